This is an optimization exercise on Yosys and OpenROAD, whose aim is small area, a short achievable clock period and few clock cycles per item, not a production implementation.
Only simulation tests tie the RTL to the original design; equivalence was not proved.
Order is by start time. A run may have started before the one above it ended, and the first run may already hold edits.
Not every run is shown, and edits may drop behaviour that the tests do not exercise.
Power and IR drop assume default switching activity.

==> design/flow/design.v <==
package ttf_pkg;
   localparam int DW = 33;
   localparam int AW = 67;
   localparam int NORM_BITS = 30;
   localparam int Q_SHIFT = 14;
   localparam int QW = 16;
   localparam int RW = 34;
   localparam int ROOT_IN_W = 62;
   localparam int ROOT_W = 31;
   localparam int NUM_W = 45;
   localparam int SQRT_STEPS = 31;
   localparam int DIV_STEPS = 16;
   localparam logic [1:0] MAC_LOAD = 2'd0;
   localparam logic [1:0] MAC_ADD  = 2'd1;
   localparam logic [1:0] MAC_SUB  = 2'd2;
endpackage
import ttf_pkg::*;
module ttf_mac (
   input  logic                              clock,
   input  logic                              reset,
   input  logic                              cmd_valid,
   input  logic [1:0]                        cmd_op,
   input  logic signed [ttf_pkg::DW-1:0]     op_a,
   input  logic signed [ttf_pkg::DW-1:0]     op_b,
   output logic signed [ttf_pkg::AW-1:0]     acc
);
   logic signed [2*DW-1:0] prod_ff, prod_in;
   logic                   pv_ff, pv_in;
   logic [1:0]             pop_ff, pop_in;
   logic signed [AW-1:0]   acc_ff, acc_in;
   logic signed [AW-1:0]   prod_ext;
   always_comb begin
      prod_in = op_a * op_b;
      pv_in   = cmd_valid;
      pop_in  = cmd_op;
   end
   always_comb begin
      prod_ext = AW'(prod_ff);
      acc_in   = acc_ff;
      if (pv_ff) begin
         case (pop_ff)
            MAC_LOAD: acc_in = prod_ext;
            MAC_ADD:  acc_in = acc_ff + prod_ext;
            MAC_SUB:  acc_in = acc_ff - prod_ext;
            default:  acc_in = acc_ff;
         endcase
      end
   end
   always_ff @(posedge clock) begin
      if (reset) begin
         pv_ff <= 1'b0;
      end else begin
         pv_ff <= pv_in;
      end
   end
   always_ff @(posedge clock) begin
      prod_ff <= prod_in;
      pop_ff  <= pop_in;
      acc_ff  <= acc_in;
   end
   assign acc = acc_ff;
endmodule
import ttf_pkg::*;
module ttf_rdu (
   input  logic                              clock,
   input  logic                              reset,
   input  logic                              cmd_start,
   input  logic                              cmd_is_div,
   input  logic [ttf_pkg::ROOT_IN_W-1:0]     num,
   input  logic [ttf_pkg::ROOT_W-1:0]        den,
   output logic                              done,
   output logic [ttf_pkg::ROOT_W-1:0]        result
);
   logic                 busy_ff, busy_in;
   logic                 done_ff, done_in;
   logic                 div_ff, div_in;
   logic [4:0]           cnt_ff, cnt_in;
   logic [ROOT_IN_W-1:0] x_ff, x_in;
   logic [RW-1:0]        rem_ff, rem_in;
   logic [ROOT_W-1:0]    root_ff, root_in;
   logic [ROOT_W-1:0]    den_ff, den_in;
   logic [RW-1:0]        rem_sh, trial;
   logic [RW:0]          diff;
   logic                 ge;
   always_comb begin
      rem_sh = div_ff ? {rem_ff[RW-2:0], x_ff[ROOT_IN_W-1]}
                      : {rem_ff[RW-3:0], x_ff[ROOT_IN_W-1 -: 2]};
      trial  = div_ff ? RW'(den_ff) : RW'({root_ff, 2'b01});
      diff   = {1'b0, rem_sh} - {1'b0, trial};
      ge     = ~diff[RW];
   end
   always_comb begin
      busy_in = busy_ff;
      done_in = 1'b0;
      div_in  = div_ff;
      cnt_in  = cnt_ff;
      x_in    = x_ff;
      rem_in  = rem_ff;
      root_in = root_ff;
      den_in  = den_ff;
      if (cmd_start) begin
         busy_in = 1'b1;
         div_in  = cmd_is_div;
         den_in  = den;
         root_in = '0;
         if (cmd_is_div) begin
            x_in   = {num[DIV_STEPS-1:0], (ROOT_IN_W-DIV_STEPS)'(0)};
            rem_in = RW'(num[NUM_W-1:DIV_STEPS]);
            cnt_in = 5'(DIV_STEPS - 1);
         end else begin
            x_in   = num;
            rem_in = '0;
            cnt_in = 5'(SQRT_STEPS - 1);
         end
      end else if (busy_ff) begin
         rem_in  = ge ? diff[RW-1:0] : rem_sh;
         root_in = {root_ff[ROOT_W-2:0], ge};
         x_in    = div_ff ? (x_ff << 1) : (x_ff << 2);
         cnt_in  = cnt_ff - 5'd1;
         if (cnt_ff == 5'd0) begin
            busy_in = 1'b0;
            done_in = 1'b1;
         end
      end
   end
   always_ff @(posedge clock) begin
      if (reset) begin
         busy_ff <= 1'b0;
         done_ff <= 1'b0;
      end else begin
         busy_ff <= busy_in;
         done_ff <= done_in;
      end
   end
   always_ff @(posedge clock) begin
      div_ff  <= div_in;
      cnt_ff  <= cnt_in;
      x_ff    <= x_in;
      rem_ff  <= rem_in;
      root_ff <= root_in;
      den_ff  <= den_in;
   end
   assign done   = done_ff;
   assign result = root_ff;
endmodule
import ttf_pkg::*;
module triangle_tangent_frame (
   input  logic        clock,
   input  logic        reset,
   input  logic        req_valid,
   output logic        req_ready,
   input  logic [31:0] req_pos_x,
   input  logic [31:0] req_pos_y,
   input  logic [31:0] req_pos_z,
   input  logic [31:0] req_tex_u,
   input  logic [31:0] req_tex_v,
   output logic        rsp_valid,
   input  logic        rsp_ready,
   output logic [15:0] rsp_tangent_x,
   output logic [15:0] rsp_tangent_y,
   output logic [15:0] rsp_tangent_z,
   output logic [15:0] rsp_bitan_x,
   output logic [15:0] rsp_bitan_y,
   output logic [15:0] rsp_bitan_z,
   output logic [1:0]  rsp_vertex_slot,
   output logic        rsp_degenerate,
   output logic        rsp_last_of_triangle
);
   localparam logic [7:0] ST_IDLE = 8'b00000001;
   localparam logic [7:0] ST_MUL  = 8'b00000010;
   localparam logic [7:0] ST_LOAD = 8'b00000100;
   localparam logic [7:0] ST_NORM = 8'b00001000;
   localparam logic [7:0] ST_SQ   = 8'b00010000;
   localparam logic [7:0] ST_ROOT = 8'b00100000;
   localparam logic [7:0] ST_DIV  = 8'b01000000;
   localparam logic [7:0] ST_OUT  = 8'b10000000;
   logic [7:0]           state_ff, state_in;
   logic [1:0]           corner_ff, corner_in;
   logic [3:0]           cnt_ff, cnt_in;
   logic                 vec_ff, vec_in;
   logic [1:0]           comp_ff, comp_in;
   logic                 run_ff, run_in;
   logic [1:0]           slot_ff, slot_in;
   logic                 degen_ff, degen_in;
   logic [5:0][31:0]     held_pos_ff, held_pos_in;
   logic [3:0][31:0]     held_tex_ff, held_tex_in;
   logic [2:0][DW-1:0]   e0_ff, e0_in;
   logic [2:0][DW-1:0]   e1_ff, e1_in;
   logic signed [DW-1:0] du0_ff, du0_in, dv0_ff, dv0_in;
   logic signed [DW-1:0] du1_ff, du1_in, dv1_ff, dv1_in;
   logic [6:0][AW-1:0]   res_ff, res_in;
   logic [2:0][AW-1:0]   m_ff, m_in;
   logic [2:0]           neg_ff, neg_in;
   logic [ROOT_W-1:0]    n_ff, n_in;
   logic [5:0][QW-1:0]   outv_ff, outv_in;
   logic                 mac_cmd_valid;
   logic [1:0]           mac_cmd_op;
   logic signed [DW-1:0] mac_a, mac_b;
   logic signed [AW-1:0] mac_acc;
   logic                 rdu_cmd_start;
   logic                 rdu_cmd_is_div;
   logic [ROOT_IN_W-1:0] rdu_num;
   logic [ROOT_W-1:0]    rdu_den;
   logic                 rdu_done;
   logic [ROOT_W-1:0]    rdu_result;
   logic                 req_fire;
   logic [AW-1:0]        w_or;
   logic signed [AW-1:0] csel;
   logic [NUM_W-1:0]     numer;
   logic [QW-1:0]        q;
   logic [2:0]           cap_idx;
   logic [2:0]           out_idx;
   ttf_mac u_mac (
      .clock (clock),
      .reset (reset),
      .cmd_valid (mac_cmd_valid),
      .cmd_op    (mac_cmd_op),
      .op_a  (mac_a),
      .op_b  (mac_b),
      .acc   (mac_acc)
   );
   ttf_rdu u_rdu (
      .clock  (clock),
      .reset  (reset),
      .cmd_start  (rdu_cmd_start),
      .cmd_is_div (rdu_cmd_is_div),
      .num    (rdu_num),
      .den    (rdu_den),
      .done   (rdu_done),
      .result (rdu_result)
   );
   assign req_ready = (state_ff == ST_IDLE);
   assign rsp_valid = (state_ff == ST_OUT);
   assign req_fire  = req_valid && req_ready;
   always_comb begin
      state_in  = state_ff;
      corner_in = corner_ff;
      cnt_in    = cnt_ff;
      vec_in    = vec_ff;
      comp_in   = comp_ff;
      run_in    = run_ff;
      slot_in   = slot_ff;
      degen_in  = degen_ff;
      held_pos_in = held_pos_ff;
      held_tex_in = held_tex_ff;
      e0_in  = e0_ff;
      e1_in  = e1_ff;
      du0_in = du0_ff;
      dv0_in = dv0_ff;
      du1_in = du1_ff;
      dv1_in = dv1_ff;
      res_in  = res_ff;
      m_in    = m_ff;
      neg_in  = neg_ff;
      n_in    = n_ff;
      outv_in = outv_ff;
      mac_cmd_valid = 1'b0;
      mac_cmd_op    = MAC_LOAD;
      mac_a   = '0;
      mac_b   = '0;
      rdu_cmd_start  = 1'b0;
      rdu_cmd_is_div = 1'b0;
      rdu_den = n_ff;
      numer   = NUM_W'({m_ff[comp_ff][NORM_BITS-1:0], Q_SHIFT'(0)}) + NUM_W'(n_ff >> 1);
      rdu_num = ROOT_IN_W'(numer);
      q       = rdu_result[QW-1:0];
      w_or    = m_ff[0] | m_ff[1] | m_ff[2];
      cap_idx = 3'((cnt_ff - 4'd3) >> 1);
      out_idx = (vec_ff ? 3'd3 : 3'd0) + 3'(comp_ff);
      csel    = '0;
      case (state_ff)
         ST_IDLE: begin
            if (req_fire) begin
               if (corner_ff == 2'd0) begin
                  held_pos_in[0] = req_pos_x;
                  held_pos_in[1] = req_pos_y;
                  held_pos_in[2] = req_pos_z;
                  held_tex_in[0] = req_tex_u;
                  held_tex_in[1] = req_tex_v;
                  corner_in = 2'd1;
               end else if (corner_ff == 2'd1) begin
                  held_pos_in[3] = req_pos_x;
                  held_pos_in[4] = req_pos_y;
                  held_pos_in[5] = req_pos_z;
                  held_tex_in[2] = req_tex_u;
                  held_tex_in[3] = req_tex_v;
                  corner_in = 2'd2;
               end else begin
                  e0_in[0] = {held_pos_ff[3][31], held_pos_ff[3]}
                           - {held_pos_ff[0][31], held_pos_ff[0]};
                  e0_in[1] = {held_pos_ff[4][31], held_pos_ff[4]}
                           - {held_pos_ff[1][31], held_pos_ff[1]};
                  e0_in[2] = {held_pos_ff[5][31], held_pos_ff[5]}
                           - {held_pos_ff[2][31], held_pos_ff[2]};
                  e1_in[0] = {req_pos_x[31], req_pos_x}
                           - {held_pos_ff[0][31], held_pos_ff[0]};
                  e1_in[1] = {req_pos_y[31], req_pos_y}
                           - {held_pos_ff[1][31], held_pos_ff[1]};
                  e1_in[2] = {req_pos_z[31], req_pos_z}
                           - {held_pos_ff[2][31], held_pos_ff[2]};
                  du0_in = {held_tex_ff[2][31], held_tex_ff[2]}
                         - {held_tex_ff[0][31], held_tex_ff[0]};
                  dv0_in = {held_tex_ff[3][31], held_tex_ff[3]}
                         - {held_tex_ff[1][31], held_tex_ff[1]};
                  du1_in = {req_tex_u[31], req_tex_u}
                         - {held_tex_ff[0][31], held_tex_ff[0]};
                  dv1_in = {req_tex_v[31], req_tex_v}
                         - {held_tex_ff[1][31], held_tex_ff[1]};
                  corner_in = 2'd0;
                  cnt_in    = '0;
                  state_in  = ST_MUL;
               end
            end
         end
         ST_MUL: begin
            cnt_in = cnt_ff + 4'd1;
            mac_cmd_valid = (cnt_ff < 4'd14);
            mac_cmd_op    = cnt_ff[0] ? MAC_SUB : MAC_LOAD;
            case (cnt_ff)
               4'd0:  begin mac_a = du0_ff; mac_b = dv1_ff;   end
               4'd1:  begin mac_a = dv0_ff; mac_b = du1_ff;   end
               4'd2:  begin mac_a = dv1_ff; mac_b = e0_ff[0]; end
               4'd3:  begin mac_a = dv0_ff; mac_b = e1_ff[0]; end
               4'd4:  begin mac_a = dv1_ff; mac_b = e0_ff[1]; end
               4'd5:  begin mac_a = dv0_ff; mac_b = e1_ff[1]; end
               4'd6:  begin mac_a = dv1_ff; mac_b = e0_ff[2]; end
               4'd7:  begin mac_a = dv0_ff; mac_b = e1_ff[2]; end
               4'd8:  begin mac_a = du0_ff; mac_b = e1_ff[0]; end
               4'd9:  begin mac_a = du1_ff; mac_b = e0_ff[0]; end
               4'd10: begin mac_a = du0_ff; mac_b = e1_ff[1]; end
               4'd11: begin mac_a = du1_ff; mac_b = e0_ff[1]; end
               4'd12: begin mac_a = du0_ff; mac_b = e1_ff[2]; end
               4'd13: begin mac_a = du1_ff; mac_b = e0_ff[2]; end
               default: begin mac_a = '0; mac_b = '0; end
            endcase
            if (cnt_ff[0] && cnt_ff >= 4'd3) begin
               res_in[cap_idx] = mac_acc;
            end
            if (cnt_ff == 4'd15) begin
               if (res_ff[0] == '0) begin
                  degen_in = 1'b1;
                  for (int i = 0; i < 6; i++) outv_in[i] = '0;
                  slot_in  = '0;
                  state_in = ST_OUT;
               end else begin
                  degen_in = 1'b0;
                  vec_in   = 1'b0;
                  state_in = ST_LOAD;
               end
            end
         end
         ST_LOAD: begin
            for (int i = 0; i < 3; i++) begin
               csel = vec_ff ? res_ff[4+i] : res_ff[1+i];
               m_in[i]   = csel[AW-1] ? (~csel + 1'b1) : csel;
               neg_in[i] = csel[AW-1] ^ res_ff[0][AW-1];
            end
            state_in = ST_NORM;
         end
         ST_NORM: begin
            if (w_or == '0) begin
               for (int i = 0; i < 3; i++) begin
                  outv_in[(vec_ff ? 3 : 0) + i] = '0;
               end
               if (!vec_ff) begin
                  vec_in   = 1'b1;
                  state_in = ST_LOAD;
               end else begin
                  slot_in  = '0;
                  state_in = ST_OUT;
               end
            end else if (|w_or[AW-1:NORM_BITS]) begin
               for (int i = 0; i < 3; i++) m_in[i] = m_ff[i] >> 1;
            end else if (!w_or[NORM_BITS-1]) begin
               for (int i = 0; i < 3; i++) m_in[i] = m_ff[i] << 1;
            end else begin
               cnt_in   = '0;
               state_in = ST_SQ;
            end
         end
         ST_SQ: begin
            cnt_in = cnt_ff + 4'd1;
            mac_cmd_valid = (cnt_ff < 4'd3);
            mac_cmd_op    = (cnt_ff == 4'd0) ? MAC_LOAD : MAC_ADD;
            case (cnt_ff)
               4'd0:    mac_a = DW'(m_ff[0][NORM_BITS-1:0]);
               4'd1:    mac_a = DW'(m_ff[1][NORM_BITS-1:0]);
               4'd2:    mac_a = DW'(m_ff[2][NORM_BITS-1:0]);
               default: mac_a = '0;
            endcase
            mac_b = mac_a;
            if (cnt_ff == 4'd4) begin
               rdu_cmd_start  = 1'b1;
               rdu_cmd_is_div = 1'b0;
               rdu_num  = mac_acc[ROOT_IN_W-1:0];
               state_in = ST_ROOT;
            end
         end
         ST_ROOT: begin
            if (rdu_done) begin
               n_in     = rdu_result;
               comp_in  = '0;
               run_in   = 1'b0;
               state_in = ST_DIV;
            end
         end
         ST_DIV: begin
            if (!run_ff) begin
               rdu_cmd_start  = 1'b1;
               rdu_cmd_is_div = 1'b1;
               run_in  = 1'b1;
            end else if (rdu_done) begin
               outv_in[out_idx] = neg_ff[comp_ff] ? (~q + 1'b1) : q;
               run_in = 1'b0;
               if (comp_ff == 2'd2) begin
                  if (!vec_ff) begin
                     vec_in   = 1'b1;
                     state_in = ST_LOAD;
                  end else begin
                     slot_in  = '0;
                     state_in = ST_OUT;
                  end
               end else begin
                  comp_in = comp_ff + 2'd1;
               end
            end
         end
         ST_OUT: begin
            if (rsp_ready) begin
               slot_in = slot_ff + 2'd1;
               if (slot_ff == 2'd2) begin
                  state_in = ST_IDLE;
               end
            end
         end
         default: begin
            state_in = ST_IDLE;
         end
      endcase
   end
   always_ff @(posedge clock) begin
      if (reset) begin
         state_ff  <= ST_IDLE;
         corner_ff <= '0;
         slot_ff   <= '0;
         run_ff    <= 1'b0;
      end else begin
         state_ff  <= state_in;
         corner_ff <= corner_in;
         slot_ff   <= slot_in;
         run_ff    <= run_in;
      end
   end
   always_ff @(posedge clock) begin
      cnt_ff      <= cnt_in;
      vec_ff      <= vec_in;
      comp_ff     <= comp_in;
      degen_ff    <= degen_in;
      held_pos_ff <= held_pos_in;
      held_tex_ff <= held_tex_in;
      e0_ff       <= e0_in;
      e1_ff       <= e1_in;
      du0_ff      <= du0_in;
      dv0_ff      <= dv0_in;
      du1_ff      <= du1_in;
      dv1_ff      <= dv1_in;
      res_ff      <= res_in;
      m_ff        <= m_in;
      neg_ff      <= neg_in;
      n_ff        <= n_in;
      outv_ff     <= outv_in;
   end
   assign rsp_tangent_x        = outv_ff[0];
   assign rsp_tangent_y        = outv_ff[1];
   assign rsp_tangent_z        = outv_ff[2];
   assign rsp_bitan_x          = outv_ff[3];
   assign rsp_bitan_y          = outv_ff[4];
   assign rsp_bitan_z          = outv_ff[5];
   assign rsp_vertex_slot      = slot_ff;
   assign rsp_degenerate       = degen_ff;
   assign rsp_last_of_triangle = (slot_ff == 2'd2);
endmodule
==> design/flow/run.sh <==
#!/bin/bash
# synth_recipe.tcl (not shown) runs the flow's synth.tcl, then flattens the netlist and writes it again
# the make line also repeats each setting of config.mk as NAME=value (left out here)
make -C /OpenROAD-flow-scripts/flow DESIGN_CONFIG=/design/flow/config.mk WORK_HOME=/design/flow/orfs CLKGATE_MAP_FILE= SYNTH_SCRIPT=/design/flow/synth_recipe.tcl finish
==> design/flow/config.mk <==
export PLATFORM = sky130hd
export DESIGN_NAME = triangle_tangent_frame
export DESIGN_NICKNAME = triangle_tangent_frame
export VERILOG_FILES = /design/flow/design.v
export SDC_FILE = /design/flow/constraint.sdc
export NUM_CORES = 4
export LEC_CHECK = 0
export CAP_MARGIN = 20
export CORE_MARGIN = 2
export CORE_UTILIZATION = 40
export SLEW_MARGIN = 20
==> design/flow/constraint.sdc <==
create_clock -name core_clock -period 11.0 [get_ports {clock}]
set_input_delay 2.2000 -clock core_clock [delete_from_list [all_inputs] [get_ports {clock}]]
set_output_delay 2.2000 -clock core_clock [all_outputs]
set_load 0.01 [all_outputs]
==> summary.txt, run 1 <==
Clock Sinks - 1772
final hold violations - 0
htree depth - 4
clk slew on worst S/H paths - 70 ps
Min Clock Period, post-route - 10610 ps
Static Leak - 63.5 nW
CP max stage delay - 680 ps
Yosys cell types - 103
vias in the first global route - 103k
Max Buffers Root-to-Sink - 4
post-route ant nets - 0
VDD IR max - 0.000338 V
Via-to-Cell Ratio - 5.72
Cells after Synth - 13.4k
hpwl dp - 353 mm
WP data arrival - 11380 ps
EDFF count, synth - 1657
slowest cell on the critical path - edfxtp_1
fin nets - 15.5k
status - timing/DRC/antenna clean
DR iter-0 viols - 11.3k
layout cell share with drive strength beyond 1 - 0.0763
row count - 216
first-pass GRT wire length - 682 mm
CTS root buf - clkbuf_16
CP Max Fanout - 18
Syn. warnings - 3
power density over cell area - 166 nW/µm²
WP buf/inv - 6
Core ar. - 346000 µm²
Die ar. - 353000 µm²
Worst Hold Class - register to register
Mean Syn Cell Area - 10.4 µm²
Die Wd - 594 µm
Layout Cells excl Fill - 18.3k
Wirelength per Cell - 25.3 µm
syn nets - 15.4k
CP most frequent cell - fa_1
Final Cycle Share - 0.965
initial antenna violation count - 29
DR vias - 105k
FFs w/ async S/R, synth - 0
final WL - 463 mm
Seq cells post-synth - 1772
GP Congestion - 0.980
Primary FF master, synth - edfxtp_1
Synth-to-Final Area Change - 11.1%
Setup Skew - 94.4 ps
Worst Max-Slew Pin Slew - 1190 ps
class of the most critical setup path - register to register
number of CTS-inserted buffers - 198
setup violators final - 0
Slew Limit Fails - 0
synth top area cells - edfxtp_1, fa_1, ha_1
Starting Density - 0.402
Post-Place Cells - 17.9k
io pins - 266
worst skew pair latency - 900 ps
Post-synth top cells - edfxtp_1, inv_1, nand2_1, fa_1, nor2_1
largest net degree at the start of global routing - 174
most area-hungry cell type in the Yosys netlist - edfxtp_1
Buffers on Ports - 265
dpl cell area - 148000 µm²
Slew headroom - 0.204
startpoint types - register
post-synthesis sequential area ratio - 0.374
Die Y - 594 µm
required time worst endpoint - 11770 ps
final instance area - 155000 µm²
DRC violations left - 0
count leader, synth - edfxtp_1
CTS tree - done
Mapped Area - 139000 µm²
endpoint class of the critical path - register
Achievable Freq - 0.0942 GHz
post-synth top area share - 0.357
global route overflow - 0
GRT Util Overall - 0.256
Worst path top cell family by delay - adder cells
max-cap viol count - 0
cts-stage hold buffer count - 0
TritonRoute pass-1 iters - 10
-- placed cells by master, fill, tap and decap left out, types with 252 or more instances in the layout --
master           instances
edfxtp_1              1657
inv_1                 1545
nand2_1               1450
fa_1                  1157
nor2_1                 946
ha_1                   673
a21oi_1                614
o21ai_0                589
xnor2_1                438
mux2i_1                395
mux2_2                 324
a22o_1                 300
clkdlybuf4s50_1        265
xor2_1                 257
buf_4                  252
-- per-layer routing --
metal	track usage	vias up	share of wire
met5	0	-	0.000056
met4	0.105	4	0.046
met3	0.0400	818	0.080
met2	0.408	4468	0.45
met1	0.349	52375	0.42
li1	-	46925	-
-- worst reg2reg max path, delay by kind of cell (launching register included) --
family	cells	cell delay, ps
adders and majority gates	9	4500
DFF	1	680
xor gates and xnor gates	1	130
AOI/OAI and AO/OA	12	3210
and+or+nand+nor	5	1140
buffers and inverters	6	850
-- registers in the layout, summed over array words and instances, names as in the netlist, 62 cells and up --
signal,cells
u_mac.prod_ff,66
res_ff,469
e0_ff,99
held_pos_ff,192
m_ff,201
outv_ff,96
e1_ff,99
held_tex_ff,128
u_mac.acc_ff,67
u_rdu.x_ff,62
-- cells by family after synthesis --
family,Yosys count,synth area share
buffers and inverters,2140,0.0586
flip-flops,1772,0.374
adder cells (fa/ha/maj),1834,0.227
AND/OR/NAND/NOR,3501,0.113
multiplexers,723,0.0549
XOR/XNOR,695,0.0437
AO/OA/AOI/OAI,2704,0.129
-- power breakdown --
group | internal [mW] | switching [mW]
registers | 8.55 | 0.260
logic | 3.81 | 6.24
clock network | 3.91 | 2.87
total | 16.3 | 9.37
-- stage by stage --
stage | hold slack (ps) | setup WS [ps] | TNS (ps) | total power, mW | util
after floorplan | 400 | 515 | 0 | 15.8 | -
after global placement | 409 | 17.9 | 0 | 18.8 | 0.428
after detailed placement | 417 | -90.3 | -168 | 18.8 | 0.428
after CTS | 430 | 58.2 | 0 | 25.6 | 0.446
after global routing | 449 | -10.0 | -10.0 | 26.8 | 0.447
final | 424 | 387 | 0 | 25.6 | 0.447
-- what timing repair did --
action                                  in CTS  in global routing
endpoints found under the setup margin       3                 12
gates cloned                                 0                  1
resized for setup                            1                 35
setup buffers                                0                  2
pin swaps                                    0                  6
-- worst paths after layout --
| path | startpoint | end | slack (ps) | cells past startpoint |
|---|---|---|---|---|
| max | cnt_ff[3] | u_mac.prod_ff[64] | 390 | 33 |
| min | n_ff[0] | u_rdu.den_ff[0] | 420 | 0 |
| max reg2reg | cnt_ff[3] | u_mac.prod_ff[64] | 390 | 33 |
| min reg2reg | n_ff[0] | u_rdu.den_ff[0] | 420 | 0 |
-- final cells by class --
type                       count  area (µm²)
fill                       32649      192000
multi-input combinational   9458       79500
sequential                  1772       52100
inverter                    1550        5820
tap                         4578        5730
clock buffer                 241        5230
timing repair buffer         549        5140
clock inverter               111        1170
antenna                       13        32.5
Testbench counts, summed over its fixed seeds: cycles 56,287, triangles 256.
==> inputs of run 2 (changes only) <==
==> design/flow/design.v (replaced) <==
package ttf_pkg;
   localparam int DW = 33;
   localparam int AW = 67;
   localparam int NBR = (DW + 1) / 2;
   localparam int NORM_BITS = 30;
   localparam int Q_SHIFT = 14;
   localparam int QW = 16;
   localparam int SQ_IN_W = 62;
   localparam int ROOT_W = 31;
   localparam int SQ_K = 3;
   localparam int SQ_CYC = (ROOT_W + SQ_K - 1) / SQ_K;
   localparam int SQ_STEPS = SQ_CYC * SQ_K;
   localparam int SQ_RW = ROOT_W + 3;
   localparam int DV_K = 2;
   localparam int DV_CYC = (15 + DV_K - 1) / DV_K;
   localparam int DV_STEPS = DV_CYC * DV_K;
   localparam int NUM_W = 45;
endpackage
import ttf_pkg::*;
module ttf_booth_enc (
   input  logic                              sub,
   input  logic signed [ttf_pkg::DW-1:0]     op_b,
   output logic [3*ttf_pkg::NBR-1:0]         enc
);
   logic [DW+1:0] b_ext;
   assign b_ext = {op_b[DW-1], op_b, 1'b0};
   always_comb begin
      logic [2:0] g;
      for (int j = 0; j < NBR; j++) begin
         g = b_ext[2*j +: 3];
         enc[3*j]     = g[2] ^ sub;                           
         enc[3*j + 1] = g[1] ^ g[0];                          
         enc[3*j + 2] = (g == 3'b011) || (g == 3'b100);       
      end
   end
endmodule
module ttf_mac (
   input  logic                              acc_en,
   input  logic signed [ttf_pkg::DW-1:0]     op_a,
   input  logic [3*ttf_pkg::NBR-1:0]         enc,
   input  logic [ttf_pkg::AW-1:0]            acc,
   output logic [ttf_pkg::AW-1:0]            y
);
   always_comb begin
      logic          neg, one, two;
      logic [DW:0]   m;
      logic [AW-1:0] sum;
      sum = acc_en ? acc : '0;
      for (int j = 0; j < NBR; j++) begin
         neg = enc[3*j];
         one = enc[3*j + 1];
         two = enc[3*j + 2];
         m   = one ? {op_a[DW-1], op_a} : (two ? {op_a, 1'b0} : '0);
         m   = neg ? ~m : m;
         sum = sum + (AW'({~m[DW], m}) << (2*j)) + (AW'(neg) << (2*j))
                   - (AW'(1) << (DW + 1 + 2*j));
      end
      y = sum;
   end
endmodule
import ttf_pkg::*;
module ttf_sqrt (
   input  logic                           clock,
   input  logic                           reset,
   input  logic                           in_valid,
   output logic                           in_ready,
   input  logic                           in_deg,
   input  logic [ttf_pkg::SQ_IN_W-1:0]    in_rad,
   output logic                           out_valid,
   input  logic                           out_ready,
   output logic                           out_deg,
   output logic [ttf_pkg::ROOT_W-1:0]     out_root
);
   localparam int XW = 2 * SQ_STEPS;
   logic                busy_ff, full_ff, deg_ff;
   logic [3:0]          cnt_ff;
   logic [XW-1:0]       x_ff;
   logic [SQ_RW-1:0]    rem_ff;
   logic [ROOT_W-1:0]   root_ff;
   logic [XW-1:0]       x_nx;
   logic [SQ_RW-1:0]    rem_nx;
   logic [ROOT_W-1:0]   root_nx;
   logic                take;
   always_comb begin
      logic [SQ_RW-1:0] rs, tr;
      logic [SQ_RW:0]   df;
      x_nx    = x_ff;
      rem_nx  = rem_ff;
      root_nx = root_ff;
      for (int k = 0; k < SQ_K; k++) begin
         rs = {rem_nx[SQ_RW-3:0], x_nx[XW-1 -: 2]};
         tr = SQ_RW'({root_nx, 2'b01});
         df = {1'b0, rs} - {1'b0, tr};
         if (!df[SQ_RW]) rem_nx = df[SQ_RW-1:0];
         else            rem_nx = rs;
         root_nx = {root_nx[ROOT_W-2:0], ~df[SQ_RW]};
         x_nx    = x_nx << 2;
      end
   end
   assign out_valid = full_ff;
   assign out_deg   = deg_ff;
   assign out_root  = root_ff;
   assign in_ready  = !busy_ff && !full_ff;
   assign take      = in_valid && in_ready;
   always_ff @(posedge clock) begin
      if (reset) begin
         busy_ff <= 1'b0;
         full_ff <= 1'b0;
      end else begin
         if (take) begin
            busy_ff <= !in_deg;
            full_ff <= in_deg;
         end else if (busy_ff) begin
            if (cnt_ff == 4'd0) begin
               busy_ff <= 1'b0;
               full_ff <= 1'b1;
            end
         end else if (full_ff && out_ready) begin
            full_ff <= 1'b0;
         end
      end
   end
   always_ff @(posedge clock) begin
      if (take) begin
         deg_ff  <= in_deg;
         x_ff    <= XW'(in_rad);
         rem_ff  <= '0;
         root_ff <= '0;
         cnt_ff  <= 4'(SQ_CYC - 1);
      end else if (busy_ff) begin
         x_ff    <= x_nx;
         rem_ff  <= rem_nx;
         root_ff <= root_nx;
         cnt_ff  <= cnt_ff - 4'd1;
      end
   end
endmodule
module ttf_div_lane (
   input  logic                           clock,
   input  logic                           load,
   input  logic                           run,
   input  logic [ttf_pkg::NUM_W-1:0]      num,
   input  logic [ttf_pkg::ROOT_W-1:0]     den,
   output logic [ttf_pkg::DV_STEPS-1:0]   quot,
   output logic [ttf_pkg::DV_STEPS-1:0]   quot_nx   
);
   localparam int RW = ROOT_W + 1;
   logic [RW-1:0]       rem_ff;
   logic [DV_STEPS-1:0] xq_ff;    
   logic [RW-1:0]       rem_nx;
   logic [DV_STEPS-1:0] xq_nx;
   always_comb begin
      logic [RW:0] df;
      rem_nx = rem_ff;
      xq_nx  = xq_ff;
      for (int k = 0; k < DV_K; k++) begin
         rem_nx = {rem_nx[RW-2:0], xq_nx[DV_STEPS-1]};
         df     = {1'b0, rem_nx} - {2'b0, den};
         if (!df[RW]) rem_nx = df[RW-1:0];
         xq_nx  = {xq_nx[DV_STEPS-2:0], ~df[RW]};
      end
   end
   always_ff @(posedge clock) begin
      if (load) begin
         rem_ff <= RW'(num >> DV_STEPS);
         xq_ff  <= num[DV_STEPS-1:0];
      end else if (run) begin
         rem_ff <= rem_nx;
         xq_ff  <= xq_nx;
      end
   end
   assign quot    = xq_ff;
   assign quot_nx = xq_nx;
endmodule
import ttf_pkg::*;
module triangle_tangent_frame (
   input  logic        clock,
   input  logic        reset,
   input  logic        req_valid,
   output logic        req_ready,
   input  logic [31:0] req_pos_x,
   input  logic [31:0] req_pos_y,
   input  logic [31:0] req_pos_z,
   input  logic [31:0] req_tex_u,
   input  logic [31:0] req_tex_v,
   output logic        rsp_valid,
   input  logic        rsp_ready,
   output logic [15:0] rsp_tangent_x,
   output logic [15:0] rsp_tangent_y,
   output logic [15:0] rsp_tangent_z,
   output logic [15:0] rsp_bitan_x,
   output logic [15:0] rsp_bitan_y,
   output logic [15:0] rsp_bitan_z,
   output logic [1:0]  rsp_vertex_slot,
   output logic        rsp_degenerate,
   output logic        rsp_last_of_triangle
);
   localparam int NB = NORM_BITS;
   localparam logic [4:0] C_DET  = 5'd2;
   localparam logic [4:0] C_NT   = 5'd8;
   localparam logic [4:0] C_PEND = 5'd13;   
   localparam logic [4:0] C_NB   = 5'd15;
   localparam logic [4:0] C_PT   = 5'd16;
   localparam logic [4:0] C_LAST = 5'd19;
   logic [1:0]           corner_ff;
   logic [4:0][31:0]     c0_ff;                  
   logic signed [DW-1:0] e0_ff [3];
   logic signed [DW-1:0] e1_ff [3];
   logic signed [DW-1:0] du0_ff, dv0_ff, du1_ff, dv1_ff;
   logic                 pend_ff;                
   logic                 req_fire, prod_busy, c2_fire;
   logic [4:0][31:0]     rv;
   logic signed [DW-1:0] dl [5];
   logic                 mrun_ff;
   logic [4:0]           mcyc_ff;
   logic [AW-1:0]        acc_ff;
   logic [AW-1:0]        raw_ff [3];
   logic                 flip_ff;
   logic [NB-1:0]        sv_ff [2][3];           
   logic [2:0]           neg_ff [2];
   logic                 zero_ff [2];
   logic [1:0]           sbusy_ff;               
   logic [1:0]           sfree;
   logic [AW-1:0]        m_y;
   logic                 m_stall, m_start, m_last, m_adv;
   logic                 is_deg, push_deg, push_t, push_b;
   logic [4:0]           m_nx;
   logic                 m_fetch;
   logic signed [DW-1:0] f_a, f_b, f_dv1;
   logic                 f_sub, f_acc;
   logic signed [DW-1:0] opa_ff;
   logic [3*NBR-1:0]     enc_ff, f_enc;
   logic                 accen_ff;
   logic [1:0]           sq_in_ready, sq_out_valid, sq_out_ready, sq_out_deg;
   logic [1:0]           sq_in_valid;
   logic [ROOT_W-1:0]    sq_root [2];
   logic                 dv_next_ff;             
   logic                 dv_busy_ff, dv_full_ff;
   logic [3:0]           dv_cnt_ff;
   logic                 dv_kind_ff, dv_deg_ff;
   logic [2:0]           dv_neg_ff;
   logic [ROOT_W-1:0]    dv_den_ff;
   logic                 dv_zero_ff;
   logic                 dv_load, dv_done, dv_write, dv_ldeg;
   logic [ROOT_W-1:0]    dv_root;
   logic [DV_STEPS-1:0]  dv_q [3], dv_qn [3];
   logic [NUM_W-1:0]     dv_num [3];
   logic [1:0]           ost_ff;                 
   logic [1:0]           slot_ff;
   logic [QW-1:0]        outv_ff [6];
   logic                 degen_ff;
   logic                 rsp_fire;
   assign rv = {req_pos_x, req_pos_y, req_pos_z, req_tex_u, req_tex_v};
   assign prod_busy = pend_ff || (mrun_ff && mcyc_ff <= C_PEND);
   assign req_ready = (corner_ff == 2'd0) || !prod_busy;
   assign req_fire  = req_valid && req_ready;
   assign c2_fire   = req_fire && (corner_ff == 2'd2);
   always_comb begin
      for (int i = 0; i < 5; i++) dl[i] = {rv[4-i][31], rv[4-i]} - {c0_ff[4-i][31], c0_ff[4-i]};
   end
   always_ff @(posedge clock) begin
      if (req_fire) begin
         if (corner_ff == 2'd0) begin
            c0_ff <= rv;
         end else if (corner_ff == 2'd1) begin
            for (int i = 0; i < 3; i++) e0_ff[i] <= dl[i];
            du0_ff <= dl[3];
            dv0_ff <= dl[4];
         end else begin
            for (int i = 0; i < 3; i++) e1_ff[i] <= dl[i];
            du1_ff <= dl[3];
            dv1_ff <= dl[4];
         end
      end
   end
   assign f_dv1   = c2_fire ? dl[4] : dv1_ff;
   assign m_nx    = m_start ? 5'd0 : mcyc_ff + 5'd1;
   assign m_fetch = m_start || (m_adv && !m_last);
   always_comb begin
      logic [NB-1:0] sq;
      f_acc = m_nx[0];
      f_sub = m_nx[0];
      f_a   = '0;
      f_b   = '0;
      sq    = '0;
      case (m_nx)
         5'd0:  begin f_a = f_dv1;    f_b = du0_ff; end
         5'd1:  begin f_a = du1_ff;   f_b = dv0_ff; end
         5'd2:  begin f_a = e0_ff[0]; f_b = dv1_ff; end
         5'd3:  begin f_a = e1_ff[0]; f_b = dv0_ff; end
         5'd4:  begin f_a = e0_ff[1]; f_b = dv1_ff; end
         5'd5:  begin f_a = e1_ff[1]; f_b = dv0_ff; end
         5'd6:  begin f_a = e0_ff[2]; f_b = dv1_ff; end
         5'd7:  begin f_a = e1_ff[2]; f_b = dv0_ff; end
         5'd8:  begin f_a = e1_ff[0]; f_b = du0_ff; end
         5'd9:  begin f_a = e0_ff[0]; f_b = du1_ff; end
         5'd10: begin f_a = e1_ff[1]; f_b = du0_ff; end
         5'd11: begin f_a = e0_ff[1]; f_b = du1_ff; end
         5'd12: begin f_a = e1_ff[2]; f_b = du0_ff; end
         5'd13: begin f_a = e0_ff[2]; f_b = du1_ff; end
         default: ;
      endcase
      if (m_nx >= 5'd14) begin
         case (m_nx)
            5'd14: sq = sv_ff[0][0];
            5'd15: sq = sv_ff[0][1];
            5'd16: sq = sv_ff[0][2];
            5'd17: sq = sv_ff[1][0];
            5'd18: sq = sv_ff[1][1];
            default: sq = sv_ff[1][2];
         endcase
         f_a   = DW'(sq);
         f_b   = DW'(sq);
         f_sub = 1'b0;
         f_acc = (m_nx != 5'd14) && (m_nx != 5'd17);
      end
   end
   ttf_booth_enc u_enc (
      .sub  (f_sub),
      .op_b (f_b),
      .enc  (f_enc)
   );
   always_ff @(posedge clock) begin
      if (m_fetch) begin
         opa_ff   <= f_a;
         enc_ff   <= f_enc;
         accen_ff <= f_acc;
      end
   end
   ttf_mac u_mac (
      .acc_en (accen_ff),
      .op_a   (opa_ff),
      .enc    (enc_ff),
      .acc    (acc_ff),
      .y      (m_y)
   );
   logic [NB-1:0] nz_s [3];
   logic [2:0]    nz_neg;
   logic          nz_zero;
   always_comb begin
      logic [AW-1:0] mg [3];
      logic [AW-1:0] w;
      logic [6:0]    lz;
      for (int i = 0; i < 3; i++) begin
         mg[i]     = raw_ff[i][AW-1] ? (~raw_ff[i] + 1'b1) : raw_ff[i];
         nz_neg[i] = raw_ff[i][AW-1] ^ flip_ff;
      end
      w  = mg[0] | mg[1] | mg[2];
      lz = 7'd0;
      for (int k = 0; k < AW; k++) begin
         if (w[k]) lz = 7'(AW - 1 - k);
      end
      nz_zero = (w == '0);
      for (int i = 0; i < 3; i++) begin
         logic [AW-1:0] sh;
         sh = mg[i] << lz;
         nz_s[i] = sh[AW-1 -: NB];
      end
   end
   assign sfree[0] = dv_load && !dv_ldeg && !dv_next_ff;
   assign sfree[1] = dv_load && !dv_ldeg && dv_next_ff;
   assign is_deg   = (acc_ff == '0);
   assign push_deg = mrun_ff && (mcyc_ff == C_DET) && is_deg;
   assign push_t   = mrun_ff && (mcyc_ff == C_PT);
   assign push_b   = mrun_ff && (mcyc_ff == C_LAST);
   assign m_stall  = mrun_ff && ((push_deg && (sq_in_ready != 2'b11)) ||
                                 (push_t && !sq_in_ready[0]) ||
                                 (push_b && !sq_in_ready[1]) ||
                                 ((mcyc_ff == C_NT) && sbusy_ff[0] && !sfree[0]) ||
                                 ((mcyc_ff == C_NB) && sbusy_ff[1] && !sfree[1]));
   assign m_adv    = mrun_ff && !m_stall;
   assign m_last   = m_adv && (push_deg || push_b);
   assign m_start  = (!mrun_ff || m_last) && (pend_ff || c2_fire);
   assign sq_in_valid[0] = m_adv && (push_deg || push_t);
   assign sq_in_valid[1] = m_adv && (push_deg || push_b);
   always_ff @(posedge clock) begin
      if (reset) begin
         corner_ff <= '0;
         pend_ff   <= 1'b0;
         mrun_ff   <= 1'b0;
         mcyc_ff   <= '0;
         sbusy_ff  <= '0;
      end else begin
         if (req_fire) corner_ff <= (corner_ff == 2'd2) ? 2'd0 : corner_ff + 2'd1;
         if (m_start) begin
            pend_ff <= 1'b0;
            mrun_ff <= 1'b1;
            mcyc_ff <= '0;
         end else begin
            if (c2_fire) pend_ff <= 1'b1;
            if (m_last) mrun_ff <= 1'b0;
            else if (m_adv) mcyc_ff <= mcyc_ff + 5'd1;
         end
         for (int v = 0; v < 2; v++) begin
            if (m_adv && mcyc_ff == (v == 0 ? C_NT : C_NB)) sbusy_ff[v] <= 1'b1;
            else if (sfree[v]) sbusy_ff[v] <= 1'b0;
         end
      end
   end
   always_ff @(posedge clock) begin
      if (m_adv) begin
         acc_ff <= m_y;
         if (mcyc_ff == C_DET) flip_ff <= acc_ff[AW-1];
         if (mcyc_ff == 5'd3 || mcyc_ff == 5'd9)  raw_ff[0] <= m_y;
         if (mcyc_ff == 5'd5 || mcyc_ff == 5'd11) raw_ff[1] <= m_y;
         if (mcyc_ff == 5'd7 || mcyc_ff == 5'd13) raw_ff[2] <= m_y;
         if (mcyc_ff == C_NT || mcyc_ff == C_NB) begin
            for (int i = 0; i < 3; i++) sv_ff[mcyc_ff == C_NB][i] <= nz_s[i];
            neg_ff[mcyc_ff == C_NB]  <= nz_neg;
            zero_ff[mcyc_ff == C_NB] <= nz_zero;
         end
      end
   end
   for (genvar v = 0; v < 2; v++) begin : g_sq
      ttf_sqrt u_sqrt (
         .clock     (clock),
         .reset     (reset),
         .in_valid  (sq_in_valid[v]),
         .in_ready  (sq_in_ready[v]),
         .in_deg    (push_deg),
         .in_rad    (m_y[SQ_IN_W-1:0]),
         .out_valid (sq_out_valid[v]),
         .out_ready (sq_out_ready[v]),
         .out_deg   (sq_out_deg[v]),
         .out_root  (sq_root[v])
      );
   end
   assign dv_load  = sq_out_valid[dv_next_ff] && (!dv_busy_ff || dv_write) && (!dv_full_ff || dv_write);
   assign sq_out_ready[0] = dv_load && !dv_next_ff;
   assign sq_out_ready[1] = dv_load && dv_next_ff;
   assign dv_ldeg  = sq_out_deg[dv_next_ff];
   assign dv_root  = sq_root[dv_next_ff];
   assign dv_done  = dv_busy_ff && (dv_cnt_ff == 4'd0);
   always_comb begin
      for (int i = 0; i < 3; i++) begin
         dv_num[i] = NUM_W'({sv_ff[dv_next_ff][i], Q_SHIFT'(0)}) + NUM_W'(dv_root >> 1);
      end
   end
   for (genvar i = 0; i < 3; i++) begin : g_div
      ttf_div_lane u_lane (
         .clock (clock),
         .load  (dv_load),
         .run   (dv_busy_ff),
         .num   (dv_num[i]),
         .den   (dv_den_ff),
         .quot  (dv_q[i]),
         .quot_nx (dv_qn[i])
      );
   end
   assign dv_write = (dv_full_ff || dv_done) && (ost_ff == {1'b0, dv_kind_ff});
   assign rsp_fire = rsp_valid && rsp_ready;
   always_ff @(posedge clock) begin
      if (reset) begin
         dv_next_ff <= 1'b0;
         dv_busy_ff <= 1'b0;
         dv_full_ff <= 1'b0;
         ost_ff     <= 2'd0;
         slot_ff    <= 2'd0;
      end else begin
         if (dv_load) begin
            dv_next_ff <= !dv_next_ff;
            dv_busy_ff <= !dv_ldeg;
            dv_full_ff <= dv_ldeg;
         end else if (dv_done) begin
            dv_busy_ff <= 1'b0;
            dv_full_ff <= !dv_write;
         end else if (dv_write) begin
            dv_full_ff <= 1'b0;
         end
         if (dv_write) begin
            ost_ff <= dv_kind_ff ? 2'd2 : 2'd1;
         end else if (rsp_fire && slot_ff == 2'd2) begin
            ost_ff <= 2'd0;
         end
         if (rsp_fire) slot_ff <= (slot_ff == 2'd2) ? 2'd0 : slot_ff + 2'd1;
      end
   end
   always_ff @(posedge clock) begin
      if (dv_load) begin
         dv_kind_ff <= dv_next_ff;
         dv_deg_ff  <= dv_ldeg;
         dv_den_ff  <= dv_root;
         dv_neg_ff  <= neg_ff[dv_next_ff];
         dv_zero_ff <= zero_ff[dv_next_ff];
         dv_cnt_ff  <= 4'(DV_CYC - 1);
      end else if (dv_busy_ff) begin
         dv_cnt_ff  <= dv_cnt_ff - 4'd1;
      end
      if (dv_write) begin
         for (int i = 0; i < 3; i++) begin
            logic [QW-1:0] q;
            q = (dv_zero_ff || dv_deg_ff) ? '0 : (dv_busy_ff ? dv_qn[i][QW-1:0] : dv_q[i][QW-1:0]);
            outv_ff[(dv_kind_ff ? 3 : 0) + i] <= dv_neg_ff[i] ? (~q + 1'b1) : q;
         end
         if (!dv_kind_ff) degen_ff <= dv_deg_ff;
      end
   end
   assign rsp_valid            = (ost_ff == 2'd2);
   assign rsp_tangent_x        = outv_ff[0];
   assign rsp_tangent_y        = outv_ff[1];
   assign rsp_tangent_z        = outv_ff[2];
   assign rsp_bitan_x          = outv_ff[3];
   assign rsp_bitan_y          = outv_ff[4];
   assign rsp_bitan_z          = outv_ff[5];
   assign rsp_vertex_slot      = slot_ff;
   assign rsp_degenerate       = degen_ff;
   assign rsp_last_of_triangle = (slot_ff == 2'd2);
endmodule
==> summary.txt, run 2 <==
Die Wd - 596 µm (was 594 µm)
DR iter-0 viols - 11.4k (was 11.3k)
Primary FF master, synth - edfxtp_1 (unchanged)
Worst Max-Slew Pin Slew - 1270 ps (was 1190 ps)
post-CTS sizing - 0 (was 1)
WP data arrival - 10820 ps (was 11380 ps)
Wirelength per Cell - 26.1 µm (was 25.3 µm)
post-CTS setup buffer count - 0 (unchanged)
hold path cells - 2 (was 0)
syn nets - 16.8k (was 15.4k)
CP max stage delay - 600 ps (was 680 ps)
post-synthesis sequential area ratio - 0.327 (was 0.374)
slowest cell on the critical path - o21ai_0 (was edfxtp_1)
global route overflow - 0 (unchanged)
Buffers on Ports - 265 (unchanged)
CTS root buf - clkbuf_16 (unchanged)
Mapped Area - 140000 µm² (was 139000 µm²)
TNS Setup - 0 ps (unchanged)
most frequent cells in the layout - nand2_1, edfxtp_1, inv_1 (was edfxtp_1, inv_1, nand2_1)
max-cap viol count - 0 (unchanged)
Worst R2R End - g_sq[0].u_sqrt.rem_ff[13] (was u_mac.prod_ff[64])
final hold violations - 0 (unchanged)
largest register by flop count - raw_ff (was res_ff)
count leader, synth - nand2_1 (was edfxtp_1)
Post-synth top cells - nand2_1, edfxtp_1, inv_1, o21ai_0, nor2_1 (was edfxtp_1, inv_1, nand2_1, fa_1, nor2_1)
max reg flops - 201 (was 469)
setup violators final - 0 (unchanged)
DRC violations left - 0 (unchanged)
io pins - 266 (unchanged)
layout cell share with drive strength beyond 1 - 0.0738 (was 0.0763)
Slew headroom - 0.129 (was 0.204)
min-delay src - g_sq[1].u_sqrt.x_ff[56] (was n_ff[0])
Critical Path Start - g_sq[0].u_sqrt.root_ff[13] (was cnt_ff[3])
number of CTS-inserted buffers - 187 (was 198)
commonest non-fill, non-tap cell in the layout - nand2_1 (was edfxtp_1)
Cells after Synth - 15.2k (was 13.4k)
Yosys cell types - 119 (was 103)
Register Area - 45800 µm² (was 52100 µm²)
# fillers - 33.8k (was 32.6k)
CTS tree - done (unchanged)
most area-hungry cell type in the Yosys netlist - edfxtp_1 (unchanged)
final WL - 519 mm (was 463 mm)
startpoint types - register (unchanged)
Mean Syn Cell Area - 9.25 µm² (was 10.4 µm²)
DR vias - 118k (was 105k)
class of the most critical setup path - register to register (unchanged)
Die ar. - 356000 µm² (was 353000 µm²)
first-pass GRT wire length - 758 mm (was 682 mm)
status - timing/DRC/antenna clean (unchanged)
GRT Util Overall - 0.283 (was 0.256)
Syn. warnings - 22 (was 3)
Min Clock Period, post-route - 10090 ps (was 10610 ps)
synth top area cells - edfxtp_1, fa_1, ha_1 (unchanged)
vias in the first global route - 113k (was 103k)
r2r worst-path depth - 37 (was 33)
multi-input logic area - 87400 µm² (was 79500 µm²)
Core ar. - 349000 µm² (was 346000 µm²)
reg2reg setup slack - 910 ps (was 390 ps)
required time worst endpoint - 11730 ps (was 11770 ps)
clk slew on worst S/H paths - 60 ps (was 70 ps)
Die Y - 596 µm (was 594 µm)
CP Max Fanout - 28 (was 18)
Via-to-Cell Ratio - 5.93 (was 5.72)
Worst Hold Class - register to register (unchanged)
initial antenna violation count - 24 (was 29)
TritonRoute pass-1 iters - 9 (was 10)
Setup Skew - 103 ps (was 94.4 ps)
unrepaired setup endpoints after global routing - false
GP Congestion - 1.05 (was 0.980)
cts-stage hold buffer count - 0 (unchanged)
htree depth - 4 (unchanged)
endpoint class of the critical path - register (unchanged)
worst skew pair latency - 930 ps (was 900 ps)
Starting Density - 0.402 (about the same)
FFs w/ async S/R, synth - 0 (unchanged)
Clock Sinks - 1600 (was 1772)
Slew Limit Fails - 0 (unchanged)
row count - 217 (was 216)
worst-case hold path end point - g_sq[1].u_sqrt.x_ff[62] (was u_rdu.den_ff[0])
Seq cells post-synth - 1600 (was 1772)
Synth-to-Final Area Change - 10.4% (was 11.1%)
Achievable Freq - 0.0991 GHz (was 0.0942 GHz)
fin nets - 16.7k (was 15.5k)
EDFF count, synth - 1378 (was 1657)
hpwl dp - 405 mm (was 353 mm)
post-route ant nets - 0 (unchanged)
largest registers - raw_ff (201), sv_ff (180), c0_ff (160) (was res_ff (469), m_ff (201), held_pos_ff (192))
largest net degree at the start of global routing - 166 (was 174)
Final Cycle Share - 0.917 (was 0.965)
worst r2r src - g_sq[0].u_sqrt.root_ff[13] (was cnt_ff[3])
Max Buffers Root-to-Sink - 4 (unchanged)
post-synth top area share - 0.295 (was 0.357)
run 2: logic make-up after synthesis:
family / Yosys count / share of synthesized area
compound gates: 3805 / 0.180
xor+xnor: 1346 / 0.0841
fa+ha+maj: 1416 / 0.156
buf+inv: 1949 / 0.0541
flops: 1600 / 0.327
mux: 834 / 0.0619
simple gates: 4226 / 0.138
run 2: worst max path at each step:
stage / endpoint / cells after the start / slack, ps
detailed placement: outv_ff[3][14] / 37 / 610
global route: outv_ff[3][14] / 37 / 150
global placement: outv_ff[0][14] / 37 / 690
CTS: outv_ff[3][14] / 37 / 590
finish: g_sq[0].u_sqrt.rem_ff[13] / 37 / 910
floorplan: raw_ff[2][0] / 15 / 820
run 2: per-stage QoR:
step	std cells	hold WS, ps	instance area, µm²	setup WS (ps)	util
2_1_floorplan	15176	406	140000	815	-
3_3_place_gp	19550	440	149000	688	0.426
3_5_place_dp	19551	440	149000	613	0.426
4_1_cts	19893	451	155000	592	0.443
5_1_grt	19897	491	155000	147	0.444
6_report	19904	454	155000	908	0.444
run 2: area by class of cell:
| type | instances | share of cell area |
|---|---|---|
| Clock inverter | 114 | 0.00737 |
| Clock buffer | 228 | 0.0323 |
| Sequential cell | 1600 | 0.296 |
| Tap cell | 4599 | 0.0371 |
| Antenna cell | 8 | 0.000129 |
| Multi-Input combinational cell | 11627 | 0.564 |
| Timing Repair Buffer | 654 | 0.0369 |
| Inverter | 1074 | 0.0261 |
run 2: metal layers:
metal | wire, µm | GRT usage
met5 | 118 | 0
met4 | 31900 | 0.152
met3 | 35800 | 0.0382
met2 | 237000 | 0.457
met1 | 214000 | 0.367
run 2: critical path, delay by kind of cell, from the launching register on:
kind                     cells  cell delay, ps
buffers and inverters        4             810
adder cells (fa/ha/maj)      3            1180
AND/OR/NAND/NOR              8            1780
flip-flops                   1             340
multiplexers                 2             650
AO/OA/AOI/OAI               20            5140
Testbench counts for the RTL of run 2, summed over its fixed seeds: cycles 5,581, triangles 256.
Power of run 2 is not shown: default switching activity piles up to over one toggle a cycle in this logic, so the estimate is an artifact.
==> inputs of run 3 (changes only) <==
--- a/design/flow/config.mk
+++ b/design/flow/config.mk
@@ -6,4 +6,5 @@
 export NUM_CORES = 4
 export LEC_CHECK = 0
+export ABC_CLOCK_PERIOD_IN_PS = 8500
 export CAP_MARGIN = 20
 export CORE_MARGIN = 2
==> summary.txt, run 3 <==
Cells after Synth - 15.2k (unchanged)
row count - 217 (unchanged)
Via-to-Cell Ratio - 5.93 (unchanged)
number of CTS-inserted buffers - 187 (unchanged)
worst skew pair latency - 930 ps (about the same)
Slew headroom - 0.129 (unchanged)
class of the most critical setup path - register to register (unchanged)
setup violators final - 0 (unchanged)
Max Buffers Root-to-Sink - 4 (unchanged)
cts-stage hold buffer count - 0 (unchanged)
CTS tree - done (unchanged)
max-cap viol count - 0 (unchanged)
CTS root buf - clkbuf_16 (unchanged)
post-synthesis sequential area ratio - 0.327 (unchanged)
TNS Setup - 0 ps (unchanged)
clk slew on worst S/H paths - 60 ps (about the same)
Achievable Freq - 0.0991 GHz (unchanged)
Clock Sinks - 1600 (unchanged)
EDFF count, synth - 1378 (unchanged)
CP Max Fanout - 28 (unchanged)
final WL - 519 mm (unchanged)
syn nets - 16.8k (unchanged)
final hold violations - 0 (unchanged)
# fillers - 33.8k (unchanged)
Min Clock Period, post-route - 10090 ps (unchanged)
most area-hungry cell type in the Yosys netlist - edfxtp_1 (unchanged)
DRC violations left - 0 (unchanged)
post-route ant nets - 0 (unchanged)
unrepaired setup endpoints after global routing - false (unchanged)
most frequent cells in the layout - nand2_1, edfxtp_1, inv_1 (unchanged)
largest net degree at the start of global routing - 166 (unchanged)
status - timing/DRC/antenna clean (unchanged)
endpoint class of the critical path - register (unchanged)
Worst Hold Class - register to register (unchanged)
Syn. warnings - 22 (unchanged)
io pins - 266 (unchanged)
largest register by flop count - raw_ff (unchanged)
Core ar. - 349000 µm² (unchanged)
Mapped Area - 140000 µm² (unchanged)
Slew Limit Fails - 0 (unchanged)
DR vias - 118k (unchanged)
DR iter-0 viols - 11.4k (unchanged)
commonest non-fill, non-tap cell in the layout - nand2_1 (unchanged)
slowest cell on the critical path - o21ai_0 (unchanged)
global route overflow - 0 (unchanged)
initial antenna violation count - 24 (unchanged)
TritonRoute pass-1 iters - 9 (unchanged)
Primary FF master, synth - edfxtp_1 (unchanged)
Yosys cell types - 119 (unchanged)
Final Cycle Share - 0.917 (unchanged)
Post-synth top cells - nand2_1, edfxtp_1, inv_1, o21ai_0, nor2_1 (unchanged)
Die Wd - 596 µm (unchanged)
Setup Skew - 103 ps (unchanged)
Seq cells post-synth - 1600 (unchanged)
FFs w/ async S/R, synth - 0 (unchanged)
WP data arrival - 10820 ps (about the same)
Die Y - 596 µm (unchanged)
count leader, synth - nand2_1 (unchanged)
vias in the first global route - 113k (unchanged)
post-synth top area share - 0.295 (unchanged)
required time worst endpoint - 11730 ps (about the same)
GRT Util Overall - 0.283 (unchanged)
max reg flops - 201 (unchanged)
Wirelength per Cell - 26.1 µm (unchanged)
CP max stage delay - 600 ps (about the same)
post-CTS setup buffer count - 0 (unchanged)
Synth-to-Final Area Change - 10.4% (unchanged)
first-pass GRT wire length - 758 mm (unchanged)
fin nets - 16.7k (unchanged)
largest registers - raw_ff (201), sv_ff (180), c0_ff (160) (unchanged)
GP Congestion - 1.05 (unchanged)
Mean Syn Cell Area - 9.25 µm² (unchanged)
Buffers on Ports - 265 (unchanged)
htree depth - 4 (unchanged)
startpoint types - register (unchanged)
hpwl dp - 405 mm (unchanged)
Die ar. - 356000 µm² (unchanged)
synth top area cells - edfxtp_1, fa_1, ha_1 (unchanged)
layout cell share with drive strength beyond 1 - 0.0738 (unchanged)
Starting Density - 0.402 (unchanged)
Worst Max-Slew Pin Slew - 1270 ps (unchanged)
run 3: cell counts after synthesis:
No cell type changed its count.
run 3: final timing paths:
check	start	end	slack, ps	cells past startpoint
min reg2reg	g_sq[1].u_sqrt.x_ff[56]	g_sq[1].u_sqrt.x_ff[62]	450	2
min	g_sq[1].u_sqrt.x_ff[56]	g_sq[1].u_sqrt.x_ff[62]	450	2
max	g_sq[0].u_sqrt.root_ff[13]	g_sq[0].u_sqrt.rem_ff[13]	910	37
max reg2reg	g_sq[0].u_sqrt.root_ff[13]	g_sq[0].u_sqrt.rem_ff[13]	910	37
run 3: kinds of logic after synthesis:
kind of cell | synth area share
AOI/OAI and AO/OA | 0.180
xor gates and xnor gates | 0.0841
adders and majority gates | 0.156
buffers and inverters | 0.0541
DFF | 0.327
muxes | 0.0619
and+or+nand+nor | 0.138
run 3: through the flow:
step / setup WS (ps) / hold slack (ps) / area, µm² / util / std cells
floorplan: 815 / 406 / 140000 / - / 15176
global placement: 688 / 440 / 149000 / 0.426 / 19550
detailed placement: 613 / 440 / 149000 / 0.426 / 19551
CTS: 592 / 451 / 155000 / 0.443 / 19893
global route: 147 / 491 / 155000 / 0.444 / 19897
finish: 908 / 454 / 155000 / 0.444 / 19904
run 3: layout make-up:
| cell class | count | area (µm²) | share of cell area |
|---|---|---|---|
| multi-input combinational | 11627 | 87400 | 0.564 |
| clock buffer | 228 | 5010 | 0.0323 |
| antenna | 8 | 20.0 | 0.000129 |
| clock inverter | 114 | 1140 | 0.00737 |
| sequential | 1600 | 45800 | 0.296 |
| tap | 4599 | 5750 | 0.0371 |
| inverter | 1074 | 4050 | 0.0261 |
| timing repair buffer | 654 | 5720 | 0.0369 |
run 3: timing repair:
item                       in CTS  in global routing
gates resized for setup         0                  5
hold endpoints to repair        0                  0
setup endpoints to repair       0                  9
run 3: critical path, delay by kind of cell, from the launching register on:
kind	cells	cell delay, ps
AOI/OAI and AO/OA	20	5140
and+or+nand+nor	8	1780
adders and majority gates	3	1180
buffers and inverters	4	810
muxes	2	650
DFF	1	340
run 3: metal layers:
metal | global-route usage | up-vias | part of all wire
li1 | - | 54505 | -
met1 | 0.367 | 57758 | 0.41
met2 | 0.457 | 4701 | 0.46
met3 | 0.0382 | 972 | 0.069
met4 | 0.152 | 18 | 0.062
met5 | 0 | - | 0.00023
Power of run 3 is left out for the same reason.
==> inputs of run 4 (changes only) <==
--- a/design/flow/design.v
+++ b/design/flow/design.v
@@ -12,5 +12,5 @@
    localparam int SQ_STEPS = SQ_CYC * SQ_K;
    localparam int SQ_RW = ROOT_W + 3;
-   localparam int DV_K = 2;
+   localparam int DV_K = 3;
    localparam int DV_CYC = (15 + DV_K - 1) / DV_K;
    localparam int DV_STEPS = DV_CYC * DV_K;
@@ -37,22 +37,30 @@
 module ttf_mac (
    input  logic                              acc_en,
-   input  logic signed [ttf_pkg::DW-1:0]     op_a,
-   input  logic [3*ttf_pkg::NBR-1:0]         enc,
+   input  logic signed [ttf_pkg::DW-1:0]     op_a1,
+   input  logic signed [ttf_pkg::DW-1:0]     op_a2,
+   input  logic [3*ttf_pkg::NBR-1:0]         enc1,
+   input  logic [3*ttf_pkg::NBR-1:0]         enc2,
    input  logic [ttf_pkg::AW-1:0]            acc,
    output logic [ttf_pkg::AW-1:0]            y
 );
    always_comb begin
-      logic          neg, one, two;
-      logic [DW:0]   m;
-      logic [AW-1:0] sum;
+      logic                 neg, one, two;
+      logic [DW:0]          m;
+      logic [AW-1:0]        sum;
+      logic signed [DW-1:0] a;
+      logic [3*NBR-1:0]     enc;
       sum = acc_en ? acc : '0;
-      for (int j = 0; j < NBR; j++) begin
-         neg = enc[3*j];
-         one = enc[3*j + 1];
-         two = enc[3*j + 2];
-         m   = one ? {op_a[DW-1], op_a} : (two ? {op_a, 1'b0} : '0);
-         m   = neg ? ~m : m;
-         sum = sum + (AW'({~m[DW], m}) << (2*j)) + (AW'(neg) << (2*j))
-                   - (AW'(1) << (DW + 1 + 2*j));
+      for (int p = 0; p < 2; p++) begin
+         a   = p ? op_a2 : op_a1;
+         enc = p ? enc2 : enc1;
+         for (int j = 0; j < NBR; j++) begin
+            neg = enc[3*j];
+            one = enc[3*j + 1];
+            two = enc[3*j + 2];
+            m   = one ? {a[DW-1], a} : (two ? {a, 1'b0} : '0);
+            m   = neg ? ~m : m;
+            sum = sum + (AW'({~m[DW], m}) << (2*j)) + (AW'(neg) << (2*j))
+                      - (AW'(1) << (DW + 1 + 2*j));
+         end
       end
       y = sum;
@@ -73,13 +81,13 @@
 );
    localparam int XW = 2 * SQ_STEPS;
-   logic                busy_ff, full_ff, deg_ff;
+   logic                busy_ff, deg_ff, ov_ff, odeg_ff;
    logic [3:0]          cnt_ff;
    logic [XW-1:0]       x_ff;
    logic [SQ_RW-1:0]    rem_ff;
-   logic [ROOT_W-1:0]   root_ff;
+   logic [ROOT_W-1:0]   root_ff, oroot_ff;
    logic [XW-1:0]       x_nx;
    logic [SQ_RW-1:0]    rem_nx;
    logic [ROOT_W-1:0]   root_nx;
-   logic                take;
+   logic                take, fin, ofree;
    always_comb begin
       logic [SQ_RW-1:0] rs, tr;
@@ -98,28 +106,27 @@
       end
    end
-   assign out_valid = full_ff;
-   assign out_deg   = deg_ff;
-   assign out_root  = root_ff;
-   assign in_ready  = !busy_ff && !full_ff;
+   assign out_valid = ov_ff;
+   assign out_deg   = odeg_ff;
+   assign out_root  = oroot_ff;
+   assign ofree     = !ov_ff || out_ready;
+   assign fin       = busy_ff && (deg_ff || cnt_ff == 4'd0) && ofree;
+   assign in_ready  = !busy_ff || fin;
    assign take      = in_valid && in_ready;
    always_ff @(posedge clock) begin
       if (reset) begin
          busy_ff <= 1'b0;
-         full_ff <= 1'b0;
+         ov_ff   <= 1'b0;
       end else begin
-         if (take) begin
-            busy_ff <= !in_deg;
-            full_ff <= in_deg;
-         end else if (busy_ff) begin
-            if (cnt_ff == 4'd0) begin
-               busy_ff <= 1'b0;
-               full_ff <= 1'b1;
-            end
-         end else if (full_ff && out_ready) begin
-            full_ff <= 1'b0;
-         end
+         if (take)     busy_ff <= 1'b1;
+         else if (fin) busy_ff <= 1'b0;
+         if (fin)            ov_ff <= 1'b1;
+         else if (out_ready) ov_ff <= 1'b0;
       end
    end
    always_ff @(posedge clock) begin
+      if (fin) begin
+         odeg_ff  <= deg_ff;
+         oroot_ff <= root_nx;
+      end
       if (take) begin
          deg_ff  <= in_deg;
@@ -128,5 +135,5 @@
          root_ff <= '0;
          cnt_ff  <= 4'(SQ_CYC - 1);
-      end else if (busy_ff) begin
+      end else if (busy_ff && cnt_ff != 4'd0) begin
          x_ff    <= x_nx;
          rem_ff  <= rem_nx;
@@ -197,10 +204,10 @@
 );
    localparam int NB = NORM_BITS;
-   localparam logic [4:0] C_DET  = 5'd2;
-   localparam logic [4:0] C_NT   = 5'd8;
-   localparam logic [4:0] C_PEND = 5'd13;   
-   localparam logic [4:0] C_NB   = 5'd15;
-   localparam logic [4:0] C_PT   = 5'd16;
-   localparam logic [4:0] C_LAST = 5'd19;
+   localparam logic [4:0] C_DET  = 5'd1;
+   localparam logic [4:0] C_NT   = 5'd4;
+   localparam logic [4:0] C_PEND = 5'd5;    
+   localparam logic [4:0] C_NB   = 5'd7;
+   localparam logic [4:0] C_PT   = 5'd8;
+   localparam logic [4:0] C_LAST = 5'd10;
    logic [1:0]           corner_ff;
    logic [4:0][31:0]     c0_ff;                  
@@ -215,11 +222,13 @@
    logic [4:0]           mcyc_ff;
    logic [AW-1:0]        acc_ff;
-   logic [AW-1:0]        raw_ff [3];
+   logic [AW-1:0]        raw_ff [2];
    logic                 flip_ff;
-   logic [NB-1:0]        sv_ff [2][3];           
-   logic [2:0]           neg_ff [2];
-   logic                 zero_ff [2];
-   logic [1:0]           sbusy_ff;               
-   logic [1:0]           sfree;
+   logic                 tpar_ff;                
+   logic [NB-1:0]        sv_ff [4][3];
+   logic [2:0]           neg_ff [4];
+   logic                 zero_ff [4];
+   logic [3:0]           sbusy_ff;               
+   logic [3:0]           sfree;
+   logic [1:0]           nslot;
    logic [AW-1:0]        m_y;
    logic                 m_stall, m_start, m_last, m_adv;
@@ -227,8 +236,8 @@
    logic [4:0]           m_nx;
    logic                 m_fetch;
-   logic signed [DW-1:0] f_a, f_b, f_dv1;
-   logic                 f_sub, f_acc;
-   logic signed [DW-1:0] opa_ff;
-   logic [3*NBR-1:0]     enc_ff, f_enc;
+   logic signed [DW-1:0] f_a1, f_a2, f_b1, f_b2, f_dv1, f_du1;
+   logic                 f_sub2, f_acc;
+   logic signed [DW-1:0] opa1_ff, opa2_ff;
+   logic [3*NBR-1:0]     enc1_ff, enc2_ff, f_enc1, f_enc2;
    logic                 accen_ff;
    logic [1:0]           sq_in_ready, sq_out_valid, sq_out_ready, sq_out_deg;
@@ -236,4 +245,6 @@
    logic [ROOT_W-1:0]    sq_root [2];
    logic                 dv_next_ff;             
+   logic                 dv_par_ff;              
+   logic [1:0]           dv_slot;
    logic                 dv_busy_ff, dv_full_ff;
    logic [3:0]           dv_cnt_ff;
@@ -248,5 +259,7 @@
    logic [1:0]           ost_ff;                 
    logic [1:0]           slot_ff;
-   logic [QW-1:0]        outv_ff [6];
+   logic [QW-1:0]        outq_ff [6];            
+   logic [5:0]           outn_ff;
+   logic [QW-1:0]        outv [6];
    logic                 degen_ff;
    logic                 rsp_fire;
@@ -275,54 +288,60 @@
    end
    assign f_dv1   = c2_fire ? dl[4] : dv1_ff;
+   assign f_du1   = c2_fire ? dl[3] : du1_ff;
    assign m_nx    = m_start ? 5'd0 : mcyc_ff + 5'd1;
    assign m_fetch = m_start || (m_adv && !m_last);
    always_comb begin
-      logic [NB-1:0] sq;
-      f_acc = m_nx[0];
-      f_sub = m_nx[0];
-      f_a   = '0;
-      f_b   = '0;
-      sq    = '0;
+      f_acc  = 1'b0;
+      f_sub2 = 1'b1;
+      f_a1   = '0;
+      f_a2   = '0;
+      f_b1   = '0;
+      f_b2   = '0;
       case (m_nx)
-         5'd0:  begin f_a = f_dv1;    f_b = du0_ff; end
-         5'd1:  begin f_a = du1_ff;   f_b = dv0_ff; end
-         5'd2:  begin f_a = e0_ff[0]; f_b = dv1_ff; end
-         5'd3:  begin f_a = e1_ff[0]; f_b = dv0_ff; end
-         5'd4:  begin f_a = e0_ff[1]; f_b = dv1_ff; end
-         5'd5:  begin f_a = e1_ff[1]; f_b = dv0_ff; end
-         5'd6:  begin f_a = e0_ff[2]; f_b = dv1_ff; end
-         5'd7:  begin f_a = e1_ff[2]; f_b = dv0_ff; end
-         5'd8:  begin f_a = e1_ff[0]; f_b = du0_ff; end
-         5'd9:  begin f_a = e0_ff[0]; f_b = du1_ff; end
-         5'd10: begin f_a = e1_ff[1]; f_b = du0_ff; end
-         5'd11: begin f_a = e0_ff[1]; f_b = du1_ff; end
-         5'd12: begin f_a = e1_ff[2]; f_b = du0_ff; end
-         5'd13: begin f_a = e0_ff[2]; f_b = du1_ff; end
-         default: ;
+         5'd0:  begin f_a1 = f_dv1;    f_b1 = du0_ff; f_a2 = f_du1;    f_b2 = dv0_ff; end
+         5'd1:  begin f_a1 = e0_ff[0]; f_b1 = dv1_ff; f_a2 = e1_ff[0]; f_b2 = dv0_ff; end
+         5'd2:  begin f_a1 = e0_ff[1]; f_b1 = dv1_ff; f_a2 = e1_ff[1]; f_b2 = dv0_ff; end
+         5'd3:  begin f_a1 = e0_ff[2]; f_b1 = dv1_ff; f_a2 = e1_ff[2]; f_b2 = dv0_ff; end
+         5'd4:  begin f_a1 = e1_ff[0]; f_b1 = du0_ff; f_a2 = e0_ff[0]; f_b2 = du1_ff; end
+         5'd5:  begin f_a1 = e1_ff[1]; f_b1 = du0_ff; f_a2 = e0_ff[1]; f_b2 = du1_ff; end
+         5'd6:  begin f_a1 = e1_ff[2]; f_b1 = du0_ff; f_a2 = e0_ff[2]; f_b2 = du1_ff; end
+         5'd7:  begin
+            f_a1 = DW'(sv_ff[{tpar_ff, 1'b0}][0]); f_a2 = DW'(sv_ff[{tpar_ff, 1'b0}][1]);
+            f_sub2 = 1'b0;
+         end
+         5'd8:  begin
+            f_a1 = DW'(sv_ff[{tpar_ff, 1'b0}][2]);
+            f_sub2 = 1'b0; f_acc = 1'b1;
+         end
+         5'd9:  begin
+            f_a1 = DW'(sv_ff[{tpar_ff, 1'b1}][0]); f_a2 = DW'(sv_ff[{tpar_ff, 1'b1}][1]);
+            f_sub2 = 1'b0;
+         end
+         default: begin
+            f_a1 = DW'(sv_ff[{tpar_ff, 1'b1}][2]);
+            f_sub2 = 1'b0; f_acc = 1'b1;
+         end
       endcase
-      if (m_nx >= 5'd14) begin
-         case (m_nx)
-            5'd14: sq = sv_ff[0][0];
-            5'd15: sq = sv_ff[0][1];
-            5'd16: sq = sv_ff[0][2];
-            5'd17: sq = sv_ff[1][0];
-            5'd18: sq = sv_ff[1][1];
-            default: sq = sv_ff[1][2];
-         endcase
-         f_a   = DW'(sq);
-         f_b   = DW'(sq);
-         f_sub = 1'b0;
-         f_acc = (m_nx != 5'd14) && (m_nx != 5'd17);
-      end
-   end
-   ttf_booth_enc u_enc (
-      .sub  (f_sub),
-      .op_b (f_b),
-      .enc  (f_enc)
+      if (m_nx >= 5'd7) begin
+         f_b1 = f_a1;
+         f_b2 = f_a2;
+      end
+   end
+   ttf_booth_enc u_enc1 (
+      .sub  (1'b0),
+      .op_b (f_b1),
+      .enc  (f_enc1)
+   );
+   ttf_booth_enc u_enc2 (
+      .sub  (f_sub2),
+      .op_b (f_b2),
+      .enc  (f_enc2)
    );
    always_ff @(posedge clock) begin
       if (m_fetch) begin
-         opa_ff   <= f_a;
-         enc_ff   <= f_enc;
+         opa1_ff  <= f_a1;
+         opa2_ff  <= f_a2;
+         enc1_ff  <= f_enc1;
+         enc2_ff  <= f_enc2;
          accen_ff <= f_acc;
       end
@@ -330,6 +349,8 @@
    ttf_mac u_mac (
       .acc_en (accen_ff),
-      .op_a   (opa_ff),
-      .enc    (enc_ff),
+      .op_a1  (opa1_ff),
+      .op_a2  (opa2_ff),
+      .enc1   (enc1_ff),
+      .enc2   (enc2_ff),
       .acc    (acc_ff),
       .y      (m_y)
@@ -340,9 +361,13 @@
    always_comb begin
       logic [AW-1:0] mg [3];
+      logic [AW-1:0] rw [3];
       logic [AW-1:0] w;
       logic [6:0]    lz;
+      rw[0] = raw_ff[0];
+      rw[1] = raw_ff[1];
+      rw[2] = acc_ff;
       for (int i = 0; i < 3; i++) begin
-         mg[i]     = raw_ff[i][AW-1] ? (~raw_ff[i] + 1'b1) : raw_ff[i];
-         nz_neg[i] = raw_ff[i][AW-1] ^ flip_ff;
+         mg[i]     = rw[i][AW-1] ? (~rw[i] + 1'b1) : rw[i];
+         nz_neg[i] = rw[i][AW-1] ^ flip_ff;
       end
       w  = mg[0] | mg[1] | mg[2];
@@ -358,6 +383,9 @@
       end
    end
-   assign sfree[0] = dv_load && !dv_ldeg && !dv_next_ff;
-   assign sfree[1] = dv_load && !dv_ldeg && dv_next_ff;
+   assign dv_slot  = {dv_par_ff, dv_next_ff};
+   assign nslot    = {tpar_ff, mcyc_ff == C_NB};
+   always_comb begin
+      for (int k = 0; k < 4; k++) sfree[k] = dv_load && !dv_ldeg && (dv_slot == 2'(k));
+   end
    assign is_deg   = (acc_ff == '0);
    assign push_deg = mrun_ff && (mcyc_ff == C_DET) && is_deg;
@@ -367,6 +395,6 @@
                                  (push_t && !sq_in_ready[0]) ||
                                  (push_b && !sq_in_ready[1]) ||
-                                 ((mcyc_ff == C_NT) && sbusy_ff[0] && !sfree[0]) ||
-                                 ((mcyc_ff == C_NB) && sbusy_ff[1] && !sfree[1]));
+                                 ((mcyc_ff == C_NT || mcyc_ff == C_NB) &&
+                                  sbusy_ff[nslot] && !sfree[nslot]));
    assign m_adv    = mrun_ff && !m_stall;
    assign m_last   = m_adv && (push_deg || push_b);
@@ -381,4 +409,5 @@
          mcyc_ff   <= '0;
          sbusy_ff  <= '0;
+         tpar_ff   <= 1'b0;
       end else begin
          if (req_fire) corner_ff <= (corner_ff == 2'd2) ? 2'd0 : corner_ff + 2'd1;
@@ -392,8 +421,10 @@
             else if (m_adv) mcyc_ff <= mcyc_ff + 5'd1;
          end
-         for (int v = 0; v < 2; v++) begin
-            if (m_adv && mcyc_ff == (v == 0 ? C_NT : C_NB)) sbusy_ff[v] <= 1'b1;
-            else if (sfree[v]) sbusy_ff[v] <= 1'b0;
+         for (int k = 0; k < 4; k++) begin
+            if (m_adv && (mcyc_ff == C_NT || mcyc_ff == C_NB) && nslot == 2'(k))
+               sbusy_ff[k] <= 1'b1;
+            else if (sfree[k]) sbusy_ff[k] <= 1'b0;
          end
+         if (m_last) tpar_ff <= !tpar_ff;
       end
    end
@@ -402,11 +433,10 @@
          acc_ff <= m_y;
          if (mcyc_ff == C_DET) flip_ff <= acc_ff[AW-1];
-         if (mcyc_ff == 5'd3 || mcyc_ff == 5'd9)  raw_ff[0] <= m_y;
-         if (mcyc_ff == 5'd5 || mcyc_ff == 5'd11) raw_ff[1] <= m_y;
-         if (mcyc_ff == 5'd7 || mcyc_ff == 5'd13) raw_ff[2] <= m_y;
+         if (mcyc_ff == 5'd1 || mcyc_ff == 5'd4) raw_ff[0] <= m_y;
+         if (mcyc_ff == 5'd2 || mcyc_ff == 5'd5) raw_ff[1] <= m_y;
          if (mcyc_ff == C_NT || mcyc_ff == C_NB) begin
-            for (int i = 0; i < 3; i++) sv_ff[mcyc_ff == C_NB][i] <= nz_s[i];
-            neg_ff[mcyc_ff == C_NB]  <= nz_neg;
-            zero_ff[mcyc_ff == C_NB] <= nz_zero;
+            for (int i = 0; i < 3; i++) sv_ff[nslot][i] <= nz_s[i];
+            neg_ff[nslot]  <= nz_neg;
+            zero_ff[nslot] <= nz_zero;
          end
       end
@@ -434,5 +464,5 @@
    always_comb begin
       for (int i = 0; i < 3; i++) begin
-         dv_num[i] = NUM_W'({sv_ff[dv_next_ff][i], Q_SHIFT'(0)}) + NUM_W'(dv_root >> 1);
+         dv_num[i] = NUM_W'({sv_ff[dv_slot][i], Q_SHIFT'(0)}) + NUM_W'(dv_root >> 1);
       end
    end
@@ -453,4 +483,5 @@
       if (reset) begin
          dv_next_ff <= 1'b0;
+         dv_par_ff  <= 1'b0;
          dv_busy_ff <= 1'b0;
          dv_full_ff <= 1'b0;
@@ -460,4 +491,5 @@
          if (dv_load) begin
             dv_next_ff <= !dv_next_ff;
+            if (dv_next_ff) dv_par_ff <= !dv_par_ff;
             dv_busy_ff <= !dv_ldeg;
             dv_full_ff <= dv_ldeg;
@@ -481,6 +513,6 @@
          dv_deg_ff  <= dv_ldeg;
          dv_den_ff  <= dv_root;
-         dv_neg_ff  <= neg_ff[dv_next_ff];
-         dv_zero_ff <= zero_ff[dv_next_ff];
+         dv_neg_ff  <= neg_ff[dv_slot];
+         dv_zero_ff <= zero_ff[dv_slot];
          dv_cnt_ff  <= 4'(DV_CYC - 1);
       end else if (dv_busy_ff) begin
@@ -489,18 +521,21 @@
       if (dv_write) begin
          for (int i = 0; i < 3; i++) begin
-            logic [QW-1:0] q;
-            q = (dv_zero_ff || dv_deg_ff) ? '0 : (dv_busy_ff ? dv_qn[i][QW-1:0] : dv_q[i][QW-1:0]);
-            outv_ff[(dv_kind_ff ? 3 : 0) + i] <= dv_neg_ff[i] ? (~q + 1'b1) : q;
+            outq_ff[(dv_kind_ff ? 3 : 0) + i] <= (dv_zero_ff || dv_deg_ff) ? '0 :
+                                                 QW'(dv_busy_ff ? dv_qn[i] : dv_q[i]);
+            outn_ff[(dv_kind_ff ? 3 : 0) + i] <= dv_neg_ff[i];
          end
          if (!dv_kind_ff) degen_ff <= dv_deg_ff;
       end
    end
+   always_comb begin
+      for (int i = 0; i < 6; i++) outv[i] = outn_ff[i] ? (~outq_ff[i] + 1'b1) : outq_ff[i];
+   end
    assign rsp_valid            = (ost_ff == 2'd2);
-   assign rsp_tangent_x        = outv_ff[0];
-   assign rsp_tangent_y        = outv_ff[1];
-   assign rsp_tangent_z        = outv_ff[2];
-   assign rsp_bitan_x          = outv_ff[3];
-   assign rsp_bitan_y          = outv_ff[4];
-   assign rsp_bitan_z          = outv_ff[5];
+   assign rsp_tangent_x        = outv[0];
+   assign rsp_tangent_y        = outv[1];
+   assign rsp_tangent_z        = outv[2];
+   assign rsp_bitan_x          = outv[3];
+   assign rsp_bitan_y          = outv[4];
+   assign rsp_bitan_z          = outv[5];
    assign rsp_vertex_slot      = slot_ff;
    assign rsp_degenerate       = degen_ff;
--- a/design/flow/config.mk
+++ b/design/flow/config.mk
@@ -6,5 +6,4 @@
 export NUM_CORES = 4
 export LEC_CHECK = 0
-export ABC_CLOCK_PERIOD_IN_PS = 8500
 export CAP_MARGIN = 20
 export CORE_MARGIN = 2
==> summary.txt, run 4 <==
setup violators final - 68 (was 0)
reg2reg setup slack - -470 ps (was 910 ps)
Max Buffers Root-to-Sink - 4 (unchanged)
post-route ant nets - 0 (unchanged)
worst-case hold path end point - degen_ff (was g_sq[1].u_sqrt.x_ff[62])
post-synthesis sequential area ratio - 0.274 (was 0.327)
EDFF count, synth - 1649 (was 1378)
max reg flops - 360 (was 201)
htree depth - 4 (unchanged)
DRC violations left - 0 (unchanged)
layout cell share with drive strength beyond 1 - 0.152 (was 0.0738)
worst skew pair latency - 1040 ps (was 930 ps)
final instance area - 226000 µm² (was 155000 µm²)
M2 GR Usage - 0.499 (was 0.457)
commonest non-fill, non-tap cell in the layout - nand2_1 (unchanged)
Worst R2R End - g_div[1].u_lane.rem_ff[29] (was g_sq[0].u_sqrt.rem_ff[13])
row count - 257 (was 217)
Most Crowded Layer GR - met2 (unchanged)
unrepaired setup endpoints after global routing - true (was false)
Achievable Freq - 0.0872 GHz (was 0.0991 GHz)
initial antenna violation count - 113 (was 24)
final hold violations - 0 (unchanged)
XOR/XNOR share of the synthesized area - 0.0917 (was 0.0841)
CP most frequent cell - buf_4
largest net degree at the start of global routing - 164 (was 166)
Mapped Area - 197000 µm² (was 140000 µm²)
CTS root buf - clkbuf_16 (unchanged)
first-pass GRT wire length - 1290 mm (was 758 mm)
Die ar. - 497000 µm² (was 356000 µm²)
Worst Hold Class - register to register (unchanged)
Final Cycle Share - 1.04 (was 0.917)
Adder-Cell Fraction of Synth Area - 0.186 (was 0.156)
endpoint class of the critical path - register (unchanged)
number of CTS-inserted buffers - 219 (was 187)
TritonRoute pass-1 iters - 10 (was 9)
Die Y - 705 µm (was 596 µm)
met1 usage - 0.480 (was 0.367)
Slew Limit Fails - 0 (unchanged)
synth top area cells - edfxtp_1, fa_1, ha_1 (unchanged)
global route overflow - 0 (unchanged)
Compound-Gate Fraction of Synth Area - 0.183 (was 0.180)
worst r2r src - dv_den_ff[0] (was g_sq[0].u_sqrt.root_ff[13])
Seq cells post-synth - 1869 (was 1600)
Cells after Synth - 21.2k (was 15.2k)
Post-synth top cells - nand2_1, edfxtp_1, inv_1, xnor2_1, o21ai_0 (was nand2_1, edfxtp_1, inv_1, o21ai_0, nor2_1)
FFs w/ async S/R, synth - 0 (unchanged)
Min Clock Period, post-route - 11470 ps (was 10090 ps)
Mean Syn Cell Area - 9.25 µm² (about the same)
max-cap viol count - 0 (unchanged)
Setup Skew - 134 ps (was 103 ps)
DR iter-0 viols - 26.5k (was 11.4k)
dpl cell area - 215000 µm² (was 149000 µm²)
most area-hungry cell type in the Yosys netlist - edfxtp_1 (unchanged)
DR vias - 182k (was 118k)
status - complete, but fails checks (was timing/DRC/antenna clean)
hpwl dp - 718 mm (was 405 mm)
fin nets - 24.4k (was 16.7k)
CP Max Fanout - 4 (was 28)
Via-to-Cell Ratio - 6.33 (was 5.93)
clk slew on worst S/H paths - 70 ps (was 60 ps)
GP Congestion - 1.11 (was 1.05)
Post-Place Cells - 28.1k (was 19.6k)
r2r worst-path depth - 68 (was 37)
Primary FF master, synth - edfxtp_1 (unchanged)
Clock Sinks - 1869 (was 1600)
Worst path top cell family by delay - compound AO/OA/AOI/OAI gates (unchanged)
Synth-to-Final Area Change - 15.2% (was 10.4%)
final WL - 923 mm (was 519 mm)
Die Wd - 705 µm (was 596 µm)
DP Worst Slack - -2510 ps (was 613 ps)
Wirelength per Cell - 32.1 µm (was 26.1 µm)
Final WS setup - -473 ps (was 908 ps)
most frequent cells in the layout - nand2_1, buf_4, edfxtp_1 (was nand2_1, edfxtp_1, inv_1)
slowest cell on the critical path - a2111oi_2 (was o21ai_0)
hold path cells - 0 (was 2)
mux cell area share after synthesis - 0.0772 (was 0.0619)
class of the most critical setup path - register to register (unchanged)
met3 Resource Use GR - 0.136 (was 0.0382)
count leader, synth - nand2_1 (unchanged)
largest register by flop count - sv_ff (was raw_ff)
simple logic cell fraction of the synthesized area - 0.126 (was 0.138)
min-delay src - dv_deg_ff (was g_sq[1].u_sqrt.x_ff[56])
io pins - 266 (unchanged)
WP buf/inv - 29 (was 4)
Slew headroom - 0.0506 (was 0.129)
syn nets - 23.6k (was 16.8k)
Buffers on Ports - 265 (unchanged)
Layout Cells excl Fill - 28.7k (was 19.9k)
Yosys cell types - 123 (was 119)
Starting Density - 0.401 (was 0.402)
post-synth top area share - 0.252 (was 0.295)
Core ar. - 490000 µm² (was 349000 µm²)
Layout Check Fails - setup timing
largest registers - sv_ff (360), c0_ff (160), raw_ff (134) (was raw_ff (201), sv_ff (180), c0_ff (160))
required time worst endpoint - 11730 ps (about the same)
CTS tree - done (unchanged)
largest family of logic cells by synthesized area - adder cells (was compound AO/OA/AOI/OAI gates)
Syn. warnings - 26 (was 22)
CP max stage delay - 380 ps (was 600 ps)
vias in the first global route - 172k (was 113k)
WP data arrival - 12200 ps (was 10820 ps)
GRT Util Overall - 0.358 (was 0.283)
Worst Max-Slew Pin Slew - 1420 ps (was 1270 ps)
startpoint types - register (unchanged)
==> run 4: cell types whose count changed after synthesis, moves of 195 or more <==
cell	delta
a211oi_1	+201
a21oi_1	+247
a22oi_1	+270
clkbuf_1	+465
edfxtp_1	+271
fa_1	+613
ha_1	+195
inv_1	+505
mux4_2	+258
nand2_1	+693
o21ai_0	+343
xnor2_1	+676
==> run 4: worst max-delay path by stage <==
stage	start	end	slack, ps	cells after the start
after floorplan	dv_den_ff[1]	g_div[1].u_lane.rem_ff[11]	-1160	54
after global placement	g_div[2].u_lane.xq_ff[14]	g_div[2].u_lane.rem_ff[5]	-2490	54
after CTS	dv_den_ff[0]	g_div[2].u_lane.rem_ff[5]	-420	56
after global routing	dv_den_ff[0]	g_div[1].u_lane.rem_ff[27]	-970	61
after detailed placement	dv_den_ff[0]	g_div[2].u_lane.rem_ff[23]	-2510	53
final	dv_den_ff[0]	g_div[1].u_lane.rem_ff[29]	-470	68
==> run 4: what timing repair did <==
item / in CTS / in global routing
hold buffers: 0 / 0
setup buffers: 125 / 65
endpoints found under the setup margin: 102 / 143
pin swaps: 176 / 190
gates cloned: 14 / 1
endpoints found under the hold margin: 0 / 0
resized for setup: 292 / 206
==> run 4: through the flow <==
stage / TNS [ps] / utilization / hold WS, ps
6_report: -23170 / 0.462 / 455
5_1_grt: -63360 / 0.462 / 467
4_1_cts: -19410 / 0.459 / 449
3_5_place_dp: -196300 / 0.439 / 448
3_3_place_gp: -192590 / 0.439 / 436
2_1_floorplan: -97020 / - / 420
==> run 4: cell families after synthesis <==
| logic type | count (synthesis) |
|---|---|
| fa+ha+maj | 2224 |
| xor+xnor | 2058 |
| mux | 1144 |
| compound gates | 5367 |
| buf+inv | 3121 |
| flops | 1869 |
| simple gates | 5465 |
==> run 4: cell type report <==
class / instances / area, µm²
diodes: 66 / 165
clock buffers: 273 / 5750
clock inverters: 131 / 1630
fillers: 46494 / 263000
inverters: 1593 / 5990
multi-input cells: 16259 / 133000
flip-flops and latches: 1869 / 53900
well taps: 6475 / 8100
repair buffers: 2079 / 17500
==> run 4: routing by layer <==
layer	wire (µm)	part of all wire
met5	809	0.00088
met4	58000	0.063
met3	130000	0.14
met2	369000	0.40
met1	365000	0.40
Testbench counts for the RTL of run 4, summed over its fixed seeds: cycles 3,043, triangles 256.
Power of run 4 is left out for the same reason.
==> inputs of run 5 (changes only) <==
==> design/flow/design.v: back to that of run 2 <==
--- a/design/flow/config.mk
+++ b/design/flow/config.mk
@@ -9,3 +9,4 @@
 export CORE_MARGIN = 2
 export CORE_UTILIZATION = 40
+export SETUP_SLACK_MARGIN = 3
 export SLEW_MARGIN = 20
==> summary.txt, run 5 <==
Worst Max-Slew Pin Slew - 1300 ps (was 1420 ps)
Setup Skew - 120 ps (was 134 ps)
WP data arrival - 9170 ps (was 12200 ps)
CTS root buf - clkbuf_16 (unchanged)
setup violators final - 0 (was 68)
Core ar. - 349000 µm² (was 490000 µm²)
Via-to-Cell Ratio - 6.00 (was 6.33)
# fillers - 32.6k (was 46.5k)
startpoint types - register (unchanged)
Die ar. - 356000 µm² (was 497000 µm²)
endpoint class of the critical path - register (unchanged)
Buffers on Ports - 265 (unchanged)
DR iter-0 viols - 13.0k (was 26.5k)
FFs w/ async S/R, synth - 0 (unchanged)
Synth-to-Final Area Change - 18.0% (was 15.2%)
GP Congestion - 1.04 (was 1.11)
Max Buffers Root-to-Sink - 4 (unchanged)
clk slew on worst S/H paths - 60 ps (was 70 ps)
required time worst endpoint - 11810 ps (was 11730 ps)
first-pass GRT wire length - 795 mm (was 1290 mm)
post-synthesis sequential area ratio - 0.327 (was 0.274)
Starting Density - 0.402 (was 0.401)
final WL - 553 mm (was 923 mm)
Seq cells post-synth - 1600 (was 1869)
initial antenna violation count - 16 (was 113)
Achievable Freq - 0.120 GHz (was 0.0872 GHz)
Wirelength per Cell - 27.1 µm (was 32.1 µm)
fin nets - 17.2k (was 24.4k)
Die Y - 596 µm (was 705 µm)
Cells after Synth - 15.2k (was 21.2k)
Worst Hold Class - register to register (unchanged)
Slew Limit Fails - 0 (unchanged)
Slew headroom - 0.128 (was 0.0506)
Yosys cell types - 119 (was 123)
most frequent cells in the layout - nand2_1, edfxtp_1, inv_1 (was nand2_1, buf_4, edfxtp_1)
Mean Syn Cell Area - 9.25 µm² (about the same)
most area-hungry cell type in the Yosys netlist - edfxtp_1 (unchanged)
largest net degree at the start of global routing - 167 (was 164)
layout cell share with drive strength beyond 1 - 0.148 (was 0.152)
cts-stage hold buffer count - 0 (unchanged)
unrepaired setup endpoints after global routing - true (unchanged)
final hold violations - 0 (unchanged)
Clock Sinks - 1600 (was 1869)
TritonRoute pass-1 iters - 9 (was 10)
Syn. warnings - 22 (was 26)
syn nets - 16.8k (was 23.6k)
Primary FF master, synth - edfxtp_1 (unchanged)
largest register by flop count - raw_ff (was sv_ff)
io pins - 266 (unchanged)
worst skew pair latency - 980 ps (was 1040 ps)
vias in the first global route - 117k (was 172k)
CP Max Fanout - 8 (was 4)
class of the most critical setup path - register to register (unchanged)
largest registers - raw_ff (201), sv_ff (180), c0_ff (160) (was sv_ff (360), c0_ff (160), raw_ff (134))
GRT Util Overall - 0.298 (was 0.358)
max-cap viol count - 0 (unchanged)
global route overflow - 0 (unchanged)
row count - 217 (was 257)
Die Wd - 596 µm (was 705 µm)
TNS Setup - 0 ps (was -23170 ps)
count leader, synth - nand2_1 (unchanged)
EDFF count, synth - 1378 (was 1649)
post-synth top area share - 0.295 (was 0.252)
hpwl dp - 405 mm (was 718 mm)
DRC violations left - 0 (unchanged)
number of CTS-inserted buffers - 193 (was 219)
synth top area cells - edfxtp_1, fa_1, ha_1 (unchanged)
CP max stage delay - 600 ps (was 380 ps)
Final Cycle Share - 0.760 (was 1.04)
CP most frequent cell - buf_12 (was buf_4)
commonest non-fill, non-tap cell in the layout - nand2_1 (unchanged)
Min Clock Period, post-route - 8360 ps (was 11470 ps)
Mapped Area - 140000 µm² (was 197000 µm²)
Post-synth top cells - nand2_1, edfxtp_1, inv_1, o21ai_0, nor2_1 (was nand2_1, edfxtp_1, inv_1, xnor2_1, o21ai_0)
CTS tree - done (unchanged)
DR vias - 123k (was 182k)
htree depth - 4 (unchanged)
max reg flops - 201 (was 360)
status - timing/DRC/antenna clean (was complete, but fails checks)
post-route ant nets - 0 (unchanged)
slowest cell on the critical path - or4_4 (was a2111oi_2)
==> run 5: changes by cell type after synthesis, sizes merged, moves of 185 or more <==
cell / delta
nor2: -185
a22oi: -270
o21ai: -352
fa: -613
nand2: -692
a211oi: -204
mux4: -258
inv: -515
buf: -186
a21oi: -250
ha: -195
clkbuf: -467
xnor2: -676
edfxtp: -271
==> run 5: final timing paths <==
| path | start | end | slack [ps] | depth (start not counted) |
|---|---|---|---|---|
| max reg2reg | g_sq[0].u_sqrt.root_ff[10] | g_sq[0].u_sqrt.rem_ff[30] | 2640 | 39 |
| min | g_sq[1].u_sqrt.x_ff[56] | g_sq[1].u_sqrt.x_ff[62] | 430 | 2 |
| min reg2reg | g_sq[1].u_sqrt.x_ff[56] | g_sq[1].u_sqrt.x_ff[62] | 430 | 2 |
| max | g_sq[0].u_sqrt.root_ff[10] | g_sq[0].u_sqrt.rem_ff[30] | 2640 | 39 |
==> run 5: critical path, delay by kind of cell, from the launching register on <==
kind / cells / cell delay [ps]
AO/OA/AOI/OAI: 21 / 4040
multiplexers: 2 / 670
AND/OR/NAND/NOR: 6 / 1420
buffers and inverters: 7 / 1040
adder cells (fa/ha/maj): 3 / 770
flip-flops: 1 / 320
==> run 5: stage by stage <==
| step | area [µm²] | worst slack, ps | hold slack [ps] | utilization | std cells |
|---|---|---|---|---|---|
| 4_1_cts | 161000 | 2690 | 431 | 0.461 | 20201 |
| 5_1_grt | 166000 | 2320 | 473 | 0.474 | 20413 |
| 6_report | 166000 | 2640 | 427 | 0.474 | 20425 |
| 2_1_floorplan | 141000 | 3000 | 406 | - | 15176 |
| 3_5_place_dp | 149000 | 1130 | 439 | 0.426 | 19530 |
| 3_3_place_gp | 149000 | 1200 | 434 | 0.426 | 19528 |
==> run 5: layout make-up <==
cell class	instances	area, µm²	share of cell area
diodes	14	35.0	0.000212
clock buffers	245	5140	0.0310
clock inverters	101	1110	0.00672
inverters	1074	4100	0.0248
multi-input cells	11638	92100	0.556
flip-flops and latches	1600	45900	0.277
well taps	4599	5750	0.0347
repair buffers	1154	11500	0.0693
==> run 5: repair_timing <==
item / CTS / global route
setup buffers: 299 / 193
pin swaps: 203 / 319
gates resized for setup: 611 / 676
endpoints found under the setup margin: 629 / 478
cloned: 26 / 14
==> run 5: per-layer routing <==
metal  part of all wire  vias to the layer above  track usage
li1                   -                    55641            -
met1               0.40                    59865        0.378
met2               0.46                     5728        0.483
met3              0.075                     1327       0.0460
met4              0.070                        6        0.174
met5           0.000065                        -            0
==> run 5: cells by family (layout without fill, tap and decap cells) <==
family,Yosys count,after routing,share of synthesized area
and+or+nand+nor,4226,4231,0.138
buffers and inverters,1949,2574,0.0541
other,0,14,0
AOI/OAI and AO/OA,3805,3811,0.180
xor gates and xnor gates,1346,1346,0.0841
DFF,1600,1600,0.327
adders and majority gates,1416,1416,0.156
muxes,834,834,0.0619
Testbench counts for the RTL of run 5, summed over its fixed seeds: cycles 5,581, triangles 256.
Power of run 5 is left out for the same reason.
==> inputs of run 6 (changes only) <==
==> design/flow/design.v (replaced) <==
package ttf_pkg;
   localparam int DW = 33;
   localparam int AW = 67;
   localparam int NBR = (DW + 1) / 2;
   localparam int NORM_BITS = 30;
   localparam int Q_SHIFT = 14;
   localparam int QW = 16;
   localparam int SQ_IN_W = 62;
   localparam int ROOT_W = 31;
   localparam int SQ_K = 3;
   localparam int SQ_CYC = (ROOT_W + SQ_K - 1) / SQ_K;
   localparam int SQ_STEPS = SQ_CYC * SQ_K;
   localparam int SQ_RW = ROOT_W + 3;
   localparam int DV_K = 2;
   localparam int DV_CYC = (15 + DV_K - 1) / DV_K;
   localparam int DV_STEPS = DV_CYC * DV_K;
   localparam int NUM_W = 45;
endpackage
import ttf_pkg::*;
module ttf_booth_enc (
   input  logic                              sub,
   input  logic signed [ttf_pkg::DW-1:0]     op_b,
   output logic [3*ttf_pkg::NBR-1:0]         enc
);
   logic [DW+1:0] b_ext;
   assign b_ext = {op_b[DW-1], op_b, 1'b0};
   always_comb begin
      logic [2:0] g;
      for (int j = 0; j < NBR; j++) begin
         g = b_ext[2*j +: 3];
         enc[3*j]     = g[2] ^ sub;                           
         enc[3*j + 1] = g[1] ^ g[0];                          
         enc[3*j + 2] = (g == 3'b011) || (g == 3'b100);       
      end
   end
endmodule
module ttf_mac (
   input  logic                              acc_en,
   input  logic signed [ttf_pkg::DW-1:0]     op_a1,
   input  logic signed [ttf_pkg::DW-1:0]     op_a2,
   input  logic [3*ttf_pkg::NBR-1:0]         enc1,
   input  logic [3*ttf_pkg::NBR-1:0]         enc2,
   input  logic [ttf_pkg::AW-1:0]            acc,
   output logic [ttf_pkg::AW-1:0]            y
);
   always_comb begin
      logic                 neg, one, two;
      logic [DW:0]          m;
      logic [AW-1:0]        sum;
      logic signed [DW-1:0] a;
      logic [3*NBR-1:0]     enc;
      sum = acc_en ? acc : '0;
      for (int p = 0; p < 2; p++) begin
         a   = p ? op_a2 : op_a1;
         enc = p ? enc2 : enc1;
         for (int j = 0; j < NBR; j++) begin
            neg = enc[3*j];
            one = enc[3*j + 1];
            two = enc[3*j + 2];
            m   = one ? {a[DW-1], a} : (two ? {a, 1'b0} : '0);
            m   = neg ? ~m : m;
            sum = sum + (AW'({~m[DW], m}) << (2*j)) + (AW'(neg) << (2*j))
                      - (AW'(1) << (DW + 1 + 2*j));
         end
      end
      y = sum;
   end
endmodule
import ttf_pkg::*;
module ttf_sqrt (
   input  logic                           clock,
   input  logic                           reset,
   input  logic                           in_valid,
   output logic                           in_ready,
   input  logic                           in_deg,
   input  logic [ttf_pkg::SQ_IN_W-1:0]    in_rad,
   output logic                           out_valid,
   input  logic                           out_ready,
   output logic                           out_deg,
   output logic [ttf_pkg::ROOT_W-1:0]     out_root
);
   localparam int XW = 2 * SQ_STEPS;
   logic                busy_ff, deg_ff, ov_ff, odeg_ff;
   logic [3:0]          cnt_ff;
   logic [XW-1:0]       x_ff;
   logic [SQ_RW-1:0]    rem_ff;
   logic [ROOT_W-1:0]   root_ff, oroot_ff;
   logic [XW-1:0]       x_nx;
   logic [SQ_RW-1:0]    rem_nx;
   logic [ROOT_W-1:0]   root_nx;
   logic                take, fin, ofree;
   always_comb begin
      logic [SQ_RW-1:0] rs, tr;
      logic [SQ_RW:0]   df;
      x_nx    = x_ff;
      rem_nx  = rem_ff;
      root_nx = root_ff;
      for (int k = 0; k < SQ_K; k++) begin
         rs = {rem_nx[SQ_RW-3:0], x_nx[XW-1 -: 2]};
         tr = SQ_RW'({root_nx, 2'b01});
         df = {1'b0, rs} - {1'b0, tr};
         if (!df[SQ_RW]) rem_nx = df[SQ_RW-1:0];
         else            rem_nx = rs;
         root_nx = {root_nx[ROOT_W-2:0], ~df[SQ_RW]};
         x_nx    = x_nx << 2;
      end
   end
   assign out_valid = ov_ff;
   assign out_deg   = odeg_ff;
   assign out_root  = oroot_ff;
   assign ofree     = !ov_ff || out_ready;
   assign fin       = busy_ff && (deg_ff || cnt_ff == 4'd0) && ofree;
   assign in_ready  = !busy_ff || fin;
   assign take      = in_valid && in_ready;
   always_ff @(posedge clock) begin
      if (reset) begin
         busy_ff <= 1'b0;
         ov_ff   <= 1'b0;
      end else begin
         if (take)     busy_ff <= 1'b1;
         else if (fin) busy_ff <= 1'b0;
         if (fin)            ov_ff <= 1'b1;
         else if (out_ready) ov_ff <= 1'b0;
      end
   end
   always_ff @(posedge clock) begin
      if (fin) begin
         odeg_ff  <= deg_ff;
         oroot_ff <= root_nx;
      end
      if (take) begin
         deg_ff  <= in_deg;
         x_ff    <= XW'(in_rad);
         rem_ff  <= '0;
         root_ff <= '0;
         cnt_ff  <= 4'(SQ_CYC - 1);
      end else if (busy_ff && cnt_ff != 4'd0) begin
         x_ff    <= x_nx;
         rem_ff  <= rem_nx;
         root_ff <= root_nx;
         cnt_ff  <= cnt_ff - 4'd1;
      end
   end
endmodule
module ttf_div_lane (
   input  logic                           clock,
   input  logic                           load,
   input  logic                           run,
   input  logic [ttf_pkg::NUM_W-1:0]      num,
   input  logic [ttf_pkg::ROOT_W-1:0]     den,
   output logic [ttf_pkg::DV_STEPS-1:0]   quot,
   output logic [ttf_pkg::DV_STEPS-1:0]   quot_nx   
);
   localparam int RW = ROOT_W + 1;
   logic [RW-1:0]       rem_ff;
   logic [DV_STEPS-1:0] xq_ff;    
   logic [RW-1:0]       rem_nx;
   logic [DV_STEPS-1:0] xq_nx;
   always_comb begin
      logic [RW:0] df;
      rem_nx = rem_ff;
      xq_nx  = xq_ff;
      for (int k = 0; k < DV_K; k++) begin
         rem_nx = {rem_nx[RW-2:0], xq_nx[DV_STEPS-1]};
         df     = {1'b0, rem_nx} - {2'b0, den};
         if (!df[RW]) rem_nx = df[RW-1:0];
         xq_nx  = {xq_nx[DV_STEPS-2:0], ~df[RW]};
      end
   end
   always_ff @(posedge clock) begin
      if (load) begin
         rem_ff <= RW'(num >> DV_STEPS);
         xq_ff  <= num[DV_STEPS-1:0];
      end else if (run) begin
         rem_ff <= rem_nx;
         xq_ff  <= xq_nx;
      end
   end
   assign quot    = xq_ff;
   assign quot_nx = xq_nx;
endmodule
import ttf_pkg::*;
module triangle_tangent_frame (
   input  logic        clock,
   input  logic        reset,
   input  logic        req_valid,
   output logic        req_ready,
   input  logic [31:0] req_pos_x,
   input  logic [31:0] req_pos_y,
   input  logic [31:0] req_pos_z,
   input  logic [31:0] req_tex_u,
   input  logic [31:0] req_tex_v,
   output logic        rsp_valid,
   input  logic        rsp_ready,
   output logic [15:0] rsp_tangent_x,
   output logic [15:0] rsp_tangent_y,
   output logic [15:0] rsp_tangent_z,
   output logic [15:0] rsp_bitan_x,
   output logic [15:0] rsp_bitan_y,
   output logic [15:0] rsp_bitan_z,
   output logic [1:0]  rsp_vertex_slot,
   output logic        rsp_degenerate,
   output logic        rsp_last_of_triangle
);
   localparam int NB = NORM_BITS;
   localparam logic [4:0] C_DET  = 5'd1;
   localparam logic [4:0] C_NT   = 5'd4;
   localparam logic [4:0] C_TAKE = 5'd5;    
   localparam logic [4:0] C_NB   = 5'd7;
   localparam logic [4:0] C_PT   = 5'd8;
   localparam logic [4:0] C_LAST = 5'd10;
   logic [1:0]           corner_ff;
   logic [4:0][31:0]     c0_ff;                  
   logic signed [DW-1:0] e0_ff [3];
   logic signed [DW-1:0] du0_ff, dv0_ff;
   logic                 req_fire, c2_take;
   logic [4:0][31:0]     rv;
   logic signed [DW-1:0] dl [5];
   logic                 mrun_ff;
   logic [4:0]           mcyc_ff;
   logic [AW-1:0]        acc_ff;
   logic [AW-1:0]        raw_ff [2];
   logic                 flip_ff;
   logic                 tpar_ff;                
   logic [NB-1:0]        sv_ff [4][3];
   logic [2:0]           neg_ff [4];
   logic                 zero_ff [4];
   logic [3:0]           sbusy_ff;               
   logic [3:0]           sfree;
   logic [1:0]           nslot;
   logic [AW-1:0]        m_y;
   logic                 m_stall, m_start, m_last, m_adv;
   logic                 is_deg, push_deg, push_t, push_b;
   logic [4:0]           m_nx;
   logic                 m_fetch;
   logic signed [DW-1:0] f_a1, f_a2, f_b1, f_b2;
   logic                 f_sub2, f_acc;
   logic signed [DW-1:0] opa1_ff, opa2_ff;
   logic [3*NBR-1:0]     enc1_ff, enc2_ff, f_enc1, f_enc2;
   logic                 accen_ff;
   logic [1:0]           sq_in_ready, sq_out_valid, sq_out_ready, sq_out_deg;
   logic [1:0]           sq_in_valid;
   logic [ROOT_W-1:0]    sq_root [2];
   logic [1:0]           dv_par_ff, dv_busy_ff, dv_full_ff, dv_deg_ff, dv_zero_ff;
   logic [3:0]           dv_cnt_ff [2];
   logic [2:0]           dv_neg_ff [2];
   logic [ROOT_W-1:0]    dv_den_ff [2];
   logic [1:0]           dv_load, dv_done, dv_write, dv_ldeg;
   logic [1:0]           dv_slot [2];
   logic [ROOT_W-1:0]    dv_root [2];
   logic [DV_STEPS-1:0]  dv_q [2][3];
   logic [DV_STEPS-1:0]  dv_qn [2][3];
   logic [NUM_W-1:0]     dv_num [2][3];
   logic [1:0]           have_ff;                
   logic [1:0]           slot_ff;
   logic [QW-1:0]        outq_ff [6];            
   logic [5:0]           outn_ff;
   logic [QW-1:0]        outv [6];
   logic                 degen_ff;
   logic                 rsp_fire;
   assign rv = {req_pos_x, req_pos_y, req_pos_z, req_tex_u, req_tex_v};
   assign c2_take   = m_adv && (mcyc_ff == C_TAKE || push_deg);
   assign req_ready = (corner_ff != 2'd2) || c2_take;
   assign req_fire  = req_valid && req_ready;
   always_comb begin
      for (int i = 0; i < 5; i++) dl[i] = {rv[4-i][31], rv[4-i]} - {c0_ff[4-i][31], c0_ff[4-i]};
   end
   always_ff @(posedge clock) begin
      if (req_fire) begin
         if (corner_ff == 2'd0) begin
            c0_ff <= rv;
         end else if (corner_ff == 2'd1) begin
            for (int i = 0; i < 3; i++) e0_ff[i] <= dl[i];
            du0_ff <= dl[3];
            dv0_ff <= dl[4];
         end
      end
   end
   assign m_nx    = m_start ? 5'd0 : mcyc_ff + 5'd1;
   assign m_fetch = m_start || (m_adv && !m_last);
   always_comb begin
      f_acc  = 1'b0;
      f_sub2 = 1'b1;
      f_a1   = '0;
      f_a2   = '0;
      f_b1   = '0;
      f_b2   = '0;
      case (m_nx)
         5'd0:  begin f_a1 = dl[4];    f_b1 = du0_ff; f_a2 = dl[3];    f_b2 = dv0_ff; end
         5'd1:  begin f_a1 = e0_ff[0]; f_b1 = dl[4];  f_a2 = dl[0];    f_b2 = dv0_ff; end
         5'd2:  begin f_a1 = e0_ff[1]; f_b1 = dl[4];  f_a2 = dl[1];    f_b2 = dv0_ff; end
         5'd3:  begin f_a1 = e0_ff[2]; f_b1 = dl[4];  f_a2 = dl[2];    f_b2 = dv0_ff; end
         5'd4:  begin f_a1 = dl[0];    f_b1 = du0_ff; f_a2 = e0_ff[0]; f_b2 = dl[3];  end
         5'd5:  begin f_a1 = dl[1];    f_b1 = du0_ff; f_a2 = e0_ff[1]; f_b2 = dl[3];  end
         5'd6:  begin f_a1 = dl[2];    f_b1 = du0_ff; f_a2 = e0_ff[2]; f_b2 = dl[3];  end
         5'd7:  begin
            f_a1 = DW'(sv_ff[{tpar_ff, 1'b0}][0]); f_a2 = DW'(sv_ff[{tpar_ff, 1'b0}][1]);
            f_sub2 = 1'b0;
         end
         5'd8:  begin
            f_a1 = DW'(sv_ff[{tpar_ff, 1'b0}][2]);
            f_sub2 = 1'b0; f_acc = 1'b1;
         end
         5'd9:  begin
            f_a1 = DW'(sv_ff[{tpar_ff, 1'b1}][0]); f_a2 = DW'(sv_ff[{tpar_ff, 1'b1}][1]);
            f_sub2 = 1'b0;
         end
         default: begin
            f_a1 = DW'(sv_ff[{tpar_ff, 1'b1}][2]);
            f_sub2 = 1'b0; f_acc = 1'b1;
         end
      endcase
      if (m_nx >= 5'd7) begin
         f_b1 = f_a1;
         f_b2 = f_a2;
      end
   end
   ttf_booth_enc u_enc1 (
      .sub  (1'b0),
      .op_b (f_b1),
      .enc  (f_enc1)
   );
   ttf_booth_enc u_enc2 (
      .sub  (f_sub2),
      .op_b (f_b2),
      .enc  (f_enc2)
   );
   always_ff @(posedge clock) begin
      if (m_fetch) begin
         opa1_ff  <= f_a1;
         opa2_ff  <= f_a2;
         enc1_ff  <= f_enc1;
         enc2_ff  <= f_enc2;
         accen_ff <= f_acc;
      end
   end
   ttf_mac u_mac (
      .acc_en (accen_ff),
      .op_a1  (opa1_ff),
      .op_a2  (opa2_ff),
      .enc1   (enc1_ff),
      .enc2   (enc2_ff),
      .acc    (acc_ff),
      .y      (m_y)
   );
   logic [NB-1:0] nz_s [3];
   logic [2:0]    nz_neg;
   logic          nz_zero;
   always_comb begin
      logic [AW-1:0] mg [3];
      logic [AW-1:0] rw [3];
      logic [AW-1:0] w;
      logic [6:0]    lz;
      rw[0] = raw_ff[0];
      rw[1] = raw_ff[1];
      rw[2] = acc_ff;
      for (int i = 0; i < 3; i++) begin
         mg[i]     = rw[i][AW-1] ? (~rw[i] + 1'b1) : rw[i];
         nz_neg[i] = rw[i][AW-1] ^ flip_ff;
      end
      w  = mg[0] | mg[1] | mg[2];
      lz = 7'd0;
      for (int k = 0; k < AW; k++) begin
         if (w[k]) lz = 7'(AW - 1 - k);
      end
      nz_zero = (w == '0);
      for (int i = 0; i < 3; i++) begin
         logic [AW-1:0] sh;
         sh = mg[i] << lz;
         nz_s[i] = sh[AW-1 -: NB];
      end
   end
   assign nslot    = {tpar_ff, mcyc_ff == C_NB};
   always_comb begin
      for (int k = 0; k < 4; k++) begin
         sfree[k] = dv_load[k % 2] && !dv_ldeg[k % 2] && (dv_par_ff[k % 2] == (k / 2));
      end
   end
   assign is_deg   = (acc_ff == '0);
   assign push_deg = mrun_ff && (mcyc_ff == C_DET) && is_deg;
   assign push_t   = mrun_ff && (mcyc_ff == C_PT);
   assign push_b   = mrun_ff && (mcyc_ff == C_LAST);
   assign m_stall  = mrun_ff && ((push_deg && (sq_in_ready != 2'b11)) ||
                                 (push_t && !sq_in_ready[0]) ||
                                 (push_b && !sq_in_ready[1]) ||
                                 ((mcyc_ff == C_NT || mcyc_ff == C_NB) &&
                                  sbusy_ff[nslot] && !sfree[nslot]));
   assign m_adv    = mrun_ff && !m_stall;
   assign m_last   = m_adv && (push_deg || push_b);
   assign m_start  = (!mrun_ff || m_last) && (corner_ff == 2'd2) && req_valid && !c2_take;
   assign sq_in_valid[0] = m_adv && (push_deg || push_t);
   assign sq_in_valid[1] = m_adv && (push_deg || push_b);
   always_ff @(posedge clock) begin
      if (reset) begin
         corner_ff <= '0;
         mrun_ff   <= 1'b0;
         mcyc_ff   <= '0;
         sbusy_ff  <= '0;
         tpar_ff   <= 1'b0;
      end else begin
         if (req_fire) corner_ff <= (corner_ff == 2'd2) ? 2'd0 : corner_ff + 2'd1;
         if (m_start) begin
            mrun_ff <= 1'b1;
            mcyc_ff <= '0;
         end else begin
            if (m_last) mrun_ff <= 1'b0;
            else if (m_adv) mcyc_ff <= mcyc_ff + 5'd1;
         end
         for (int k = 0; k < 4; k++) begin
            if (m_adv && (mcyc_ff == C_NT || mcyc_ff == C_NB) && nslot == 2'(k))
               sbusy_ff[k] <= 1'b1;
            else if (sfree[k]) sbusy_ff[k] <= 1'b0;
         end
         if (m_last) tpar_ff <= !tpar_ff;
      end
   end
   always_ff @(posedge clock) begin
      if (m_adv) begin
         acc_ff <= m_y;
         if (mcyc_ff == C_DET) flip_ff <= acc_ff[AW-1];
         if (mcyc_ff == 5'd1 || mcyc_ff == 5'd4) raw_ff[0] <= m_y;
         if (mcyc_ff == 5'd2 || mcyc_ff == 5'd5) raw_ff[1] <= m_y;
         if (mcyc_ff == C_NT || mcyc_ff == C_NB) begin
            for (int i = 0; i < 3; i++) sv_ff[nslot][i] <= nz_s[i];
            neg_ff[nslot]  <= nz_neg;
            zero_ff[nslot] <= nz_zero;
         end
      end
   end
   for (genvar v = 0; v < 2; v++) begin : g_sq
      ttf_sqrt u_sqrt (
         .clock     (clock),
         .reset     (reset),
         .in_valid  (sq_in_valid[v]),
         .in_ready  (sq_in_ready[v]),
         .in_deg    (push_deg),
         .in_rad    (m_y[SQ_IN_W-1:0]),
         .out_valid (sq_out_valid[v]),
         .out_ready (sq_out_ready[v]),
         .out_deg   (sq_out_deg[v]),
         .out_root  (sq_root[v])
      );
   end
   assign rsp_fire = rsp_valid && rsp_ready;
   for (genvar k = 0; k < 2; k++) begin : g_dv
      assign dv_ldeg[k] = sq_out_deg[k];
      assign dv_root[k] = sq_root[k];
      assign dv_slot[k] = {dv_par_ff[k], 1'(k)};
      assign dv_done[k] = dv_busy_ff[k] && (dv_cnt_ff[k] == 4'd0);
      assign dv_write[k] = (dv_full_ff[k] || dv_done[k]) && !have_ff[k];
      assign dv_load[k]  = sq_out_valid[k] && (!dv_busy_ff[k] || dv_write[k]) &&
                           (!dv_full_ff[k] || dv_write[k]);
      assign sq_out_ready[k] = dv_load[k];
      always_comb begin
         for (int i = 0; i < 3; i++) begin
            dv_num[k][i] = NUM_W'({sv_ff[dv_slot[k]][i], Q_SHIFT'(0)}) + NUM_W'(dv_root[k] >> 1);
         end
      end
      for (genvar i = 0; i < 3; i++) begin : g_lane
         ttf_div_lane u_lane (
            .clock   (clock),
            .load    (dv_load[k]),
            .run     (dv_busy_ff[k]),
            .num     (dv_num[k][i]),
            .den     (dv_den_ff[k]),
            .quot    (dv_q[k][i]),
            .quot_nx (dv_qn[k][i])
         );
      end
      always_ff @(posedge clock) begin
         if (reset) begin
            dv_par_ff[k]  <= 1'b0;
            dv_busy_ff[k] <= 1'b0;
            dv_full_ff[k] <= 1'b0;
         end else begin
            if (dv_load[k]) begin
               dv_par_ff[k]  <= !dv_par_ff[k];
               dv_busy_ff[k] <= !dv_ldeg[k];
               dv_full_ff[k] <= dv_ldeg[k];
            end else if (dv_done[k]) begin
               dv_busy_ff[k] <= 1'b0;
               dv_full_ff[k] <= !dv_write[k];
            end else if (dv_write[k]) begin
               dv_full_ff[k] <= 1'b0;
            end
         end
      end
      always_ff @(posedge clock) begin
         if (dv_load[k]) begin
            dv_deg_ff[k]  <= dv_ldeg[k];
            dv_den_ff[k]  <= dv_root[k];
            dv_neg_ff[k]  <= neg_ff[dv_slot[k]];
            dv_zero_ff[k] <= zero_ff[dv_slot[k]];
            dv_cnt_ff[k]  <= 4'(DV_CYC - 1);
         end else if (dv_busy_ff[k]) begin
            dv_cnt_ff[k]  <= dv_cnt_ff[k] - 4'd1;
         end
         if (dv_write[k]) begin
            for (int i = 0; i < 3; i++) begin
               outq_ff[3*k + i] <= (dv_zero_ff[k] || dv_deg_ff[k]) ? '0 :
                                   QW'(dv_busy_ff[k] ? dv_qn[k][i] : dv_q[k][i]);
               outn_ff[3*k + i] <= dv_neg_ff[k][i];
            end
            if (k == 0) degen_ff <= dv_deg_ff[k];
         end
      end
   end
   always_ff @(posedge clock) begin
      if (reset) begin
         have_ff <= 2'b00;
         slot_ff <= 2'd0;
      end else begin
         if (rsp_fire && slot_ff == 2'd2) have_ff <= 2'b00;
         else                             have_ff <= have_ff | dv_write;
         if (rsp_fire) slot_ff <= (slot_ff == 2'd2) ? 2'd0 : slot_ff + 2'd1;
      end
   end
   always_comb begin
      for (int i = 0; i < 6; i++) outv[i] = outn_ff[i] ? (~outq_ff[i] + 1'b1) : outq_ff[i];
   end
   assign rsp_valid            = (have_ff == 2'b11);
   assign rsp_tangent_x        = outv[0];
   assign rsp_tangent_y        = outv[1];
   assign rsp_tangent_z        = outv[2];
   assign rsp_bitan_x          = outv[3];
   assign rsp_bitan_y          = outv[4];
   assign rsp_bitan_z          = outv[5];
   assign rsp_vertex_slot      = slot_ff;
   assign rsp_degenerate       = degen_ff;
   assign rsp_last_of_triangle = (slot_ff == 2'd2);
endmodule
--- a/design/flow/config.mk
+++ b/design/flow/config.mk
@@ -9,4 +9,3 @@
 export CORE_MARGIN = 2
 export CORE_UTILIZATION = 40
-export SETUP_SLACK_MARGIN = 3
 export SLEW_MARGIN = 20
==> summary.txt, run 6 <==
syn nets - 24.6k (was 16.8k)
# fillers - 47.7k (was 32.6k)
Post-synth top cells - nand2_1, inv_1, edfxtp_1, o21ai_0, xnor2_1 (was nand2_1, edfxtp_1, inv_1, o21ai_0, nor2_1)
Core ar. - 493000 µm² (was 349000 µm²)
Die ar. - 499000 µm² (was 356000 µm²)
setup violators final - 0 (unchanged)
Min Clock Period, post-route - 10420 ps (was 8360 ps)
Achievable Freq - 0.0959 GHz (was 0.120 GHz)
startpoint types - register (unchanged)
worst skew pair latency - 1050 ps (was 980 ps)
GRT Util Overall - 0.360 (was 0.298)
Synth-to-Final Area Change - 10.6% (was 18.0%)
most area-hungry cell type in the Yosys netlist - edfxtp_1 (unchanged)
Starting Density - 0.401 (was 0.402)
CP max stage delay - 1260 ps (was 600 ps)
Worst path top cell family by delay - adder cells (was compound AO/OA/AOI/OAI gates)
final WL - 930 mm (was 553 mm)
Final Cycle Share - 0.948 (was 0.760)
cts-stage hold buffer count - 0 (unchanged)
Slew headroom - 0.0767 (was 0.128)
Mapped Area - 198000 µm² (was 140000 µm²)
largest registers - sv_ff (360), g_dv.g_lane.u_lane.rem_ff (186), c0_ff (160) (was raw_ff (201), sv_ff (180), c0_ff (160))
initial antenna violation count - 111 (was 16)
io pins - 266 (unchanged)
CTS tree - done (unchanged)
most frequent cells in the layout - nand2_1, inv_1, edfxtp_1 (was nand2_1, edfxtp_1, inv_1)
Syn. warnings - 36 (was 22)
Final WS setup - 576 ps (was 2640 ps)
post-synth top area share - 0.245 (was 0.295)
count leader, synth - nand2_1 (unchanged)
number of CTS-inserted buffers - 229 (was 193)
synth top area cells - edfxtp_1, fa_1, ha_1 (unchanged)
Wirelength per Cell - 32.5 µm (was 27.1 µm)
DR iter-0 viols - 24.6k (was 13.0k)
required time worst endpoint - 11780 ps (was 11810 ps)
WP data arrival - 11200 ps (was 9170 ps)
post-route ant nets - 0 (unchanged)
global route overflow - 0 (unchanged)
CP Max Fanout - 14 (was 8)
class of the most critical setup path - register to register (unchanged)
DP Worst Slack - 214 ps (was 1130 ps)
slowest cell on the critical path - edfxtp_1 (was or4_4)
htree depth - 4 (unchanged)
Mean Syn Cell Area - 8.95 µm² (was 9.25 µm²)
CTS root buf - clkbuf_16 (unchanged)
status - timing/DRC/antenna clean (unchanged)
commonest non-fill, non-tap cell in the layout - nand2_1 (unchanged)
Worst Hold Class - register to register (unchanged)
Worst Max-Slew Pin Slew - 1390 ps (was 1300 ps)
layout cell share with drive strength beyond 1 - 0.0865 (was 0.148)
Die Wd - 707 µm (was 596 µm)
GP Congestion - 1.11 (was 1.04)
Seq cells post-synth - 1894 (was 1600)
largest register by flop count - sv_ff (was raw_ff)
first-pass GRT wire length - 1290 mm (was 795 mm)
Clock Sinks - 1894 (was 1600)
post-synthesis sequential area ratio - 0.274 (was 0.327)
Primary FF master, synth - edfxtp_1 (unchanged)
Via-to-Cell Ratio - 6.21 (was 6.00)
max reg flops - 360 (was 201)
Slew Limit Fails - 0 (unchanged)
Max Buffers Root-to-Sink - 4 (unchanged)
row count - 258 (was 217)
CP most frequent cell - fa_1 (was buf_12)
largest net degree at the start of global routing - 167 (unchanged)
max-cap viol count - 0 (unchanged)
WP buf/inv - 4 (was 7)
clk slew on worst S/H paths - 60 ps (about the same)
Die Y - 707 µm (was 596 µm)
Cells after Synth - 22.1k (was 15.2k)
endpoint class of the critical path - register (unchanged)
fin nets - 24.4k (was 17.2k)
vias in the first global route - 166k (was 117k)
final hold violations - 0 (unchanged)
DR vias - 178k (was 123k)
FFs w/ async S/R, synth - 0 (unchanged)
hpwl dp - 727 mm (was 405 mm)
Buffers on Ports - 265 (unchanged)
Setup Skew - 158 ps (was 120 ps)
DRC violations left - 0 (unchanged)
EDFF count, synth - 1609 (was 1378)
TritonRoute pass-1 iters - 8 (was 9)
Yosys cell types - 120 (was 119)
## run 6: layer usage
layer / global-route usage / vias up / wire length, µm
li1: - / 77159 / -
met1: 0.459 / 87685 / 358000
met2: 0.520 / 10680 / 384000
met3: 0.114 / 2293 / 113000
met4: 0.240 / 34 / 75200
met5: 0 / - / 461
## run 6: final cells by class
class / instances / area [µm²] / area share
Clock buffer: 282 / 6130 / 0.0281
Inverter: 1667 / 6270 / 0.0287
Timing Repair Buffer: 1064 / 9320 / 0.0427
Sequential cell: 1894 / 54000 / 0.248
Antenna cell: 75 / 188 / 0.000860
Clock inverter: 146 / 1690 / 0.00775
Multi-Input combinational cell: 17031 / 133000 / 0.607
Tap cell: 6500 / 8130 / 0.0372
## run 6: logic make-up (layout without fill, tap and decap cells)
kind of cell	count (synthesis)	count (layout)	share of synthesized area
flops	1894	1894	0.274
simple gates	5767	5768	0.129
other cells	0	75	0
buf+inv	3137	3159	0.0612
mux	1213	1213	0.0640
compound gates	5448	5448	0.179
xor+xnor	2235	2235	0.0991
fa+ha+maj	2367	2367	0.195
## run 6: path summary, 6_finish.rpt
kind	start	endpoint	slack [ps]	cells past startpoint
worst max register to register	opa1_ff[19]	g_sq[1].u_sqrt.x_ff[57]	580	30
worst min register to register	dv_neg_ff[0][2]	outn_ff[2]	430	0
worst min-delay path	dv_neg_ff[0][2]	outn_ff[2]	430	0
worst max-delay path	opa1_ff[19]	g_sq[1].u_sqrt.x_ff[57]	580	30
## run 6: through the flow
stage	TNS, ps	cell area, µm²	hold WS [ps]	instances	utilization
after global placement	0	210000	403	28140	0.426
after detailed placement	0	210000	418	28141	0.426
after global routing	-6.67	218000	433	28601	0.443
final	0	218000	427	28659	0.443
after CTS	0	218000	433	28569	0.442
after floorplan	0	198000	400	22061	-
## run 6: repair_timing
action / 4_1_cts / 5_1_grt
gates resized for setup: 0 / 11
setup buffers: 0 / 5
endpoints found under the setup margin: 0 / 103
Testbench counts for the RTL of run 6, summed over its fixed seeds: cycles 3,057, triangles 256.
Power of run 6 is left out for the same reason.
==> inputs of run 7 (changes only) <==
--- a/design/flow/design.v
+++ b/design/flow/design.v
@@ -242,20 +242,17 @@
    logic [1:0]           sq_in_valid;
    logic [ROOT_W-1:0]    sq_root [2];
-   logic [1:0]           dv_par_ff, dv_busy_ff, dv_full_ff, dv_deg_ff, dv_zero_ff;
+   logic [1:0]           dv_par_ff, dv_busy_ff, dv_deg_ff, dv_zero_ff;
    logic [3:0]           dv_cnt_ff [2];
    logic [2:0]           dv_neg_ff [2];
    logic [ROOT_W-1:0]    dv_den_ff [2];
-   logic [1:0]           dv_load, dv_done, dv_write, dv_ldeg;
+   logic [1:0]           dv_load, dv_done, dv_ldeg;
    logic [1:0]           dv_slot [2];
    logic [ROOT_W-1:0]    dv_root [2];
    logic [DV_STEPS-1:0]  dv_q [2][3];
-   logic [DV_STEPS-1:0]  dv_qn [2][3];
    logic [NUM_W-1:0]     dv_num [2][3];
    logic [1:0]           have_ff;                
+   logic                 release_out;
    logic [1:0]           slot_ff;
-   logic [QW-1:0]        outq_ff [6];            
-   logic [5:0]           outn_ff;
    logic [QW-1:0]        outv [6];
-   logic                 degen_ff;
    logic                 rsp_fire;
    assign rv = {req_pos_x, req_pos_y, req_pos_z, req_tex_u, req_tex_v};
@@ -295,17 +292,17 @@
          5'd6:  begin f_a1 = dl[2];    f_b1 = du0_ff; f_a2 = e0_ff[2]; f_b2 = dl[3];  end
          5'd7:  begin
-            f_a1 = DW'(sv_ff[{tpar_ff, 1'b0}][0]); f_a2 = DW'(sv_ff[{tpar_ff, 1'b0}][1]);
+            f_a1 = DW'(sv_ff[{tpar_ff, 1'b0}][0]); f_a2 = DW'(sv_ff[{tpar_ff, 1'b0}][2]);
             f_sub2 = 1'b0;
          end
          5'd8:  begin
-            f_a1 = DW'(sv_ff[{tpar_ff, 1'b0}][2]);
+            f_a1 = DW'(sv_ff[{tpar_ff, 1'b0}][1]);
             f_sub2 = 1'b0; f_acc = 1'b1;
          end
          5'd9:  begin
-            f_a1 = DW'(sv_ff[{tpar_ff, 1'b1}][0]); f_a2 = DW'(sv_ff[{tpar_ff, 1'b1}][1]);
+            f_a1 = DW'(sv_ff[{tpar_ff, 1'b1}][0]); f_a2 = DW'(sv_ff[{tpar_ff, 1'b1}][2]);
             f_sub2 = 1'b0;
          end
          default: begin
-            f_a1 = DW'(sv_ff[{tpar_ff, 1'b1}][2]);
+            f_a1 = DW'(sv_ff[{tpar_ff, 1'b1}][1]);
             f_sub2 = 1'b0; f_acc = 1'b1;
          end
@@ -344,12 +341,12 @@
       .y      (m_y)
    );
-   logic [NB-1:0] nz_s [3];
+   logic [NB-1:0] nz_s0, nz_s1, nz_s2;
    logic [2:0]    nz_neg;
-   logic          nz_zero;
+   logic          nz_zero, nz_second;
+   logic [6:0]    nz_lz, lz_ff;
    always_comb begin
       logic [AW-1:0] mg [3];
       logic [AW-1:0] rw [3];
-      logic [AW-1:0] w;
-      logic [6:0]    lz;
+      logic [AW-1:0] w, sa, sb;
       rw[0] = raw_ff[0];
       rw[1] = raw_ff[1];
@@ -359,17 +356,18 @@
          nz_neg[i] = rw[i][AW-1] ^ flip_ff;
       end
-      w  = mg[0] | mg[1] | mg[2];
-      lz = 7'd0;
+      w     = mg[0] | mg[1] | mg[2];
+      nz_lz = 7'd0;
       for (int k = 0; k < AW; k++) begin
-         if (w[k]) lz = 7'(AW - 1 - k);
+         if (w[k]) nz_lz = 7'(AW - 1 - k);
       end
       nz_zero = (w == '0);
-      for (int i = 0; i < 3; i++) begin
-         logic [AW-1:0] sh;
-         sh = mg[i] << lz;
-         nz_s[i] = sh[AW-1 -: NB];
-      end
+      sa      = mg[2] << nz_lz;
+      sb      = nz_second ? (mg[1] << lz_ff) : (mg[0] << nz_lz);
+      nz_s2   = sa[AW-1 -: NB];
+      nz_s0   = sb[AW-1 -: NB];
+      nz_s1   = sb[AW-1 -: NB];
    end
-   assign nslot    = {tpar_ff, mcyc_ff == C_NB};
+   assign nz_second = (mcyc_ff == C_NT + 5'd1) || (mcyc_ff == C_NB + 5'd1);
+   assign nslot     = {tpar_ff, (mcyc_ff == C_NB) || (mcyc_ff == C_NB + 5'd1)};
    always_comb begin
       for (int k = 0; k < 4; k++) begin
@@ -422,8 +420,11 @@
          if (mcyc_ff == 5'd2 || mcyc_ff == 5'd5) raw_ff[1] <= m_y;
          if (mcyc_ff == C_NT || mcyc_ff == C_NB) begin
-            for (int i = 0; i < 3; i++) sv_ff[nslot][i] <= nz_s[i];
-            neg_ff[nslot]  <= nz_neg;
-            zero_ff[nslot] <= nz_zero;
+            sv_ff[nslot][0] <= nz_s0;
+            sv_ff[nslot][2] <= nz_s2;
+            neg_ff[nslot]   <= nz_neg;
+            zero_ff[nslot]  <= nz_zero;
+            lz_ff           <= nz_lz;
          end
+         if (nz_second) sv_ff[nslot][1] <= nz_s1;
       end
    end
@@ -442,5 +443,6 @@
       );
    end
-   assign rsp_fire = rsp_valid && rsp_ready;
+   assign rsp_fire    = rsp_valid && rsp_ready;
+   assign release_out = rsp_fire && (slot_ff == 2'd2);
    for (genvar k = 0; k < 2; k++) begin : g_dv
       assign dv_ldeg[k] = sq_out_deg[k];
@@ -448,7 +450,5 @@
       assign dv_slot[k] = {dv_par_ff[k], 1'(k)};
       assign dv_done[k] = dv_busy_ff[k] && (dv_cnt_ff[k] == 4'd0);
-      assign dv_write[k] = (dv_full_ff[k] || dv_done[k]) && !have_ff[k];
-      assign dv_load[k]  = sq_out_valid[k] && (!dv_busy_ff[k] || dv_write[k]) &&
-                           (!dv_full_ff[k] || dv_write[k]);
+      assign dv_load[k]  = sq_out_valid[k] && !dv_busy_ff[k] && (!have_ff[k] || release_out);
       assign sq_out_ready[k] = dv_load[k];
       always_comb begin
@@ -465,5 +465,5 @@
             .den     (dv_den_ff[k]),
             .quot    (dv_q[k][i]),
-            .quot_nx (dv_qn[k][i])
+            .quot_nx ()
          );
       end
@@ -472,15 +472,15 @@
             dv_par_ff[k]  <= 1'b0;
             dv_busy_ff[k] <= 1'b0;
-            dv_full_ff[k] <= 1'b0;
+            have_ff[k]    <= 1'b0;
          end else begin
             if (dv_load[k]) begin
                dv_par_ff[k]  <= !dv_par_ff[k];
                dv_busy_ff[k] <= !dv_ldeg[k];
-               dv_full_ff[k] <= dv_ldeg[k];
+               have_ff[k]    <= dv_ldeg[k];
             end else if (dv_done[k]) begin
                dv_busy_ff[k] <= 1'b0;
-               dv_full_ff[k] <= !dv_write[k];
-            end else if (dv_write[k]) begin
-               dv_full_ff[k] <= 1'b0;
+               have_ff[k]    <= 1'b1;
+            end else if (release_out) begin
+               have_ff[k]    <= 1'b0;
             end
          end
@@ -496,26 +496,21 @@
             dv_cnt_ff[k]  <= dv_cnt_ff[k] - 4'd1;
          end
-         if (dv_write[k]) begin
-            for (int i = 0; i < 3; i++) begin
-               outq_ff[3*k + i] <= (dv_zero_ff[k] || dv_deg_ff[k]) ? '0 :
-                                   QW'(dv_busy_ff[k] ? dv_qn[k][i] : dv_q[k][i]);
-               outn_ff[3*k + i] <= dv_neg_ff[k][i];
-            end
-            if (k == 0) degen_ff <= dv_deg_ff[k];
-         end
       end
    end
    always_ff @(posedge clock) begin
       if (reset) begin
-         have_ff <= 2'b00;
          slot_ff <= 2'd0;
       end else begin
-         if (rsp_fire && slot_ff == 2'd2) have_ff <= 2'b00;
-         else                             have_ff <= have_ff | dv_write;
          if (rsp_fire) slot_ff <= (slot_ff == 2'd2) ? 2'd0 : slot_ff + 2'd1;
       end
    end
    always_comb begin
-      for (int i = 0; i < 6; i++) outv[i] = outn_ff[i] ? (~outq_ff[i] + 1'b1) : outq_ff[i];
+      for (int k = 0; k < 2; k++) begin
+         for (int i = 0; i < 3; i++) begin
+            logic [QW-1:0] q;
+            q = (dv_zero_ff[k] || dv_deg_ff[k]) ? '0 : QW'(dv_q[k][i]);
+            outv[3*k + i] = dv_neg_ff[k][i] ? (~q + 1'b1) : q;
+         end
+      end
    end
    assign rsp_valid            = (have_ff == 2'b11);
@@ -527,5 +522,5 @@
    assign rsp_bitan_z          = outv[5];
    assign rsp_vertex_slot      = slot_ff;
-   assign rsp_degenerate       = degen_ff;
+   assign rsp_degenerate       = dv_deg_ff[0];
    assign rsp_last_of_triangle = (slot_ff == 2'd2);
 endmodule
--- a/design/flow/config.mk
+++ b/design/flow/config.mk
@@ -9,3 +9,4 @@
 export CORE_MARGIN = 2
 export CORE_UTILIZATION = 40
+export SETUP_SLACK_MARGIN = 3
 export SLEW_MARGIN = 20
==> summary.txt, run 7 <==
synth top area cells - edfxtp_1, fa_1, ha_1 (unchanged)
Starting Density - 0.401 (about the same)
WP buf/inv - 9 (was 4)
most frequent cells in the layout - nand2_1, inv_1, edfxtp_1 (unchanged)
Min Clock Period, post-route - 9360 ps (was 10420 ps)
Worst Max-Slew Pin Slew - 1360 ps (was 1390 ps)
count leader, synth - nand2_1 (unchanged)
Seq cells post-synth - 1796 (was 1894)
DRC violations left - 0 (unchanged)
Slew Limit Fails - 0 (unchanged)
required time worst endpoint - 11680 ps (was 11780 ps)
Worst Hold Class - register to register (unchanged)
post-route ant nets - 0 (unchanged)
Final Cycle Share - 0.850 (was 0.948)
number of CTS-inserted buffers - 219 (was 229)
TritonRoute pass-1 iters - 9 (was 8)
slowest cell on the critical path - fa_2 (was edfxtp_1)
clk slew on worst S/H paths - 60 ps (about the same)
CTS tree - done (unchanged)
hpwl dp - 642 mm (was 727 mm)
row count - 256 (was 258)
Min Hold Slack - 425 ps (was 427 ps)
WP data arrival - 10040 ps (was 11200 ps)
Clock Sinks - 1796 (was 1894)
largest registers - sv_ff (360), g_dv.g_lane.u_lane.rem_ff (186), c0_ff (160) (unchanged)
max reg flops - 360 (unchanged)
reg2reg setup slack - 1640 ps (was 580 ps)
startpoint types - register (unchanged)
TNS Setup - 0 ps (unchanged)
Max Buffers Root-to-Sink - 4 (unchanged)
vias in the first global route - 166k (about the same)
status - timing/DRC/antenna clean (unchanged)
CP Max Fanout - 14 (unchanged)
commonest non-fill, non-tap cell in the layout - nand2_1 (unchanged)
Worst R2R End - acc_ff[63] (was g_sq[1].u_sqrt.x_ff[57])
max-cap viol count - 0 (unchanged)
worst-case hold path end point - dv_den_ff[1][0] (was outn_ff[2])
Setup Skew - 126 ps (was 158 ps)
min-delay src - g_sq[1].u_sqrt.oroot_ff[0] (was dv_neg_ff[0][2])
largest net degree at the start of global routing - 176 (was 167)
Cells after Synth - 21.5k (was 22.1k)
htree depth - 4 (unchanged)
endpoint class of the critical path - register (unchanged)
Mapped Area - 194000 µm² (was 198000 µm²)
fin nets - 24.8k (was 24.4k)
Buffers on Ports - 265 (unchanged)
Synth-to-Final Area Change - 19.9% (was 10.6%)
DR iter-0 viols - 26.0k (was 24.6k)
class of the most critical setup path - register to register (unchanged)
initial antenna violation count - 83 (was 111)
setup violators final - 0 (unchanged)
FFs w/ async S/R, synth - 0 (unchanged)
worst skew pair latency - 1040 ps (was 1050 ps)
io pins - 266 (unchanged)
global route overflow - 0 (unchanged)
CP max stage delay - 670 ps (was 1260 ps)
CP most frequent cell - fa_1 (unchanged)
post-synthesis sequential area ratio - 0.268 (was 0.274)
post-synth top area share - 0.248 (was 0.245)
Post-synth top cells - nand2_1, inv_1, edfxtp_1, xnor2_1, o21ai_0 (was nand2_1, inv_1, edfxtp_1, o21ai_0, xnor2_1)
GRT Util Overall - 0.333 (was 0.360)
r2r worst-path depth - 33 (was 30)
Via-to-Cell Ratio - 6.18 (was 6.21)
syn nets - 24.1k (was 24.6k)
EDFF count, synth - 1609 (unchanged)
most area-hungry cell type in the Yosys netlist - edfxtp_1 (unchanged)
Mean Syn Cell Area - 9.03 µm² (was 8.95 µm²)
Die Y - 701 µm (was 707 µm)
layout cell share with drive strength beyond 1 - 0.175 (was 0.0865)
final hold violations - 0 (unchanged)
Core ar. - 485000 µm² (was 493000 µm²)
CTS root buf - clkbuf_16 (unchanged)
final WL - 860 mm (was 930 mm)
DR vias - 179k (was 178k)
first-pass GRT wire length - 1200 mm (was 1290 mm)
Primary FF master, synth - edfxtp_1 (unchanged)
Wirelength per Cell - 29.7 µm (was 32.5 µm)
Syn. warnings - 31 (was 36)
Achievable Freq - 0.107 GHz (was 0.0959 GHz)
Yosys cell types - 114 (was 120)
largest register by flop count - sv_ff (unchanged)
Slew headroom - 0.0705 (was 0.0767)
unrepaired setup endpoints after global routing - true
Die Wd - 701 µm (was 707 µm)
hold path cells - 0 (unchanged)
worst r2r src - opa2_ff[9] (was opa1_ff[19])
GP Congestion - 1.06 (was 1.11)
Worst path top cell family by delay - adder cells (unchanged)
Die ar. - 492000 µm² (was 499000 µm²)
run 7: changes by cell type after synthesis, sizes merged, moves of 68 or more:
cell	change
a22oi	+84
dfxtp	-98
mux2i	+190
nand2	-318
nand3	+123
nor2	-122
nor3	+68
o21ai	-233
o221ai	-91
xor2	-78
run 7: kinds of logic after synthesis:
| logic type | after synthesis | share of synthesized area |
|---|---|---|
| buf+inv | 3127 | 0.0615 |
| simple gates | 5535 | 0.128 |
| compound gates | 5113 | 0.170 |
| flops | 1796 | 0.268 |
| mux | 1418 | 0.0766 |
| xor+xnor | 2174 | 0.0980 |
| fa+ha+maj | 2370 | 0.198 |
run 7: cell type report:
type | count | area [µm²]
fill | 44937 | 252000
multi-input combinational | 16620 | 139000
sequential | 1796 | 52100
timing repair buffer | 1954 | 19600
tap | 6450 | 8070
inverter | 1715 | 6600
clock buffer | 248 | 5640
clock inverter | 151 | 1730
antenna | 36 | 90.1
timing repair inverter | 1 | 8.76
run 7: worst register-to-register path: cells and delay by family (launching register included):
kind | cells | cell delay (ps)
adders and majority gates | 9 | 4660
AOI/OAI and AO/OA | 10 | 1890
buffers and inverters | 9 | 1130
and+or+nand+nor | 3 | 690
DFF | 1 | 420
xor gates and xnor gates | 2 | 230
run 7: metal layers:
metal | track usage | part of all wire | up-vias
met5 | 0.00196 | 0.00080 | -
met4 | 0.176 | 0.065 | 52
met3 | 0.107 | 0.13 | 2244
met2 | 0.476 | 0.41 | 11217
met1 | 0.445 | 0.39 | 88148
li1 | - | - | 77433
run 7: worst max-delay path by stage:
| stage | startpoint | end | slack (ps) | cells after the start |
|---|---|---|---|---|
| after global placement | dv_den_ff[1][1] | g_dv[1].g_lane[0].u_lane.rem_ff[25] | 580 | 37 |
| final | opa2_ff[9] | acc_ff[63] | 1640 | 33 |
| after CTS | enc2_ff[26] | g_sq[1].u_sqrt.x_ff[61] | 1710 | 36 |
| after floorplan | dv_den_ff[0][1] | g_dv[0].g_lane[0].u_lane.rem_ff[12] | 1950 | 42 |
| after detailed placement | dv_den_ff[1][1] | g_dv[1].g_lane[2].u_lane.rem_ff[5] | 540 | 39 |
| after global routing | opa2_ff[21] | acc_ff[63] | 1470 | 34 |
run 7: per-stage QoR:
stage | setup slack, ps | util | cells | instance area, µm²
2_1_floorplan | 1950 | - | 21533 | 195000
3_3_place_gp | 582 | 0.425 | 27503 | 206000
3_5_place_dp | 545 | 0.425 | 27504 | 206000
4_1_cts | 1710 | 0.466 | 28654 | 226000
5_1_grt | 1470 | 0.480 | 28942 | 233000
6_report | 1640 | 0.480 | 28971 | 233000
run 7: what timing repair did:
item,CTS,global route
hold buffers,0,0
resized for setup,1426,970
pin swaps,496,497
setup buffers,705,267
setup endpoints to repair,871,833
gates cloned,46,12
endpoints found under the hold margin,0,0
Testbench counts for the RTL of run 7, summed over its fixed seeds: cycles 3,057, triangles 256.
Power of run 7 is left out for the same reason.
==> inputs of run 8 (changes only) <==
--- a/design/flow/config.mk
+++ b/design/flow/config.mk
@@ -8,5 +8,5 @@
 export CAP_MARGIN = 20
 export CORE_MARGIN = 2
-export CORE_UTILIZATION = 40
+export CORE_UTILIZATION = 55
 export SETUP_SLACK_MARGIN = 3
 export SLEW_MARGIN = 20
==> summary.txt, run 8 <==
syn nets - 24.1k (unchanged)
CP Max Fanout - 27 (was 14)
post-synthesis sequential area ratio - 0.268 (unchanged)
DR iter-0 viols - 26.4k (was 26.0k)
Slew headroom - 0.0736 (was 0.0705)
Setup Skew - 138 ps (was 126 ps)
largest registers - sv_ff (360), g_dv.g_lane.u_lane.rem_ff (186), c0_ff (160) (unchanged)
largest net degree at the start of global routing - 157 (was 176)
Compound-Gate Fraction of Synth Area - 0.170 (unchanged)
Die Wd - 599 µm (was 701 µm)
Min Clock Period, post-route - 9550 ps (was 9360 ps)
final hold violations - 0 (unchanged)
commonest non-fill, non-tap cell in the layout - nand2_1 (unchanged)
Slew Limit Fails - 0 (unchanged)
io pins - 266 (unchanged)
vias in the first global route - 168k (was 166k)
Clock Sinks - 1796 (unchanged)
Max Buffers Root-to-Sink - 4 (unchanged)
Max Used Layer - met5 (unchanged)
Post-synth top cells - nand2_1, inv_1, edfxtp_1, xnor2_1, o21ai_0 (unchanged)
Layout Cells excl Fill - 27.3k (was 29.0k)
largest family of logic cells by synthesized area - adder cells (unchanged)
most frequent cells in the layout - nand2_1, inv_1, edfxtp_1 (unchanged)
row count - 218 (was 256)
DRC violations left - 0 (unchanged)
WP data arrival - 10230 ps (was 10040 ps)
EDFF count, synth - 1609 (unchanged)
htree depth - 4 (unchanged)
post-synth top area share - 0.248 (unchanged)
worst skew pair latency - 1020 ps (was 1040 ps)
Buffers on Ports - 265 (unchanged)
startpoint types - register (unchanged)
Cells after Synth - 21.5k (unchanged)
Via-to-Cell Ratio - 6.65 (was 6.18)
final WL - 867 mm (was 860 mm)
max-cap viol count - 0 (unchanged)
unrepaired setup endpoints after global routing - true (unchanged)
global route overflow - 0 (unchanged)
WL met1 - 326 mm (was 338 mm)
clk slew on worst S/H paths - 60 ps (about the same)
Die ar. - 358000 µm² (was 492000 µm²)
layout cell share with drive strength beyond 1 - 0.176 (was 0.175)
max reg flops - 360 (unchanged)
Synth-to-Final Area Change - 18.8% (was 19.9%)
Yosys cell types - 114 (unchanged)
TNS Setup - 0 ps (unchanged)
TritonRoute pass-1 iters - 9 (unchanged)
required time worst endpoint - 11680 ps (about the same)
Wirelength per Cell - 31.8 µm (was 29.7 µm)
Worst Hold Class - register to register (unchanged)
Core ar. - 352000 µm² (was 485000 µm²)
CTS tree - done (unchanged)
most area-hungry cell type in the Yosys netlist - edfxtp_1 (unchanged)
met2 WL - 342 mm (was 352 mm)
class of the most critical setup path - register to register (unchanged)
Achievable Freq - 0.105 GHz (was 0.107 GHz)
Syn. warnings - 31 (unchanged)
post-route ant nets - 0 (unchanged)
GRT Util Overall - 0.465 (was 0.333)
fin nets - 24.9k (was 24.8k)
largest register by flop count - sv_ff (unchanged)
count leader, synth - nand2_1 (unchanged)
Seq cells post-synth - 1796 (unchanged)
Final Cycle Share - 0.868 (was 0.850)
mux cell area share after synthesis - 0.0766 (unchanged)
Mapped Area - 194000 µm² (unchanged)
hpwl dp - 638 mm (was 642 mm)
Mean Syn Cell Area - 9.03 µm² (unchanged)
FFs w/ async S/R, synth - 0 (unchanged)
Starting Density - 0.552 (was 0.401)
initial antenna violation count - 65 (was 83)
Post-Place Cells - 25.7k (was 27.5k)
cts-stage hold buffer count - 0 (unchanged)
setup violators final - 0 (unchanged)
first-pass GRT wire length - 1210 mm (was 1200 mm)
Adder-Cell Fraction of Synth Area - 0.198 (unchanged)
simple logic cell fraction of the synthesized area - 0.128 (unchanged)
endpoint class of the critical path - register (unchanged)
met3 WL - 135 mm (was 113 mm)
Min Hold Slack - 446 ps (was 425 ps)
GP Congestion - 1.09 (was 1.06)
status - timing/DRC/antenna clean (unchanged)
CTS root buf - clkbuf_16 (unchanged)
synth top area cells - edfxtp_1, fa_1, ha_1 (unchanged)
Primary FF master, synth - edfxtp_1 (unchanged)
DR vias - 182k (was 179k)
number of CTS-inserted buffers - 216 (was 219)
Worst Max-Slew Pin Slew - 1380 ps (was 1360 ps)
Die Y - 599 µm (was 701 µm)
XOR/XNOR share of the synthesized area - 0.0980 (unchanged)
==> run 8: cell types whose count changed in the layout (fill, tap and decap cells not counted), moves of 13 or more <==
cell and change:
a21oi_1 +13, a21oi_2 -15, buf_4 +69, buf_6 -18, buf_8 -14, clkinv_1 -16
ha_4 -18, mux2i_1 +15, mux2i_2 -17, nor2_4 +15, o21ai_0 +14
==> run 8: layout make-up <==
class                   count  area [µm²]
flip-flops and latches   1796       52100
clock buffers             259        5740
inverters                1715        6560
repair buffers           2009       20100
fillers                 28532      121000
diodes                     28        70.1
clock inverters           142        1710
well taps                4730        5920
multi-input cells       16616      139000
==> run 8: what timing repair did <==
item,4_1_cts,5_1_grt
setup buffers,762,292
gates cloned,54,15
gates resized for setup,1207,1077
setup endpoints to repair,889,857
pin swaps,457,609
==> run 8: worst paths after layout <==
check / end / slack [ps] / startpoint / cells after the start
max: g_sq[1].u_sqrt.x_ff[61] / 1450 / opa1_ff[32] / 26
min: g_sq[0].u_sqrt.odeg_ff / 450 / g_sq[0].u_sqrt.deg_ff / 0
max reg2reg: g_sq[1].u_sqrt.x_ff[61] / 1450 / opa1_ff[32] / 26
min reg2reg: g_sq[0].u_sqrt.odeg_ff / 450 / g_sq[0].u_sqrt.deg_ff / 0
==> run 8: kinds of logic (layout without fill, tap and decap cells) <==
logic type               after synthesis  after routing
AND/OR/NAND/NOR                     5535           5539
XOR/XNOR                            2174           2174
buffers and inverters               3127           4125
adder cells (fa/ha/maj)             2370           2370
other                                  0             28
AO/OA/AOI/OAI                       5113           5115
multiplexers                        1418           1418
flip-flops                          1796           1796
==> run 8: stage by stage <==
step,area [µm²],setup slack [ps],util
final,231000,1450,0.656
after global routing,231000,1330,0.656
after CTS,224000,1750,0.635
after detailed placement,204000,511,0.578
after global placement,204000,553,0.578
after floorplan,195000,1950,-
==> run 8: routing by layer <==
layer / vias up / track usage
met1: 88375 / 0.617
met4: 36 / 0.265
met3: 2603 / 0.188
li1: 77535 / -
met5: - / 0.00294
met2: 13083 / 0.636
==> run 8: worst max-delay path, cell delays in order (launching register included) <==
cell,delay [ps]
edfxtp_1,510
buf_4,450
o21ai_0,240
xnor2_2,340
fa_1,610
fa_1,590
inv_1,50
fa_1,480
fa_1,750
fa_1,520
fa_1,520
inv_1,60
fa_1,690
ha_1,300
ha_1,380
a21o_1,190
a21oi_1,210
nor2b_1,80
nor4_1,220
a21o_1,230
a211o_1,200
o21ai_2,100
a211o_1,330
or3_4,420
a31oi_4,290
xnor2_4,140
mux2_4,280
Power of run 8 is left out for the same reason.
==> inputs of run 9 (changes only) <==
--- a/design/flow/design.v
+++ b/design/flow/design.v
@@ -208,5 +208,5 @@
    localparam logic [4:0] C_TAKE = 5'd5;    
    localparam logic [4:0] C_NB   = 5'd7;
-   localparam logic [4:0] C_PT   = 5'd8;
+   localparam logic [4:0] C_PT   = 5'd9;
    localparam logic [4:0] C_LAST = 5'd10;
    logic [1:0]           corner_ff;
@@ -231,5 +231,5 @@
    logic [AW-1:0]        m_y;
    logic                 m_stall, m_start, m_last, m_adv;
-   logic                 is_deg, push_deg, push_t, push_b;
+   logic                 is_deg, push_deg, push_t, push_b, pb_ff;
    logic [4:0]           m_nx;
    logic                 m_fetch;
@@ -378,5 +378,5 @@
    assign push_deg = mrun_ff && (mcyc_ff == C_DET) && is_deg;
    assign push_t   = mrun_ff && (mcyc_ff == C_PT);
-   assign push_b   = mrun_ff && (mcyc_ff == C_LAST);
+   assign push_b   = pb_ff;
    assign m_stall  = mrun_ff && ((push_deg && (sq_in_ready != 2'b11)) ||
                                  (push_t && !sq_in_ready[0]) ||
@@ -385,8 +385,8 @@
                                   sbusy_ff[nslot] && !sfree[nslot]));
    assign m_adv    = mrun_ff && !m_stall;
-   assign m_last   = m_adv && (push_deg || push_b);
+   assign m_last   = m_adv && (push_deg || mcyc_ff == C_LAST);
    assign m_start  = (!mrun_ff || m_last) && (corner_ff == 2'd2) && req_valid && !c2_take;
    assign sq_in_valid[0] = m_adv && (push_deg || push_t);
-   assign sq_in_valid[1] = m_adv && (push_deg || push_b);
+   assign sq_in_valid[1] = (m_adv && push_deg) || (push_b && sq_in_ready[1]);
    always_ff @(posedge clock) begin
       if (reset) begin
@@ -396,4 +396,5 @@
          sbusy_ff  <= '0;
          tpar_ff   <= 1'b0;
+         pb_ff     <= 1'b0;
       end else begin
          if (req_fire) corner_ff <= (corner_ff == 2'd2) ? 2'd0 : corner_ff + 2'd1;
@@ -411,4 +412,6 @@
          end
          if (m_last) tpar_ff <= !tpar_ff;
+         if (m_adv && mcyc_ff == C_LAST) pb_ff <= 1'b1;
+         else if (sq_in_valid[1])        pb_ff <= 1'b0;
       end
    end
@@ -436,5 +439,5 @@
          .in_ready  (sq_in_ready[v]),
          .in_deg    (push_deg),
-         .in_rad    (m_y[SQ_IN_W-1:0]),
+         .in_rad    (acc_ff[SQ_IN_W-1:0]),
          .out_valid (sq_out_valid[v]),
          .out_ready (sq_out_ready[v]),
--- a/design/flow/config.mk
+++ b/design/flow/config.mk
@@ -8,5 +8,5 @@
 export CAP_MARGIN = 20
 export CORE_MARGIN = 2
-export CORE_UTILIZATION = 55
+export CORE_UTILIZATION = 40
 export SETUP_SLACK_MARGIN = 3
 export SLEW_MARGIN = 20
==> summary.txt, run 9 <==
worst r2r src - opa2_ff[31] (was opa1_ff[32])
setup violators final - 0 (unchanged)
largest register by flop count - sv_ff (unchanged)
number of CTS-inserted buffers - 212 (was 216)
Setup Skew - 139 ps (was 138 ps)
dpl cell area - 207000 µm² (was 204000 µm²)
final instance area - 233000 µm² (was 231000 µm²)
endpoint class of the critical path - register (unchanged)
TritonRoute pass-1 iters - 8 (was 9)
WP data arrival - 9720 ps (was 10230 ps)
Via-to-Cell Ratio - 6.10 (was 6.65)
largest net degree at the start of global routing - 166 (was 157)
CTS root buf - clkbuf_16 (unchanged)
CP most frequent cell - fa_1 (unchanged)
Die ar. - 495000 µm² (was 358000 µm²)
Die Wd - 704 µm (was 599 µm)
final WL - 882 mm (was 867 mm)
DR vias - 179k (was 182k)
Primary FF master, synth - edfxtp_1 (unchanged)
startpoint types - register (unchanged)
htree depth - 4 (unchanged)
FFs w/ async S/R, synth - 0 (unchanged)
post-synth top area share - 0.247 (was 0.248)
max-cap viol count - 0 (unchanged)
post-synthesis sequential area ratio - 0.266 (was 0.268)
# fillers - 45.7k (was 28.5k)
most frequent cells in the layout - nand2_1, edfxtp_1, inv_1 (was nand2_1, inv_1, edfxtp_1)
Critical Path Start - opa2_ff[31] (was opa1_ff[32])
Die Y - 704 µm (was 599 µm)
Mapped Area - 196000 µm² (was 194000 µm²)
Post-Place Cells - 27.8k (was 25.7k)
Synth-to-Final Area Change - 19.1% (was 18.8%)
Slew Limit Fails - 0 (unchanged)
row count - 256 (was 218)
CP max stage delay - 610 ps (was 750 ps)
Slew headroom - 0.0831 (was 0.0736)
first-pass GRT wire length - 1220 mm (was 1210 mm)
EDFF count, synth - 1609 (unchanged)
GRT Util Overall - 0.340 (was 0.465)
CTS tree - done (unchanged)
CP Max Fanout - 23 (was 27)
vias in the first global route - 166k (was 168k)
Achievable Freq - 0.111 GHz (was 0.105 GHz)
initial antenna violation count - 111 (was 65)
Cells after Synth - 21.9k (was 21.5k)
Layout Cells excl Fill - 29.3k (was 27.3k)
synth top area cells - edfxtp_1, fa_1, ha_1 (unchanged)
post-route ant nets - 0 (unchanged)
global route overflow - 0 (unchanged)
Final WS setup - 1960 ps (was 1450 ps)
Mean Syn Cell Area - 8.94 µm² (was 9.03 µm²)
Worst Max-Slew Pin Slew - 1340 ps (was 1380 ps)
Worst Hold Class - register to register (unchanged)
class of the most critical setup path - register to register (unchanged)
Starting Density - 0.402 (was 0.552)
layout cell share with drive strength beyond 1 - 0.168 (was 0.176)
max reg flops - 360 (unchanged)
Core ar. - 487000 µm² (was 352000 µm²)
DR iter-0 viols - 23.0k (was 26.4k)
TNS Setup - 0 ps (unchanged)
min-delay src - g_sq[0].u_sqrt.oroot_ff[6] (was g_sq[0].u_sqrt.deg_ff)
Seq cells post-synth - 1797 (was 1796)
DRC violations left - 0 (unchanged)
largest registers - sv_ff (360), g_dv.g_lane.u_lane.rem_ff (186), c0_ff (160) (unchanged)
Syn. warnings - 31 (unchanged)
count leader, synth - nand2_1 (unchanged)
status - timing/DRC/antenna clean (unchanged)
slowest cell on the critical path - fa_1 (unchanged)
Max Buffers Root-to-Sink - 4 (unchanged)
io pins - 266 (unchanged)
Post-synth top cells - nand2_1, inv_1, edfxtp_1, o21ai_0, xnor2_1 (was nand2_1, inv_1, edfxtp_1, xnor2_1, o21ai_0)
Clock Sinks - 1797 (was 1796)
worst skew pair latency - 1020 ps (about the same)
DP Worst Slack - 576 ps (was 511 ps)
commonest non-fill, non-tap cell in the layout - nand2_1 (unchanged)
fin nets - 25.1k (was 24.9k)
GP Congestion - 1.08 (was 1.09)
most area-hungry cell type in the Yosys netlist - edfxtp_1 (unchanged)
hpwl dp - 652 mm (was 638 mm)
final hold violations - 0 (unchanged)
Min Clock Period, post-route - 9040 ps (was 9550 ps)
required time worst endpoint - 11690 ps (was 11680 ps)
Buffers on Ports - 265 (unchanged)
clk slew on worst S/H paths - 70 ps (was 60 ps)
Yosys cell types - 111 (was 114)
syn nets - 24.4k (was 24.1k)
Final Cycle Share - 0.822 (was 0.868)
unrepaired setup endpoints after global routing - true (unchanged)
Wirelength per Cell - 30.1 µm (was 31.8 µm)
-- run 9: cell types whose count changed in the layout (fill, tap and decap cells not counted), moves of 57 or more --
cell / previous run / this run
o21ai_1: 137 / 194
a22oi_1: 614 / 524
mux2i_1: 977 / 909
buf_4: 1219 / 1136
buf_6: 266 / 161
nand2_1: 2459 / 2938
mux2_2: 348 / 422
-- run 9: stage by stage --
| step | hold WS, ps | utilization |
|---|---|---|
| finish | 453 | 0.479 |
| global route | 463 | 0.479 |
| CTS | 450 | 0.463 |
| detailed placement | 430 | 0.425 |
| global placement | 429 | 0.425 |
| floorplan | 400 | - |
-- run 9: cell type report --
type / instances / area [µm²] / area share
multi-input combinational: 17005 / 140000 / 0.598
timing repair inverter: 1 / 7.51 / 0.0000322
clock inverter: 159 / 1800 / 0.00770
clock buffer: 238 / 5410 / 0.0232
tap: 6450 / 8070 / 0.0346
antenna: 81 / 203 / 0.000869
sequential: 1797 / 52200 / 0.224
inverter: 1686 / 6500 / 0.0279
timing repair buffer: 1876 / 19600 / 0.0839
-- run 9: final timing paths --
path | to | depth (start not counted) | slack (ps)
setup reg to reg | acc_ff[66] | 28 | 1960
hold reg to reg | dv_den_ff[0][6] | 0 | 450
hold / removal | dv_den_ff[0][6] | 0 | 450
setup / recovery | acc_ff[66] | 28 | 1960
-- run 9: kinds of logic (layout without fill, tap and decap cells) --
family	Yosys count	after routing	synth area share
and+or+nand+nor	5925	5934	0.134
AOI/OAI and AO/OA	5055	5063	0.166
buffers and inverters	3117	3960	0.0616
adders and majority gates	2372	2372	0.197
xor gates and xnor gates	2199	2199	0.0983
DFF	1797	1797	0.266
muxes	1437	1437	0.0776
other	0	81	0
-- run 9: per-layer routing --
layer,vias to the layer above,part of all wire,track usage
li1,78115,-,-
met1,87655,0.38,0.437
met4,58,0.076,0.219
met5,-,0.00065,0
met2,10390,0.42,0.498
met3,2386,0.11,0.100
-- run 9: worst max-delay path: cells and delay by family (launching register included) --
kind,cells,cell delay (ps)
adder cells (fa/ha/maj),9,4580
buffers and inverters,5,630
AND/OR/NAND/NOR,3,570
flip-flops,1,560
XOR/XNOR,2,280
AO/OA/AOI/OAI,9,2080
-- run 9: what timing repair did --
item                                   4_1_cts  5_1_grt
setup endpoints to repair                  858      758
hold buffers                                 0        0
pin swaps                                  371      523
gates cloned                                48       38
gates resized for setup                   1038     1038
setup buffers                              601      282
endpoints found under the hold margin        0        0
Testbench counts for the RTL of run 9, summed over its fixed seeds: cycles 3,078, triangles 256.
Power of run 9 is left out for the same reason.
==> inputs of run 10 (changes only) <==
--- a/design/flow/config.mk
+++ b/design/flow/config.mk
@@ -11,2 +11,3 @@
 export SETUP_SLACK_MARGIN = 3
 export SLEW_MARGIN = 20
+export TNS_END_PERCENT = 10
==> summary.txt, run 10 <==
Mapped Area - 196000 µm² (unchanged)
# fillers - 46.6k (was 45.7k)
met1 usage - 0.437 (about the same)
initial antenna violation count - 101 (was 111)
Worst Hold Class - register to register (unchanged)
CP most frequent cell - mux2i_1 (was fa_1)
TritonRoute pass-1 iters - 9 (was 8)
FFs w/ async S/R, synth - 0 (unchanged)
unrepaired setup endpoints after global routing - true (unchanged)
largest register by flop count - sv_ff (unchanged)
max reg flops - 360 (unchanged)
Buffers on Ports - 265 (unchanged)
Syn. warnings - 31 (unchanged)
CP max stage delay - 930 ps (was 610 ps)
Min Hold Slack - 429 ps (was 453 ps)
fin nets - 24.7k (was 25.1k)
Die Wd - 704 µm (unchanged)
syn nets - 24.4k (unchanged)
Wirelength per Cell - 30.0 µm (was 30.1 µm)
CTS tree - done (unchanged)
Most Crowded Layer GR - met2 (unchanged)
hpwl dp - 654 mm (was 652 mm)
Mean Syn Cell Area - 8.94 µm² (unchanged)
final WL - 866 mm (was 882 mm)
DR vias - 176k (was 179k)
setup violators final - 0 (unchanged)
Slew Limit Fails - 0 (unchanged)
min-delay src - g_sq[0].u_sqrt.oroot_ff[0] (was g_sq[0].u_sqrt.oroot_ff[6])
htree depth - 4 (unchanged)
most area-hungry cell type in the Yosys netlist - edfxtp_1 (unchanged)
TNS Setup - 0 ps (unchanged)
CP Max Fanout - 105 (was 23)
commonest non-fill, non-tap cell in the layout - nand2_1 (unchanged)
final hold violations - 0 (unchanged)
Register Area - 52100 µm² (was 52200 µm²)
largest net degree at the start of global routing - 166 (unchanged)
worst skew pair latency - 1020 ps (about the same)
Via-to-Cell Ratio - 6.10 (about the same)
endpoint class of the critical path - register (unchanged)
reg2reg setup slack - 1610 ps (was 1960 ps)
CP Depth - 22 (was 28)
global route overflow - 0 (unchanged)
Final Cycle Share - 0.854 (was 0.822)
Setup Skew - 122 ps (was 139 ps)
required time worst endpoint - 11630 ps (was 11690 ps)
synth top area cells - edfxtp_1, fa_1, ha_1 (unchanged)
post-synth top area share - 0.247 (unchanged)
most frequent cells in the layout - nand2_1, inv_1, edfxtp_1 (was nand2_1, edfxtp_1, inv_1)
startpoint types - register (unchanged)
Cells after Synth - 21.9k (unchanged)
Yosys cell types - 111 (unchanged)
Slew headroom - 0.0876 (was 0.0831)
count leader, synth - nand2_1 (unchanged)
DR iter-0 viols - 22.5k (was 23.0k)
worst r2r src - acc_ff[0] (was opa2_ff[31])
status - timing/DRC/antenna clean (unchanged)
WP data arrival - 10020 ps (was 9720 ps)
number of CTS-inserted buffers - 216 (was 212)
Max Buffers Root-to-Sink - 4 (unchanged)
EDFF count, synth - 1609 (unchanged)
r2r worst-path depth - 22 (was 28)
Clock Sinks - 1797 (unchanged)
Min Clock Period, post-route - 9390 ps (was 9040 ps)
Primary FF master, synth - edfxtp_1 (unchanged)
class of the most critical setup path - register to register (unchanged)
CTS root buf - clkbuf_16 (unchanged)
crit path cell chain - inv_1, ha_1, or3b_2, or4_4, or2_1, o41ai_1, xor2_1, and3_1, a211oi_1, o31ai_1, a221oi_1, o21ai_0, and2_1, nand2_4, buf_12, mux2i_1, o22a_1, o21ai_1, or4_1, a31oi_1, buf_4, mux2i_1
multi-input logic area - 137000 µm² (was 140000 µm²)
max-cap viol count - 0 (unchanged)
Synth-to-Final Area Change - 15.3% (was 19.1%)
met3 Resource Use GR - 0.0927 (was 0.100)
GRT Util Overall - 0.335 (was 0.340)
row count - 256 (unchanged)
first-pass GRT wire length - 1200 mm (was 1220 mm)
Die ar. - 495000 µm² (unchanged)
worst-case hold path end point - dv_den_ff[0][0] (was dv_den_ff[0][6])
slowest cell on the critical path - a221oi_1 (was fa_1)
io pins - 266 (unchanged)
Starting Density - 0.402 (unchanged)
post-route ant nets - 0 (unchanged)
WP buf/inv - 3 (was 5)
M2 GR Usage - 0.494 (was 0.498)
Worst Max-Slew Pin Slew - 1330 ps (was 1340 ps)
Worst R2R End - sv_ff[1][13] (was acc_ff[66])
Post-synth top cells - nand2_1, inv_1, edfxtp_1, o21ai_0, xnor2_1 (unchanged)
Core ar. - 487000 µm² (unchanged)
largest registers - sv_ff (360), g_dv.g_lane.u_lane.rem_ff (186), c0_ff (160) (unchanged)
vias in the first global route - 163k (was 166k)
post-synthesis sequential area ratio - 0.266 (unchanged)
GP Congestion - 1.03 (was 1.08)
Achievable Freq - 0.106 GHz (was 0.111 GHz)
Seq cells post-synth - 1797 (unchanged)
Die Y - 704 µm (unchanged)
DRC violations left - 0 (unchanged)
clk slew on worst S/H paths - 60 ps (was 70 ps)
hold path cells - 0 (unchanged)
layout cell share with drive strength beyond 1 - 0.134 (was 0.168)
Worst path top cell family by delay - simple AND/OR/NAND/NOR gates (was adder cells)
run 10: cell counts after synthesis:
No cell type changed its count.
run 10: what timing repair did:
action	in CTS	in global routing
gates cloned	22	34
hold buffers	0	0
setup buffers	317	178
resized for setup	627	739
pin swaps	224	347
endpoints found under the setup margin	839	851
run 10: metal layers:
layer  routed length (µm)  vias to the layer above  share of wire
met5                  278                        -        0.00032
met4                61300                       44          0.071
met3                98500                     2013           0.11
met2               367000                    10124           0.42
met1               338000                    86572           0.39
li1                     -                    77322              -
run 10: per-stage QoR:
stage,cells,instance area (µm²),util,setup WS (ps)
after CTS,28600,220000,0.453,1930
after global placement,27853,207000,0.425,800
after detailed placement,27855,207000,0.425,743
after floorplan,21902,196000,-,1830
final,28885,226000,0.464,1610
after global routing,28856,226000,0.464,1610
run 10: layout make-up:
cell class              count  share of cell area
well taps                6450              0.0357
repair buffers           1480              0.0671
repair inverters            2           0.0000665
multi-input cells       16992               0.605
inverters                1686              0.0284
diodes                     72            0.000798
clock buffers             257              0.0253
flip-flops and latches   1797               0.231
clock inverters           149             0.00704
run 10: logic make-up (layout without fill, tap and decap cells):
logic type               after synthesis  after routing  share of synthesized area
buffers and inverters               3117           3574                     0.0616
other                                  0             72                          0
adder cells (fa/ha/maj)             2372           2372                      0.197
AND/OR/NAND/NOR                     5925           5927                      0.134
multiplexers                        1437           1437                     0.0776
AO/OA/AOI/OAI                       5055           5057                      0.166
XOR/XNOR                            2199           2199                     0.0983
flip-flops                          1797           1797                      0.266
run 10: worst max-delay path by stage:
stage                          from                                  end  slack [ps]
floorplan           dv_den_ff[0][1]  g_dv[0].g_lane[1].u_lane.rem_ff[24]        1830
detailed placement  dv_den_ff[0][1]   g_dv[0].g_lane[0].u_lane.rem_ff[7]         740
finish                    acc_ff[0]                         sv_ff[1][13]        1610
global placement    dv_den_ff[0][1]   g_dv[0].g_lane[0].u_lane.rem_ff[7]         800
CTS                 dv_den_ff[1][1]  g_dv[1].g_lane[2].u_lane.rem_ff[11]        1930
global route             enc2_ff[4]                        raw_ff[1][66]        1610
Power of run 10 is left out for the same reason.
==> inputs of run 11 (changes only) <==
--- a/design/flow/design.v
+++ b/design/flow/design.v
@@ -420,6 +420,6 @@
          acc_ff <= m_y;
          if (mcyc_ff == C_DET) flip_ff <= acc_ff[AW-1];
-         if (mcyc_ff == 5'd1 || mcyc_ff == 5'd4) raw_ff[0] <= m_y;
-         if (mcyc_ff == 5'd2 || mcyc_ff == 5'd5) raw_ff[1] <= m_y;
+         if (mcyc_ff == 5'd2 || mcyc_ff == 5'd5) raw_ff[0] <= acc_ff;
+         if (mcyc_ff == 5'd3 || mcyc_ff == 5'd6) raw_ff[1] <= acc_ff;
          if (mcyc_ff == C_NT || mcyc_ff == C_NB) begin
             sv_ff[nslot][0] <= nz_s0;
--- a/design/flow/config.mk
+++ b/design/flow/config.mk
@@ -11,3 +11,2 @@
 export SETUP_SLACK_MARGIN = 3
 export SLEW_MARGIN = 20
-export TNS_END_PERCENT = 10
==> summary.txt, run 11 <==
status - timing/DRC/antenna clean (unchanged)
Adder-Cell Fraction of Synth Area - 0.197 (about the same)
unrepaired setup endpoints after global routing - true (unchanged)
CTS tree - done (unchanged)
commonest non-fill, non-tap cell in the layout - nand2_1 (unchanged)
syn nets - 24.3k (was 24.4k)
CP max stage delay - 610 ps (was 930 ps)
max reg flops - 360 (unchanged)
Yosys cell types - 111 (unchanged)
WP data arrival - 9860 ps (was 10020 ps)
most area-hungry cell type in the Yosys netlist - edfxtp_1 (unchanged)
Die ar. - 494000 µm² (was 495000 µm²)
Seq cells post-synth - 1797 (unchanged)
worst skew pair latency - 1020 ps (about the same)
number of CTS-inserted buffers - 220 (was 216)
Primary FF master, synth - edfxtp_1 (unchanged)
DRC violations left - 0 (unchanged)
Die Wd - 703 µm (was 704 µm)
Setup Skew - 132 ps (was 122 ps)
Clock Sinks - 1797 (unchanged)
hold path cells - 0 (unchanged)
Mapped Area - 195000 µm² (was 196000 µm²)
simple logic cell fraction of the synthesized area - 0.132 (was 0.134)
Syn. warnings - 31 (unchanged)
Post-synth top cells - nand2_1, inv_1, edfxtp_1, o21ai_0, xnor2_1 (unchanged)
final hold violations - 0 (unchanged)
count leader, synth - nand2_1 (unchanged)
r2r worst-path depth - 32 (was 22)
Max Buffers Root-to-Sink - 4 (unchanged)
Die Y - 703 µm (was 704 µm)
reg2reg setup slack - 1820 ps (was 1610 ps)
post-synth top area share - 0.247 (about the same)
Cells after Synth - 21.8k (was 21.9k)
TritonRoute pass-1 iters - 9 (unchanged)
XOR/XNOR share of the synthesized area - 0.0979 (was 0.0983)
Slew headroom - 0.120 (was 0.0876)
final WL - 904 mm (was 866 mm)
Buffers on Ports - 265 (unchanged)
largest net degree at the start of global routing - 166 (unchanged)
worst-case hold path end point - dv_den_ff[0][0] (unchanged)
Worst R2R End - acc_ff[63] (was sv_ff[1][13])
Core ar. - 486000 µm² (was 487000 µm²)
CTS root buf - clkbuf_16 (unchanged)
global route overflow - 0 (unchanged)
FFs w/ async S/R, synth - 0 (unchanged)
Worst Max-Slew Pin Slew - 1310 ps (was 1330 ps)
fin nets - 25.1k (was 24.7k)
CP most frequent cell - fa_1 (was mux2i_1)
Starting Density - 0.402 (about the same)
most frequent cells in the layout - nand2_1, edfxtp_1, inv_1 (was nand2_1, inv_1, edfxtp_1)
CP Max Fanout - 6 (was 105)
Synth-to-Final Area Change - 19.9% (was 15.3%)
first-pass GRT wire length - 1260 mm (was 1200 mm)
htree depth - 4 (unchanged)
layout cell share with drive strength beyond 1 - 0.176 (was 0.134)
CP Depth - 32 (was 22)
post-route ant nets - 0 (unchanged)
GRT Util Overall - 0.350 (was 0.335)
min-delay src - g_sq[0].u_sqrt.oroot_ff[0] (unchanged)
TNS Setup - 0 ps (unchanged)
Worst path top cell family by delay - adder cells (was simple AND/OR/NAND/NOR gates)
vias in the first global route - 169k (was 163k)
setup violators final - 0 (unchanged)
Min Clock Period, post-route - 9180 ps (was 9390 ps)
Final Cycle Share - 0.834 (was 0.854)
WP buf/inv - 4 (was 3)
io pins - 266 (unchanged)
DR vias - 181k (was 176k)
Achievable Freq - 0.109 GHz (was 0.106 GHz)
clk slew on worst S/H paths - 60 ps (about the same)
post-synthesis sequential area ratio - 0.266 (about the same)
class of the most critical setup path - register to register (unchanged)
row count - 256 (unchanged)
Via-to-Cell Ratio - 6.18 (was 6.10)
slowest cell on the critical path - fa_1 (was a221oi_1)
initial antenna violation count - 114 (was 101)
GP Congestion - 1.01 (was 1.03)
hpwl dp - 668 mm (was 654 mm)
Worst Hold Class - register to register (unchanged)
DR iter-0 viols - 22.7k (was 22.5k)
endpoint class of the critical path - register (unchanged)
worst r2r src - enc2_ff[23] (was acc_ff[0])
Compound-Gate Fraction of Synth Area - 0.171 (was 0.166)
synth top area cells - edfxtp_1, fa_1, ha_1 (unchanged)
EDFF count, synth - 1609 (unchanged)
mux cell area share after synthesis - 0.0740 (was 0.0776)
Wirelength per Cell - 30.9 µm (was 30.0 µm)
largest registers - sv_ff (360), g_dv.g_lane.u_lane.rem_ff (186), c0_ff (160) (unchanged)
largest register by flop count - sv_ff (unchanged)
largest family of logic cells by synthesized area - adder cells (unchanged)
startpoint types - register (unchanged)
required time worst endpoint - 11690 ps (was 11630 ps)
Slew Limit Fails - 0 (unchanged)
max-cap viol count - 0 (unchanged)
Mean Syn Cell Area - 8.98 µm² (was 8.94 µm²)
run 11: cell count changes in the layout (fill, tap and decap cells not counted), moves of 53 or more:
cell	before	now
a21oi_1	1026	973
a22oi_1	553	635
buf_4	883	1224
buf_6	100	228
nand2_1	2963	2711
nor2_1	1060	962
o21ai_0	1209	1114
o21ai_2	64	121
xor2_1	832	759
run 11: routing by layer:
metal / GRT usage / routed length, µm
met5: 0.00107 / 506
met2: 0.511 / 379000
met3: 0.0996 / 109000
met4: 0.201 / 61300
met1: 0.463 / 354000
run 11: cells by family after synthesis:
group | Yosys count
compound gates | 5178
xor+xnor | 2184
fa+ha+maj | 2372
buf+inv | 3126
flops | 1797
mux | 1370
simple gates | 5727
run 11: stage by stage:
step	hold WS, ps	setup slack (ps)	std cells	utilization	instance area [µm²]
3_3_place_gp	411	565	27783	0.426	207000
2_1_floorplan	400	2080	21754	-	196000
3_5_place_dp	421	817	27787	0.427	207000
5_1_grt	455	1670	29221	0.482	234000
4_1_cts	449	2080	28893	0.467	227000
6_report	432	1820	29274	0.482	234000
run 11: worst max-delay path by stage:
stage                    start                                   to
2_1_floorplan  dv_den_ff[0][1]  g_dv[0].g_lane[0].u_lane.rem_ff[28]
3_3_place_gp        opa1_ff[1]                           acc_ff[66]
3_5_place_dp   dv_den_ff[1][1]  g_dv[1].g_lane[2].u_lane.rem_ff[25]
4_1_cts             enc2_ff[8]                           acc_ff[63]
5_1_grt             enc1_ff[7]                           acc_ff[63]
6_report           enc2_ff[23]                           acc_ff[63]
run 11: cell type report:
cell class	count	area (µm²)
Antenna cell	90	225
Clock buffer	262	5760
Clock inverter	144	1810
Fill cell	45639	252000
Inverter	1672	6410
Multi-Input combinational cell	16837	139000
Sequential cell	1797	52100
Tap cell	6450	8070
Timing Repair Buffer	2022	20700
run 11: worst register-to-register path, delay by kind of cell, from the launching register on:
family,cells,cell delay [ps]
DFF,1,490
xor gates and xnor gates,2,320
AOI/OAI and AO/OA,13,2550
buffers and inverters,4,320
adders and majority gates,9,4380
and+or+nand+nor,4,850
run 11: repair_timing:
action	4_1_cts	5_1_grt
cloned	44	27
pin swaps	469	551
resized for setup	1302	1048
setup buffers	656	263
hold buffers	0	0
setup endpoints to repair	713	681
Testbench counts for the RTL of run 11, summed over its fixed seeds: cycles 3,078, triangles 256.
Power of run 11 is left out for the same reason.
==> inputs of run 12 (changes only) <==
--- a/design/flow/design.v
+++ b/design/flow/design.v
@@ -420,6 +420,6 @@
          acc_ff <= m_y;
          if (mcyc_ff == C_DET) flip_ff <= acc_ff[AW-1];
-         if (mcyc_ff == 5'd2 || mcyc_ff == 5'd5) raw_ff[0] <= acc_ff;
-         if (mcyc_ff == 5'd3 || mcyc_ff == 5'd6) raw_ff[1] <= acc_ff;
+         if (mcyc_ff == 5'd1 || mcyc_ff == 5'd4) raw_ff[0] <= m_y;
+         if (mcyc_ff == 5'd2 || mcyc_ff == 5'd5) raw_ff[1] <= m_y;
          if (mcyc_ff == C_NT || mcyc_ff == C_NB) begin
             sv_ff[nslot][0] <= nz_s0;
--- a/design/flow/config.mk
+++ b/design/flow/config.mk
@@ -9,4 +9,4 @@
 export CORE_MARGIN = 2
 export CORE_UTILIZATION = 40
-export SETUP_SLACK_MARGIN = 3
+export SETUP_SLACK_MARGIN = 2
 export SLEW_MARGIN = 20
==> summary.txt, run 12 <==
Via-to-Cell Ratio - 6.07 (was 6.18)
CTS tree - done (unchanged)
Layout Cells excl Fill - 28.7k (was 29.3k)
Min Hold Slack - 420 ps (was 432 ps)
required time worst endpoint - 11660 ps (was 11690 ps)
vias in the first global route - 162k (was 169k)
largest registers - sv_ff (360), g_dv.g_lane.u_lane.rem_ff (186), c0_ff (160) (unchanged)
Slew Limit Fails - 0 (unchanged)
Primary FF master, synth - edfxtp_1 (unchanged)
Worst Max-Slew Pin Slew - 1330 ps (was 1310 ps)
synth top area cells - edfxtp_1, fa_1, ha_1 (unchanged)
reg2reg setup slack - 1790 ps (was 1820 ps)
Syn. warnings - 31 (unchanged)
# fillers - 46.9k (was 45.6k)
CP Depth - 27 (was 32)
Die Y - 704 µm (was 703 µm)
CP most frequent cell - fa_1 (unchanged)
WL met1 - 333 mm (was 354 mm)
WP data arrival - 9870 ps (was 9860 ps)
CP max stage delay - 630 ps (was 610 ps)
GRT Util Overall - 0.331 (was 0.350)
post-route ant nets - 0 (unchanged)
Die ar. - 495000 µm² (was 494000 µm²)
most frequent cells in the layout - nand2_1, inv_1, edfxtp_1 (was nand2_1, edfxtp_1, inv_1)
Mean Syn Cell Area - 8.94 µm² (was 8.98 µm²)
count leader, synth - nand2_1 (unchanged)
largest register by flop count - sv_ff (unchanged)
TNS Setup - 0 ps (unchanged)
setup violators final - 0 (unchanged)
post-synthesis sequential area ratio - 0.266 (about the same)
Wirelength per Cell - 29.6 µm (was 30.9 µm)
Min Clock Period, post-route - 9210 ps (was 9180 ps)
CP Max Fanout - 22 (was 6)
commonest non-fill, non-tap cell in the layout - nand2_1 (unchanged)
max reg flops - 360 (unchanged)
startpoint types - register (unchanged)
clk slew on worst S/H paths - 70 ps (was 60 ps)
Yosys cell types - 111 (unchanged)
max-cap viol count - 0 (unchanged)
worst skew pair latency - 1020 ps (about the same)
final WL - 850 mm (was 904 mm)
Final WS setup - 1790 ps (was 1820 ps)
GP Congestion - 1.08 (was 1.01)
most area-hungry cell type in the Yosys netlist - edfxtp_1 (unchanged)
io pins - 266 (unchanged)
met3 WL - 96.0 mm (was 109 mm)
Core ar. - 487000 µm² (was 486000 µm²)
Worst R2R End - raw_ff[0][66] (was acc_ff[63])
WP buf/inv - 4 (unchanged)
hpwl dp - 650 mm (was 668 mm)
final hold violations - 0 (unchanged)
slowest cell on the critical path - fa_2 (was fa_1)
crit path capture - raw_ff[0][66] (was acc_ff[63])
Seq cells post-synth - 1797 (unchanged)
Worst Hold Class - register to register (unchanged)
DRC violations left - 0 (unchanged)
layout cell share with drive strength beyond 1 - 0.115 (was 0.176)
Final Cycle Share - 0.837 (was 0.834)
met2 WL - 358 mm (was 379 mm)
DR vias - 174k (was 181k)
Mapped Area - 196000 µm² (was 195000 µm²)
Clock Sinks - 1797 (unchanged)
Die Wd - 704 µm (was 703 µm)
global route overflow - 0 (unchanged)
Critical Path Start - enc2_ff[30] (was enc2_ff[23])
Buffers on Ports - 265 (unchanged)
EDFF count, synth - 1609 (unchanged)
Achievable Freq - 0.109 GHz (about the same)
row count - 256 (unchanged)
r2r worst-path depth - 27 (was 32)
Post-synth top cells - nand2_1, inv_1, edfxtp_1, o21ai_0, xnor2_1 (unchanged)
Setup Skew - 112 ps (was 132 ps)
unrepaired setup endpoints after global routing - true (unchanged)
Slew headroom - 0.0864 (was 0.120)
syn nets - 24.4k (was 24.3k)
Worst path top cell family by delay - adder cells (unchanged)
Starting Density - 0.402 (about the same)
Max Used Layer - met5 (unchanged)
Cells after Synth - 21.9k (was 21.8k)
Max Buffers Root-to-Sink - 4 (unchanged)
first-pass GRT wire length - 1190 mm (was 1260 mm)
Post-Place Cells - 27.9k (was 27.8k)
CTS root buf - clkbuf_16 (unchanged)
Synth-to-Final Area Change - 13.5% (was 19.9%)
fin nets - 24.5k (was 25.1k)
TritonRoute pass-1 iters - 10 (was 9)
FFs w/ async S/R, synth - 0 (unchanged)
DR iter-0 viols - 21.4k (was 22.7k)
largest net degree at the start of global routing - 166 (unchanged)
number of CTS-inserted buffers - 216 (was 220)
htree depth - 4 (unchanged)
class of the most critical setup path - register to register (unchanged)
status - timing/DRC/antenna clean (unchanged)
worst r2r src - enc2_ff[30] (was enc2_ff[23])
DP Worst Slack - 666 ps (was 817 ps)
initial antenna violation count - 92 (was 114)
post-synth top area share - 0.247 (about the same)
endpoint class of the critical path - register (unchanged)
[run 12: changes by cell type in the layout (fill, tap and decap cells not counted), sizes merged, moves of 27 or more]
cell,before,now
a21boi,60,92
a22oi,691,567
buf,1728,1035
mux2,397,434
mux2i,952,981
nand2,2780,2998
nand2b,189,151
nor2,1020,1127
nor2b,195,168
xor2,802,839
[run 12: worst reg2reg max path, cell delays in order (launching register included)]
cell	delay, ps
edfxtp_1	540
inv_4	270
buf_6	350
xnor2_1	190
fa_1	460
fa_1	540
fa_1	460
fa_2	630
fa_2	500
fa_1	530
fa_1	620
inv_2	50
fa_1	560
ha_4	230
a21o_1	160
a221oi_2	300
o21ai_2	130
buf_6	160
nand2_4	60
a211oi_2	80
o22a_2	280
a41o_1	210
a41o_1	270
o211ai_1	320
o22ai_2	140
or4_4	510
a31oi_4	170
xnor2_2	120
[run 12: layer usage]
metal / global-route usage / vias to the layer above
met3: 0.0965 / 2048
li1: - / 76951
met2: 0.485 / 9527
met4: 0.206 / 36
met5: 0 / -
met1: 0.429 / 85750
[run 12: timing repair]
| item | in CTS | in global routing |
|---|---|---|
| resized for setup | 417 | 500 |
| gates cloned | 13 | 11 |
| hold buffers | 0 | 0 |
| setup buffers | 235 | 123 |
| pin swaps | 115 | 176 |
| endpoints found under the setup margin | 339 | 676 |
[run 12: layout make-up]
cell class | instances | area (µm²) | area share
clock inverters | 141 | 1650 | 0.00743
inverters | 1686 | 6420 | 0.0289
flip-flops and latches | 1797 | 52100 | 0.234
clock buffers | 261 | 5710 | 0.0257
well taps | 6450 | 8070 | 0.0363
repair buffers | 1317 | 13300 | 0.0598
multi-input cells | 16991 | 135000 | 0.607
diodes | 70 | 175 | 0.000788
[run 12: logic make-up after synthesis]
kind of cell | Yosys count | share of synthesized area
compound gates | 5055 | 0.166
mux | 1437 | 0.0776
xor+xnor | 2199 | 0.0983
buf+inv | 3117 | 0.0616
flops | 1797 | 0.266
simple gates | 5925 | 0.134
fa+ha+maj | 2372 | 0.197
[run 12: worst min-delay path by stage]
stage	end	slack [ps]	from	cells after the start
after global placement	dv_den_ff[0][0]	410	g_sq[0].u_sqrt.oroot_ff[0]	0
final	dv_den_ff[0][0]	420	g_sq[0].u_sqrt.oroot_ff[0]	0
after floorplan	dv_den_ff[0][0]	400	g_sq[0].u_sqrt.oroot_ff[0]	0
after CTS	dv_den_ff[0][0]	420	g_sq[0].u_sqrt.oroot_ff[0]	0
after detailed placement	dv_den_ff[0][0]	410	g_sq[0].u_sqrt.oroot_ff[0]	0
after global routing	dv_den_ff[0][0]	450	g_sq[0].u_sqrt.oroot_ff[0]	0
[run 12: metrics by stage]
stage	util	instance area, µm²
6_report	0.456	222000
4_1_cts	0.449	219000
5_1_grt	0.456	222000
3_3_place_gp	0.425	207000
3_5_place_dp	0.425	207000
2_1_floorplan	-	196000
Testbench counts for the RTL of run 12, summed over its fixed seeds: cycles 3,078, triangles 256.
Power of run 12 is left out for the same reason.
==> inputs of run 13 (changes only) <==
--- a/design/flow/config.mk
+++ b/design/flow/config.mk
@@ -6,7 +6,7 @@
 export NUM_CORES = 4
 export LEC_CHECK = 0
-export CAP_MARGIN = 20
+export CAP_MARGIN = 30
 export CORE_MARGIN = 2
 export CORE_UTILIZATION = 40
-export SETUP_SLACK_MARGIN = 2
-export SLEW_MARGIN = 20
+export SETUP_SLACK_MARGIN = 1.75
+export SLEW_MARGIN = 30
==> summary.txt, run 13 <==
DRC violations left - 0 (unchanged)
most frequent cells in the layout - nand2_1, inv_1, edfxtp_1 (unchanged)
reg2reg setup slack - 1770 ps (was 1790 ps)
Die ar. - 495000 µm² (unchanged)
Mean Syn Cell Area - 8.94 µm² (unchanged)
final instance area - 220000 µm² (was 222000 µm²)
fin nets - 24.5k (about the same)
most area-hungry cell type in the Yosys netlist - edfxtp_1 (unchanged)
Final WS setup - 1770 ps (was 1790 ps)
post-synthesis sequential area ratio - 0.266 (unchanged)
Synth-to-Final Area Change - 12.5% (was 13.5%)
Post-synth top cells - nand2_1, inv_1, edfxtp_1, o21ai_0, xnor2_1 (unchanged)
initial antenna violation count - 92 (unchanged)
unrepaired setup endpoints after global routing - true (unchanged)
largest register by flop count - sv_ff (unchanged)
commonest non-fill, non-tap cell in the layout - nand2_1 (unchanged)
hold path cells - 0 (unchanged)
final hold violations - 0 (unchanged)
Yosys cell types - 111 (unchanged)
row count - 256 (unchanged)
syn nets - 24.4k (unchanged)
r2r worst-path depth - 23 (was 27)
Worst R2R End - sv_ff[11][4] (was raw_ff[0][66])
Core ar. - 487000 µm² (unchanged)
class of the most critical setup path - register to register (unchanged)
clk slew on worst S/H paths - 60 ps (was 70 ps)
met3 Resource Use GR - 0.0888 (was 0.0965)
GP Congestion - 1.03 (was 1.08)
Wirelength per Cell - 29.8 µm (was 29.6 µm)
TNS Setup - 0 ps (unchanged)
# fillers - 47.0k (was 46.9k)
Syn. warnings - 31 (unchanged)
worst skew pair latency - 1020 ps (about the same)
Via-to-Cell Ratio - 6.07 (about the same)
Achievable Freq - 0.108 GHz (was 0.109 GHz)
synth top area cells - edfxtp_1, fa_1, ha_1 (unchanged)
Seq cells post-synth - 1797 (unchanged)
met1 usage - 0.433 (was 0.429)
Slew headroom - 0.201 (was 0.0864)
Primary FF master, synth - edfxtp_1 (unchanged)
Die Y - 704 µm (unchanged)
status - timing/DRC/antenna clean (unchanged)
required time worst endpoint - 11690 ps (was 11660 ps)
max-cap viol count - 0 (unchanged)
hpwl dp - 654 mm (was 650 mm)
Die Wd - 704 µm (unchanged)
Mapped Area - 196000 µm² (unchanged)
vias in the first global route - 162k (about the same)
post-route ant nets - 0 (unchanged)
Final Cycle Share - 0.839 (was 0.837)
largest registers - sv_ff (360), g_dv.g_lane.u_lane.rem_ff (186), c0_ff (160) (unchanged)
DR vias - 174k (about the same)
DP Worst Slack - 776 ps (was 666 ps)
global route overflow - 0 (unchanged)
htree depth - 4 (unchanged)
Min Clock Period, post-route - 9230 ps (was 9210 ps)
count leader, synth - nand2_1 (unchanged)
post-synth top area share - 0.247 (unchanged)
Worst Max-Slew Pin Slew - 1170 ps (was 1330 ps)
number of CTS-inserted buffers - 220 (was 216)
worst r2r src - acc_ff[0] (was enc2_ff[30])
worst-case hold path end point - dv_den_ff[0][0] (unchanged)
Starting Density - 0.402 (unchanged)
dpl cell area - 207000 µm² (about the same)
layout cell share with drive strength beyond 1 - 0.106 (was 0.115)
startpoint types - register (unchanged)
setup violators final - 0 (unchanged)
Clock Sinks - 1797 (unchanged)
max reg flops - 360 (unchanged)
WP data arrival - 9920 ps (was 9870 ps)
endpoint class of the critical path - register (unchanged)
Setup Skew - 120 ps (was 112 ps)
M2 GR Usage - 0.488 (was 0.485)
Cells after Synth - 21.9k (unchanged)
GRT Util Overall - 0.331 (about the same)
final WL - 854 mm (was 850 mm)
io pins - 266 (unchanged)
final core occ - 0.453 (was 0.456)
Most Crowded Layer GR - met2 (unchanged)
Worst Hold Class - register to register (unchanged)
EDFF count, synth - 1609 (unchanged)
Max Buffers Root-to-Sink - 4 (unchanged)
min-delay src - g_sq[0].u_sqrt.oroot_ff[0] (unchanged)
CP Max Fanout - 28 (was 22)
DR iter-0 viols - 21.6k (was 21.4k)
FFs w/ async S/R, synth - 0 (unchanged)
CTS tree - done (unchanged)
CTS root buf - clkbuf_16 (unchanged)
Buffers on Ports - 265 (unchanged)
first-pass GRT wire length - 1190 mm (about the same)
largest net degree at the start of global routing - 166 (unchanged)
TritonRoute pass-1 iters - 9 (was 10)
Slew Limit Fails - 0 (unchanged)
run 13: cell type report:
cell class              instances  area [µm²]  area share
diodes                         72         180    0.000817
clock buffers                 270        5900      0.0268
clock inverters               140        1590     0.00722
inverters                    1686        6400      0.0291
multi-input cells           16988      134000       0.608
flip-flops and latches       1797       52100       0.236
well taps                    6450        8070      0.0366
repair buffers               1225       12200      0.0554
repair inverters                1        7.51   0.0000341
run 13: how the worst max path moves through the flow:
stage,end,start
CTS,raw_ff[1][66],enc1_ff[26]
detailed placement,g_dv[0].g_lane[0].u_lane.rem_ff[7],dv_den_ff[0][1]
global route,acc_ff[63],enc2_ff[47]
finish,sv_ff[11][4],acc_ff[0]
floorplan,g_dv[0].g_lane[1].u_lane.rem_ff[24],dv_den_ff[0][1]
global placement,g_dv[0].g_lane[0].u_lane.rem_ff[7],dv_den_ff[0][1]
run 13: logic make-up (layout without fill, tap and decap cells):
| group | count (synthesis) | after routing | synth area share |
|---|---|---|---|
| AND/OR/NAND/NOR | 5925 | 5925 | 0.134 |
| AO/OA/AOI/OAI | 5055 | 5055 | 0.166 |
| buffers and inverters | 3117 | 3322 | 0.0616 |
| adder cells (fa/ha/maj) | 2372 | 2372 | 0.197 |
| XOR/XNOR | 2199 | 2199 | 0.0983 |
| flip-flops | 1797 | 1797 | 0.266 |
| multiplexers | 1437 | 1437 | 0.0776 |
| other | 0 | 72 | 0 |
run 13: layer usage:
metal,up-vias,wire length [µm]
li1,76748,-
met1,85305,336000
met2,9633,360000
met3,1980,95700
met4,38,62200
met5,-,266
run 13: critical path: stages, from the launching register on:
cell and delay (ps):
edfxtp_1 530, inv_1 400, ha_1 250, or3b_2 540, or4_4 670, or3_4 490
o41ai_2 260, xor2_1 640, nand3_1 310, nor2_1 270, nor3_1 110, o31ai_1 490
nand2_2 450, nor2_8 250, buf_4 310, buf_4 500, mux2_2 440, mux2i_1 140
mux2i_1 590, a21oi_1 180, o31a_1 330, a31oi_1 360, buf_4 300, mux2i_1 130
run 13: repair_timing:
item                                    CTS  global route
setup buffers                           191            72
pin swaps                                39           111
cloned                                    6            15
endpoints found under the setup margin  312           518
hold buffers                              0             0
gates resized for setup                 282           354
run 13: metrics by stage:
| step | hold slack (ps) | instances |
|---|---|---|
| after floorplan | 400 | 21902 |
| after CTS | 428 | 28467 |
| after detailed placement | 415 | 27860 |
| after global placement | 406 | 27853 |
| final | 424 | 28629 |
| after global routing | 443 | 28595 |
Power of run 13 is left out for the same reason.

separate check: timing with driven ports:
In the flow no input, the clock included, has a driving cell. The finished layouts below were timed again as built, in two steps. Step 1 sets driving cells, clkbuf_16 on the clock port and buf_2 on the other inputs (assumed; they add their load-dependent delay and slew). Step 2 moves the port delays by t, midway between the first and last clock arrival at a register: inputs arrive t later, outputs are due t later. That takes back most of the time a late clock gives input paths. Slacks: no drivers / after step 1 / after step 2; pairs: no drivers / after step 1.
run | shift t [ns] | setup WS [ns] | worst setup path at the end | clock arrival spread, ns
run 1 | 0.971 | 0.387 / 0.387 / 0.387 | register to register | 0.098 / 0.099
run 2 | 0.978 | 0.908 / 0.908 / 0.908 | register to register | 0.103 / 0.104
run 3 | 0.978 | 0.908 / 0.908 / 0.908 | register to register | 0.103 / 0.104
run 4 | 1.102 | -0.473 / -0.473 / -0.473 | register to register | 0.146 / 0.146
run 5 | 1.023 | 2.637 / 2.637 / 2.637 | register to register | 0.120 / 0.119
run 6 | 1.087 | 0.576 / 0.576 / 0.576 | register to register | 0.158 / 0.159
run 7 | 1.084 | 1.645 / 1.645 / 1.645 | register to register | 0.126 / 0.126
run 8 | 1.087 | 1.452 / 1.452 / 1.452 | register to register | 0.144 / 0.144
run 9 | 1.069 | 1.961 / 1.961 / 1.961 | register to register | 0.139 / 0.140
run 10 | 1.100 | 1.608 / 1.608 / 0.984 | input to register | 0.123 / 0.122
run 11 | 1.096 | 1.823 / 1.823 / 1.823 | register to register | 0.132 / 0.132
run 12 | 1.091 | 1.790 / 1.790 / 1.009 | input to register | 0.113 / 0.113
run 13 | 1.075 | 1.772 / 1.772 / 1.033 | input to register | 0.121 / 0.121
For run 12, which loses most, drivers alone change the setup slack by 0.000 ns; drivers and shift together by -0.781 ns.
